Source: an optimization exercise on an open RTL-to-GDS flow (aim: small area, a short achievable clock period and few clock cycles per item). Production flows keep margins and buffers that such runs may drop.
Where RTL was checked, it was by simulation tests only, not by an equivalence proof against the original.
The runs stand in the order in which they began. Some may have run side by side, so a run need not build on the results above it, and the first need not be the original design.
Some runs may be left out. An edit can pass the tests and still lose a function that they never use.
For runs 2 to 5, 7, 10 and 15 to 17, only the layout was checked, not whether the RTL still works.

<file path="design/flow/design.v">
`default_nettype none
package rhc_pkg;
  localparam int unsigned ChanWidth = 8;
  localparam int unsigned HueWidth  = 15;
  localparam int unsigned QuoWidth  = 12;
  localparam int unsigned NumCells  = QuoWidth;
  localparam logic [15:0] HueFullTurn  = 16'd23040;
  localparam logic [15:0] HueBaseRed   = 16'd0;
  localparam logic [15:0] HueBaseGreen = 16'd7680;
  localparam logic [15:0] HueBaseBlue  = 16'd15360;
  typedef struct packed {
    logic [ChanWidth-1:0] red;
    logic [ChanWidth-1:0] green;
    logic [ChanWidth-1:0] blue;
  } rhc_pixel_t;
  typedef struct packed {
    logic [HueWidth-1:0]  hue;
    logic [ChanWidth-1:0] saturation;
    logic [ChanWidth-1:0] value;
  } rhc_hsv_t;
  typedef enum logic [1:0] {
    SecRed,
    SecGreen,
    SecBlue
  } rhc_sector_e;
  typedef struct packed {
    logic [ChanWidth-1:0] rem;
    logic [QuoWidth-1:0]  num;
    logic [ChanWidth-1:0] den;
    logic [QuoWidth-1:0]  quo;
  } rhc_lane_t;
  typedef struct packed {
    rhc_lane_t            sat;
    rhc_lane_t            hue;
    logic [ChanWidth-1:0] value;
    rhc_sector_e          sector;
    logic                 neg;
    logic                 grey;
  } rhc_div_t;
  localparam int unsigned DivWidth = 2 * (2 * ChanWidth + 2 * QuoWidth) + ChanWidth + 4;
endpackage
`default_nettype wire
`default_nettype none
module rhc_front (
  input  wire logic       clk_i,
  input  wire logic       rst_ni,
  input  wire logic       en_i,
  input  wire logic       valid_i,
  input  rhc_pkg::rhc_pixel_t word_i,
  output logic            valid_o,
  output rhc_pkg::rhc_div_t        word_o
);
  logic [7:0]  hi;
  logic [7:0]  lo;
  logic [7:0]  delta;
  logic [8:0]  diff;
  logic [7:0]  mag;
  logic [15:0] sat_num;
  logic [19:0] hue_num;
  rhc_pkg::rhc_sector_e sector;
  rhc_pkg::rhc_div_t    word_d;
  rhc_pkg::rhc_div_t    word_q;
  logic        valid_q;
  always_comb begin
    hi = word_i.blue;
    if (hi < word_i.green) hi = word_i.green;
    if (hi < word_i.red)   hi = word_i.red;
    lo = word_i.blue;
    if (lo > word_i.green) lo = word_i.green;
    if (lo > word_i.red)   lo = word_i.red;
    delta = hi - lo;
  end
  always_comb begin
    priority if (word_i.red == hi) begin
      sector = rhc_pkg::SecRed;
      diff   = {1'b0, word_i.green} - {1'b0, word_i.blue};
    end else if (word_i.green == hi) begin
      sector = rhc_pkg::SecGreen;
      diff   = {1'b0, word_i.blue} - {1'b0, word_i.red};
    end else begin
      sector = rhc_pkg::SecBlue;
      diff   = {1'b0, word_i.red} - {1'b0, word_i.green};
    end
    mag = diff[8] ? 8'(-diff) : diff[7:0];
  end
  always_comb begin
    sat_num = {delta, 8'd0} - {8'd0, delta};
    hue_num = {mag, 12'd0} - {4'd0, mag, 8'd0};
    word_d.sat.rem = {4'd0, sat_num[15:12]};
    word_d.sat.num = sat_num[11:0];
    word_d.sat.den = hi;
    word_d.sat.quo = '0;
    word_d.hue.rem = hue_num[19:12];
    word_d.hue.num = hue_num[11:0];
    word_d.hue.den = delta;
    word_d.hue.quo = '0;
    word_d.value   = hi;
    word_d.sector  = sector;
    word_d.neg     = diff[8];
    word_d.grey    = (delta == 8'd0);
  end
  always_ff @(posedge clk_i or negedge rst_ni) begin
    if (!rst_ni) begin
      valid_q <= 1'b0;
    end else if (en_i) begin
      valid_q <= valid_i;
    end
  end
  always_ff @(posedge clk_i) begin
    if (en_i) begin
      word_q <= word_d;
    end
  end
  assign valid_o = valid_q;
  assign word_o  = word_q;
endmodule
`default_nettype wire
`default_nettype none
module rhc_div_cell (
  input  wire logic     clk_i,
  input  wire logic     rst_ni,
  input  wire logic     en_i,
  input  wire logic     valid_i,
  input  rhc_pkg::rhc_div_t word_i,
  output logic          valid_o,
  output rhc_pkg::rhc_div_t      word_o
);
  function automatic rhc_pkg::rhc_lane_t lane_step(rhc_pkg::rhc_lane_t l);
    rhc_pkg::rhc_lane_t  r;
    logic [8:0] trial;
    r     = l;
    trial = {l.rem, l.num[rhc_pkg::QuoWidth-1]};
    r.num = {l.num[rhc_pkg::QuoWidth-2:0], 1'b0};
    if (trial >= {1'b0, l.den}) begin
      r.rem = 8'(trial - {1'b0, l.den});
      r.quo = {l.quo[rhc_pkg::QuoWidth-2:0], 1'b1};
    end else begin
      r.rem = trial[7:0];
      r.quo = {l.quo[rhc_pkg::QuoWidth-2:0], 1'b0};
    end
    lane_step = r;
  endfunction
  rhc_pkg::rhc_div_t word_d;
  rhc_pkg::rhc_div_t word_q;
  logic     valid_q;
  always_comb begin
    word_d     = word_i;
    word_d.sat = lane_step(word_i.sat);
    word_d.hue = lane_step(word_i.hue);
  end
  always_ff @(posedge clk_i or negedge rst_ni) begin
    if (!rst_ni) begin
      valid_q <= 1'b0;
    end else if (en_i) begin
      valid_q <= valid_i;
    end
  end
  always_ff @(posedge clk_i) begin
    if (en_i) begin
      word_q <= word_d;
    end
  end
  assign valid_o = valid_q;
  assign word_o  = word_q;
endmodule
`default_nettype wire
`default_nettype none
module rhc_back (
  input  wire logic     clk_i,
  input  wire logic     rst_ni,
  input  wire logic     en_i,
  input  wire logic     valid_i,
  input  rhc_pkg::rhc_div_t word_i,
  output logic          valid_o,
  output rhc_pkg::rhc_hsv_t      word_o
);
  logic [15:0] base;
  logic [15:0] offset;
  logic [15:0] sum;
  logic [15:0] hue;
  rhc_pkg::rhc_hsv_t    word_d;
  rhc_pkg::rhc_hsv_t    word_q;
  logic        valid_q;
  always_comb begin
    unique case (word_i.sector)
      rhc_pkg::SecRed:   base = rhc_pkg::HueBaseRed;
      rhc_pkg::SecGreen: base = rhc_pkg::HueBaseGreen;
      rhc_pkg::SecBlue:  base = rhc_pkg::HueBaseBlue;
      default:  base = rhc_pkg::HueBaseRed;
    endcase
  end
  always_comb begin
    offset = {4'd0, word_i.hue.quo};
    sum    = word_i.neg ? (base - offset) : (base + offset);
    priority if (sum[15]) begin
      hue = sum + rhc_pkg::HueFullTurn;
    end else if (sum >= rhc_pkg::HueFullTurn) begin
      hue = sum - rhc_pkg::HueFullTurn;
    end else begin
      hue = sum;
    end
    word_d.value = word_i.value;
    if (word_i.grey) begin
      word_d.hue        = '0;
      word_d.saturation = '0;
    end else begin
      word_d.hue        = hue[rhc_pkg::HueWidth-1:0];
      word_d.saturation = word_i.sat.quo[rhc_pkg::ChanWidth-1:0];
    end
  end
  always_ff @(posedge clk_i or negedge rst_ni) begin
    if (!rst_ni) begin
      valid_q <= 1'b0;
    end else if (en_i) begin
      valid_q <= valid_i;
    end
  end
  always_ff @(posedge clk_i) begin
    if (en_i) begin
      word_q <= word_d;
    end
  end
  assign valid_o = valid_q;
  assign word_o  = word_q;
endmodule
`default_nettype wire
`default_nettype none
module rgb_to_hsv_converter (
  input  wire logic        clk_i,
  input  wire logic        rst_ni,
  input  wire logic        in_valid_i,
  output logic             in_stall_o,
  input  wire logic [23:0] in_word_i,
  output logic             out_valid_o,
  input  wire logic        out_stall_i,
  output logic [30:0]      out_word_o
);
  logic       advance;
  logic [rhc_pkg::NumCells:0] chain_valid;
  logic [rhc_pkg::NumCells:0][rhc_pkg::DivWidth-1:0] chain_word;
  rhc_pkg::rhc_pixel_t in_pixel;
  rhc_pkg::rhc_hsv_t   out_hsv;
  assign in_pixel   = rhc_pkg::rhc_pixel_t'(in_word_i);
  assign out_word_o = out_hsv;
  assign advance    = !(out_valid_o && out_stall_i);
  assign in_stall_o = !advance;
  rhc_front u_front (
    .clk_i   (clk_i),
    .rst_ni  (rst_ni),
    .en_i    (advance),
    .valid_i (in_valid_i),
    .word_i  (in_pixel),
    .valid_o (chain_valid[0]),
    .word_o  (chain_word[0])
  );
  for (genvar i = 0; i < rhc_pkg::NumCells; i++) begin : g_cell
    rhc_div_cell u_cell (
      .clk_i   (clk_i),
      .rst_ni  (rst_ni),
      .en_i    (advance),
      .valid_i (chain_valid[i]),
      .word_i  (chain_word[i]),
      .valid_o (chain_valid[i+1]),
      .word_o  (chain_word[i+1])
    );
  end
  rhc_back u_back (
    .clk_i   (clk_i),
    .rst_ni  (rst_ni),
    .en_i    (advance),
    .valid_i (chain_valid[rhc_pkg::NumCells]),
    .word_i  (chain_word[rhc_pkg::NumCells]),
    .valid_o (out_valid_o),
    .word_o  (out_hsv)
  );
endmodule
`default_nettype wire
</file>
<file path="design/flow/run.sh">
#!/bin/bash
# synth_recipe.tcl (not shown) runs the flow's synth.tcl, then flattens the netlist and writes it again
# the make line also repeats each setting of config.mk as NAME=value (left out here)
make -C /OpenROAD-flow-scripts/flow DESIGN_CONFIG=/design/flow/config.mk WORK_HOME=/design/flow/orfs CLKGATE_MAP_FILE= SYNTH_SCRIPT=/design/flow/synth_recipe.tcl finish
</file>
<file path="design/flow/config.mk">
export PLATFORM = sky130hd
export DESIGN_NAME = rgb_to_hsv_converter
export DESIGN_NICKNAME = rgb_to_hsv_converter
export VERILOG_FILES = /design/flow/design.v
export SDC_FILE = /design/flow/constraint.sdc
export NUM_CORES = 4
export LEC_CHECK = 0
export CAP_MARGIN = 20
export CORE_MARGIN = 2
export CORE_UTILIZATION = 40
export SLEW_MARGIN = 20
</file>
<file path="design/flow/constraint.sdc">
create_clock -name core_clock -period 7.5 [get_ports {clk_i}]
set_input_delay 1.5000 -clock core_clock [delete_from_list [all_inputs] [get_ports {clk_i}]]
set_output_delay 1.5000 -clock core_clock [all_outputs]
set_load 0.01 [all_outputs]
</file>
==> results of run 1 <==
[stage by stage]
step / setup WS [ns] / cells / setup TNS [ns]
after global placement: -0.3923 / 3899 / -1.931
final: 0.1967 / 4037 / 0
after CTS: 0.02972 / 4031 / 0
after floorplan: 0.0001057 / 2649 / 0
after global routing: -0.08427 / 4037 / -0.1824
after detailed placement: -0.6217 / 3899 / -4.302
[flip-flops by register name, indices dropped and copies added, names as in the netlist]
register / flops
g_cell.u_cell.valid_q: 12
g_cell.u_cell.word_q: 583
u_back.valid_q: 1
u_back.word_q: 31
u_front.valid_q: 1
u_front.word_q: 47
[cell type report]
class | count | area (um^2) | area share
sequential | 675 | 20200 | 0.5183
multi-input combinational | 1624 | 12090 | 0.3102
clock buffer | 90 | 1922 | 0.04932
timing repair buffer | 221 | 1867 | 0.04790
tap | 1070 | 1339 | 0.03435
inverter | 315 | 1182 | 0.03034
clock inverter | 42 | 370.4 | 0.009504
[final timing paths]
check | from | end | slack, ns | depth (start not counted)
hold / removal | g_cell[4].u_cell.word_q[81] | g_cell[5].u_cell.word_q[82] | 0.41 | 0
setup / recovery | in_word_i[2] | u_front.word_q[50] | 0.20 | 31
min in group asynchronous | rst_ni | u_back.valid_q | 1.28 | 1
setup reg to reg | g_cell[11].u_cell.word_q[3] | u_back.word_q[27] | 3.82 | 13
hold reg to reg | g_cell[4].u_cell.word_q[81] | g_cell[5].u_cell.word_q[82] | 0.41 | 0
max in group asynchronous | rst_ni | g_cell[3].u_cell.valid_q | 5.83 | 1
[routing by layer]
metal	global-route usage	vias to the layer above
li1	-	10074
met1	0.1522	9529
met2	0.2700	287
met3	0.02201	117
met4	0.05216	0
met5	0	-
[Yosys cell counts (4+ instances only)]
cell / instances
o22ai_1: 4
dfrtp_1: 14
a31oi_1: 5
or3_1: 5
inv_1: 313
and2_1: 46
xnor2_1: 67
ha_1: 256
nor4_1: 6
nand2b_1: 65
o21ai_0: 257
nor3_1: 4
o21bai_1: 10
mux2i_1: 16
clkbuf_1: 30
fa_1: 27
a21boi_0: 8
nand2_1: 189
o211ai_1: 7
edfxtp_1: 661
xor2_1: 74
a21oi_1: 77
o31ai_1: 45
nand4_1: 37
nor2_1: 143
nor2b_1: 73
nand3_1: 14
a21o_1: 61
mux2_2: 13
or4_1: 20
o211a_1: 18
o21ai_1: 4
a211oi_1: 5
o21a_1: 4
[critical path, delay by kind of cell]
family	cells	cell delay, ns
XOR/XNOR	1	0.20
AO/OA/AOI/OAI	14	3.12
adder cells (fa/ha/maj)	4	1.03
AND/OR/NAND/NOR	6	0.87
buffers and inverters	6	0.91
[cell families after synthesis]
| logic type | after synthesis | synth area share |
|---|---|---|
| fa+ha+maj | 283 | 0.1120 |
| compound gates | 550 | 0.1043 |
| mux | 29 | 0.009175 |
| simple gates | 620 | 0.09272 |
| buf+inv | 350 | 0.03973 |
| xor+xnor | 142 | 0.03745 |
| flops | 675 | 0.6046 |
[repair_timing]
action | 4_1_cts | 5_1_grt
setup buffers | 0 | 6
endpoints found under the setup margin | 2 | 6
pin swaps | 0 | 21
gates resized for setup | 1 | 40
==> results.txt, run 1 <==
- Status: no timing/DRC/antenna violations
- Max layer used: met4
- Final period util: 0.9738
- Via density per instance: slightly below 5
- Routed wl met2: between 30 and 40 mm
- Hold slack final: 0.4086 ns
- Mapped Area: 33,410 um^2
- HPWL after DPL: 43.38 mm
- Max-cap check violation count: 0
- Synthesized netlist cell count: approximately 2,600
- Slew Viols, Final: 0
- Critical path required time: 7.86 ns
- Syn Area/Cell: 12.61 um^2
- Clk root buf: clkbuf_16
- Synth unique cells: 81
- YS warnings: 3
- Rel. slew slack: 0.2742
- Wirelength per Cell: 14.78 um
- Die area: 85,860 um^2
- Crit path kind: in2reg
- Peak Freq: ~140 MHz
- Worst-Skew Late Latency: 0.60 ns
- Antenna Cells: 0
- Die X: 293.0 um
- GR Util All Layers: 0.1398
- Slowest-stage cell, CP: clkdlybuf4s50_1
- DRC viols: 0
- Synth area leader: edfxtp_1
- H-tree Lvls: 3
- Clock Skew: 0.01840 ns
- Crit path time final: 7.303 ns
- Clk sinks: approximately 680
- Detailed Route Iter0 Violations: 890
- Sequential share of the synthesized area: 0.6046
- CP peak stage delay: 0.48 ns
- Share of layout cells above drive strength 1: 0.1122
- Most common cell after layout, fill and taps aside: edfxtp_1
- Routed vias: between 20,000 and 25,000
- Antenna viol nets, final: 0
- M1 WL: 24.07 mm
- Dominant cells by area after synthesis: edfxtp_1, ha_1, o21ai_0
- Worst Hold Class: reg2reg
- EDFF count, synth: 661
- RePlAce Congestion: 0.9192
- Area Overhead vs Synth: 16.63%
- Wire length on met3: between 1.5 and 2 mm
- First-pass GRT wire length: 98.50 mm
- Post-placement cell area: 36,440 um^2
- # IOs: 61
- FFs w/ async S/R, synth: 0.02074
- Std cell rows: around 110
- Post-synthesis sequential element count: 675
- Final setup fails: 0
- Nets: 3,220
- Vias in the first global route: around 20,000
- Fillers: 7,165
- Ys flop type: edfxtp_1
- Post-Syn Nets: 2,960
- Die Ht: 293.0 um
- Starting Density: 0.4056
- Final Util: 0.4731
- Arrival time at the worst endpoint: 7.66 ns
- CTS clk-pin slew, worst paths: ~0.06 ns
- # port buffers: 60
- Total gr overflow: 0
- Hold-fix buffers, CTS: 0
- Core region area: 82,370 um^2
- Design Area, Final: 38,970 um^2
- Commonest cells after routing, fill and taps aside: edfxtp_1, inv_1, o21ai_0, ha_1, nand2_1
- Cts bufs inserted: 72
- Final Hold Vio Count: 0
- CP dominant cell by count: inv_1
- CTS tree: built
- Initial antenna violation count: 0
- Crit end category: flop
- Largest net degree at the start of global routing: 193
- Critical path peak fanout: 9
- Yosys top cell area share: 0.5941
- CTS max path bufs: 3
- CP startpoint kind: primary input
- Worst Tran Pin Value: 1.089 ns
- Pre-antenna DRT Iters: 5
- WL final: 59.68 mm
Testbench counts, summed over its fixed seeds: cycles 24,112, pixels 24,000.
Power of run 1 is not shown: the default activity estimate is doubtful for this run.
==> run 2, diff against run 1 <==
==> design/flow/design.v (replaced) <==
`default_nettype none
module rgb_to_hsv_converter (
  input  wire logic        clk_i,
  input  wire logic        rst_ni,
  input  wire logic        in_valid_i,
  output logic             in_stall_o,
  input  wire logic [23:0] in_word_i,
  output logic             out_valid_o,
  input  wire logic        out_stall_i,
  output logic [30:0]      out_word_o
);
  logic adv;
  logic [7:0] x1_r;
  logic [7:0] x1_g;
  logic [7:0] x1_b;
  logic x1_ge_rg;
  logic x1_ge_rb;
  logic x1_ge_gb;
  assign x1_r = in_word_i[23:16];
  assign x1_g = in_word_i[15:8];
  assign x1_b = in_word_i[7:0];
  assign x1_ge_rg = (x1_r >= x1_g);
  assign x1_ge_rb = (x1_r >= x1_b);
  assign x1_ge_gb = (x1_g >= x1_b);
  logic x1_isr;
  logic x1_isg;
  logic x1_neg;
  logic [7:0] x1_M;
  logic [7:0] x1_mid;
  logic [7:0] x1_mn;
  assign x1_isr = x1_ge_rg & x1_ge_rb;
  assign x1_isg = ~x1_isr & x1_ge_gb;
  always_comb begin
    if (x1_isr) begin x1_M = x1_r; x1_mid = x1_ge_gb ? x1_g : x1_b; x1_neg = ~x1_ge_gb; end
    else if (x1_isg) begin x1_M = x1_g; x1_mid = x1_ge_rb ? x1_r : x1_b; x1_neg = x1_ge_rb; end
    else begin x1_M = x1_b; x1_mid = x1_ge_rg ? x1_r : x1_g; x1_neg = ~x1_ge_rg; end
    if (x1_ge_rg) x1_mn = x1_ge_gb ? x1_b : x1_g;
    else x1_mn = x1_ge_rb ? x1_b : x1_r;
  end
  logic q1_isr;
  logic q1_isg;
  logic q1_neg;
  logic [7:0] q1_M;
  logic [7:0] q1_mid;
  logic [7:0] q1_mn;
  logic q1_v;
  logic [7:0] x2_mag;
  logic [7:0] x2_D;
  logic [11:0] x2_x;
  assign x2_D = q1_M - q1_mn;
  assign x2_mag = q1_mid - q1_mn;
  assign x2_x = {x2_mag, 4'd0} - {4'd0, x2_mag};
  logic [7:0] x2_hr;
  logic [3:0] x2_hn;
  assign x2_hr = x2_x[11:4];
  assign x2_hn = x2_x[3:0];
  logic [7:0] x2_sr;
  assign x2_sr = q1_M + ~q1_mn;
  logic [7:0] x2_nd;
  assign x2_nd = q1_mn - q1_M;
  logic q2_isr;
  logic q2_isg;
  logic q2_neg;
  logic [7:0] q2_M;
  logic [7:0] q2_D;
  logic [7:0] q2_hr;
  logic [3:0] q2_hn;
  logic [7:0] q2_sr;
  logic [7:0] q2_nd;
  logic q2_v;
  logic [8:0] x3_ht;
  logic [8:0] x3_hd;
  logic [7:0] x3_hr;
  assign x3_ht = {q2_hr, q2_hn[3]};
  assign x3_hd = x3_ht - {1'b0, q2_D};
  assign x3_hr = x3_hd[8] ? x3_ht[7:0] : x3_hd[7:0];
  logic x3_hq;
  assign x3_hq = ~x3_hd[8];
  logic [8:0] x4_ht;
  logic [8:0] x4_hd;
  logic [7:0] x4_hr;
  assign x4_ht = {x3_hr, q2_hn[2]};
  assign x4_hd = x4_ht - {1'b0, q2_D};
  assign x4_hr = x4_hd[8] ? x4_ht[7:0] : x4_hd[7:0];
  logic [1:0] x4_hq;
  assign x4_hq = {x3_hq, ~x4_hd[8]};
  logic q3_isr;
  logic q3_isg;
  logic q3_neg;
  logic [7:0] q3_M;
  logic [7:0] q3_D;
  logic [7:0] q3_hr;
  logic [3:0] q3_hn;
  logic [7:0] q3_sr;
  logic [7:0] q3_nd;
  logic [1:0] q3_hq;
  logic q3_v;
  logic [8:0] x5_ht;
  logic [8:0] x5_hd;
  logic [7:0] x5_hr;
  assign x5_ht = {q3_hr, q3_hn[1]};
  assign x5_hd = x5_ht - {1'b0, q3_D};
  assign x5_hr = x5_hd[8] ? x5_ht[7:0] : x5_hd[7:0];
  logic [2:0] x5_hq;
  assign x5_hq = {q3_hq, ~x5_hd[8]};
  logic [8:0] x6_ht;
  logic [8:0] x6_hd;
  logic [7:0] x6_hr;
  assign x6_ht = {x5_hr, q3_hn[0]};
  assign x6_hd = x6_ht - {1'b0, q3_D};
  assign x6_hr = x6_hd[8] ? x6_ht[7:0] : x6_hd[7:0];
  logic [3:0] x6_hq;
  assign x6_hq = {x5_hq, ~x6_hd[8]};
  logic q4_isr;
  logic q4_isg;
  logic q4_neg;
  logic [7:0] q4_M;
  logic [7:0] q4_D;
  logic [7:0] q4_hr;
  logic [7:0] q4_sr;
  logic [7:0] q4_nd;
  logic [3:0] q4_hq;
  logic q4_v;
  logic [8:0] x7_ht;
  logic [8:0] x7_hd;
  logic [7:0] x7_hr;
  assign x7_ht = {q4_hr, 1'b0};
  assign x7_hd = x7_ht - {1'b0, q4_D};
  assign x7_hr = x7_hd[8] ? x7_ht[7:0] : x7_hd[7:0];
  logic [4:0] x7_hq;
  assign x7_hq = {q4_hq, ~x7_hd[8]};
  logic x7_sb;
  assign x7_sb = q4_nd[7];
  logic [8:0] x7_st;
  logic [8:0] x7_sd;
  logic [7:0] x7_sr;
  assign x7_st = {q4_sr, x7_sb};
  assign x7_sd = x7_st - {1'b0, q4_M};
  assign x7_sr = x7_sd[8] ? x7_st[7:0] : x7_sd[7:0];
  logic x7_sq;
  assign x7_sq = ~x7_sd[8];
  logic [8:0] x8_ht;
  logic [8:0] x8_hd;
  logic [7:0] x8_hr;
  assign x8_ht = {x7_hr, 1'b0};
  assign x8_hd = x8_ht - {1'b0, q4_D};
  assign x8_hr = x8_hd[8] ? x8_ht[7:0] : x8_hd[7:0];
  logic [5:0] x8_hq;
  assign x8_hq = {x7_hq, ~x8_hd[8]};
  logic x8_sb;
  assign x8_sb = q4_nd[6];
  logic [8:0] x8_st;
  logic [8:0] x8_sd;
  logic [7:0] x8_sr;
  assign x8_st = {x7_sr, x8_sb};
  assign x8_sd = x8_st - {1'b0, q4_M};
  assign x8_sr = x8_sd[8] ? x8_st[7:0] : x8_sd[7:0];
  logic [1:0] x8_sq;
  assign x8_sq = {x7_sq, ~x8_sd[8]};
  logic q5_isr;
  logic q5_isg;
  logic q5_neg;
  logic [7:0] q5_M;
  logic [7:0] q5_D;
  logic [7:0] q5_hr;
  logic [7:0] q5_sr;
  logic [7:0] q5_nd;
  logic [5:0] q5_hq;
  logic [1:0] q5_sq;
  logic q5_v;
  logic [8:0] x9_ht;
  logic [8:0] x9_hd;
  logic [7:0] x9_hr;
  assign x9_ht = {q5_hr, 1'b0};
  assign x9_hd = x9_ht - {1'b0, q5_D};
  assign x9_hr = x9_hd[8] ? x9_ht[7:0] : x9_hd[7:0];
  logic [6:0] x9_hq;
  assign x9_hq = {q5_hq, ~x9_hd[8]};
  logic x9_sb;
  assign x9_sb = q5_nd[5];
  logic [8:0] x9_st;
  logic [8:0] x9_sd;
  logic [7:0] x9_sr;
  assign x9_st = {q5_sr, x9_sb};
  assign x9_sd = x9_st - {1'b0, q5_M};
  assign x9_sr = x9_sd[8] ? x9_st[7:0] : x9_sd[7:0];
  logic [2:0] x9_sq;
  assign x9_sq = {q5_sq, ~x9_sd[8]};
  logic [8:0] x10_ht;
  logic [8:0] x10_hd;
  logic [7:0] x10_hr;
  assign x10_ht = {x9_hr, 1'b0};
  assign x10_hd = x10_ht - {1'b0, q5_D};
  assign x10_hr = x10_hd[8] ? x10_ht[7:0] : x10_hd[7:0];
  logic [7:0] x10_hq;
  assign x10_hq = {x9_hq, ~x10_hd[8]};
  logic x10_sb;
  assign x10_sb = q5_nd[4];
  logic [8:0] x10_st;
  logic [8:0] x10_sd;
  logic [7:0] x10_sr;
  assign x10_st = {x9_sr, x10_sb};
  assign x10_sd = x10_st - {1'b0, q5_M};
  assign x10_sr = x10_sd[8] ? x10_st[7:0] : x10_sd[7:0];
  logic [3:0] x10_sq;
  assign x10_sq = {x9_sq, ~x10_sd[8]};
  logic q6_isr;
  logic q6_isg;
  logic q6_neg;
  logic [7:0] q6_M;
  logic [7:0] q6_D;
  logic [7:0] q6_hr;
  logic [7:0] q6_sr;
  logic [7:0] q6_nd;
  logic [7:0] q6_hq;
  logic [3:0] q6_sq;
  logic q6_v;
  logic [8:0] x11_ht;
  logic [8:0] x11_hd;
  logic [7:0] x11_hr;
  assign x11_ht = {q6_hr, 1'b0};
  assign x11_hd = x11_ht - {1'b0, q6_D};
  assign x11_hr = x11_hd[8] ? x11_ht[7:0] : x11_hd[7:0];
  logic [8:0] x11_hq;
  assign x11_hq = {q6_hq, ~x11_hd[8]};
  logic x11_sb;
  assign x11_sb = q6_nd[3];
  logic [8:0] x11_st;
  logic [8:0] x11_sd;
  logic [7:0] x11_sr;
  assign x11_st = {q6_sr, x11_sb};
  assign x11_sd = x11_st - {1'b0, q6_M};
  assign x11_sr = x11_sd[8] ? x11_st[7:0] : x11_sd[7:0];
  logic [4:0] x11_sq;
  assign x11_sq = {q6_sq, ~x11_sd[8]};
  logic [8:0] x12_ht;
  logic [8:0] x12_hd;
  logic [7:0] x12_hr;
  assign x12_ht = {x11_hr, 1'b0};
  assign x12_hd = x12_ht - {1'b0, q6_D};
  assign x12_hr = x12_hd[8] ? x12_ht[7:0] : x12_hd[7:0];
  logic [9:0] x12_hq;
  assign x12_hq = {x11_hq, ~x12_hd[8]};
  logic x12_sb;
  assign x12_sb = q6_nd[2];
  logic [8:0] x12_st;
  logic [8:0] x12_sd;
  logic [7:0] x12_sr;
  assign x12_st = {x11_sr, x12_sb};
  assign x12_sd = x12_st - {1'b0, q6_M};
  assign x12_sr = x12_sd[8] ? x12_st[7:0] : x12_sd[7:0];
  logic [5:0] x12_sq;
  assign x12_sq = {x11_sq, ~x12_sd[8]};
  logic q7_isr;
  logic q7_isg;
  logic q7_neg;
  logic [7:0] q7_M;
  logic [7:0] q7_D;
  logic [7:0] q7_hr;
  logic [7:0] q7_sr;
  logic [7:0] q7_nd;
  logic [9:0] q7_hq;
  logic [5:0] q7_sq;
  logic q7_v;
  logic [8:0] x13_ht;
  logic [8:0] x13_hd;
  logic [7:0] x13_hr;
  assign x13_ht = {q7_hr, 1'b0};
  assign x13_hd = x13_ht - {1'b0, q7_D};
  assign x13_hr = x13_hd[8] ? x13_ht[7:0] : x13_hd[7:0];
  logic [10:0] x13_hq;
  assign x13_hq = {q7_hq, ~x13_hd[8]};
  logic x13_sb;
  assign x13_sb = q7_nd[1];
  logic [8:0] x13_st;
  logic [8:0] x13_sd;
  logic [7:0] x13_sr;
  assign x13_st = {q7_sr, x13_sb};
  assign x13_sd = x13_st - {1'b0, q7_M};
  assign x13_sr = x13_sd[8] ? x13_st[7:0] : x13_sd[7:0];
  logic [6:0] x13_sq;
  assign x13_sq = {q7_sq, ~x13_sd[8]};
  logic [8:0] x14_ht;
  logic [8:0] x14_hd;
  logic [7:0] x14_hr;
  assign x14_ht = {x13_hr, 1'b0};
  assign x14_hd = x14_ht - {1'b0, q7_D};
  assign x14_hr = x14_hd[8] ? x14_ht[7:0] : x14_hd[7:0];
  logic [11:0] x14_hq;
  assign x14_hq = {x13_hq, ~x14_hd[8]};
  logic x14_sb;
  assign x14_sb = q7_nd[0];
  logic [8:0] x14_st;
  logic [8:0] x14_sd;
  logic [7:0] x14_sr;
  assign x14_st = {x13_sr, x14_sb};
  assign x14_sd = x14_st - {1'b0, q7_M};
  assign x14_sr = x14_sd[8] ? x14_st[7:0] : x14_sd[7:0];
  logic [7:0] x14_sq;
  assign x14_sq = {x13_sq, ~x14_sd[8]};
  logic x14_grey;
  assign x14_grey = (q7_D == 8'd0);
  logic q8_isr;
  logic q8_isg;
  logic q8_neg;
  logic [7:0] q8_M;
  logic [11:0] q8_hq;
  logic [7:0] q8_sq;
  logic q8_grey;
  logic q8_v;
  logic [14:0] x15_base;
  logic [14:0] x15_off;
  logic [14:0] x15_hue;
  always_comb begin
    if (q8_isr) x15_base = q8_neg ? 15'd23040 : 15'd0;
    else if (q8_isg) x15_base = 15'd7680;
    else x15_base = 15'd15360;
  end
  assign x15_off = q8_neg ? -{3'd0, q8_hq} : {3'd0, q8_hq};
  assign x15_hue = x15_base + x15_off;
  logic [30:0] x15_word;
  assign x15_word = q8_grey ? {23'd0, q8_M} : {x15_hue, q8_sq, q8_M};
  assign adv        = ~(out_valid_o & out_stall_i);
  assign in_stall_o = ~adv;
  always_ff @(posedge clk_i or negedge rst_ni) begin
    if (!rst_ni) begin
      q1_v <= 1'b0;
      q2_v <= 1'b0;
      q3_v <= 1'b0;
      q4_v <= 1'b0;
      q5_v <= 1'b0;
      q6_v <= 1'b0;
      q7_v <= 1'b0;
      q8_v <= 1'b0;
    end else if (adv) begin
      q1_v <= in_valid_i;
      q2_v <= q1_v;
      q3_v <= q2_v;
      q4_v <= q3_v;
      q5_v <= q4_v;
      q6_v <= q5_v;
      q7_v <= q6_v;
      q8_v <= q7_v;
    end
  end
  always_ff @(posedge clk_i) begin
    if (adv) begin
      q1_isr <= x1_isr;
      q1_isg <= x1_isg;
      q1_neg <= x1_neg;
      q1_M <= x1_M;
      q1_mid <= x1_mid;
      q1_mn <= x1_mn;
      q2_isr <= q1_isr;
      q2_isg <= q1_isg;
      q2_neg <= q1_neg;
      q2_M <= q1_M;
      q2_D <= x2_D;
      q2_hr <= x2_hr;
      q2_hn <= x2_hn;
      q2_sr <= x2_sr;
      q2_nd <= x2_nd;
      q3_isr <= q2_isr;
      q3_isg <= q2_isg;
      q3_neg <= q2_neg;
      q3_M <= q2_M;
      q3_D <= q2_D;
      q3_hr <= x4_hr;
      q3_hn <= q2_hn;
      q3_sr <= q2_sr;
      q3_nd <= q2_nd;
      q3_hq <= x4_hq;
      q4_isr <= q3_isr;
      q4_isg <= q3_isg;
      q4_neg <= q3_neg;
      q4_M <= q3_M;
      q4_D <= q3_D;
      q4_hr <= x6_hr;
      q4_sr <= q3_sr;
      q4_nd <= q3_nd;
      q4_hq <= x6_hq;
      q5_isr <= q4_isr;
      q5_isg <= q4_isg;
      q5_neg <= q4_neg;
      q5_M <= q4_M;
      q5_D <= q4_D;
      q5_hr <= x8_hr;
      q5_sr <= x8_sr;
      q5_nd <= q4_nd;
      q5_hq <= x8_hq;
      q5_sq <= x8_sq;
      q6_isr <= q5_isr;
      q6_isg <= q5_isg;
      q6_neg <= q5_neg;
      q6_M <= q5_M;
      q6_D <= q5_D;
      q6_hr <= x10_hr;
      q6_sr <= x10_sr;
      q6_nd <= q5_nd;
      q6_hq <= x10_hq;
      q6_sq <= x10_sq;
      q7_isr <= q6_isr;
      q7_isg <= q6_isg;
      q7_neg <= q6_neg;
      q7_M <= q6_M;
      q7_D <= q6_D;
      q7_hr <= x12_hr;
      q7_sr <= x12_sr;
      q7_nd <= q6_nd;
      q7_hq <= x12_hq;
      q7_sq <= x12_sq;
      q8_isr <= q7_isr;
      q8_isg <= q7_isg;
      q8_neg <= q7_neg;
      q8_M <= q7_M;
      q8_hq <= x14_hq;
      q8_sq <= x14_sq;
      q8_grey <= x14_grey;
    end
  end
  assign out_valid_o = q8_v;
  assign out_word_o  = x15_word;
endmodule
`default_nettype wire
--- a/design/flow/config.mk
+++ b/design/flow/config.mk
@@ -7,5 +7,6 @@
 export LEC_CHECK = 0
+export ABC_CLOCK_PERIOD_IN_PS = 4000
 export CAP_MARGIN = 20
 export CORE_MARGIN = 2
-export CORE_UTILIZATION = 40
+export CORE_UTILIZATION = 60
 export SLEW_MARGIN = 20
==> run 2 against run 1 <==
Still clean on timing, DRC and antenna. First-iteration DRC count shrank 13%. Synthesized cell count shrank 26%. Synthesized area shrank 34%. Largest cell class is now multi-input combinational cells. Highest routed layer unchanged.
==> results.txt, run 2 <==
- Peak Freq: 181.3 MHz
- CTS clk-pin slew, worst paths: roughly 0.060 ns
- Mapped Area: about 22,000 um^2
- Synthesized netlist cell count: 1,958
- Worst Tran Pin Value: 0.9871 ns
- # port buffers: 60
- Die area: about 39,000 um^2
- Cts bufs inserted: 39
- Wire length on met3: roughly 1.4 mm
- Largest net degree at the start of global routing: 204
- Detailed Route Iter0 Violations: 778
- Pre-antenna DRT Iters: 5
- Crit end category: flop
- Yosys top cell area share: 0.4694
- Area Overhead vs Synth: 10.93%
- RSZ-0062 raised after global routing: no
- Top Registers: q8_hq (12), q7_hq (10)
- Synth cell count leaders: edfxtp_1, ha_1, inv_1
- Clk root buf: clkbuf_16
- Core region area: roughly 37,000 um^2
- HPWL after DPL: 31.89 mm
- RePlAce Congestion: 0.8903
- Worst-Skew Late Latency: 0.54 ns
- Most flops, register: q8_hq
- Arrival time at the worst endpoint: approximately 5.8 ns
- Initial antenna violation count: 0
- Starting Density: 0.6078
- Final setup fails: 0
- CP peak stage delay: 0.67 ns
- Slowest-stage cell, CP: xor2_1
- EDFF count, synth: 347
- Max-cap check violation count: 0
- Slew Viols, Final: 0
- Nets: roughly 2,300
- Crit-path leading delay family: compound AO/OA/AOI/OAI gates
- Count leader, synth: edfxtp_1
- Post-synthesis sequential element count: 355
- Commonest cells after routing, fill and taps aside: edfxtp_1, ha_1, inv_1
- Critical path required time: around 8 ns
- M1 WL: 18.09 mm
- Wirelength per Cell: 16.62 um
- CTS tree: built
- Setup TNS Final: 0 ns
- Synth unique cells: 84
- Crit path kind: reg2reg
- H-tree Lvls: 2
- Final Hold Vio Count: 0
- Post-cts sizing count: 0
- Critical path peak fanout: 11
- CTS max path bufs: 3
- FFs w/ async S/R, synth: 0.02254
- CP dominant cell by count: o21ai_0
- Vias in the first global route: 14,975
- Routed vias: 14,764
- DRC viols: 0
- Clock Skew: 0.01771 ns
- Total gr overflow: 0
- Max layer used: met4
- CP startpoint kind: flop
- Most common cell after layout, fill and taps aside: edfxtp_1
- # IOs: 61
- Post-CTS Setup Bufs: 0
- Worst Hold Class: reg2reg
- Std cell rows: 70
- Max reg flops: 12
- Rel. slew slack: 0.3419
- Die Ht: 196.3 um
- Syn Area/Cell: 11.34 um^2
- Antenna Cells: 0
- Share of layout cells above drive strength 1: 0.08072
- Final period util: 0.7353
- Crit-path cells: inv_1 > ha_1 > inv_1 > fa_1 > a211oi_1 > o21ai_0 > a31oi_1 > xor2_1 > o21ai_0 > fa_1 > a211oi_1 > o21ai_0 > a31oi_1 > o21ai_0 > nor3b_2 > nor2_2 > mux2_2
- Clk sinks: 355
- Antenna viol nets, final: 0
- GR Util All Layers: 0.2242
- YS warnings: 1
- Post-Syn Nets: 2,210
- Synth area leader: edfxtp_1
- Sequential share of the synthesized area: 0.4784
- Crit path time final: 5.515 ns
- Status: no timing/DRC/antenna violations
- Dominant cells by area after synthesis: edfxtp_1, ha_1, xnor2_1
- Die X: ~200 um
- First-pass GRT wire length: around 71 mm
- Via density per instance: ~5.8
- Worst Path Buf+Inv: 2
- Ys flop type: edfxtp_1
- Routed wl met2: approximately 21 mm
- Hold-fix buffers, CTS: 0
- WL final: 42.17 mm
-- run 2: path summary, 6_finish.rpt --
kind / startpoint / slack, ns / depth (start not counted) / endpoint
max: q5_nd[5] / 1.99 / 17 / q6_sr[5]
min: q2_neg / 0.40 / 0 / q3_neg
max reg2reg: q5_nd[5] / 1.99 / 17 / q6_sr[5]
min reg2reg: q2_neg / 0.40 / 0 / q3_neg
max in group asynchronous: rst_ni / 5.97 / 1 / q5_v
min in group asynchronous: rst_ni / 1.26 / 1 / q1_v
-- run 2: metrics by stage --
step	worst slack, ns	hold WS [ns]	cells	cell area (um^2)	util
after floorplan	1.771	0.4003	1958	22210	-
after global placement	2.229	0.4018	2465	23350	0.6393
after detailed placement	2.111	0.4045	2465	23350	0.6393
after CTS	2.015	0.4019	2537	24620	0.6742
after global routing	1.517	0.4210	2537	24620	0.6742
final	1.985	0.4017	2537	24620	0.6742
-- run 2: area by class of cell --
cell class / count / area, um^2
fillers: 2833 / 11900
multi-input cells: 1387 / 10780
flip-flops and latches: 355 / 10620
clock buffers: 42 / 987.2
inverters: 189 / 709.4
repair buffers: 66 / 658.1
well taps: 468 / 585.6
clock inverters: 30 / 287.8
-- run 2: layer usage --
| metal | GRT usage | up-vias |
|---|---|---|
| met5 | 0 | - |
| li1 | - | 7403 |
| met4 | 0.08418 | 0 |
| met1 | 0.2728 | 7005 |
| met3 | 0.02875 | 93 |
| met2 | 0.4074 | 263 |
-- run 2: cells by family after synthesis --
group                      Yosys count  share of synthesized area
and+or+nand+nor                    422                    0.09577
AOI/OAI and AO/OA                  493                     0.1476
DFF                                355                     0.4784
adders and majority gates          224                     0.1327
muxes                               83                    0.04070
xor gates and xnor gates           165                    0.06775
buffers and inverters              216                    0.03703
Power of run 2 is not shown: default switching activity piles up to over one toggle a cycle in this logic, so the estimate is an artifact.
==> run 3, diff against run 2 <==
--- a/design/flow/config.mk
+++ b/design/flow/config.mk
@@ -11,2 +11,3 @@
 export CORE_UTILIZATION = 60
+export SETUP_SLACK_MARGIN = 3.3
 export SLEW_MARGIN = 20
==> run 3 against run 2 <==
Still clean on timing, DRC and antenna. Register-to-register slack improved by 1.2 ns. Final cell count is 6.5% higher. Synthesized cell count is the same. Count of clock-buffer cells in the layout rose by 5. Routed wire length rose by 17%. Clock skew barely moved. Die area unchanged. Worst hold slack improved by 0.011 ns. Largest cell class unchanged.
==> results.txt, run 3 <==
- Critical path required time: 6.00 ns
- Arrival time at the worst endpoint: 3.09 ns
- Die X: 196.3 um
- Nets: around 2,500
- H-tree Lvls: 2
- Die area: roughly 39,000 um^2
- Final Hold Vio Count: 0
- Clk sinks: 355
- # IOs: 61
- Crit path launch: q8_hq[1]
- Crit path time final: 4.590 ns
- Std cell rows: 70
- Max reg flops: 12
- Clk root buf: clkbuf_16
- Detailed Route Iter0 Violations: 891
- YS warnings: 1
- Via density per instance: 5.916
- WL final: 49.44 mm
- Fillers: 2,340
- Rel. slew slack: 0.4301
- Synth unique cells: 84
- HPWL after DPL: 32.32 mm
- Count leader, synth: edfxtp_1
- Worst-Skew Late Latency: 0.54 ns
- Synth cell count leaders: edfxtp_1, ha_1, inv_1
- Post-synthesis sequential element count: ~360
- Commonest cells after routing, fill and taps aside: edfxtp_1, inv_1, ha_1
- RSZ-0062 raised after global routing: yes
- Antenna viol nets, final: 0
- Peak Freq: roughly 220 MHz
- Core region area: 36,520 um^2
- Worst Hold Class: reg2reg
- Final setup fails: 0
- CTS tree: built
- Final Util: 0.7597
- CP startpoint kind: flop
- Syn Area/Cell: 11.34 um^2
- CTS clk-pin slew, worst paths: 0.06 ns
- Worst r2r path cells: 20
- Post-Syn Nets: 2,210
- Max-cap check violation count: 0
- EDFF count, synth: 347
- Hold slack final: 0.4123 ns
- Initial antenna violation count: 0
- Non-Filler Instances: 2,703
- FF-to-FF End: q6_sr[7]
- Starting Density: 0.6078
- Cts bufs inserted: 38
- Antenna Cells: 0
- Ys flop type: edfxtp_1
- Wirelength per Cell: between 15 and 20 um
- Top Registers: q8_hq (12), q7_hq (10)
- Mapped Area: 22,200 um^2
- DRC viols: 0
- DP Cell Count: 2,465
- Dominant cells by area after synthesis: edfxtp_1, ha_1, xnor2_1
- Crit path kind: reg2out
- Routed vias: 15,990
- Most flops, register: q8_hq
- Synth area leader: edfxtp_1
- Final period util: 0.6120
- Critical path peak fanout: 5
- CTS max path bufs: 3
- Yosys top cell area share: 0.4694
- Sequential share of the synthesized area: 0.4784
- R2r setup slk: roughly 3.2 ns
- First-pass GRT wire length: 75.55 mm
- Total gr overflow: 0
- Clock Skew: 0.01763 ns
- Pre-antenna DRT Iters: 5
- Synthesized netlist cell count: 1,958
- FFs w/ async S/R, synth: 0.02254
- Worst Tran Pin Value: 0.8549 ns
- GR Util All Layers: 0.2413
- Die Ht: 196.3 um
- # port buffers: 60
- Crit end category: output pin
- Status: no timing/DRC/antenna violations
- Share of layout cells above drive strength 1: 0.2430
- Area Overhead vs Synth: 25.00%
- Worst setup endpoint: out_word_o[30]
- Vias in the first global route: 15,742
- RePlAce Congestion: 0.8919
- Most common cell after layout, fill and taps aside: edfxtp_1
- Slew Viols, Final: 0
- Worst r2r src: q5_nd[5]
- Largest net degree at the start of global routing: 164
- Setup TNS Final: 0 ns
run 3: cell types whose count changed in the layout (fill, tap and decap cells not counted), sizes merged:
cell / before / now
buf: 6 / 178
bufinv: 4 / 6
clkbuf: 42 / 48
clkdlybuf4s50: 60 / 53
clkinv: 15 / 11
clkinvlp: 5 / 3
dlygate4sd2: 0 / 1
inv: 195 / 190
nand2: 98 / 100
xnor2: 108 / 109
run 3: cell type report:
type                    count  area [um^2]  area share
clock buffers              47         1069     0.03851
clock inverters            21        262.8    0.009469
well taps                 468        585.6     0.02110
inverters                 189        716.9     0.02584
flip-flops and latches    355        10620      0.3827
repair buffers            233         2049     0.07386
multi-input cells        1390        12440      0.4485
run 3: worst max-delay path: stages (launching register included):
cell and delay, ns:
edfxtp_1 0.47, inv_1 0.10, ha_2 0.21, nand3b_1 0.13
o41ai_2 0.25, xnor2_1 0.20, ha_1 0.28, a21o_1 0.17
a21oi_2 0.12, inv_2 0.06, and3_4 0.17, a211oi_2 0.15
nor3_1 0.08, buf_2 0.18
run 3: how the worst min path moves through the flow:
stage	start	to	depth (start not counted)
2_1_floorplan	q1_isg	q2_isg	0
3_3_place_gp	q6_isg	q7_isg	0
3_5_place_dp	q2_M[2]	q3_M[2]	0
4_1_cts	q7_neg	q8_neg	0
5_1_grt	q4_isr	q5_isr	0
6_report	q2_sr[3]	q3_sr[3]	0
run 3: timing repair:
| item | 4_1_cts | 5_1_grt |
|---|---|---|
| pin swaps | 79 | 104 |
| gates cloned | 2 | 2 |
| resized for setup | 173 | 176 |
| setup buffers | 98 | 68 |
| hold buffers | 0 | 0 |
| endpoints found under the setup margin | 95 | 90 |
run 3: cell families (layout without fill, tap and decap cells):
kind of cell	count (synthesis)	in the layout	synth area share
compound gates	493	493	0.1476
buf+inv	216	490	0.03703
xor+xnor	165	166	0.06775
simple gates	422	424	0.09577
fa+ha+maj	224	224	0.1327
mux	83	83	0.04070
flops	355	355	0.4784
run 3: routing by layer:
layer	vias up	routed length (um)	global-route usage	share of wire
li1	7730	-	-	-
met1	7733	19830	0.2840	0.40
met3	130	1789	0.03029	0.036
met5	-	0	0	0
met2	397	26100	0.4515	0.53
met4	0	1721	0.08726	0.035
run 3: stage by stage:
| stage | area [um^2] | setup WS [ns] |
|---|---|---|
| after floorplan | 22400 | 2.890 |
| after global placement | 23500 | 2.401 |
| after detailed placement | 23500 | 2.163 |
| after CTS | 26310 | 2.793 |
| after global routing | 27750 | 2.747 |
| final | 27750 | 2.910 |
Power of run 3 is left out for the same reason.
==> run 4, diff against run 3 <==
--- a/design/flow/design.v
+++ b/design/flow/design.v
@@ -26,3 +26,3 @@
   logic x1_isg;
-  logic x1_neg;
+  logic [2:0] x1_k;
   logic [7:0] x1_M;
@@ -33,5 +33,5 @@
   always_comb begin
-    if (x1_isr) begin x1_M = x1_r; x1_mid = x1_ge_gb ? x1_g : x1_b; x1_neg = ~x1_ge_gb; end
-    else if (x1_isg) begin x1_M = x1_g; x1_mid = x1_ge_rb ? x1_r : x1_b; x1_neg = x1_ge_rb; end
-    else begin x1_M = x1_b; x1_mid = x1_ge_rg ? x1_r : x1_g; x1_neg = ~x1_ge_rg; end
+    if (x1_isr) begin x1_M = x1_r; x1_mid = x1_ge_gb ? x1_g : x1_b; x1_k = x1_ge_gb ? 3'd0 : 3'd5; end
+    else if (x1_isg) begin x1_M = x1_g; x1_mid = x1_ge_rb ? x1_r : x1_b; x1_k = x1_ge_rb ? 3'd1 : 3'd2; end
+    else begin x1_M = x1_b; x1_mid = x1_ge_rg ? x1_r : x1_g; x1_k = x1_ge_rg ? 3'd4 : 3'd3; end
     if (x1_ge_rg) x1_mn = x1_ge_gb ? x1_b : x1_g;
@@ -39,5 +39,3 @@
   end
-  logic q1_isr;
-  logic q1_isg;
-  logic q1_neg;
+  logic [2:0] q1_k;
   logic [7:0] q1_M;
@@ -50,3 +48,3 @@
   assign x2_D = q1_M - q1_mn;
-  assign x2_mag = q1_mid - q1_mn;
+  assign x2_mag = q1_k[0] ? q1_M - q1_mid : q1_mid - q1_mn;
   assign x2_x = {x2_mag, 4'd0} - {4'd0, x2_mag};
@@ -59,6 +57,4 @@
   logic [7:0] x2_nd;
-  assign x2_nd = q1_mn - q1_M;
-  logic q2_isr;
-  logic q2_isg;
-  logic q2_neg;
+  assign x2_nd = ~x2_sr;
+  logic [2:0] q2_k;
   logic [7:0] q2_M;
@@ -86,5 +82,3 @@
   assign x4_hq = {x3_hq, ~x4_hd[8]};
-  logic q3_isr;
-  logic q3_isg;
-  logic q3_neg;
+  logic [2:0] q3_k;
   logic [7:0] q3_M;
@@ -113,5 +107,3 @@
   assign x6_hq = {x5_hq, ~x6_hd[8]};
-  logic q4_isr;
-  logic q4_isg;
-  logic q4_neg;
+  logic [2:0] q4_k;
   logic [7:0] q4_M;
@@ -126,3 +118,3 @@
   logic [7:0] x7_hr;
-  assign x7_ht = {q4_hr, 1'b0};
+  assign x7_ht = {q4_hr, (q4_k[0] & ~q4_nd[7])};
   assign x7_hd = x7_ht - {1'b0, q4_D};
@@ -131,4 +123,2 @@
   assign x7_hq = {q4_hq, ~x7_hd[8]};
-  logic x7_sb;
-  assign x7_sb = q4_nd[7];
   logic [8:0] x7_st;
@@ -136,3 +126,3 @@
   logic [7:0] x7_sr;
-  assign x7_st = {q4_sr, x7_sb};
+  assign x7_st = {q4_sr, q4_nd[7]};
   assign x7_sd = x7_st - {1'b0, q4_M};
@@ -144,3 +134,3 @@
   logic [7:0] x8_hr;
-  assign x8_ht = {x7_hr, 1'b0};
+  assign x8_ht = {x7_hr, (q4_k[0] & ~q4_nd[6])};
   assign x8_hd = x8_ht - {1'b0, q4_D};
@@ -149,4 +139,2 @@
   assign x8_hq = {x7_hq, ~x8_hd[8]};
-  logic x8_sb;
-  assign x8_sb = q4_nd[6];
   logic [8:0] x8_st;
@@ -154,3 +142,3 @@
   logic [7:0] x8_sr;
-  assign x8_st = {x7_sr, x8_sb};
+  assign x8_st = {x7_sr, q4_nd[6]};
   assign x8_sd = x8_st - {1'b0, q4_M};
@@ -159,5 +147,3 @@
   assign x8_sq = {x7_sq, ~x8_sd[8]};
-  logic q5_isr;
-  logic q5_isg;
-  logic q5_neg;
+  logic [2:0] q5_k;
   logic [7:0] q5_M;
@@ -173,3 +159,3 @@
   logic [7:0] x9_hr;
-  assign x9_ht = {q5_hr, 1'b0};
+  assign x9_ht = {q5_hr, (q5_k[0] & ~q5_nd[5])};
   assign x9_hd = x9_ht - {1'b0, q5_D};
@@ -178,4 +164,2 @@
   assign x9_hq = {q5_hq, ~x9_hd[8]};
-  logic x9_sb;
-  assign x9_sb = q5_nd[5];
   logic [8:0] x9_st;
@@ -183,3 +167,3 @@
   logic [7:0] x9_sr;
-  assign x9_st = {q5_sr, x9_sb};
+  assign x9_st = {q5_sr, q5_nd[5]};
   assign x9_sd = x9_st - {1'b0, q5_M};
@@ -191,3 +175,3 @@
   logic [7:0] x10_hr;
-  assign x10_ht = {x9_hr, 1'b0};
+  assign x10_ht = {x9_hr, (q5_k[0] & ~q5_nd[4])};
   assign x10_hd = x10_ht - {1'b0, q5_D};
@@ -196,4 +180,2 @@
   assign x10_hq = {x9_hq, ~x10_hd[8]};
-  logic x10_sb;
-  assign x10_sb = q5_nd[4];
   logic [8:0] x10_st;
@@ -201,3 +183,3 @@
   logic [7:0] x10_sr;
-  assign x10_st = {x9_sr, x10_sb};
+  assign x10_st = {x9_sr, q5_nd[4]};
   assign x10_sd = x10_st - {1'b0, q5_M};
@@ -206,5 +188,3 @@
   assign x10_sq = {x9_sq, ~x10_sd[8]};
-  logic q6_isr;
-  logic q6_isg;
-  logic q6_neg;
+  logic [2:0] q6_k;
   logic [7:0] q6_M;
@@ -220,3 +200,3 @@
   logic [7:0] x11_hr;
-  assign x11_ht = {q6_hr, 1'b0};
+  assign x11_ht = {q6_hr, (q6_k[0] & ~q6_nd[3])};
   assign x11_hd = x11_ht - {1'b0, q6_D};
@@ -225,4 +205,2 @@
   assign x11_hq = {q6_hq, ~x11_hd[8]};
-  logic x11_sb;
-  assign x11_sb = q6_nd[3];
   logic [8:0] x11_st;
@@ -230,3 +208,3 @@
   logic [7:0] x11_sr;
-  assign x11_st = {q6_sr, x11_sb};
+  assign x11_st = {q6_sr, q6_nd[3]};
   assign x11_sd = x11_st - {1'b0, q6_M};
@@ -238,3 +216,3 @@
   logic [7:0] x12_hr;
-  assign x12_ht = {x11_hr, 1'b0};
+  assign x12_ht = {x11_hr, (q6_k[0] & ~q6_nd[2])};
   assign x12_hd = x12_ht - {1'b0, q6_D};
@@ -243,4 +221,2 @@
   assign x12_hq = {x11_hq, ~x12_hd[8]};
-  logic x12_sb;
-  assign x12_sb = q6_nd[2];
   logic [8:0] x12_st;
@@ -248,3 +224,3 @@
   logic [7:0] x12_sr;
-  assign x12_st = {x11_sr, x12_sb};
+  assign x12_st = {x11_sr, q6_nd[2]};
   assign x12_sd = x12_st - {1'b0, q6_M};
@@ -253,5 +229,3 @@
   assign x12_sq = {x11_sq, ~x12_sd[8]};
-  logic q7_isr;
-  logic q7_isg;
-  logic q7_neg;
+  logic [2:0] q7_k;
   logic [7:0] q7_M;
@@ -267,3 +241,3 @@
   logic [7:0] x13_hr;
-  assign x13_ht = {q7_hr, 1'b0};
+  assign x13_ht = {q7_hr, (q7_k[0] & ~q7_nd[1])};
   assign x13_hd = x13_ht - {1'b0, q7_D};
@@ -272,4 +246,2 @@
   assign x13_hq = {q7_hq, ~x13_hd[8]};
-  logic x13_sb;
-  assign x13_sb = q7_nd[1];
   logic [8:0] x13_st;
@@ -277,3 +249,3 @@
   logic [7:0] x13_sr;
-  assign x13_st = {q7_sr, x13_sb};
+  assign x13_st = {q7_sr, q7_nd[1]};
   assign x13_sd = x13_st - {1'b0, q7_M};
@@ -285,3 +257,3 @@
   logic [7:0] x14_hr;
-  assign x14_ht = {x13_hr, 1'b0};
+  assign x14_ht = {x13_hr, (q7_k[0] & ~q7_nd[0])};
   assign x14_hd = x14_ht - {1'b0, q7_D};
@@ -290,4 +262,2 @@
   assign x14_hq = {x13_hq, ~x14_hd[8]};
-  logic x14_sb;
-  assign x14_sb = q7_nd[0];
   logic [8:0] x14_st;
@@ -295,3 +265,3 @@
   logic [7:0] x14_sr;
-  assign x14_st = {x13_sr, x14_sb};
+  assign x14_st = {x13_sr, q7_nd[0]};
   assign x14_sd = x14_st - {1'b0, q7_M};
@@ -302,22 +272,12 @@
   assign x14_grey = (q7_D == 8'd0);
-  logic q8_isr;
-  logic q8_isg;
-  logic q8_neg;
+  logic [6:0] x14_hh;
+  assign x14_hh = {q7_k, 4'd0} - {4'd0, q7_k} + {3'd0, x14_hq[11:8]};
   logic [7:0] q8_M;
-  logic [11:0] q8_hq;
   logic [7:0] q8_sq;
   logic q8_grey;
+  logic [6:0] q8_hh;
+  logic [7:0] q8_hq8;
   logic q8_v;
-  logic [14:0] x15_base;
-  logic [14:0] x15_off;
-  logic [14:0] x15_hue;
-  always_comb begin
-    if (q8_isr) x15_base = q8_neg ? 15'd23040 : 15'd0;
-    else if (q8_isg) x15_base = 15'd7680;
-    else x15_base = 15'd15360;
-  end
-  assign x15_off = q8_neg ? -{3'd0, q8_hq} : {3'd0, q8_hq};
-  assign x15_hue = x15_base + x15_off;
   logic [30:0] x15_word;
-  assign x15_word = q8_grey ? {23'd0, q8_M} : {x15_hue, q8_sq, q8_M};
+  assign x15_word = q8_grey ? {23'd0, q8_M} : {q8_hh, q8_hq8, q8_sq, q8_M};
   assign adv        = ~(out_valid_o & out_stall_i);
@@ -347,5 +307,3 @@
     if (adv) begin
-      q1_isr <= x1_isr;
-      q1_isg <= x1_isg;
-      q1_neg <= x1_neg;
+      q1_k <= x1_k;
       q1_M <= x1_M;
@@ -353,5 +311,3 @@
       q1_mn <= x1_mn;
-      q2_isr <= q1_isr;
-      q2_isg <= q1_isg;
-      q2_neg <= q1_neg;
+      q2_k <= q1_k;
       q2_M <= q1_M;
@@ -362,5 +318,3 @@
       q2_nd <= x2_nd;
-      q3_isr <= q2_isr;
-      q3_isg <= q2_isg;
-      q3_neg <= q2_neg;
+      q3_k <= q2_k;
       q3_M <= q2_M;
@@ -372,5 +326,3 @@
       q3_hq <= x4_hq;
-      q4_isr <= q3_isr;
-      q4_isg <= q3_isg;
-      q4_neg <= q3_neg;
+      q4_k <= q3_k;
       q4_M <= q3_M;
@@ -381,5 +333,3 @@
       q4_hq <= x6_hq;
-      q5_isr <= q4_isr;
-      q5_isg <= q4_isg;
-      q5_neg <= q4_neg;
+      q5_k <= q4_k;
       q5_M <= q4_M;
@@ -391,5 +341,3 @@
       q5_sq <= x8_sq;
-      q6_isr <= q5_isr;
-      q6_isg <= q5_isg;
-      q6_neg <= q5_neg;
+      q6_k <= q5_k;
       q6_M <= q5_M;
@@ -401,5 +349,3 @@
       q6_sq <= x10_sq;
-      q7_isr <= q6_isr;
-      q7_isg <= q6_isg;
-      q7_neg <= q6_neg;
+      q7_k <= q6_k;
       q7_M <= q6_M;
@@ -411,9 +357,7 @@
       q7_sq <= x12_sq;
-      q8_isr <= q7_isr;
-      q8_isg <= q7_isg;
-      q8_neg <= q7_neg;
       q8_M <= q7_M;
-      q8_hq <= x14_hq;
       q8_sq <= x14_sq;
       q8_grey <= x14_grey;
+      q8_hh <= x14_hh;
+      q8_hq8 <= x14_hq[7:0];
     end
--- a/design/flow/config.mk
+++ b/design/flow/config.mk
@@ -7,3 +7,3 @@
 export LEC_CHECK = 0
-export ABC_CLOCK_PERIOD_IN_PS = 4000
+export ABC_AREA = 1
 export CAP_MARGIN = 20
@@ -11,3 +11,3 @@
 export CORE_UTILIZATION = 60
-export SETUP_SLACK_MARGIN = 3.3
+export SETUP_SLACK_MARGIN = 3.6
 export SLEW_MARGIN = 20
==> run 4 against run 3 <==
Register-to-register slack improved by 0.69 ns. Still clean on timing, DRC and antenna. Synthesized area rose by 5.9%. Worst hold slack barely moved. Critical path type is now in2out.
==> results.txt, run 4 <==
- Rel. slew slack: 0.3085
- Worst r2r src: q3_hn[1]
- Hold slack final: 0.4121 ns
- Largest net degree at the start of global routing: a little under 200
- Syn Area/Cell: 9.266 um^2
- Fillers: about 3,000
- CTS clk-pin slew, worst paths: 0.06 ns
- Dominant cells by area after synthesis: edfxtp_1, ha_1, nand2_1
- Antenna Cells: 0
- Commonest cells after routing, fill and taps aside: nand2_1, inv_1, edfxtp_1
- Synth cell count leaders: nand2_1, inv_1, edfxtp_1
- Worst Tran Pin Value: just over 1 ns
- # port buffers: 60
- Total gr overflow: 0
- Clock Skew: 0.01491 ns
- Via density per instance: 5.457
- Synthesized netlist cell count: 2,536
- Synth unique cells: 48
- Worst-Skew Late Latency: 0.54 ns
- DRC viols: 0
- Starting Density: 0.6080
- Area Overhead vs Synth: 11.91%
- GR Util All Layers: 0.2330
- Synth area leader: edfxtp_1
- Post-synthesis sequential element count: 355
- YS warnings: 1
- Final setup fails: 0
- Design Area, Final: 26,300 um^2
- Detailed Route Iter0 Violations: 1,045
- Initial antenna violation count: 0
- Routed vias: 17,352
- Crit end category: output pin
- Max reg flops: 10
- Final Util: 0.6804
- RSZ-0062 raised after global routing: yes
- CP startpoint kind: primary input
- Yosys top cell area share: 0.4435
- Die area: between 40,000 and 50,000 um^2
- Hold-fix buffers, CTS: 0
- EDFF count, synth: approximately 350
- Std cell rows: 72
- Share of layout cells above drive strength 1: 0.09504
- Mapped Area: 23,500 um^2
- Peak Freq: around 260 MHz
- Crit path kind: in2out
- Pre-antenna DRT Iters: 6
- Sequential share of the synthesized area: 0.4520
- Antenna viol nets, final: 0
- Post-Syn Nets: 2,799
- H-tree Lvls: 2
- Hold path start: q2_nd[1]
- RePlAce Congestion: between 0.8 and 0.9
- Arrival time at the worst endpoint: 2.38 ns
- Cts bufs inserted: 39
- Vias in the first global route: around 17,000
- Clk sinks: 355
- Core region area: just under 40,000 um^2
- CTS max path bufs: 3
- Die X: 201.9 um
- Most common cell after layout, fill and taps aside: nand2_1
- Crit path launch: out_stall_i
- Max-cap check violation count: 0
- Ys flop type: edfxtp_1
- Most flops, register: q7_hq
- Worst Hold Class: reg2reg
- First-pass GRT wire length: 79.30 mm
- Critical path required time: 6.00 ns
- FFs w/ async S/R, synth: 0.02254
- Critical path peak fanout: 7
- Crit path time final: 3.880 ns
- Count leader, synth: nand2_1
- Wirelength per Cell: 14.63 um
- Final Hold Vio Count: 0
- Final period util: 0.5173
- Clk root buf: clkbuf_16
- Slew Viols, Final: 0
- Die Ht: 201.9 um
- CTS tree: built
- Post-placement cell area: 24,690 um^2
- Setup TNS Final: 0 ns
- WL final: 46.51 mm
- Nets: 2,897
- Status: no timing/DRC/antenna violations
- HPWL after DPL: 35.29 mm
- # IOs: 61
run 4: cell types whose count changed in the layout (fill, tap and decap cells not counted), sizes merged, moves of 46 or more:
cell | before | now
buf | 178 | 12
xnor2 | 109 | 26
nand2 | 100 | 616
nand3 | 11 | 381
nor2b | 46 | 0
nor2 | 116 | 52
a21oi | 100 | 147
inv | 190 | 421
mux2 | 55 | 0
run 4: path summary, 6_finish.rpt:
path / slack, ns / end / cells past startpoint
min in group asynchronous: 1.25 / q2_v / 1
max in group asynchronous: 5.98 / q8_v / 1
hold reg to reg: 0.41 / q3_nd[1] / 0
hold / removal: 0.41 / q3_nd[1] / 0
setup / recovery: 3.62 / in_stall_o / 4
setup reg to reg: 3.85 / q4_hr[0] / 20
run 4: cells by family (layout without fill, tap and decap cells):
logic type | Yosys count | count (layout) | share of synthesized area
buffers and inverters | 438 | 564 | 0.07194
AND/OR/NAND/NOR | 1113 | 1113 | 0.2357
XOR/XNOR | 94 | 94 | 0.03504
AO/OA/AOI/OAI | 301 | 301 | 0.07284
flip-flops | 355 | 355 | 0.4520
adder cells (fa/ha/maj) | 235 | 235 | 0.1325
run 4: worst max-delay path, stage by stage:
cell and delay, ns:
clkdlybuf4s50_1 0.50, nand2_4 0.08, inv_4 0.08, clkdlybuf4s15_2 0.22
run 4: through the flow:
stage               setup WS [ns]  std cells
global route                3.583       3180
floorplan                   4.008       2536
detailed placement          3.138       3102
CTS                         3.593       3171
global placement            3.191       3102
finish                      3.620       3180
run 4: cell type report:
type                    instances  area (um^2)  area share
flip-flops and latches        355        10620      0.4039
inverters                     423         1598     0.06076
clock buffers                  48         1041     0.03959
multi-input cells            1743        11390      0.4330
well taps                     518        648.1     0.02465
repair buffers                 72        737.0     0.02802
clock inverters                21        266.5     0.01013
run 4: metal layers:
layer / global-route usage / vias to the layer above / part of all wire
met4: 0.06696 / 0 / 0.023
met1: 0.2741 / 8070 / 0.42
met2: 0.4426 / 354 / 0.52
li1: - / 8839 / -
met3: 0.02983 / 89 / 0.038
met5: 0 / - / 0
run 4: what timing repair did:
item	4_1_cts	5_1_grt
pin swaps	0	7
endpoints found under the setup margin	3	73
resized for setup	6	38
setup buffers	0	8
Power of run 4 is left out for the same reason.
==> run 5, diff against run 4 <==
--- a/design/flow/config.mk
+++ b/design/flow/config.mk
@@ -7,3 +7,2 @@
 export LEC_CHECK = 0
-export ABC_AREA = 1
 export CAP_MARGIN = 20
==> run 5 against run 4 <==
Still clean. Synthesized cell count is 24% lower. Sequential share of layout area down 2.8 points. Synthesized area fell by 5.6%. First-iteration DRC count shrank 4.3%. Count of clock-buffer cells in the layout is 3 lower. Routed wire length is 11% higher. Die area decreased by 5.5%. Register-to-register slack got worse by 0.76 ns. Flip-flop and latch count unchanged. Utilization grew 9.3 points. Non-clock buffer count rose by 189. Critical path type is now reg2reg.
==> results.txt, run 5 <==
- CTS max path bufs: 3
- HPWL after DPL: around 33 mm
- Crit path kind: reg2reg
- Cts bufs inserted: 40
- Max reg flops: 10
- Worst r2r src: q3_hn[1]
- GR Layer Usage met3: 0.03455
- CTS clk-pin slew, worst paths: ~0.06 ns
- Commonest cells after routing, fill and taps aside: edfxtp_1, inv_1, ha_1
- Antenna Cells: 0
- Worst Hold Class: reg2reg
- Worst r2r path cells: 20
- CP peak stage delay: 0.41 ns
- Core region area: 36,520 um^2
- WL final: 51.62 mm
- Sequential share of the synthesized area: 0.4789
- Starting Density: 0.6072
- Arrival time at the worst endpoint: 4.67 ns
- Area Overhead vs Synth: 27.35%
- Yosys top cell area share: 0.4699
- Antenna viol nets, final: 0
- # port buffers: 60
- Share of layout cells above drive strength 1: 0.2764
- Peak Freq: 226.8 MHz
- Clk sinks: 355
- Rel. slew slack: 0.3039
- Nets: roughly 2,500
- Most common cell after layout, fill and taps aside: edfxtp_1
- Critical path required time: 7.76 ns
- R2r setup slk: 3.09 ns
- Synthesized netlist cell count: around 1,900
- EDFF count, synth: 347
- Crit path launch: q3_hn[1]
- RePlAce Congestion: 0.8971
- Wirelength per Cell: 19.04 um
- CP dominant cell by count: o21a_1
- Largest net degree at the start of global routing: 192
- Post-synthesis sequential element count: 355
- Most Crowded Layer GR: met2
- Vias in the first global route: 16,041
- Initial antenna violation count: 0
- Via density per instance: 5.921
- FFs w/ async S/R, synth: 0.02254
- Final setup fails: 0
- Clock Skew: roughly 0.011 ns
- Final Hold Vio Count: 0
- First-pass GRT wire length: 79.94 mm
- Max-cap check violation count: 0
- Die Ht: 196.3 um
- Worst Tran Pin Value: 1.044 ns
- Slew Viols, Final: 0
- Total gr overflow: 0
- Worst-Skew Late Latency: 0.54 ns
- Most flops, register: q7_hq
- Die area: 38,510 um^2
- CTS tree: built
- FF-to-FF End: q4_hr[7]
- Crit path time final: 4.409 ns
- Synth cell count leaders: edfxtp_1, inv_1, ha_1
- Syn Area/Cell: between 10 and 15 um^2
- Synth unique cells: 68
- GR Layer Usage met2: 0.4738
- Fillers: approximately 2,200
- Std cell rows: 70
- Critical path peak fanout: 5
- Ys flop type: edfxtp_1
- Mapped Area: approximately 22,000 um^2
- YS warnings: 1
- Post-Syn Nets: ~2,200
- GR Util All Layers: 0.2590
- Detailed Route Iter0 Violations: 1,000
- Crit-path cells: inv_2 > ha_4 > inv_2 > fa_2 > a211oi_2 > o21ai_1 > a31oi_2 > xor2_2 > buf_6 > buf_6 > clkinvlp_4 > a21oi_4 > ha_1 > nor2b_1 > o21a_1 > o21a_1 > o21a_1 > o41ai_2 > xor2_1 > o221ai_1
- Design Area, Final: 28,240 um^2
- Setup TNS Final: 0 ns
- Met1 usage: 0.3116
- Routed vias: 16,053
- DRC viols: 0
- Crit end category: flop
- Worst setup endpoint: q4_hr[7]
- Status: no timing/DRC/antenna violations
- Post-placement cell area: 23,720 um^2
- Dominant cells by area after synthesis: edfxtp_1, ha_1, inv_1
- Die X: 196.3 um
- Final Util: 0.7733
- H-tree Lvls: 2
- RSZ-0062 raised after global routing: yes
- # IOs: 61
- Synth area leader: edfxtp_1
- CP startpoint kind: flop
- Count leader, synth: edfxtp_1
- Slowest-stage cell, CP: edfxtp_1
- Pre-antenna DRT Iters: 5
- Final period util: 0.5878
- Hold-fix buffers, CTS: 0
- Clk root buf: clkbuf_16
-- run 5: cell type report --
cell class	instances	area [um^2]	area share
Multi-Input combinational cell	1330	12460	0.4412
Sequential cell	355	10620	0.3760
Timing Repair Buffer	261	2399	0.08493
Clock buffer	45	1051	0.03721
Inverter	229	917.1	0.03247
Tap cell	468	585.6	0.02073
Clock inverter	21	193.9	0.006867
Timing Repair inverter	2	15.01	0.0005316
-- run 5: cells by family after synthesis --
family / Yosys count / share of synthesized area
buffers and inverters: 249 / 0.04226
flip-flops: 355 / 0.4789
multiplexers: 52 / 0.02714
AO/OA/AOI/OAI: 479 / 0.1518
XOR/XNOR: 156 / 0.06951
adder cells (fa/ha/maj): 235 / 0.1404
AND/OR/NAND/NOR: 404 / 0.08999
-- run 5: worst min-delay path by stage --
stage          depth (start not counted)       end  startpoint  slack, ns
5_1_grt                                0  q4_nd[2]    q3_nd[2]       0.41
2_1_floorplan                          0   q2_k[1]     q1_k[1]       0.40
3_5_place_dp                           0   q2_k[2]     q1_k[2]       0.40
6_report                               0  q6_hq[4]    q5_hq[2]       0.41
3_3_place_gp                           0  q4_sr[4]    q3_sr[4]       0.40
4_1_cts                                0  q4_nd[6]    q3_nd[6]       0.41
-- run 5: metrics by stage --
stage                     hold WS, ns  instances  setup slack, ns
final                          0.4120       2711            3.091
after global routing           0.4130       2711            2.966
after CTS                      0.4121       2633            3.181
after detailed placement       0.4045       2441            2.708
after global placement         0.4008       2441            2.838
after floorplan                0.4003       1930            2.890
-- run 5: critical path, delay by kind of cell (launching register included) --
family / cells / cell delay [ns]
XOR/XNOR: 2 / 0.41
buffers and inverters: 5 / 0.54
AO/OA/AOI/OAI: 9 / 1.86
flip-flops: 1 / 0.41
adder cells (fa/ha/maj): 3 / 0.76
AND/OR/NAND/NOR: 1 / 0.14
-- run 5: timing repair --
item | CTS | global route
resized for setup | 185 | 188
setup buffers | 121 | 77
endpoints found under the setup margin | 92 | 92
pin swaps | 115 | 161
gates cloned | 5 | 1
-- run 5: layer usage --
metal | vias up | wire length [um]
met5 | - | 0
met4 | 0 | 1910
met3 | 148 | 2396
met2 | 470 | 26420
met1 | 7736 | 20900
li1 | 7699 | -
Power of run 5 is left out for the same reason.
==> run 6, diff against run 5 <==
--- a/design/flow/design.v
+++ b/design/flow/design.v
@@ -54,6 +54,4 @@
   assign x2_hn = x2_x[3:0];
-  logic [7:0] x2_sr;
-  assign x2_sr = q1_M + ~q1_mn;
   logic [7:0] x2_nd;
-  assign x2_nd = ~x2_sr;
+  assign x2_nd = q1_mn - q1_M;
   logic [2:0] q2_k;
@@ -63,3 +61,2 @@
   logic [3:0] q2_hn;
-  logic [7:0] q2_sr;
   logic [7:0] q2_nd;
@@ -87,3 +84,2 @@
   logic [3:0] q3_hn;
-  logic [7:0] q3_sr;
   logic [7:0] q3_nd;
@@ -111,3 +107,2 @@
   logic [7:0] q4_hr;
-  logic [7:0] q4_sr;
   logic [7:0] q4_nd;
@@ -126,3 +121,3 @@
   logic [7:0] x7_sr;
-  assign x7_st = {q4_sr, q4_nd[7]};
+  assign x7_st = {~q4_nd, q4_nd[7]};
   assign x7_sd = x7_st - {1'b0, q4_M};
@@ -151,5 +146,5 @@
   logic [7:0] q5_hr;
-  logic [7:0] q5_sr;
   logic [7:0] q5_nd;
   logic [5:0] q5_hq;
+  logic [7:0] q5_sr;
   logic [1:0] q5_sq;
@@ -192,5 +187,5 @@
   logic [7:0] q6_hr;
-  logic [7:0] q6_sr;
   logic [7:0] q6_nd;
   logic [7:0] q6_hq;
+  logic [7:0] q6_sr;
   logic [3:0] q6_sq;
@@ -233,5 +228,5 @@
   logic [7:0] q7_hr;
-  logic [7:0] q7_sr;
   logic [7:0] q7_nd;
   logic [9:0] q7_hq;
+  logic [7:0] q7_sr;
   logic [5:0] q7_sq;
@@ -316,3 +311,2 @@
       q2_hn <= x2_hn;
-      q2_sr <= x2_sr;
       q2_nd <= x2_nd;
@@ -323,3 +317,2 @@
       q3_hn <= q2_hn;
-      q3_sr <= q2_sr;
       q3_nd <= q2_nd;
@@ -330,3 +323,2 @@
       q4_hr <= x6_hr;
-      q4_sr <= q3_sr;
       q4_nd <= q3_nd;
@@ -337,5 +329,5 @@
       q5_hr <= x8_hr;
-      q5_sr <= x8_sr;
       q5_nd <= q4_nd;
       q5_hq <= x8_hq;
+      q5_sr <= x8_sr;
       q5_sq <= x8_sq;
@@ -345,5 +337,5 @@
       q6_hr <= x10_hr;
-      q6_sr <= x10_sr;
       q6_nd <= q5_nd;
       q6_hq <= x10_hq;
+      q6_sr <= x10_sr;
       q6_sq <= x10_sq;
@@ -353,5 +345,5 @@
       q7_hr <= x12_hr;
-      q7_sr <= x12_sr;
       q7_nd <= q6_nd;
       q7_hq <= x12_hq;
+      q7_sr <= x12_sr;
       q7_sq <= x12_sq;
--- a/design/flow/config.mk
+++ b/design/flow/config.mk
@@ -7,2 +7,3 @@
 export LEC_CHECK = 0
+export ABC_AREA = 1
 export CAP_MARGIN = 20
@@ -10,3 +11,3 @@
 export CORE_UTILIZATION = 60
-export SETUP_SLACK_MARGIN = 3.6
+export SETUP_SLACK_MARGIN = 4.3
 export SLEW_MARGIN = 20
==> run 6 against run 5 <==
Worst hold slack got worse by 0.016 ns. Largest cell class unchanged. Critical endpoint is now q6_hr[5]. Sequential share of layout area is 5.7 points lower. First-iteration DRC count rose by 40%. Setup slack better by 0.99 ns. Global-route usage grew 2.1 points. Synthesized area is 2.3% higher. Routed wire length up 22%.
==> results.txt, run 6 <==
- Status: no timing/DRC/antenna violations
- RSZ-0062 raised after global routing: yes
- Die area: 39,380 um^2
- CTS clk-pin slew, worst paths: approximately 0.07 ns
- Vias in the first global route: between 15,000 and 20,000
- Post-synthesis sequential element count: 331
- Synth unique cells: 45
- Max-cap check violation count: 0
- Synthesized netlist cell count: ~2,500
- Synth cell count leaders: nand2_1, inv_1, edfxtp_1
- Wirelength per Cell: around 18 um
- Hold-fix buffers, CTS: 0
- Worst r2r src: q5_D[3]
- H-tree Lvls: 2
- Slew Viols, Final: 0
- Yosys top cell area share: 0.4276
- Non-Filler Instances: 3,428
- Most flops, register: q7_hq
- Total gr overflow: 0
- Clk sinks: 331
- Routed vias: 19,825
- Core region area: around 37,000 um^2
- Worst-Skew Late Latency: 0.54 ns
- Crit path time final: between 3 and 4 ns
- EDFF count, synth: about 320
- Die Ht: a little under 200 um
- Pre-antenna DRT Iters: 5
- Count leader, synth: nand2_1
- Peak Freq: 292.5 MHz
- Crit path kind: reg2reg
- Rel. slew slack: 0.2593
- Synth area leader: edfxtp_1
- Crit path launch: q5_D[3]
- # IOs: 61
- Most common cell after layout, fill and taps aside: nand2_1
- Starting Density: 0.6051
- GR Util All Layers: 0.2797
- Final Hold Vio Count: 0
- DP Cell Count: 3,065
- Critical path required time: about 8 ns
- Std cell rows: 71
- Area Overhead vs Synth: 36.98%
- Sequential share of the synthesized area: 0.4364
- Die X: between 150 and 200 um
- YS warnings: 1
- Initial antenna violation count: 0
- CP dominant cell by count: nand2_1
- Antenna viol nets, final: 0
- WL final: 63.21 mm
- Worst Tran Pin Value: 1.111 ns
- FFs w/ async S/R, synth: 0.02417
- Hold path start: q3_k[1]
- Syn Area/Cell: 9.030 um^2
- Final setup fails: 0
- Worst Hold Class: reg2reg
- Hold slack final: 0.3960 ns
- HPWL after DPL: around 36 mm
- Max reg flops: 10
- Final period util: 0.4558
- RePlAce Congestion: 0.8969
- Antenna Cells: 0
- Commonest cells after routing, fill and taps aside: nand2_1, edfxtp_1, inv_1
- Slowest-stage cell, CP: ha_1
- CP peak stage delay: 0.43 ns
- Via density per instance: about 5.8
- Fillers: 2,093
- Nets: roughly 3,200
- Detailed Route Iter0 Violations: 1,401
- Crit-path cells: inv_1 > ha_1 > nand2_1 > nand3_4 > nand4_4 > nand3_4 > buf_6 > nand3_1 > nand2_2 > ha_4 > a21oi_1 > nand2_1 > nand2_1 > nand2_1 > a21oi_2 > xnor2_1 > nand3_2 > nand2_1
- Critical path peak fanout: 5
- Post-Syn Nets: between 2,000 and 3,000
- Cts bufs inserted: 37
- CTS tree: built
- Pre-CTS setup slack: 2.329 ns
- Ys flop type: edfxtp_1
- Largest net degree at the start of global routing: 203
- CTS max path bufs: 3
- First-pass GRT wire length: 89.60 mm
- # port buffers: 60
- Arrival time at the worst endpoint: 3.70 ns
- DRC viols: 0
- Crit end category: flop
- Dominant cells by area after synthesis: edfxtp_1, ha_1, nand2_1
- Final worst setup slack: roughly 4.1 ns
- Share of layout cells above drive strength 1: 0.3452
- CP startpoint kind: flop
- Clock Skew: 0.02919 ns
- Setup TNS Final: 0 ns
- Clk root buf: clkbuf_16
- Mapped Area: between 20,000 and 25,000 um^2
run 6: changes by cell type in the layout (fill, tap and decap cells not counted), moves of 58 or more:
| cell | delta |
|---|---|
| buf_4 | +75 |
| inv_1 | +121 |
| nand2_1 | +391 |
| nand2_2 | +81 |
| nand2_4 | +60 |
| nand3_1 | +142 |
| nand3_2 | +130 |
| nand3_4 | +58 |
run 6: repair_timing:
item / CTS / global route
endpoints found under the setup margin: 183 / 160
pin swaps: 142 / 222
endpoints found under the hold margin: 0 / 0
cloned: 21 / 11
setup buffers: 119 / 146
gates resized for setup: 392 / 373
run 6: critical path: cells and delay by family (launching register included):
family	cells	cell delay (ns)
fa+ha+maj	2	0.66
buf+inv	2	0.27
flops	1	0.40
xor+xnor	1	0.09
compound gates	2	0.35
simple gates	11	1.37
run 6: path summary, 6_finish.rpt:
path                             to  slack (ns)  cells after the start
max                        q6_hr[5]        4.08                     18
min                         q4_k[1]        0.40                      0
max reg2reg                q6_hr[5]        4.08                     18
min reg2reg                 q4_k[1]        0.40                      0
max in group asynchronous      q8_v        5.99                      1
min in group asynchronous      q6_v        1.23                      1
run 6: per-layer routing:
metal	global-route usage	wire length, um	vias up
met5	0	0	-
met4	0.1244	3282	0
met3	0.03086	2730	294
met2	0.5310	33560	743
met1	0.3153	23630	9439
li1	-	-	9349
run 6: cell families after synthesis:
family / count (synthesis) / synth area share
AO/OA/AOI/OAI: 314 / 0.08003
adder cells (fa/ha/maj): 240 / 0.1400
flip-flops: 331 / 0.4364
XOR/XNOR: 100 / 0.03861
buffers and inverters: 423 / 0.07143
AND/OR/NAND/NOR: 1104 / 0.2335
run 6: through the flow:
| step | util | instance area, um^2 |
|---|---|---|
| after detailed placement | 0.6386 | 23940 |
| after global placement | 0.6386 | 23940 |
| after floorplan | - | 22790 |
| after CTS | 0.7483 | 28050 |
| final | 0.8289 | 31070 |
| after global routing | 0.8289 | 31070 |
run 6: area by class of cell:
type                    instances  area (um^2)  area share
clock buffers                  45         1018     0.03278
repair buffers                328         2894     0.09313
flip-flops and latches        331         9899      0.3186
repair inverters                1        7.507   0.0002416
inverters                     402         1574     0.05065
clock inverters                21        155.1    0.004993
multi-input cells            1789        14890      0.4790
well taps                     511        639.4     0.02058
Testbench counts for the RTL of run 6, summed over its fixed seeds: cycles 24,064, pixels 24,000.
Power of run 6 is left out for the same reason.
==> run 7, diff against run 6 <==
--- a/design/flow/design.v
+++ b/design/flow/design.v
@@ -277,4 +277,18 @@
   assign x15_word = q8_grey ? {23'd0, q8_M} : {q8_hh, q8_hq8, q8_sq, q8_M};
-  assign adv        = ~(out_valid_o & out_stall_i);
-  assign in_stall_o = ~adv;
+  logic        sk_v;
+  logic [30:0] sk_w;
+  assign adv        = ~sk_v;
+  assign in_stall_o = sk_v;
+  always_ff @(posedge clk_i or negedge rst_ni) begin
+    if (!rst_ni) begin
+      sk_v <= 1'b0;
+    end else if (sk_v) begin
+      if (!out_stall_i) sk_v <= 1'b0;
+    end else begin
+      sk_v <= q8_v & out_stall_i;
+    end
+  end
+  always_ff @(posedge clk_i) begin
+    if (!sk_v) sk_w <= x15_word;
+  end
   always_ff @(posedge clk_i or negedge rst_ni) begin
@@ -356,4 +370,4 @@
   end
-  assign out_valid_o = q8_v;
-  assign out_word_o  = x15_word;
+  assign out_valid_o = sk_v | q8_v;
+  assign out_word_o  = sk_v ? sk_w : x15_word;
 endmodule
--- a/design/flow/config.mk
+++ b/design/flow/config.mk
@@ -11,3 +11,3 @@
 export CORE_UTILIZATION = 60
-export SETUP_SLACK_MARGIN = 4.3
+export SETUP_SLACK_MARGIN = 4.0
 export SLEW_MARGIN = 20
==> run 7 against run 6 <==
Critical endpoint is now out_word_o[5]. First-iteration DRC count down 29%. Highest routed layer unchanged. Register-to-register slack is essentially flat. Via count fell by 7.6%. Critical path depth shrank 13.
==> results.txt, run 7 <==
- Status: no timing/DRC/antenna violations
- Final setup fails: 0
- Crit path kind: reg2out
- Slew Viols, Final: 0
- Post-synthesis sequential element count: ~360
- Hold path start: q7_sq[4]
- Most common cell after layout, fill and taps aside: nand2_1
- EDFF count, synth: between 300 and 400
- Worst Tran Pin Value: roughly 0.76 ns
- Ys flop type: edfxtp_1
- RSZ-0062 raised after global routing: yes
- Hold-fix buffers, CTS: 0
- Antenna viol nets, final: 0
- Yosys top cell area share: 0.4120
- Max reg flops: 31
- RePlAce Congestion: 0.8731
- GR Util All Layers: 0.2504
- Most flops, register: sk_w
- Syn Area/Cell: 9.104 um^2
- # IOs: between 60 and 70
- Die X: approximately 200 um
- Starting Density: 0.6092
- Final worst setup slack: 4.054 ns
- H-tree Lvls: 2
- Critical path required time: roughly 6.0 ns
- Mapped Area: 23,540 um^2
- # port buffers: 60
- Peak Freq: 290.2 MHz
- R2r setup slk: slightly above 4 ns
- Wirelength per Cell: ~16 um
- Pre-antenna DRT Iters: 6
- Die Ht: 202.1 um
- Core region area: just under 40,000 um^2
- Final period util: 0.4594
- Count leader, synth: nand2_1
- Clock Skew: roughly 0.013 ns
- DRC viols: 0
- FFs w/ async S/R, synth: 0.02479
- Synth cell count leaders: nand2_1, inv_1, edfxtp_1
- Detailed Route Iter0 Violations: around 990
- HPWL after DPL: 36.42 mm
- WL final: 53.34 mm
- Via density per instance: between 5 and 6
- Synth unique cells: 45
- CTS tree: built
- CTS max path bufs: 3
- Final Hold Vio Count: 0
- Rel. slew slack: 0.4949
- Max-cap check violation count: 0
- Arrival time at the worst endpoint: slightly below 2 ns
- Routed vias: around 18,000
- Cts bufs inserted: 40
- Die area: between 40,000 and 50,000 um^2
- Std cell rows: 72
- Clk root buf: clkbuf_16
- YS warnings: 1
- Dominant cells by area after synthesis: edfxtp_1, ha_1, nand2_1
- Synthesized netlist cell count: 2,586
- Antenna Cells: 0
- Worst Hold Class: reg2reg
- Pre-CTS setup slack: about 2.8 ns
- Clk sinks: around 360
- Worst r2r path cells: 19
- Total gr overflow: 0
- Synth area leader: edfxtp_1
- Final Util: 0.7238
- First-pass GRT wire length: 83.62 mm
- Crit path launch: sk_v
- Largest net degree at the start of global routing: roughly 210
- Worst-Skew Late Latency: 0.55 ns
- CTS clk-pin slew, worst paths: around 0.060 ns
- Critical path peak fanout: 18
- Hold Crit Depth: 0
- Worst r2r src: q4_k[0]
- Commonest cells after routing, fill and taps aside: nand2_1, inv_1, edfxtp_1
- Initial antenna violation count: 0
- Nets: 3,029
- Crit path time final: between 3 and 4 ns
- Post-Syn Nets: 2,854
- Top Registers: sk_w (31), q7_hq (10)
- Area Overhead vs Synth: 18.82%
- Setup TNS Final: 0 ns
- Sequential share of the synthesized area: 0.4479
- Share of layout cells above drive strength 1: 0.1795
- Vias in the first global route: 17,707
- Crit end category: output pin
- CP startpoint kind: flop
## run 7: cell types whose count changed in the layout (fill, tap and decap cells not counted), moves of 25 or more
cell     before  now
ha_4         61   24
nand3_2     134   42
ha_1        150  181
inv_2        59   22
nand2_1     463  543
dfxtp_1       0   31
nand2_2      99   55
nand2_4      69   30
a21oi_1      92  134
buf_4       218   72
inv_1       320  381
nand3_4      58   33
buf_6        37    2
nand3_1     156  273
## run 7: cell families (layout without fill, tap and decap cells)
logic type	Yosys count	after routing	share of synthesized area
AO/OA/AOI/OAI	344	344	0.08184
buffers and inverters	428	622	0.06951
flip-flops	363	363	0.4479
XOR/XNOR	100	100	0.03720
adder cells (fa/ha/maj)	240	240	0.1349
AND/OR/NAND/NOR	1111	1122	0.2287
## run 7: final cells by class
| cell class | count | area, um^2 |
|---|---|---|
| inverter | 406 | 1548 |
| clock inverter | 20 | 182.7 |
| multi-input combinational | 1806 | 12640 |
| sequential | 363 | 10550 |
| timing repair inverter | 3 | 26.28 |
| tap | 518 | 648.1 |
| timing repair buffer | 141 | 1265 |
| fill | 2808 | 10670 |
| clock buffer | 52 | 1120 |
## run 7: metrics by stage
step	cell area [um^2]	instances	hold slack [ns]
2_1_floorplan	23570	2586	0.4003
3_3_place_gp	24720	3144	0.4006
3_5_place_dp	24720	3144	0.4045
4_1_cts	26650	3251	0.4083
5_1_grt	27970	3309	0.4198
6_report	27970	3309	0.4122
## run 7: per-layer routing
metal  routed length, um  up-vias  GRT usage  part of all wire
li1                    -     9158          -                 -
met1               21870     8653     0.2916              0.41
met2               28140      396     0.4775              0.53
met3                1826      114    0.03515             0.034
met4                1507        0    0.07065             0.028
met5                   0        -          0                 0
## run 7: repair_timing
action | 4_1_cts | 5_1_grt
resized for setup | 154 | 190
endpoints found under the setup margin | 132 | 112
cloned | 8 | 8
setup buffers | 27 | 49
pin swaps | 22 | 47
## run 7: path summary, 6_finish.rpt
kind / end
worst max-delay path: out_word_o[5]
worst min-delay path: q8_sq[6]
worst max register to register: q5_hr[7]
worst min register to register: q8_sq[6]
max in group asynchronous: sk_v
min in group asynchronous: q1_v
## run 7: critical path, stage by stage (launching register included)
cell             delay [ns]
dfrtp_2                0.43
buf_12                 0.17
inv_16                 0.11
nand2_1                0.06
nand2_1                0.07
clkdlybuf4s50_1        0.54
Power of run 7 is left out for the same reason.
==> run 8, diff against run 7 <==
--- a/design/flow/design.v
+++ b/design/flow/design.v
@@ -277,18 +277,4 @@
   assign x15_word = q8_grey ? {23'd0, q8_M} : {q8_hh, q8_hq8, q8_sq, q8_M};
-  logic        sk_v;
-  logic [30:0] sk_w;
-  assign adv        = ~sk_v;
-  assign in_stall_o = sk_v;
-  always_ff @(posedge clk_i or negedge rst_ni) begin
-    if (!rst_ni) begin
-      sk_v <= 1'b0;
-    end else if (sk_v) begin
-      if (!out_stall_i) sk_v <= 1'b0;
-    end else begin
-      sk_v <= q8_v & out_stall_i;
-    end
-  end
-  always_ff @(posedge clk_i) begin
-    if (!sk_v) sk_w <= x15_word;
-  end
+  assign adv        = ~(out_valid_o & out_stall_i);
+  assign in_stall_o = ~adv;
   always_ff @(posedge clk_i or negedge rst_ni) begin
@@ -370,4 +356,4 @@
   end
-  assign out_valid_o = sk_v | q8_v;
-  assign out_word_o  = sk_v ? sk_w : x15_word;
+  assign out_valid_o = q8_v;
+  assign out_word_o  = x15_word;
 endmodule
--- a/design/flow/config.mk
+++ b/design/flow/config.mk
@@ -11,2 +11,3 @@
 export CORE_UTILIZATION = 60
+export CTS_BUF_LIST = sky130_fd_sc_hd__clkbuf_4 sky130_fd_sc_hd__clkbuf_8
 export SETUP_SLACK_MARGIN = 4.0
==> run 8 against run 7 <==
Critical path depth decreased by 1. Sequential share of layout area fell by 1.0 points. Global-route usage grew 0.28 points. Flip-flop and latch count is 32 lower. Synthesized cell count shrank 2.9%. Non-clock buffer count is 1 lower. Clock skew grew 0.021 ns. Via count shrank 3.1%. Count of clock-buffer cells in the layout rose by 18.
==> results.txt, run 8 <==
- DRC viols: 0
- Pre-antenna DRT Iters: 12
- Detailed Route Iter0 Violations: 833
- Critical path required time: 6.00 ns
- Crit end category: output pin
- Setup TNS Final: 0 ns
- CTS tree: built
- RePlAce Congestion: 0.9020
- Hold-fix buffers, CTS: 0
- Crit-path cells: buf_6 > nand2_8 > inv_6 > clkbuf_2
- Die X: 198.4 um
- Final worst setup slack: 4.084 ns
- Rel. slew slack: 0.2992
- Wirelength per Cell: 15.42 um
- Die area: between 30,000 and 40,000 um^2
- Worst Tran Pin Value: 1.051 ns
- Core region area: 37,490 um^2
- Largest net degree at the start of global routing: 198
- Dominant cells by area after synthesis: edfxtp_1, ha_1, nand2_1
- Ys flop type: edfxtp_1
- Vias in the first global route: 17,134
- Nets: 2,964
- Post-synthesis sequential element count: 331
- Clk sinks: 331
- Critical path peak fanout: 7
- Crit path time final: around 3.4 ns
- Clock Skew: roughly 0.034 ns
- Cts bufs inserted: 54
- HPWL after DPL: 35.58 mm
- Status: no timing/DRC/antenna violations
- Die Ht: 198.4 um
- Antenna viol nets, final: 0
- CTS clk-pin slew, worst paths: 0.06 ns
- RSZ-0062 raised after global routing: yes
- EDFF count, synth: 323
- Final Util: 0.7203
- Synth cell count leaders: nand2_1, inv_1, edfxtp_1
- Count leader, synth: nand2_1
- Routed vias: 17,747
- Starting Density: 0.6051
- YS warnings: 1
- CP startpoint kind: primary input
- Synth unique cells: 45
- Max-cap check violation count: 0
- # port buffers: 60
- Synth area leader: edfxtp_1
- Slowest-stage cell, CP: buf_6
- Peak Freq: 292.8 MHz
- # IOs: 61
- GR Util All Layers: 0.2532
- Worst Path Buf+Inv: 3
- H-tree Lvls: 2
- Final setup fails: 0
- Final Hold Vio Count: 0
- Syn Area/Cell: roughly 9 um^2
- Crit path kind: in2out
- Area Overhead vs Synth: 19.03%
- Slew Viols, Final: 0
- Initial antenna violation count: 0
- Final period util: 0.4554
- WL final: 50.13 mm
- CP peak stage delay: 0.13 ns
- Synthesized netlist cell count: 2,512
- CTS max path bufs: 3
- Share of layout cells above drive strength 1: 0.1902
- Most common cell after layout, fill and taps aside: nand2_1
- Std cell rows: 71
- Antenna Cells: 0
- Sequential share of the synthesized area: 0.4364
- First-pass GRT wire length: 80.54 mm
- Clk root buf: clkbuf_8
- Worst Hold Class: reg2reg
- FFs w/ async S/R, synth: 0.02417
- Commonest cells after routing, fill and taps aside: nand2_1, inv_1, edfxtp_1
- Yosys top cell area share: 0.4276
- Post-Syn Nets: ~2,800
- Arrival time at the worst endpoint: 1.92 ns
- Pre-CTS setup slack: 2.275 ns
- Total gr overflow: 0
- Mapped Area: 22,680 um^2
- Crit-path leading delay family: buffers and inverters
- Worst-Skew Late Latency: 0.62 ns
- Most flops, register: q7_hq
- Max reg flops: 10
- Via density per instance: around 5.5
-- run 8: changes by cell type after synthesis, moves of 9 or more --
| cell | change |
|---|---|
| a21oi_1 | -12 |
| dfxtp_1 | -31 |
| inv_1 | -40 |
| inv_2 | +28 |
| o21ai_0 | -40 |
| o21ai_1 | +9 |
-- run 8: through the flow --
stage               instance area (um^2)  hold WS, ns  instances
floorplan                          22690       0.4003       2512
global placement                   23850       0.4010       3064
detailed placement                 23850       0.4045       3064
CTS                                25800       0.4109       3201
global route                       27000       0.4189       3250
finish                             27000       0.4123       3250
-- run 8: path summary, 6_finish.rpt --
kind                              from    endpoint  slack [ns]  cells past startpoint
max                        out_stall_i  in_stall_o        4.08                      4
min                           q2_hn[1]    q3_hn[1]        0.41                      0
max reg2reg                    q5_k[0]    q6_hr[6]        4.10                     20
min reg2reg                   q2_hn[1]    q3_hn[1]        0.41                      0
max in group asynchronous       rst_ni        q4_v        6.05                      1
min in group asynchronous       rst_ni        q2_v        1.18                      1
-- run 8: cells by family after synthesis --
logic type | count (synthesis) | synth area share
simple gates | 1104 | 0.2335
buf+inv | 423 | 0.07143
flops | 331 | 0.4364
compound gates | 314 | 0.08003
fa+ha+maj | 240 | 0.1400
xor+xnor | 100 | 0.03861
-- run 8: final cells by class --
cell class              count  area, um^2
repair buffers            140        1242
flip-flops and latches    331        9899
clock buffers              70       875.8
inverters                 402        1529
fillers                  2844       10490
clock inverters            29       311.5
multi-input cells        1767       12500
well taps                 511       639.4
-- run 8: metal layers --
metal  global-route usage  vias up  wire, um
li1                     -     8905         -
met1               0.2903     8314     19940
met3              0.02967      121      1805
met5                    0        -         0
met2               0.4801      407     26710
met4              0.09895        0      1670
-- run 8: timing repair --
item / CTS / global route
gates cloned: 4 / 5
endpoints found under the hold margin: 0 / 0
resized for setup: 89 / 162
setup buffers: 34 / 44
pin swaps: 20 / 57
setup endpoints to repair: 211 / 182
Testbench counts for the RTL of run 8, summed over its fixed seeds: cycles 24,064, pixels 24,000.
Power of run 8 is left out for the same reason.
==> run 9, diff against run 8 <==
--- a/design/flow/config.mk
+++ b/design/flow/config.mk
@@ -11,4 +11,3 @@
 export CORE_UTILIZATION = 60
-export CTS_BUF_LIST = sky130_fd_sc_hd__clkbuf_4 sky130_fd_sc_hd__clkbuf_8
-export SETUP_SLACK_MARGIN = 4.0
+export SETUP_SLACK_MARGIN = 3.9
 export SLEW_MARGIN = 20
==> run 9 against run 8 <==
Clock skew down 0.013 ns. Final cell count shrank 1.8%. Critical path type unchanged. Die area did not move. Maximum frequency down 3.8%. Worst hold slack worse by 0.015 ns. Non-clock buffer count fell by 23. Routed wire length is 3.2% lower. Sequential share of layout area increased by 0.87 points. Register-to-register slack worse by 0.06 ns. Synthesized cell count unchanged. Global-route usage fell by 0.70 points.
==> results.txt, run 9 <==
- Die Ht: just under 200 um
- CP startpoint kind: primary input
- Detailed Route Iter0 Violations: 878
- Crit path time final: 3.550 ns
- Total gr overflow: 0
- CTS tree: built
- RePlAce Congestion: 0.9020
- Share of layout cells above drive strength 1: 0.1511
- Cts bufs inserted: 36
- Reg area: about 9900 um^2
- FFs w/ async S/R, synth: 0.02417
- R2r setup slk: 4.04 ns
- Final Hold Vio Count: 0
- Clk root buf: clkbuf_16
- Syn Area/Cell: 9.030 um^2
- Vias in the first global route: 16,732
- CTS max path bufs: 3
- Final setup fails: 0
- Worst Hold Class: reg2reg
- Nets: 2,921
- Crit path kind: in2out
- EDFF count, synth: 323
- Synthesized netlist cell count: 2,512
- Synth area leader: edfxtp_1
- Via density per instance: ~5.4
- GR Layer Usage met3: 0.02679
- Most common cell after layout, fill and taps aside: nand2_1
- Antenna Cells: 0
- Synth cell count leaders: nand2_1, inv_1, edfxtp_1
- CTS clk-pin slew, worst paths: 0.06 ns
- Peak Freq: around 280 MHz
- H-tree Lvls: 2
- Die area: between 30,000 and 40,000 um^2
- Die X: between 150 and 200 um
- WL final: about 49 mm
- Area Overhead vs Synth: 16.27%
- Initial antenna violation count: 0
- Setup TNS Final: 0 ns
- Count leader, synth: nand2_1
- # IOs: 61
- Mapped Area: 22,680 um^2
- HPWL after DPL: approximately 36 mm
- Critical path peak fanout: 7
- Clock Skew: 0.02053 ns
- RSZ-0062 raised after global routing: yes
- Core region area: 37,490 um^2
- Hold-fix buffers, CTS: 0
- Post-synthesis sequential element count: roughly 330
- Hold Crit Depth: 0
- Pre-antenna DRT Iters: 5
- First-pass GRT wire length: 78.89 mm
- Wirelength per Cell: 15.21 um
- Crit end category: output pin
- GR Util All Layers: 0.2461
- Final period util: 0.4734
- Most Crowded Layer GR: met2
- Multi-input logic area: 12,070 um^2
- Critical path required time: roughly 6 ns
- Routed vias: 17,337
- Fillers: 2,924
- Max reg flops: 10
- Met1 usage: 0.2885
- Arrival time at the worst endpoint: a little over 2 ns
- Rel. slew slack: 0.3004
- Worst Tran Pin Value: between 1 and 1.5 ns
- Ys flop type: edfxtp_1
- Commonest cells after routing, fill and taps aside: nand2_1, inv_1, edfxtp_1
- Antenna viol nets, final: 0
- Most flops, register: q7_hq
- Starting Density: 0.6051
- GR Layer Usage met2: 0.4708
- Worst r2r path cells: 20
- Worst-Skew Late Latency: 0.53 ns
- Dominant cells by area after synthesis: edfxtp_1, ha_1, nand2_1
- Yosys top cell area share: 0.4276
- Post-Syn Nets: 2,780
- # port buffers: 60
- Status: no timing/DRC/antenna violations
- Std cell rows: 71
- DRC viols: 0
- Largest net degree at the start of global routing: slightly below 200
- Clk sinks: around 330
- Synth unique cells: 45
- Slew Viols, Final: 0
- YS warnings: 1
- Sequential share of the synthesized area: 0.4364
- Max-cap check violation count: 0
[run 9: cell counts after synthesis]
Identical to the previous run, type by type.
[run 9: path summary, 6_finish.rpt]
path,startpoint,end
setup / recovery,out_stall_i,in_stall_o
hold / removal,q3_k[0],q4_k[0]
setup reg to reg,q6_nd[3],q7_sr[4]
hold reg to reg,q3_k[0],q4_k[0]
max in group asynchronous,rst_ni,q6_v
min in group asynchronous,rst_ni,q5_v
[run 9: through the flow]
step	instance area (um^2)	cells	hold WS [ns]	setup WS (ns)	utilization
after floorplan	22690	2512	0.4003	4.107	-
after global placement	23850	3064	0.4010	2.459	0.6361
after detailed placement	23850	3064	0.4045	2.275	0.6361
after CTS	25410	3148	0.4029	3.770	0.6779
after global routing	26370	3192	0.4157	3.868	0.7035
final	26370	3192	0.3974	3.950	0.7035
[run 9: area by class of cell]
cell class / instances / share of cell area
flip-flops and latches: 331 / 0.3754
clock buffers: 41 / 0.03568
inverters: 402 / 0.05750
multi-input cells: 1765 / 0.4575
well taps: 511 / 0.02424
clock inverters: 25 / 0.01020
repair buffers: 117 / 0.03957
[run 9: worst max-delay path: stages]
cell	delay, ns
buf_6	0.14
nand2_8	0.08
inv_6	0.10
clkdlybuf4s15_1	0.23
[run 9: per-layer routing]
metal  share of wire  vias to the layer above
li1                -                     8810
met1            0.41                     8105
met2            0.54                      325
met3           0.030                       97
met4           0.025                        0
met5               0                        -
[run 9: cells by family after synthesis]
group	synth area share
DFF	0.4364
buffers and inverters	0.07143
adders and majority gates	0.1400
xor gates and xnor gates	0.03861
AOI/OAI and AO/OA	0.08003
and+or+nand+nor	0.2335
[run 9: repair_timing]
action / 4_1_cts / 5_1_grt
gates resized for setup: 52 / 113
setup buffers: 16 / 39
cloned: 2 / 5
endpoints found under the setup margin: 179 / 180
pin swaps: 11 / 29
Power of run 9 is left out for the same reason.
==> run 10, diff against run 9 <==
--- a/design/flow/design.v
+++ b/design/flow/design.v
@@ -67,3 +67,3 @@
   assign x3_ht = {q2_hr, q2_hn[3]};
-  assign x3_hd = x3_ht - {1'b0, q2_D};
+  assign x3_hd = {~(x3_ht >= {1'b0, q2_D}), x3_ht[7:0] - q2_D};
   assign x3_hr = x3_hd[8] ? x3_ht[7:0] : x3_hd[7:0];
@@ -75,3 +75,3 @@
   assign x4_ht = {x3_hr, q2_hn[2]};
-  assign x4_hd = x4_ht - {1'b0, q2_D};
+  assign x4_hd = {~(x4_ht >= {1'b0, q2_D}), x4_ht[7:0] - q2_D};
   assign x4_hr = x4_hd[8] ? x4_ht[7:0] : x4_hd[7:0];
@@ -91,3 +91,3 @@
   assign x5_ht = {q3_hr, q3_hn[1]};
-  assign x5_hd = x5_ht - {1'b0, q3_D};
+  assign x5_hd = {~(x5_ht >= {1'b0, q3_D}), x5_ht[7:0] - q3_D};
   assign x5_hr = x5_hd[8] ? x5_ht[7:0] : x5_hd[7:0];
@@ -99,3 +99,3 @@
   assign x6_ht = {x5_hr, q3_hn[0]};
-  assign x6_hd = x6_ht - {1'b0, q3_D};
+  assign x6_hd = {~(x6_ht >= {1'b0, q3_D}), x6_ht[7:0] - q3_D};
   assign x6_hr = x6_hd[8] ? x6_ht[7:0] : x6_hd[7:0];
@@ -114,3 +114,3 @@
   assign x7_ht = {q4_hr, (q4_k[0] & ~q4_nd[7])};
-  assign x7_hd = x7_ht - {1'b0, q4_D};
+  assign x7_hd = {~(x7_ht >= {1'b0, q4_D}), x7_ht[7:0] - q4_D};
   assign x7_hr = x7_hd[8] ? x7_ht[7:0] : x7_hd[7:0];
@@ -122,3 +122,3 @@
   assign x7_st = {~q4_nd, q4_nd[7]};
-  assign x7_sd = x7_st - {1'b0, q4_M};
+  assign x7_sd = {~(x7_st >= {1'b0, q4_M}), x7_st[7:0] - q4_M};
   assign x7_sr = x7_sd[8] ? x7_st[7:0] : x7_sd[7:0];
@@ -130,3 +130,3 @@
   assign x8_ht = {x7_hr, (q4_k[0] & ~q4_nd[6])};
-  assign x8_hd = x8_ht - {1'b0, q4_D};
+  assign x8_hd = {~(x8_ht >= {1'b0, q4_D}), x8_ht[7:0] - q4_D};
   assign x8_hr = x8_hd[8] ? x8_ht[7:0] : x8_hd[7:0];
@@ -138,3 +138,3 @@
   assign x8_st = {x7_sr, q4_nd[6]};
-  assign x8_sd = x8_st - {1'b0, q4_M};
+  assign x8_sd = {~(x8_st >= {1'b0, q4_M}), x8_st[7:0] - q4_M};
   assign x8_sr = x8_sd[8] ? x8_st[7:0] : x8_sd[7:0];
@@ -155,3 +155,3 @@
   assign x9_ht = {q5_hr, (q5_k[0] & ~q5_nd[5])};
-  assign x9_hd = x9_ht - {1'b0, q5_D};
+  assign x9_hd = {~(x9_ht >= {1'b0, q5_D}), x9_ht[7:0] - q5_D};
   assign x9_hr = x9_hd[8] ? x9_ht[7:0] : x9_hd[7:0];
@@ -163,3 +163,3 @@
   assign x9_st = {q5_sr, q5_nd[5]};
-  assign x9_sd = x9_st - {1'b0, q5_M};
+  assign x9_sd = {~(x9_st >= {1'b0, q5_M}), x9_st[7:0] - q5_M};
   assign x9_sr = x9_sd[8] ? x9_st[7:0] : x9_sd[7:0];
@@ -171,3 +171,3 @@
   assign x10_ht = {x9_hr, (q5_k[0] & ~q5_nd[4])};
-  assign x10_hd = x10_ht - {1'b0, q5_D};
+  assign x10_hd = {~(x10_ht >= {1'b0, q5_D}), x10_ht[7:0] - q5_D};
   assign x10_hr = x10_hd[8] ? x10_ht[7:0] : x10_hd[7:0];
@@ -179,3 +179,3 @@
   assign x10_st = {x9_sr, q5_nd[4]};
-  assign x10_sd = x10_st - {1'b0, q5_M};
+  assign x10_sd = {~(x10_st >= {1'b0, q5_M}), x10_st[7:0] - q5_M};
   assign x10_sr = x10_sd[8] ? x10_st[7:0] : x10_sd[7:0];
@@ -196,3 +196,3 @@
   assign x11_ht = {q6_hr, (q6_k[0] & ~q6_nd[3])};
-  assign x11_hd = x11_ht - {1'b0, q6_D};
+  assign x11_hd = {~(x11_ht >= {1'b0, q6_D}), x11_ht[7:0] - q6_D};
   assign x11_hr = x11_hd[8] ? x11_ht[7:0] : x11_hd[7:0];
@@ -204,3 +204,3 @@
   assign x11_st = {q6_sr, q6_nd[3]};
-  assign x11_sd = x11_st - {1'b0, q6_M};
+  assign x11_sd = {~(x11_st >= {1'b0, q6_M}), x11_st[7:0] - q6_M};
   assign x11_sr = x11_sd[8] ? x11_st[7:0] : x11_sd[7:0];
@@ -212,3 +212,3 @@
   assign x12_ht = {x11_hr, (q6_k[0] & ~q6_nd[2])};
-  assign x12_hd = x12_ht - {1'b0, q6_D};
+  assign x12_hd = {~(x12_ht >= {1'b0, q6_D}), x12_ht[7:0] - q6_D};
   assign x12_hr = x12_hd[8] ? x12_ht[7:0] : x12_hd[7:0];
@@ -220,3 +220,3 @@
   assign x12_st = {x11_sr, q6_nd[2]};
-  assign x12_sd = x12_st - {1'b0, q6_M};
+  assign x12_sd = {~(x12_st >= {1'b0, q6_M}), x12_st[7:0] - q6_M};
   assign x12_sr = x12_sd[8] ? x12_st[7:0] : x12_sd[7:0];
@@ -237,3 +237,3 @@
   assign x13_ht = {q7_hr, (q7_k[0] & ~q7_nd[1])};
-  assign x13_hd = x13_ht - {1'b0, q7_D};
+  assign x13_hd = {~(x13_ht >= {1'b0, q7_D}), x13_ht[7:0] - q7_D};
   assign x13_hr = x13_hd[8] ? x13_ht[7:0] : x13_hd[7:0];
@@ -245,3 +245,3 @@
   assign x13_st = {q7_sr, q7_nd[1]};
-  assign x13_sd = x13_st - {1'b0, q7_M};
+  assign x13_sd = {~(x13_st >= {1'b0, q7_M}), x13_st[7:0] - q7_M};
   assign x13_sr = x13_sd[8] ? x13_st[7:0] : x13_sd[7:0];
@@ -253,3 +253,3 @@
   assign x14_ht = {x13_hr, (q7_k[0] & ~q7_nd[0])};
-  assign x14_hd = x14_ht - {1'b0, q7_D};
+  assign x14_hd = {~(x14_ht >= {1'b0, q7_D}), x14_ht[7:0] - q7_D};
   assign x14_hr = x14_hd[8] ? x14_ht[7:0] : x14_hd[7:0];
@@ -261,3 +261,3 @@
   assign x14_st = {x13_sr, q7_nd[0]};
-  assign x14_sd = x14_st - {1'b0, q7_M};
+  assign x14_sd = {~(x14_st >= {1'b0, q7_M}), x14_st[7:0] - q7_M};
   assign x14_sr = x14_sd[8] ? x14_st[7:0] : x14_sd[7:0];
@@ -277,4 +277,18 @@
   assign x15_word = q8_grey ? {23'd0, q8_M} : {q8_hh, q8_hq8, q8_sq, q8_M};
-  assign adv        = ~(out_valid_o & out_stall_i);
-  assign in_stall_o = ~adv;
+  logic        sk_v;
+  logic [30:0] sk_w;
+  assign adv        = ~sk_v;
+  assign in_stall_o = sk_v;
+  always_ff @(posedge clk_i or negedge rst_ni) begin
+    if (!rst_ni) begin
+      sk_v <= 1'b0;
+    end else if (sk_v) begin
+      if (!out_stall_i) sk_v <= 1'b0;
+    end else begin
+      sk_v <= q8_v & out_stall_i;
+    end
+  end
+  always_ff @(posedge clk_i) begin
+    if (!sk_v) sk_w <= x15_word;
+  end
   always_ff @(posedge clk_i or negedge rst_ni) begin
@@ -356,4 +370,4 @@
   end
-  assign out_valid_o = q8_v;
-  assign out_word_o  = x15_word;
+  assign out_valid_o = sk_v | q8_v;
+  assign out_word_o  = sk_v ? sk_w : x15_word;
 endmodule
--- a/design/flow/config.mk
+++ b/design/flow/config.mk
@@ -11,3 +11,3 @@
 export CORE_UTILIZATION = 60
-export SETUP_SLACK_MARGIN = 3.9
+export SETUP_SLACK_MARGIN = 4.25
 export SLEW_MARGIN = 20
==> run 10 against run 9 <==
Critical path type is now reg2out. Die area up 4.6%. Setup slack better by 0.12 ns. Still clean. Largest cell class unchanged. Via count up 13%.
==> results.txt, run 10 <==
- Most flops, register: sk_w
- CP startpoint kind: flop
- Fillers: 2,639
- Max reg flops: 31
- Die area: 41,180 um^2
- Detailed Route Iter0 Violations: 1,287
- Slew Viols, Final: 0
- Routed vias: 19,526
- FFs w/ async S/R, synth: 0.02479
- WL final: around 60 mm
- Hold Crit Depth: 0
- DRC viols: 0
- Simple-gate share of the synthesized area: 0.2359
- Std cell rows: between 70 and 80
- Initial antenna violation count: 0
- Die X: 202.9 um
- RSZ-0062 raised after global routing: yes
- Total gr overflow: 0
- Worst r2r path cells: 19
- Worst Tran Pin Value: approximately 0.80 ns
- WHS Endpoint: q4_nd[7]
- Worst r2r src: q5_D[4]
- Worst Path Buf+Inv: 3
- Final Util: 0.7688
- CP peak stage delay: slightly above 0.5 ns
- Share of layout cells above drive strength 1: 0.2591
- Multi-input logic area: 13,580 um^2
- Crit end category: output pin
- Post-synthesis mux area share: 0
- Starting Density: 0.6115
- Synth unique cells: 59
- Synth cell count leaders: nand2_1, inv_1, edfxtp_1
- Final period util: 0.4574
- Synth area leader: edfxtp_1
- Most common cell after layout, fill and taps aside: nand2_1
- Yosys top cell area share: 0.4085
- Critical path peak fanout: 8
- Sequential share of the synthesized area: 0.4441
- XOR/XNOR share of the synthesized area: 0.04131
- Antenna Cells: 0
- Post-synthesis compound-gate area fraction: 0.07425
- HPWL after DPL: 37.86 mm
- Synthesized netlist cell count: about 2,600
- Max-cap check violation count: 0
- Mapped Area: 23,740 um^2
- Crit-path cells: buf_12 > or2_4 > buf_6 > o21ai_2 > buf_2
- Setup TNS Final: 0 ns
- Ys flop type: edfxtp_1
- Arrival time at the worst endpoint: 1.93 ns
- Wirelength per Cell: 17.38 um
- First-pass GRT wire length: 88.48 mm
- Core region area: around 39,000 um^2
- Commonest cells after routing, fill and taps aside: nand2_1, edfxtp_1, inv_1
- Hold slack final: 0.4092 ns
- Clk sinks: 363
- GR Util All Layers: 0.2646
- H-tree Lvls: 2
- DP Cell Count: 3,177
- Top Registers: sk_w (31), q7_hq (10)
- Final Hold Vio Count: 0
- CTS tree: built
- EDFF count, synth: 323
- Worst-Skew Late Latency: 0.55 ns
- YS warnings: 1
- Clock Skew: 0.01515 ns
- Largest family of logic cells by synthesized area: simple AND/OR/NAND/NOR gates
- # IOs: 61
- Crit-path leading delay family: flip-flops
- CTS max path bufs: 3
- Worst Hold Class: reg2reg
- Rel. slew slack: 0.4682
- Pre-antenna DRT Iters: 6
- Count leader, synth: nand2_1
- Nets: 3,178
- Cts bufs inserted: 40
- Reg area: 10,550 um^2
- Critical path required time: 6.00 ns
- Status: no timing/DRC/antenna violations
- Syn Area/Cell: 9.045 um^2
- RePlAce Congestion: 0.9414
- Post-Syn Nets: 2,896
- Hold path start: q3_nd[7]
- Area Overhead vs Synth: 25.71%
- Die Ht: 202.9 um
- CTS clk-pin slew, worst paths: 0.06 ns
- Final setup fails: 0
- Crit path time final: 3.430 ns
- FF-to-FF End: q6_hr[5]
- Clk root buf: clkbuf_16
- Largest net degree at the start of global routing: slightly above 90
- Post-synthesis sequential element count: 363
- Adder and majority cell fraction of the synthesized area: 0.1353
- Non-Filler Instances: 3,455
- Slowest-stage cell, CP: dfrtp_4
- Crit path kind: reg2out
- Dominant cells by area after synthesis: edfxtp_1, ha_1, nand2_1
- # port buffers: 60
- R2r setup slk: 4.17 ns
- Peak Freq: 291.5 MHz
- Vias in the first global route: 18,417
- Via density per instance: 5.652
- Antenna viol nets, final: 0
-- run 10: cell type report --
type / instances / share of cell area
clock buffers: 53 / 0.03886
clock inverters: 19 / 0.006372
inverters: 380 / 0.04976
multi-input cells: 1872 / 0.4550
flip-flops and latches: 363 / 0.3534
well taps: 518 / 0.02171
repair buffers: 241 / 0.07151
repair inverters: 9 / 0.003395
-- run 10: how the worst max path moves through the flow --
stage	to	from	slack [ns]	depth (start not counted)
floorplan	out_word_o[0]	sk_v	4.28	4
global placement	q1_mid[2]	in_word_i[15]	3.17	14
detailed placement	q1_mid[3]	in_word_i[15]	3.06	14
CTS	out_word_o[10]	sk_v	4.06	5
global route	out_word_o[27]	sk_v	4.02	5
finish	out_word_o[27]	sk_v	4.07	5
-- run 10: what timing repair did --
item / CTS / global route
cloned: 16 / 14
endpoints found under the setup margin: 222 / 138
pin swaps: 32 / 114
setup buffers: 63 / 113
resized for setup: 254 / 379
hold buffers: 0 / 0
-- run 10: cell families after synthesis --
| family | count (synthesis) |
|---|---|
| simple gates | 1190 |
| buf+inv | 409 |
| flops | 363 |
| compound gates | 308 |
| fa+ha+maj | 243 |
| xor+xnor | 112 |
-- run 10: layer usage --
| metal | up-vias | global-route usage | part of all wire |
|---|---|---|---|
| li1 | 9497 | - | - |
| met1 | 9191 | 0.3208 | 0.40 |
| met2 | 644 | 0.4774 | 0.51 |
| met3 | 194 | 0.03162 | 0.050 |
| met4 | 0 | 0.1095 | 0.043 |
| met5 | - | 0 | 0 |
-- run 10: metrics by stage --
| step | instance area, um^2 | setup WS, ns |
|---|---|---|
| after floorplan | 23770 | 4.283 |
| after global routing | 29850 | 4.022 |
| final | 29850 | 4.070 |
| after CTS | 27290 | 4.060 |
| after detailed placement | 24830 | 3.057 |
| after global placement | 24830 | 3.166 |
Power of run 10 is left out for the same reason.
==> run 11, diff against run 10 <==
--- a/design/flow/design.v
+++ b/design/flow/design.v
@@ -277,18 +277,4 @@
   assign x15_word = q8_grey ? {23'd0, q8_M} : {q8_hh, q8_hq8, q8_sq, q8_M};
-  logic        sk_v;
-  logic [30:0] sk_w;
-  assign adv        = ~sk_v;
-  assign in_stall_o = sk_v;
-  always_ff @(posedge clk_i or negedge rst_ni) begin
-    if (!rst_ni) begin
-      sk_v <= 1'b0;
-    end else if (sk_v) begin
-      if (!out_stall_i) sk_v <= 1'b0;
-    end else begin
-      sk_v <= q8_v & out_stall_i;
-    end
-  end
-  always_ff @(posedge clk_i) begin
-    if (!sk_v) sk_w <= x15_word;
-  end
+  assign adv        = ~(out_valid_o & out_stall_i);
+  assign in_stall_o = ~adv;
   always_ff @(posedge clk_i or negedge rst_ni) begin
@@ -370,4 +356,4 @@
   end
-  assign out_valid_o = sk_v | q8_v;
-  assign out_word_o  = sk_v ? sk_w : x15_word;
+  assign out_valid_o = q8_v;
+  assign out_word_o  = x15_word;
 endmodule
--- a/design/flow/config.mk
+++ b/design/flow/config.mk
@@ -11,3 +11,3 @@
 export CORE_UTILIZATION = 60
-export SETUP_SLACK_MARGIN = 4.25
+export SETUP_SLACK_MARGIN = 4.0
 export SLEW_MARGIN = 20
==> run 11 against run 10 <==
Still clean on timing, DRC and antenna. Routed wire length down 18%. Synthesized cell count down 4.4%. Maximum frequency down 0.35%. Critical path depth down 1. Non-clock buffer count down 122. Sequential share of layout area up 2.8 points. Highest routed layer unchanged.
==> results.txt, run 11 <==
- Adder and majority cell fraction of the synthesized area: 0.1423
- Yosys top cell area share: 0.4295
- Nets: about 2,900
- Peak Freq: 290.5 MHz
- FFs w/ async S/R, synth: 0.02417
- Setup TNS Final: 0 ns
- Crit end category: output pin
- Arrival time at the worst endpoint: 1.94 ns
- Synth area leader: edfxtp_1
- Clk sinks: 331
- Worst r2r src: q4_M[6]
- Post-synthesis compound-gate area fraction: 0.07297
- RePlAce Congestion: 0.9021
- Initial antenna violation count: 1
- Simple-gate share of the synthesized area: 0.2284
- Fillers: roughly 2,900
- Post-Syn Nets: roughly 2,800
- DRC viols: 0
- Starting Density: 0.6038
- Ys flop type: edfxtp_1
- Antenna viol nets, final: 0
- Std cell rows: 71
- Sequential share of the synthesized area: 0.4384
- Area Overhead vs Synth: 14.96%
- CTS max path bufs: 3
- Slew Viols, Final: 0
- Vias in the first global route: 16,746
- Most common cell after layout, fill and taps aside: nand2_1
- Worst Tran Pin Value: 0.9492 ns
- Synthesized netlist cell count: 2,510
- Detailed Route Iter0 Violations: 1,001
- Max-cap check violation count: 0
- Share of layout cells above drive strength 1: 0.1060
- Final Util: 0.6942
- Dominant cells by area after synthesis: edfxtp_1, ha_1, nand2_1
- Routed vias: 17,322
- WL final: 49.48 mm
- GR Util All Layers: 0.2518
- Crit path launch: out_stall_i
- Worst Hold Class: reg2reg
- Final setup fails: 0
- Max reg flops: 10
- # IOs: 61
- XOR/XNOR share of the synthesized area: 0.04576
- Most flops, register: q7_hq
- Commonest cells after routing, fill and taps aside: nand2_1, inv_1, edfxtp_1
- Status: no timing/DRC/antenna violations
- H-tree Lvls: 2
- CTS tree: built
- Via density per instance: 5.430
- Critical path required time: 6.00 ns
- Pre-CTS setup slack: 2.430 ns
- HPWL after DPL: 36.23 mm
- Crit path time final: 3.442 ns
- Largest family of logic cells by synthesized area: simple AND/OR/NAND/NOR gates
- Syn Area/Cell: 8.997 um^2
- Pre-antenna DRT Iters: 6
- Final Hold Vio Count: 0
- Total gr overflow: 0
- First-pass GRT wire length: 79.07 mm
- Rel. slew slack: 0.3672
- YS warnings: 1
- CTS clk-pin slew, worst paths: roughly 0.07 ns
- Multi-input logic area: 11,520 um^2
- RSZ-0062 raised after global routing: yes
- Synth cell count leaders: nand2_1, inv_1, edfxtp_1
- Reg area: 9899 um^2
- Final worst setup slack: 4.058 ns
- Clock Skew: ~0.023 ns
- DP Cell Count: 3,054
- Count leader, synth: nand2_1
- CP startpoint kind: primary input
- Hold path start: q3_k[2]
- Synth unique cells: 55
- Largest net degree at the start of global routing: 173
- Die area: 39,210 um^2
- Post-synthesis sequential element count: 331
- Post-synthesis mux area share: 0
- Final period util: 0.4590
- Core region area: between 30,000 and 40,000 um^2
- # port buffers: 60
- Non-Filler Instances: 3,190
- Wirelength per Cell: approximately 16 um
- Die Ht: around 200 um
- Worst-Skew Late Latency: 0.54 ns
- EDFF count, synth: 323
- Clk root buf: clkbuf_16
- Critical path peak fanout: 4
- Mapped Area: roughly 23,000 um^2
- Cts bufs inserted: 37
- Crit path kind: in2out
- Die X: around 200 um
run 11: layout make-up:
class,count,share of cell area
sequential,331,0.3813
timing repair buffer,119,0.04145
clock inverter,27,0.01581
antenna,1,0.00009639
multi-input combinational,1784,0.4438
clock buffer,41,0.03788
tap,511,0.02463
inverter,376,0.05499
run 11: stage by stage:
step                hold WS (ns)  instance area [um^2]
finish                    0.4138                 25960
floorplan                 0.4003                 22590
detailed placement        0.4045                 23650
CTS                       0.4121                 25270
global placement          0.4006                 23650
global route              0.4193                 25960
run 11: worst paths after layout:
path                            cells after the start    endpoint  slack [ns]
worst min-delay path                                0     q4_k[2]        0.41
worst max-delay path                                4  in_stall_o        4.06
min in group asynchronous                           1        q7_v        1.24
max in group asynchronous                           1        q6_v        6.00
worst max register to register                     20    q5_sr[2]        4.11
worst min register to register                      0     q4_k[2]        0.41
run 11: cells by family after synthesis:
kind of cell             count (synthesis)
flip-flops                             331
XOR/XNOR                               118
AO/OA/AOI/OAI                          286
adder cells (fa/ha/maj)                243
buffers and inverters                  405
AND/OR/NAND/NOR                       1127
run 11: repair_timing:
action,4_1_cts,5_1_grt
pin swaps,3,21
resized for setup,31,70
cloned,5,5
hold buffers,0,0
setup endpoints to repair,172,99
setup buffers,6,51
run 11: layer usage:
layer | vias up | track usage | wire (um)
li1 | 8788 | - | -
met1 | 8013 | 0.3127 | 21210
met2 | 415 | 0.4465 | 24480
met3 | 106 | 0.03509 | 2197
met4 | 0 | 0.09496 | 1592
met5 | - | 0 | 0
run 11: critical path, cell delays in order:
cell	delay (ns)
buf_8	0.13
nand2_8	0.07
clkinvlp_4	0.10
clkbuf_2	0.13
Testbench counts for the RTL of run 11, summed over its fixed seeds: cycles 24,064, pixels 24,000.
Power of run 11 is left out for the same reason.
==> run 12, diff against run 11 <==
--- a/design/flow/config.mk
+++ b/design/flow/config.mk
@@ -13 +13,2 @@
 export SLEW_MARGIN = 20
+export TNS_END_PERCENT = 10
==> run 12 against run 11 <==
Still clean on timing, DRC and antenna. Register-to-register slack got worse by 0.07 ns. Critical path depth unchanged. Worst hold slack got worse by 0.0016 ns. Final cell count decreased by 1.1%. Largest cell class unchanged.
==> results.txt, run 12 <==
- Die Ht: 198.0 um
- Post-Syn Nets: 2,781
- Crit path kind: in2out
- Die X: roughly 200 um
- Sequential share of the synthesized area: 0.4384
- Wirelength per Cell: about 15 um
- Clk sinks: around 330
- Synth area leader: edfxtp_1
- Simple-gate share of the synthesized area: 0.2284
- CTS max path bufs: 3
- Worst Tran Pin Value: 0.8941 ns
- # port buffers: 60
- Synthesized netlist cell count: 2,510
- Critical path required time: roughly 6 ns
- CTS clk-pin slew, worst paths: 0.07 ns
- First-pass GRT wire length: 78.83 mm
- Hold-fix buffers, CTS: 0
- Std cell rows: 71
- FFs w/ async S/R, synth: 0.02417
- Starting Density: 0.6038
- GR Layer Usage met3: 0.03509
- Post-synthesis compound-gate area fraction: 0.07297
- Nets: 2,886
- Hold slack final: approximately 0.41 ns
- Pre-CTS setup slack: 2.430 ns
- Peak Freq: 277.8 MHz
- Final setup fails: 0
- H-tree Lvls: 2
- Core region area: between 30,000 and 40,000 um^2
- Most Crowded Layer GR: met2
- Adder and majority cell fraction of the synthesized area: 0.1423
- Rel. slew slack: 0.4039
- CP peak stage delay: just under 0.3 ns
- Worst Path Buf+Inv: 3
- Status: no timing/DRC/antenna violations
- Most common cell after layout, fill and taps aside: nand2_1
- Cts bufs inserted: 37
- Max-cap check violation count: 0
- Crit-path cells: buf_6 > nand2_8 > clkinvlp_4 > dlygate4sd2_1
- Clk root buf: clkbuf_16
- Share of layout cells above drive strength 1: 0.08926
- Max reg flops: 10
- Mapped Area: 22,580 um^2
- HPWL after DPL: 36.23 mm
- Count leader, synth: nand2_1
- RePlAce Congestion: 0.9021
- GR Util All Layers: 0.2510
- Worst-Skew Late Latency: between 0.5 and 0.6 ns
- GR Layer Usage met2: 0.4444
- CTS tree: built
- Antenna viol nets, final: 0
- Worst Hold Class: reg2reg
- Final Util: 0.6843
- RSZ-0062 raised after global routing: yes
- Met1 usage: 0.3125
- Post-synthesis mux area share: 0
- Routed vias: 17,123
- Synth cell count leaders: nand2_1, inv_1, edfxtp_1
- Most flops, register: q7_hq
- Clock Skew: 0.02260 ns
- Post-synthesis sequential element count: 331
- Final Hold Vio Count: 0
- Final worst setup slack: slightly below 4 ns
- R2r setup slk: 4.04 ns
- Pre-antenna DRT Iters: 6
- YS warnings: 1
- Yosys top cell area share: 0.4295
- # IOs: 61
- Crit end category: output pin
- Commonest cells after routing, fill and taps aside: nand2_1, inv_1, edfxtp_1
- XOR/XNOR share of the synthesized area: 0.04576
- Die area: approximately 39,000 um^2
- Vias in the first global route: 16,671
- Syn Area/Cell: 8.997 um^2
- Critical path peak fanout: 4
- Total gr overflow: 0
- EDFF count, synth: 323
- Synth unique cells: 55
- Ys flop type: edfxtp_1
- DRC viols: 0
- Largest net degree at the start of global routing: 173
- Dominant cells by area after synthesis: edfxtp_1, ha_1, nand2_1
- Initial antenna violation count: 1
- Final period util: 0.4799
- Arrival time at the worst endpoint: about 2.1 ns
- Slew Viols, Final: 0
- Crit-path leading delay family: buffers and inverters
- Largest family of logic cells by synthesized area: simple AND/OR/NAND/NOR gates
- Detailed Route Iter0 Violations: 828
- Area Overhead vs Synth: 13.32%
- CP startpoint kind: primary input
- Via density per instance: 5.426
- WL final: 48.42 mm
- Setup TNS Final: 0 ns
- Slowest-stage cell, CP: dlygate4sd2_1
- Crit path time final: 3.599 ns
run 12: cell counts after synthesis:
Identical to the previous run, type by type.
run 12: cells by family (layout without fill, tap and decap cells):
family | after synthesis | count (layout)
compound gates | 286 | 286
other cells | 0 | 1
flops | 331 | 331
simple gates | 1127 | 1133
fa+ha+maj | 243 | 243
xor+xnor | 118 | 118
buf+inv | 405 | 533
run 12: through the flow:
step,std cells,area [um^2]
finish,3156,25590
floorplan,2510,22590
CTS,3129,25180
global placement,3054,23650
detailed placement,3054,23650
global route,3155,25590
run 12: metal layers:
metal,vias to the layer above,part of all wire
li1,8716,-
met1,7952,0.43
met2,359,0.50
met3,96,0.039
met4,0,0.031
met5,-,0
run 12: path summary, 6_finish.rpt:
path / from / depth (start not counted) / end
min reg2reg: q3_k[2] / 0 / q4_k[2]
min: q3_k[2] / 0 / q4_k[2]
max reg2reg: q2_D[6] / 17 / q3_hr[6]
max in group asynchronous: rst_ni / 1 / q6_v
min in group asynchronous: rst_ni / 1 / q7_v
max: out_stall_i / 4 / in_stall_o
run 12: area by class of cell:
type                            instances  area (um^2)
Timing Repair Buffer                   89        850.8
Fill cell                            2949        11810
Antenna cell                            1        2.502
Tap cell                              511        639.4
Inverter                              376         1428
Clock buffer                           41        983.4
Sequential cell                       331         9899
Clock inverter                         27        410.4
Multi-Input combinational cell       1780        11380
run 12: repair_timing:
item                       CTS  global route
pin swaps                    2            10
cloned                       4             2
setup endpoints to repair  172           118
hold endpoints to repair     0             0
setup buffers                3            24
resized for setup           20            56
Power of run 12 is left out for the same reason.
==> run 13, diff against run 12 <==
--- a/design/flow/config.mk
+++ b/design/flow/config.mk
@@ -10,5 +10,4 @@
 export CORE_MARGIN = 2
-export CORE_UTILIZATION = 60
+export CORE_UTILIZATION = 75
 export SETUP_SLACK_MARGIN = 4.0
 export SLEW_MARGIN = 20
-export TNS_END_PERCENT = 10
==> run 13 against run 12 <==
Clock skew shrank 0.0066 ns. Global-route usage increased by 8.8 points. Synthesized cell count did not move. Highest routed layer unchanged. Via count increased by 13%. Final cell count down 2.8%. Utilization increased by 19 points. Die area fell by 20%. Setup slack worse by 0.12 ns. Still clean. First-iteration DRC count rose to 3.1 times the previous value.
==> results.txt, run 13 <==
- Clk root buf: clkbuf_16
- Worst r2r src: q5_nd[5]
- # port buffers: 60
- Die X: 177.5 um
- Final period util: 0.4955
- Crit end category: flop
- Largest net degree at the start of global routing: 209
- Worst Path Buf+Inv: 4
- First-pass GRT wire length: 85.37 mm
- Area Overhead vs Synth: 14.16%
- Hold slack final: roughly 0.41 ns
- DP Cell Count: 2,933
- HPWL after DPL: 37.80 mm
- Hold path start: q3_nd[7]
- Dominant cells by area after synthesis: edfxtp_1, ha_1, nand2_1
- Routed vias: a little under 20,000
- CTS max path bufs: 3
- Antenna viol nets, final: 0
- Synth cell count leaders: nand2_1, inv_1, edfxtp_1
- H-tree Lvls: 2
- Slowest-stage cell, CP: edfxtp_1
- Yosys top cell area share: 0.4295
- Detailed Route Iter0 Violations: 2,535
- Final setup fails: 0
- Synth unique cells: 55
- Post-synthesis sequential element count: 331
- RSZ-0062 raised after global routing: no
- YS warnings: 1
- Initial antenna violation count: 0
- Synth area leader: edfxtp_1
- RePlAce Congestion: 0.9493
- Rel. slew slack: 0.2595
- Sequential share of the synthesized area: 0.4384
- Clk sinks: 331
- Final Hold Vio Count: 0
- Max reg flops: 10
- CTS clk-pin slew, worst paths: 0.07 ns
- Design Area, Final: 25,780 um^2
- Hold-fix buffers, CTS: 0
- Die area: 31,520 um^2
- Clock Skew: around 0.016 ns
- Slew Viols, Final: 0
- Post-Syn Nets: between 2,000 and 3,000
- WL final: 58.85 mm
- Critical path peak fanout: 9
- Antenna Cells: 0
- Core region area: 29,640 um^2
- Cts bufs inserted: 34
- Worst Tran Pin Value: 1.111 ns
- GR Util All Layers: 0.3390
- Total gr overflow: 0
- Starting Density: 0.7619
- Status: no timing/DRC/antenna violations
- Non-Filler Instances: 3,069
- Setup TNS Final: 0 ns
- CTS tree: built
- Die Ht: 177.5 um
- Count leader, synth: nand2_1
- Post-placement cell area: 23,490 um^2
- Vias in the first global route: 18,097
- Crit path kind: reg2reg
- Share of layout cells above drive strength 1: 0.1194
- Most common cell after layout, fill and taps aside: nand2_1
- Max-cap check violation count: 0
- Ys flop type: edfxtp_1
- Wirelength per Cell: around 19 um
- Crit path time final: 3.716 ns
- Most flops, register: q7_hq
- Via density per instance: 6.313
- Peak Freq: approximately 270 MHz
- Commonest cells after routing, fill and taps aside: nand2_1, inv_1, edfxtp_1
- Nets: 2,926
- Fillers: 1,458
- FFs w/ async S/R, synth: 0.02417
- CP startpoint kind: flop
- Arrival time at the worst endpoint: 3.99 ns
- Crit-path cells: inv_1 > nand2_1 > ha_1 > nand2_1 > nor2_1 > nand2_1 > nand3_1 > inv_1 > nand2_4 > inv_6 > nand2_1 > o21ai_1 > ha_4 > nand4_1 > nor2_2 > nor2_1 > nand2_1 > nor2_4 > buf_4 > nand3b_1 > nand2_1
- Worst-Skew Late Latency: 0.52 ns
- Critical path required time: just under 8 ns
- Synthesized netlist cell count: about 2,500
- DRC viols: 0
- Worst Hold Class: reg2reg
- EDFF count, synth: 323
- Pre-antenna DRT Iters: 7
- Syn Area/Cell: 8.997 um^2
- CP dominant cell by count: nand2_1
- Std cell rows: between 60 and 70
- CP peak stage delay: 0.41 ns
- Crit-path leading delay family: simple AND/OR/NAND/NOR gates
- # IOs: 61
- Mapped Area: ~23,000 um^2
- Crit path launch: q5_nd[5]
[run 13: cell counts after synthesis]
Identical to the previous run, type by type.
[run 13: stage by stage]
step / worst slack (ns) / utilization
finish: 3.784 / 0.8698
global route: 3.741 / 0.8698
CTS: 3.893 / 0.8383
detailed placement: 2.687 / 0.7927
global placement: 2.805 / 0.7927
floorplan: 4.106 / -
[run 13: layer usage]
layer	share of wire	GRT usage
met5	0	0
met3	0.077	0.04220
met2	0.51	0.6174
met1	0.35	0.3886
met4	0.061	0.1790
[run 13: layout make-up]
type,count,area [um^2],share of cell area
clock buffer,41,940.9,0.03650
clock inverter,19,148.9,0.005776
inverter,376,1435,0.05567
multi-input combinational,1782,11720,0.4546
sequential,331,9899,0.3840
tap,390,488.0,0.01893
timing repair buffer,130,1149,0.04455
[run 13: kinds of logic (layout without fill, tap and decap cells)]
family,after synthesis,in the layout,share of synthesized area
fa+ha+maj,243,243,0.1423
flops,331,331,0.4384
simple gates,1127,1135,0.2284
xor+xnor,118,118,0.04576
compound gates,286,286,0.07297
buf+inv,405,566,0.07225
[run 13: final timing paths]
| check | end | slack, ns | cells past startpoint |
|---|---|---|---|
| worst max register to register | q6_hr[0] | 3.78 | 21 |
| worst min register to register | q4_nd[7] | 0.41 | 0 |
| min in group asynchronous | q3_v | 1.26 | 1 |
| worst min-delay path | q4_nd[7] | 0.41 | 0 |
| max in group asynchronous | q7_v | 5.98 | 1 |
| worst max-delay path | q6_hr[0] | 3.78 | 21 |
[run 13: what timing repair did]
item                       CTS  global route
setup endpoints to repair  305           320
cloned                       4             4
gates resized for setup     35           117
pin swaps                    6            22
setup buffers               12            56
Power of run 13 is left out for the same reason.
==> run 14, diff against run 13 <==
--- a/design/flow/config.mk
+++ b/design/flow/config.mk
@@ -10,3 +10,3 @@
 export CORE_MARGIN = 2
-export CORE_UTILIZATION = 75
+export CORE_UTILIZATION = 45
 export SETUP_SLACK_MARGIN = 4.0
==> run 14 against run 13 <==
Clock skew rose by 0.021 ns. Flip-flop and latch count did not move. Synthesized area did not move. Setup slack improved by 0.24 ns. Synthesized cell count did not move. First-iteration DRC count fell by 63%. Sequential share of layout area fell by 0.30 points. Routed wire length fell by 15%. Critical path depth fell by 9. Still clean on timing, DRC and antenna.
==> results.txt, run 14 <==
- Max-cap check violation count: 0
- Hold-fix buffers, CTS: 0
- First-pass GRT wire length: 82.73 mm
- H-tree Lvls: 2
- Clk sinks: between 300 and 400
- CP peak stage delay: 0.65 ns
- Crit end category: flop
- Hold path start: q2_M[0]
- Pre-CTS setup slack: 2.661 ns
- Mapped Area: between 20,000 and 25,000 um^2
- WHS Endpoint: q3_M[0]
- Syn Area/Cell: 8.997 um^2
- CP startpoint kind: primary input
- Status: no timing/DRC/antenna violations
- Dominant cells by area after synthesis: edfxtp_1, ha_1, nand2_1
- Antenna Cells: 0
- Most flops, register: q7_hq
- Synth cell count leaders: nand2_1, inv_1, edfxtp_1
- Via density per instance: 5.144
- Vias in the first global route: about 17,000
- Yosys top cell area share: 0.4295
- Routed vias: 17,191
- Non-Filler Instances: 3,342
- Final Hold Vio Count: 0
- Setup TNS Final: 0 ns
- Clk root buf: clkbuf_16
- Post-synthesis sequential element count: 331
- Detailed Route Iter0 Violations: 950
- Crit-path cells: clkdlybuf4s50_1 > ha_1 > a21oi_1 > o21ai_0 > nand2_2 > nand3_4 > nand2_8 > nand2_2 > nand2_1 > nand2_1 > nand2_1 > nand2_1
- CTS max path bufs: 3
- Final worst setup slack: about 4 ns
- Crit-path leading delay family: simple AND/OR/NAND/NOR gates
- HPWL after DPL: 37.19 mm
- Core region area: 49,860 um^2
- # port buffers: 60
- Starting Density: 0.4529
- Pre-antenna DRT Iters: 6
- Nets: 2,912
- DP Cell Count: 3,215
- Peak Freq: 288.0 MHz
- Worst r2r src: q3_D[6]
- Synth area leader: edfxtp_1
- GR Util All Layers: 0.1918
- Synth unique cells: 55
- Count leader, synth: nand2_1
- Largest net degree at the start of global routing: 192
- Final period util: 0.4630
- Clock Skew: 0.03651 ns
- Hold slack final: 0.4111 ns
- Slowest-stage cell, CP: clkdlybuf4s50_1
- Std cell rows: slightly above 80
- Synthesized netlist cell count: 2,510
- Area Overhead vs Synth: 15.06%
- Worst-Skew Late Latency: 0.56 ns
- Antenna viol nets, final: 0
- Hold Crit Depth: 0
- CP dominant cell by count: nand2_1
- Worst Hold Class: reg2reg
- Worst Tran Pin Value: 0.9043 ns
- FF-to-FF End: q4_hr[6]
- Worst r2r path cells: 19
- Die area: 51,990 um^2
- Commonest cells after routing, fill and taps aside: nand2_1, inv_1, edfxtp_1
- Max reg flops: 10
- Rel. slew slack: 0.3972
- RSZ-0062 raised after global routing: no
- Wirelength per Cell: 15.06 um
- Critical path required time: 7.80 ns
- Total gr overflow: 0
- Initial antenna violation count: 0
- # IOs: 61
- Post-Syn Nets: between 2,000 and 3,000
- R2r setup slk: 4.18 ns
- FFs w/ async S/R, synth: 0.02417
- Crit path time final: 3.472 ns
- Slew Viols, Final: 0
- Arrival time at the worst endpoint: 3.77 ns
- Sequential share of the synthesized area: 0.4384
- Final setup fails: 0
- Die Ht: 228.0 um
- Worst Path Buf+Inv: 1
- RePlAce Congestion: 0.9268
- Most common cell after layout, fill and taps aside: nand2_1
- CTS tree: built
- Critical path peak fanout: 14
- Share of layout cells above drive strength 1: 0.1056
- Cts bufs inserted: 38
- Die X: 228.0 um
- Crit path kind: in2reg
- CTS clk-pin slew, worst paths: around 0.060 ns
- Ys flop type: edfxtp_1
- WL final: 50.31 mm
- DRC viols: 0
- EDFF count, synth: approximately 320
- YS warnings: 1
==> run 14: changes by cell type in the layout (fill, tap and decap cells not counted), sizes merged <==
cell / before / now
buf: 69 / 53
clkbuf: 44 / 48
inv: 377 / 381
bufinv: 2 / 4
clkdlybuf4s50: 53 / 55
clkinv: 15 / 14
clkinvlp: 1 / 0
dlygate4sd2: 1 / 0
dlymetal6s2s: 4 / 3
nand2: 667 / 666
nand4: 74 / 73
nor2: 144 / 145
==> run 14: how the worst max path moves through the flow <==
stage / cells after the start / from / slack (ns) / end
after global routing: 19 / q6_D[2] / 3.94 / q7_hr[7]
after detailed placement: 4 / out_stall_i / 2.66 / in_stall_o
after global placement: 4 / out_stall_i / 2.68 / in_stall_o
after CTS: 4 / out_stall_i / 3.92 / in_stall_o
after floorplan: 2 / out_stall_i / 4.11 / q1_M[0]
final: 12 / in_word_i[19] / 4.03 / q1_mid[5]
==> run 14: stage by stage <==
| step | utilization | instance area, um^2 |
|---|---|---|
| finish | 0.5211 | 25980 |
| global route | 0.5211 | 25980 |
| CTS | 0.5082 | 25340 |
| detailed placement | 0.4782 | 23850 |
| global placement | 0.4782 | 23850 |
| floorplan | - | 22590 |
==> run 14: logic make-up (layout without fill, tap and decap cells) <==
logic type               count (synthesis)  after routing  synth area share
AND/OR/NAND/NOR                       1127           1134            0.2284
buffers and inverters                  405            558           0.07225
flip-flops                             331            331            0.4384
AO/OA/AOI/OAI                          286            286           0.07297
adder cells (fa/ha/maj)                243            243            0.1423
XOR/XNOR                               118            118           0.04576
==> run 14: final cells by class <==
| class | instances | area [um^2] |
|---|---|---|
| Clock inverter | 23 | 276.5 |
| Sequential cell | 331 | 9899 |
| Inverter | 376 | 1426 |
| Timing Repair Buffer | 113 | 1023 |
| Multi-Input combinational cell | 1781 | 11510 |
| Tap cell | 672 | 840.8 |
| Clock buffer | 46 | 1011 |
| Fill cell | 4599 | 23880 |
==> run 14: repair_timing <==
| action | 4_1_cts | 5_1_grt |
|---|---|---|
| gates resized for setup | 30 | 77 |
| pin swaps | 5 | 21 |
| setup buffers | 9 | 42 |
| endpoints found under the setup margin | 166 | 188 |
| cloned | 4 | 3 |
==> run 14: layer usage <==
layer / global-route usage / up-vias / share of wire
met5: 0 / - / 0
met4: 0.06577 / 0 / 0.028
met3: 0.02588 / 100 / 0.036
met2: 0.3447 / 334 / 0.50
met1: 0.2363 / 7988 / 0.43
li1: - / 8769 / -
Power of run 14 is left out for the same reason.
==> run 15, diff against run 14 <==
--- a/design/flow/design.v
+++ b/design/flow/design.v
@@ -12,40 +12,45 @@
   logic adv;
-  logic [7:0] x1_r;
-  logic [7:0] x1_g;
-  logic [7:0] x1_b;
-  logic x1_ge_rg;
-  logic x1_ge_rb;
-  logic x1_ge_gb;
-  assign x1_r = in_word_i[23:16];
-  assign x1_g = in_word_i[15:8];
-  assign x1_b = in_word_i[7:0];
-  assign x1_ge_rg = (x1_r >= x1_g);
-  assign x1_ge_rb = (x1_r >= x1_b);
-  assign x1_ge_gb = (x1_g >= x1_b);
-  logic x1_isr;
-  logic x1_isg;
-  logic [2:0] x1_k;
-  logic [7:0] x1_M;
-  logic [7:0] x1_mid;
-  logic [7:0] x1_mn;
-  assign x1_isr = x1_ge_rg & x1_ge_rb;
-  assign x1_isg = ~x1_isr & x1_ge_gb;
-  always_comb begin
-    if (x1_isr) begin x1_M = x1_r; x1_mid = x1_ge_gb ? x1_g : x1_b; x1_k = x1_ge_gb ? 3'd0 : 3'd5; end
-    else if (x1_isg) begin x1_M = x1_g; x1_mid = x1_ge_rb ? x1_r : x1_b; x1_k = x1_ge_rb ? 3'd1 : 3'd2; end
-    else begin x1_M = x1_b; x1_mid = x1_ge_rg ? x1_r : x1_g; x1_k = x1_ge_rg ? 3'd4 : 3'd3; end
-    if (x1_ge_rg) x1_mn = x1_ge_gb ? x1_b : x1_g;
-    else x1_mn = x1_ge_rb ? x1_b : x1_r;
-  end
-  logic [2:0] q1_k;
-  logic [7:0] q1_M;
-  logic [7:0] q1_mid;
-  logic [7:0] q1_mn;
+  logic [23:0] q1_pix;
   logic q1_v;
-  logic [7:0] x2_mag;
+  logic [7:0] x2_r;
+  logic [7:0] x2_g;
+  logic [7:0] x2_b;
+  logic [8:0] x2_drg;
+  logic [8:0] x2_drb;
+  logic [8:0] x2_dgb;
+  logic [7:0] x2_arg;
+  logic [7:0] x2_arb;
+  logic [7:0] x2_agb;
+  logic [2:0] x2_k;
+  logic [7:0] x2_M;
   logic [7:0] x2_D;
+  logic [7:0] x2_mag;
   logic [11:0] x2_x;
-  assign x2_D = q1_M - q1_mn;
-  assign x2_mag = q1_k[0] ? q1_M - q1_mid : q1_mid - q1_mn;
+  logic [7:0] x2_nd;
+  assign x2_r = q1_pix[23:16];
+  assign x2_g = q1_pix[15:8];
+  assign x2_b = q1_pix[7:0];
+  assign x2_drg = {1'b0, x2_r} - {1'b0, x2_g};
+  assign x2_arg = x2_drg[8] ? x2_g - x2_r : x2_drg[7:0];
+  assign x2_drb = {1'b0, x2_r} - {1'b0, x2_b};
+  assign x2_arb = x2_drb[8] ? x2_b - x2_r : x2_drb[7:0];
+  assign x2_dgb = {1'b0, x2_g} - {1'b0, x2_b};
+  assign x2_agb = x2_dgb[8] ? x2_b - x2_g : x2_dgb[7:0];
+  always_comb begin
+    if (~x2_drg[8] & ~x2_drb[8]) begin
+      x2_M = x2_r;
+      if (~x2_dgb[8]) begin x2_k = 3'd0; x2_D = x2_arb; x2_mag = x2_agb; end
+      else begin x2_k = 3'd5; x2_D = x2_arg; x2_mag = x2_arb; end
+    end else if (~x2_dgb[8]) begin
+      x2_M = x2_g;
+      if (~x2_drb[8]) begin x2_k = 3'd1; x2_D = x2_agb; x2_mag = x2_arg; end
+      else begin x2_k = 3'd2; x2_D = x2_arg; x2_mag = x2_arb; end
+    end else begin
+      x2_M = x2_b;
+      if (~x2_drg[8]) begin x2_k = 3'd4; x2_D = x2_agb; x2_mag = x2_arg; end
+      else begin x2_k = 3'd3; x2_D = x2_arb; x2_mag = x2_agb; end
+    end
+  end
   assign x2_x = {x2_mag, 4'd0} - {4'd0, x2_mag};
+  assign x2_nd = 8'd0 - x2_D;
   logic [7:0] x2_hr;
@@ -54,4 +59,2 @@
   assign x2_hn = x2_x[3:0];
-  logic [7:0] x2_nd;
-  assign x2_nd = q1_mn - q1_M;
   logic [2:0] q2_k;
@@ -59,5 +62,5 @@
   logic [7:0] q2_D;
+  logic [7:0] q2_nd;
   logic [7:0] q2_hr;
   logic [3:0] q2_hn;
-  logic [7:0] q2_nd;
   logic q2_v;
@@ -82,5 +85,5 @@
   logic [7:0] q3_D;
+  logic [7:0] q3_nd;
   logic [7:0] q3_hr;
   logic [3:0] q3_hn;
-  logic [7:0] q3_nd;
   logic [1:0] q3_hq;
@@ -106,4 +109,4 @@
   logic [7:0] q4_D;
-  logic [7:0] q4_hr;
   logic [7:0] q4_nd;
+  logic [7:0] q4_hr;
   logic [3:0] q4_hq;
@@ -145,4 +148,4 @@
   logic [7:0] q5_D;
-  logic [7:0] q5_hr;
   logic [7:0] q5_nd;
+  logic [7:0] q5_hr;
   logic [5:0] q5_hq;
@@ -186,4 +189,4 @@
   logic [7:0] q6_D;
-  logic [7:0] q6_hr;
   logic [7:0] q6_nd;
+  logic [7:0] q6_hr;
   logic [7:0] q6_hq;
@@ -227,4 +230,4 @@
   logic [7:0] q7_D;
-  logic [7:0] q7_hr;
   logic [7:0] q7_nd;
+  logic [7:0] q7_hr;
   logic [9:0] q7_hq;
@@ -302,12 +305,9 @@
     if (adv) begin
-      q1_k <= x1_k;
-      q1_M <= x1_M;
-      q1_mid <= x1_mid;
-      q1_mn <= x1_mn;
-      q2_k <= q1_k;
-      q2_M <= q1_M;
+      q1_pix <= in_word_i;
+      q2_k <= x2_k;
+      q2_M <= x2_M;
       q2_D <= x2_D;
+      q2_nd <= x2_nd;
       q2_hr <= x2_hr;
       q2_hn <= x2_hn;
-      q2_nd <= x2_nd;
       q3_k <= q2_k;
@@ -315,5 +315,5 @@
       q3_D <= q2_D;
+      q3_nd <= q2_nd;
       q3_hr <= x4_hr;
       q3_hn <= q2_hn;
-      q3_nd <= q2_nd;
       q3_hq <= x4_hq;
@@ -322,4 +322,4 @@
       q4_D <= q3_D;
-      q4_hr <= x6_hr;
       q4_nd <= q3_nd;
+      q4_hr <= x6_hr;
       q4_hq <= x6_hq;
@@ -328,4 +328,4 @@
       q5_D <= q4_D;
-      q5_hr <= x8_hr;
       q5_nd <= q4_nd;
+      q5_hr <= x8_hr;
       q5_hq <= x8_hq;
@@ -336,4 +336,4 @@
       q6_D <= q5_D;
-      q6_hr <= x10_hr;
       q6_nd <= q5_nd;
+      q6_hr <= x10_hr;
       q6_hq <= x10_hq;
@@ -344,4 +344,4 @@
       q7_D <= q6_D;
-      q7_hr <= x12_hr;
       q7_nd <= q6_nd;
+      q7_hr <= x12_hr;
       q7_hq <= x12_hq;
--- a/design/flow/config.mk
+++ b/design/flow/config.mk
@@ -10,3 +10,5 @@
 export CORE_MARGIN = 2
-export CORE_UTILIZATION = 45
+export CORE_UTILIZATION = 60
+export CTS_CLUSTER_DIAMETER = 80
+export CTS_CLUSTER_SIZE = 24
 export SETUP_SLACK_MARGIN = 4.0
==> run 15 against run 14 <==
Maximum frequency decreased by 11%. Via count increased by 9.3%. Utilization increased by 29 points. Design area increased by 13%. Routed wire length increased by 18%. Synthesized area decreased by 2.5%.
==> results.txt, run 15 <==
- CTS max path bufs: 3
- Final setup fails: 0
- Arrival time at the worst endpoint: 4.20 ns
- Post-Syn Nets: about 2,700
- Ys flop type: edfxtp_1
- DRC viols: 0
- Share of layout cells above drive strength 1: 0.3360
- H-tree Lvls: 1
- Clk sinks: roughly 330
- Largest net degree at the start of global routing: 195
- Crit end category: flop
- Top Registers: q1_pix (24), q7_hq (10)
- Synth unique cells: 53
- # port buffers: 60
- CTS clk-pin slew, worst paths: 0.09 ns
- Worst Tran Pin Value: roughly 1.1 ns
- Core region area: 36,350 um^2
- Area Overhead vs Synth: 33.91%
- Worst Hold Class: reg2reg
- Starting Density: 0.6055
- Initial antenna violation count: 0
- Setup TNS Final: 0 ns
- Max reg flops: 24
- GR Util All Layers: 0.2905
- First-pass GRT wire length: 89.69 mm
- WL final: approximately 60 mm
- Peak Freq: 257.0 MHz
- Worst Path Buf+Inv: 2
- Std cell rows: 70
- Antenna Cells: 0
- YS warnings: 1
- Worst-Skew Late Latency: 0.55 ns
- Critical path required time: a little under 8 ns
- FFs w/ async S/R, synth: 0.02439
- Slowest-stage cell, CP: edfxtp_1
- Final period util: 0.5188
- Die Ht: 195.5 um
- Crit path time final: 3.891 ns
- Mapped Area: 22,010 um^2
- Dominant cells by area after synthesis: edfxtp_1, ha_1, nand2_1
- Pre-antenna DRT Iters: 6
- Post-placement cell area: 23,290 um^2
- Synth area leader: edfxtp_1
- Sequential share of the synthesized area: 0.4457
- EDFF count, synth: 320
- Detailed Route Iter0 Violations: roughly 1,200
- RePlAce Congestion: 0.9191
- Nets: 3,168
- Pre-CTS setup slack: 2.579 ns
- Die area: 38,230 um^2
- Design Area, Final: 29,470 um^2
- Yosys top cell area share: 0.4366
- Total gr overflow: 0
- Post-synthesis sequential element count: 328
- CP dominant cell by count: nand2_4
- CTS tree: built
- Via density per instance: 5.554
- Wirelength per Cell: 17.59 um
- Crit-path leading delay family: simple AND/OR/NAND/NOR gates
- Count leader, synth: nand2_1
- RSZ-0062 raised after global routing: yes
- Synthesized netlist cell count: 2,458
- # IOs: 61
- Routed vias: about 19,000
- HPWL after DPL: 35.13 mm
- Clk root buf: clkbuf_16
- Antenna viol nets, final: 0
- Hold-fix buffers, CTS: 0
- Die X: 195.5 um
- Most common cell after layout, fill and taps aside: nand2_1
- Syn Area/Cell: 8.953 um^2
- Rel. slew slack: 0.2867
- Crit path kind: reg2reg
- Slew Viols, Final: 0
- Synth cell count leaders: nand2_1, inv_1, edfxtp_1
- Vias in the first global route: 18,435
- Critical path peak fanout: 7
- Final worst setup slack: 3.609 ns
- Cts bufs inserted: 22
- Max-cap check violation count: 0
- Final Hold Vio Count: 0
- Most flops, register: q1_pix
- Commonest cells after routing, fill and taps aside: nand2_1, buf_4, edfxtp_1
- Clock Skew: 0.02384 ns
- Status: no timing/DRC/antenna violations
- CP startpoint kind: flop
- CP peak stage delay: 0.45 ns
-- run 15: cell types whose count changed in the layout (fill, tap and decap cells not counted), sizes merged, moves of 11 or more --
cell / before / now
o21ai: 93 / 108
nand3: 207 / 93
a21o: 17 / 3
o21bai: 6 / 17
inv: 381 / 408
clkbuf: 48 / 27
xnor2: 32 / 43
nor2: 145 / 178
a21oi: 130 / 176
buf: 53 / 380
nand4: 73 / 26
-- run 15: metrics by stage --
stage                       util  cells  hold WS (ns)
final                     0.8108   3382        0.4232
after global placement    0.6407   2957        0.4018
after floorplan                -   2458        0.4003
after global routing      0.8108   3382        0.4282
after CTS                 0.7569   3271        0.4242
after detailed placement  0.6407   2957        0.4045
-- run 15: worst paths after layout --
path,start,end,slack [ns],depth (start not counted)
max in group asynchronous,rst_ni,q3_v,6.02,1
min in group asynchronous,rst_ni,q6_v,1.22,1
hold / removal,q3_M[2],q4_M[2],0.42,0
hold reg to reg,q3_M[2],q4_M[2],0.42,0
setup / recovery,q4_hr[3],q5_hr[1],3.61,27
setup reg to reg,q4_hr[3],q5_hr[1],3.61,27
-- run 15: final cells by class --
type | instances | area, um^2
well taps | 468 | 585.6
multi-input cells | 1706 | 13040
clock buffers | 25 | 583.1
inverters | 403 | 1605
flip-flops and latches | 328 | 9809
clock inverters | 11 | 173.9
repair inverters | 1 | 7.507
repair buffers | 440 | 3666
fillers | 2163 | 6878
-- run 15: per-layer routing --
| metal | track usage | share of wire | vias to the layer above |
|---|---|---|---|
| met2 | 0.5403 | 0.52 | 649 |
| met1 | 0.3433 | 0.39 | 8940 |
| li1 | - | - | 9000 |
| met5 | 0 | 0 | - |
| met4 | 0.1221 | 0.042 | 0 |
| met3 | 0.02694 | 0.045 | 193 |
-- run 15: timing repair --
action / CTS / global route
pin swaps: 180 / 219
resized for setup: 343 / 279
cloned: 12 / 3
setup buffers: 266 / 108
setup endpoints to repair: 110 / 80
-- run 15: logic make-up after synthesis --
family	count (synthesis)	synth area share
AND/OR/NAND/NOR	995	0.1961
buffers and inverters	436	0.07886
AO/OA/AOI/OAI	335	0.08517
flip-flops	328	0.4457
adder cells (fa/ha/maj)	238	0.1438
XOR/XNOR	125	0.04975
multiplexers	1	0.0005116
Power of run 15 is left out for the same reason.
==> run 16, diff against run 15 <==
--- a/design/flow/config.mk
+++ b/design/flow/config.mk
@@ -11,4 +11,4 @@
 export CORE_UTILIZATION = 60
-export CTS_CLUSTER_DIAMETER = 80
-export CTS_CLUSTER_SIZE = 24
+export CTS_CLUSTER_DIAMETER = 100
+export CTS_CLUSTER_SIZE = 30
 export SETUP_SLACK_MARGIN = 4.0
==> run 16 against run 15 <==
Count of clock-buffer cells in the layout fell by 7. Design area decreased by 1.3%. Still clean on timing, DRC and antenna. Largest cell class unchanged. Global-route usage down 0.087 points. Highest routed layer unchanged.
==> results.txt, run 16 <==
- # IOs: 61
- Count leader, synth: nand2_1
- CTS clk-pin slew, worst paths: 0.11 ns
- Synth cell count leaders: nand2_1, inv_1, edfxtp_1
- Slowest-stage cell, CP: edfxtp_1
- Critical path peak fanout: 6
- Worst Tran Pin Value: roughly 1.0 ns
- Crit path time final: 3.894 ns
- Most common cell after layout, fill and taps aside: nand2_1
- Crit-path leading delay family: simple AND/OR/NAND/NOR gates
- Area Overhead vs Synth: 32.16%
- Post-synthesis sequential element count: 328
- Dominant cells by area after synthesis: edfxtp_1, ha_1, nand2_1
- Share of layout cells above drive strength 1: 0.3242
- Arrival time at the worst endpoint: 4.19 ns
- Top Registers: q1_pix (24), q7_hq (10)
- Critical path required time: 7.80 ns
- Status: no timing/DRC/antenna violations
- WL final: 58.68 mm
- Final period util: 0.5192
- Commonest cells after routing, fill and taps aside: nand2_1, buf_4, edfxtp_1
- YS warnings: 1
- Hold-fix buffers, CTS: 0
- Vias in the first global route: 18,312
- EDFF count, synth: 320
- Clk root buf: clkbuf_16
- Worst Hold Class: reg2reg
- Die Ht: just under 200 um
- Final setup fails: 0
- RePlAce Congestion: 0.9191
- Wirelength per Cell: 17.43 um
- Post-placement cell area: about 23,000 um^2
- Nets: 3,158
- Pre-CTS setup slack: 2.579 ns
- Crit end category: flop
- Max reg flops: 24
- Worst-Skew Late Latency: 0.53 ns
- Setup TNS Final: 0 ns
- First-pass GRT wire length: 89.34 mm
- Clock Skew: 0.02426 ns
- DP Cell Count: 2,957
- GR Util All Layers: 0.2896
- Synth unique cells: 53
- Peak Freq: between 200 and 300 MHz
- Max-cap check violation count: 0
- H-tree Lvls: 1
- Non-Filler Instances: 3,367
- Mapped Area: between 20,000 and 25,000 um^2
- Worst Path Buf+Inv: 3
- Final worst setup slack: approximately 3.6 ns
- Clk sinks: 328
- CTS tree: built
- Largest net degree at the start of global routing: 195
- Routed vias: 18,610
- Pre-antenna DRT Iters: 5
- HPWL after DPL: 35.13 mm
- Slew Viols, Final: 0
- Via density per instance: between 5 and 6
- Final Hold Vio Count: 0
- CP peak stage delay: 0.45 ns
- Design Area, Final: 29,090 um^2
- Antenna Cells: 0
- Std cell rows: 70
- Sequential share of the synthesized area: 0.4457
- Initial antenna violation count: 0
- Syn Area/Cell: 8.953 um^2
- # port buffers: 60
- Yosys top cell area share: 0.4366
- Rel. slew slack: 0.3028
- Die X: 195.5 um
- Synth area leader: edfxtp_1
- CP startpoint kind: flop
- Detailed Route Iter0 Violations: about 1,200
- DRC viols: 0
- Post-Syn Nets: 2,724
- FFs w/ async S/R, synth: 0.02439
- Most flops, register: q1_pix
- Total gr overflow: 0
- RSZ-0062 raised after global routing: yes
- Synthesized netlist cell count: 2,458
- Ys flop type: edfxtp_1
- CTS max path bufs: 3
- Antenna viol nets, final: 0
- Starting Density: 0.6055
- Cts bufs inserted: 16
- Die area: roughly 38,000 um^2
- Crit path kind: reg2reg
- Core region area: 36,350 um^2
run 16: logic make-up after synthesis:
family	after synthesis	share of synthesized area
compound gates	335	0.08517
xor+xnor	125	0.04975
fa+ha+maj	238	0.1438
buf+inv	436	0.07886
flops	328	0.4457
mux	1	0.0005116
simple gates	995	0.1961
run 16: final timing paths:
kind | endpoint | start | depth (start not counted) | slack, ns
setup / recovery | q5_hr[0] | q4_D[2] | 25 | 3.61
hold / removal | q3_nd[2] | q2_nd[2] | 0 | 0.42
setup reg to reg | q5_hr[0] | q4_D[2] | 25 | 3.61
hold reg to reg | q3_nd[2] | q2_nd[2] | 0 | 0.42
max in group asynchronous | q3_v | rst_ni | 1 | 5.97
min in group asynchronous | q7_v | rst_ni | 1 | 1.25
run 16: timing repair:
action | in CTS | in global routing
cloned | 11 | 1
gates resized for setup | 350 | 249
pin swaps | 162 | 176
setup buffers | 261 | 112
endpoints found under the setup margin | 109 | 80
run 16: area by class of cell:
| type | count | area, um^2 |
|---|---|---|
| multi-input cells | 1704 | 12910 |
| flip-flops and latches | 328 | 9809 |
| fillers | 2230 | 7262 |
| repair buffers | 438 | 3670 |
| inverters | 403 | 1595 |
| well taps | 468 | 585.6 |
| clock buffers | 18 | 429.2 |
| clock inverters | 7 | 80.08 |
| repair inverters | 1 | 7.507 |
run 16: metrics by stage:
| step | util | hold WS [ns] |
|---|---|---|
| finish | 0.8002 | 0.4178 |
| global route | 0.8002 | 0.4249 |
| CTS | 0.7502 | 0.4192 |
| detailed placement | 0.6407 | 0.4045 |
| global placement | 0.6407 | 0.4018 |
| floorplan | - | 0.4003 |
run 16: per-layer routing:
metal  GRT usage  up-vias  share of wire
met3     0.02746      210          0.045
met4      0.1221        0          0.046
met2      0.5421      600           0.52
met5           0        -              0
met1      0.3389     8819           0.39
li1            -     8981              -
Power of run 16 is left out for the same reason.
==> run 17, diff against run 16 <==
==> design/flow/design.v (replaced) <==
`default_nettype none
module rgb_to_hsv_converter (
  input  wire logic        clk_i,
  input  wire logic        rst_ni,
  input  wire logic        in_valid_i,
  output logic             in_stall_o,
  input  wire logic [23:0] in_word_i,
  output logic             out_valid_o,
  input  wire logic        out_stall_i,
  output logic [30:0]      out_word_o
);
  logic adv;
  logic [7:0] x1_r;
  logic [7:0] x1_g;
  logic [7:0] x1_b;
  logic x1_ge_rg;
  logic x1_ge_rb;
  logic x1_ge_gb;
  assign x1_r = in_word_i[23:16];
  assign x1_g = in_word_i[15:8];
  assign x1_b = in_word_i[7:0];
  assign x1_ge_rg = (x1_r >= x1_g);
  assign x1_ge_rb = (x1_r >= x1_b);
  assign x1_ge_gb = (x1_g >= x1_b);
  logic x1_isr;
  logic x1_isg;
  logic [2:0] x1_k;
  logic [7:0] x1_M;
  logic [7:0] x1_mid;
  logic [7:0] x1_mn;
  assign x1_isr = x1_ge_rg & x1_ge_rb;
  assign x1_isg = ~x1_isr & x1_ge_gb;
  always_comb begin
    if (x1_isr) begin x1_M = x1_r; x1_mid = x1_ge_gb ? x1_g : x1_b; x1_k = x1_ge_gb ? 3'd0 : 3'd5; end
    else if (x1_isg) begin x1_M = x1_g; x1_mid = x1_ge_rb ? x1_r : x1_b; x1_k = x1_ge_rb ? 3'd1 : 3'd2; end
    else begin x1_M = x1_b; x1_mid = x1_ge_rg ? x1_r : x1_g; x1_k = x1_ge_rg ? 3'd4 : 3'd3; end
    if (x1_ge_rg) x1_mn = x1_ge_gb ? x1_b : x1_g;
    else x1_mn = x1_ge_rb ? x1_b : x1_r;
  end
  logic [2:0] q1_k;
  logic [7:0] q1_Mn;
  logic [7:0] u1_M;
  assign u1_M = ~q1_Mn;
  logic [7:0] q1_mid;
  logic [7:0] q1_mn;
  logic q1_v;
  logic [7:0] x2_mag;
  logic [7:0] x2_D;
  logic [11:0] x2_x;
  assign x2_D = u1_M - q1_mn;
  assign x2_mag = q1_k[0] ? u1_M - q1_mid : q1_mid - q1_mn;
  assign x2_x = {x2_mag, 4'd0} - {4'd0, x2_mag};
  logic [7:0] x2_hr;
  logic [3:0] x2_hn;
  assign x2_hr = x2_x[11:4];
  assign x2_hn = x2_x[3:0];
  logic [7:0] x2_nd;
  assign x2_nd = q1_mn - u1_M;
  logic [2:0] q2_k;
  logic [7:0] q2_Mn;
  logic [7:0] u2_M;
  assign u2_M = ~q2_Mn;
  logic [7:0] q2_Dn;
  logic [7:0] u2_D;
  assign u2_D = ~q2_Dn;
  logic [7:0] q2_hr;
  logic [3:0] q2_hn;
  logic [7:0] q2_nd;
  logic q2_v;
  logic [8:0] x3_ht;
  logic [8:0] x3_hd;
  logic [7:0] x3_hr;
  assign x3_ht = {q2_hr, q2_hn[3]};
  assign x3_hd = {~(x3_ht >= {1'b0, u2_D}), x3_ht[7:0] - u2_D};
  assign x3_hr = x3_hd[8] ? x3_ht[7:0] : x3_hd[7:0];
  logic x3_hq;
  assign x3_hq = ~x3_hd[8];
  logic [8:0] x4_ht;
  logic [8:0] x4_hd;
  logic [7:0] x4_hr;
  assign x4_ht = {x3_hr, q2_hn[2]};
  assign x4_hd = {~(x4_ht >= {1'b0, u2_D}), x4_ht[7:0] - u2_D};
  assign x4_hr = x4_hd[8] ? x4_ht[7:0] : x4_hd[7:0];
  logic [1:0] x4_hq;
  assign x4_hq = {x3_hq, ~x4_hd[8]};
  logic [2:0] q3_k;
  logic [7:0] q3_Mn;
  logic [7:0] u3_M;
  assign u3_M = ~q3_Mn;
  logic [7:0] q3_Dn;
  logic [7:0] u3_D;
  assign u3_D = ~q3_Dn;
  logic [7:0] q3_hr;
  logic [3:0] q3_hn;
  logic [7:0] q3_nd;
  logic [1:0] q3_hq;
  logic q3_v;
  logic [8:0] x5_ht;
  logic [8:0] x5_hd;
  logic [7:0] x5_hr;
  assign x5_ht = {q3_hr, q3_hn[1]};
  assign x5_hd = {~(x5_ht >= {1'b0, u3_D}), x5_ht[7:0] - u3_D};
  assign x5_hr = x5_hd[8] ? x5_ht[7:0] : x5_hd[7:0];
  logic [2:0] x5_hq;
  assign x5_hq = {q3_hq, ~x5_hd[8]};
  logic [8:0] x6_ht;
  logic [8:0] x6_hd;
  logic [7:0] x6_hr;
  assign x6_ht = {x5_hr, q3_hn[0]};
  assign x6_hd = {~(x6_ht >= {1'b0, u3_D}), x6_ht[7:0] - u3_D};
  assign x6_hr = x6_hd[8] ? x6_ht[7:0] : x6_hd[7:0];
  logic [3:0] x6_hq;
  assign x6_hq = {x5_hq, ~x6_hd[8]};
  logic [2:0] q4_k;
  logic [7:0] q4_Mn;
  logic [7:0] u4_M;
  assign u4_M = ~q4_Mn;
  logic [7:0] q4_Dn;
  logic [7:0] u4_D;
  assign u4_D = ~q4_Dn;
  logic [7:0] q4_hr;
  logic [7:0] q4_nd;
  logic [3:0] q4_hq;
  logic q4_v;
  logic [8:0] x7_ht;
  logic [8:0] x7_hd;
  logic [7:0] x7_hr;
  assign x7_ht = {q4_hr, (q4_k[0] & ~q4_nd[7])};
  assign x7_hd = {~(x7_ht >= {1'b0, u4_D}), x7_ht[7:0] - u4_D};
  assign x7_hr = x7_hd[8] ? x7_ht[7:0] : x7_hd[7:0];
  logic [4:0] x7_hq;
  assign x7_hq = {q4_hq, ~x7_hd[8]};
  logic [8:0] x7_st;
  logic [8:0] x7_sd;
  logic [7:0] x7_sr;
  assign x7_st = {~q4_nd, q4_nd[7]};
  assign x7_sd = {~(x7_st >= {1'b0, u4_M}), x7_st[7:0] - u4_M};
  assign x7_sr = x7_sd[8] ? x7_st[7:0] : x7_sd[7:0];
  logic x7_sq;
  assign x7_sq = ~x7_sd[8];
  logic [8:0] x8_ht;
  logic [8:0] x8_hd;
  logic [7:0] x8_hr;
  assign x8_ht = {x7_hr, (q4_k[0] & ~q4_nd[6])};
  assign x8_hd = {~(x8_ht >= {1'b0, u4_D}), x8_ht[7:0] - u4_D};
  assign x8_hr = x8_hd[8] ? x8_ht[7:0] : x8_hd[7:0];
  logic [5:0] x8_hq;
  assign x8_hq = {x7_hq, ~x8_hd[8]};
  logic [8:0] x8_st;
  logic [8:0] x8_sd;
  logic [7:0] x8_sr;
  assign x8_st = {x7_sr, q4_nd[6]};
  assign x8_sd = {~(x8_st >= {1'b0, u4_M}), x8_st[7:0] - u4_M};
  assign x8_sr = x8_sd[8] ? x8_st[7:0] : x8_sd[7:0];
  logic [1:0] x8_sq;
  assign x8_sq = {x7_sq, ~x8_sd[8]};
  logic [2:0] q5_k;
  logic [7:0] q5_Mn;
  logic [7:0] u5_M;
  assign u5_M = ~q5_Mn;
  logic [7:0] q5_Dn;
  logic [7:0] u5_D;
  assign u5_D = ~q5_Dn;
  logic [7:0] q5_hr;
  logic [7:0] q5_nd;
  logic [5:0] q5_hq;
  logic [7:0] q5_sr;
  logic [1:0] q5_sq;
  logic q5_v;
  logic [8:0] x9_ht;
  logic [8:0] x9_hd;
  logic [7:0] x9_hr;
  assign x9_ht = {q5_hr, (q5_k[0] & ~q5_nd[5])};
  assign x9_hd = {~(x9_ht >= {1'b0, u5_D}), x9_ht[7:0] - u5_D};
  assign x9_hr = x9_hd[8] ? x9_ht[7:0] : x9_hd[7:0];
  logic [6:0] x9_hq;
  assign x9_hq = {q5_hq, ~x9_hd[8]};
  logic [8:0] x9_st;
  logic [8:0] x9_sd;
  logic [7:0] x9_sr;
  assign x9_st = {q5_sr, q5_nd[5]};
  assign x9_sd = {~(x9_st >= {1'b0, u5_M}), x9_st[7:0] - u5_M};
  assign x9_sr = x9_sd[8] ? x9_st[7:0] : x9_sd[7:0];
  logic [2:0] x9_sq;
  assign x9_sq = {q5_sq, ~x9_sd[8]};
  logic [8:0] x10_ht;
  logic [8:0] x10_hd;
  logic [7:0] x10_hr;
  assign x10_ht = {x9_hr, (q5_k[0] & ~q5_nd[4])};
  assign x10_hd = {~(x10_ht >= {1'b0, u5_D}), x10_ht[7:0] - u5_D};
  assign x10_hr = x10_hd[8] ? x10_ht[7:0] : x10_hd[7:0];
  logic [7:0] x10_hq;
  assign x10_hq = {x9_hq, ~x10_hd[8]};
  logic [8:0] x10_st;
  logic [8:0] x10_sd;
  logic [7:0] x10_sr;
  assign x10_st = {x9_sr, q5_nd[4]};
  assign x10_sd = {~(x10_st >= {1'b0, u5_M}), x10_st[7:0] - u5_M};
  assign x10_sr = x10_sd[8] ? x10_st[7:0] : x10_sd[7:0];
  logic [3:0] x10_sq;
  assign x10_sq = {x9_sq, ~x10_sd[8]};
  logic [2:0] q6_k;
  logic [7:0] q6_Mn;
  logic [7:0] u6_M;
  assign u6_M = ~q6_Mn;
  logic [7:0] q6_Dn;
  logic [7:0] u6_D;
  assign u6_D = ~q6_Dn;
  logic [7:0] q6_hr;
  logic [7:0] q6_nd;
  logic [7:0] q6_hq;
  logic [7:0] q6_sr;
  logic [3:0] q6_sq;
  logic q6_v;
  logic [8:0] x11_ht;
  logic [8:0] x11_hd;
  logic [7:0] x11_hr;
  assign x11_ht = {q6_hr, (q6_k[0] & ~q6_nd[3])};
  assign x11_hd = {~(x11_ht >= {1'b0, u6_D}), x11_ht[7:0] - u6_D};
  assign x11_hr = x11_hd[8] ? x11_ht[7:0] : x11_hd[7:0];
  logic [8:0] x11_hq;
  assign x11_hq = {q6_hq, ~x11_hd[8]};
  logic [8:0] x11_st;
  logic [8:0] x11_sd;
  logic [7:0] x11_sr;
  assign x11_st = {q6_sr, q6_nd[3]};
  assign x11_sd = {~(x11_st >= {1'b0, u6_M}), x11_st[7:0] - u6_M};
  assign x11_sr = x11_sd[8] ? x11_st[7:0] : x11_sd[7:0];
  logic [4:0] x11_sq;
  assign x11_sq = {q6_sq, ~x11_sd[8]};
  logic [8:0] x12_ht;
  logic [8:0] x12_hd;
  logic [7:0] x12_hr;
  assign x12_ht = {x11_hr, (q6_k[0] & ~q6_nd[2])};
  assign x12_hd = {~(x12_ht >= {1'b0, u6_D}), x12_ht[7:0] - u6_D};
  assign x12_hr = x12_hd[8] ? x12_ht[7:0] : x12_hd[7:0];
  logic [9:0] x12_hq;
  assign x12_hq = {x11_hq, ~x12_hd[8]};
  logic [8:0] x12_st;
  logic [8:0] x12_sd;
  logic [7:0] x12_sr;
  assign x12_st = {x11_sr, q6_nd[2]};
  assign x12_sd = {~(x12_st >= {1'b0, u6_M}), x12_st[7:0] - u6_M};
  assign x12_sr = x12_sd[8] ? x12_st[7:0] : x12_sd[7:0];
  logic [5:0] x12_sq;
  assign x12_sq = {x11_sq, ~x12_sd[8]};
  logic [2:0] q7_k;
  logic [7:0] q7_Mn;
  logic [7:0] u7_M;
  assign u7_M = ~q7_Mn;
  logic [7:0] q7_Dn;
  logic [7:0] u7_D;
  assign u7_D = ~q7_Dn;
  logic [7:0] q7_hr;
  logic [7:0] q7_nd;
  logic [9:0] q7_hq;
  logic [7:0] q7_sr;
  logic [5:0] q7_sq;
  logic q7_v;
  logic [8:0] x13_ht;
  logic [8:0] x13_hd;
  logic [7:0] x13_hr;
  assign x13_ht = {q7_hr, (q7_k[0] & ~q7_nd[1])};
  assign x13_hd = {~(x13_ht >= {1'b0, u7_D}), x13_ht[7:0] - u7_D};
  assign x13_hr = x13_hd[8] ? x13_ht[7:0] : x13_hd[7:0];
  logic [10:0] x13_hq;
  assign x13_hq = {q7_hq, ~x13_hd[8]};
  logic [8:0] x13_st;
  logic [8:0] x13_sd;
  logic [7:0] x13_sr;
  assign x13_st = {q7_sr, q7_nd[1]};
  assign x13_sd = {~(x13_st >= {1'b0, u7_M}), x13_st[7:0] - u7_M};
  assign x13_sr = x13_sd[8] ? x13_st[7:0] : x13_sd[7:0];
  logic [6:0] x13_sq;
  assign x13_sq = {q7_sq, ~x13_sd[8]};
  logic [8:0] x14_ht;
  logic [8:0] x14_hd;
  logic [7:0] x14_hr;
  assign x14_ht = {x13_hr, (q7_k[0] & ~q7_nd[0])};
  assign x14_hd = {~(x14_ht >= {1'b0, u7_D}), x14_ht[7:0] - u7_D};
  assign x14_hr = x14_hd[8] ? x14_ht[7:0] : x14_hd[7:0];
  logic [11:0] x14_hq;
  assign x14_hq = {x13_hq, ~x14_hd[8]};
  logic [8:0] x14_st;
  logic [8:0] x14_sd;
  logic [7:0] x14_sr;
  assign x14_st = {x13_sr, q7_nd[0]};
  assign x14_sd = {~(x14_st >= {1'b0, u7_M}), x14_st[7:0] - u7_M};
  assign x14_sr = x14_sd[8] ? x14_st[7:0] : x14_sd[7:0];
  logic [7:0] x14_sq;
  assign x14_sq = {x13_sq, ~x14_sd[8]};
  logic x14_grey;
  assign x14_grey = (u7_D == 8'd0);
  logic [6:0] x14_hh;
  assign x14_hh = {q7_k, 4'd0} - {4'd0, q7_k} + {3'd0, x14_hq[11:8]};
  logic [7:0] q8_Mn;
  logic [7:0] u8_M;
  assign u8_M = ~q8_Mn;
  logic [7:0] q8_sq;
  logic q8_grey;
  logic [6:0] q8_hh;
  logic [7:0] q8_hq8;
  logic q8_v;
  logic [30:0] x15_word;
  assign x15_word = q8_grey ? {23'd0, u8_M} : {q8_hh, q8_hq8, q8_sq, u8_M};
  assign adv        = ~(out_valid_o & out_stall_i);
  assign in_stall_o = ~adv;
  always_ff @(posedge clk_i or negedge rst_ni) begin
    if (!rst_ni) begin
      q1_v <= 1'b0;
      q2_v <= 1'b0;
      q3_v <= 1'b0;
      q4_v <= 1'b0;
      q5_v <= 1'b0;
      q6_v <= 1'b0;
      q7_v <= 1'b0;
      q8_v <= 1'b0;
    end else if (adv) begin
      q1_v <= in_valid_i;
      q2_v <= q1_v;
      q3_v <= q2_v;
      q4_v <= q3_v;
      q5_v <= q4_v;
      q6_v <= q5_v;
      q7_v <= q6_v;
      q8_v <= q7_v;
    end
  end
  always_ff @(posedge clk_i) begin
    if (adv) begin
      q1_k <= x1_k;
      q1_Mn <= ~x1_M;
      q1_mid <= x1_mid;
      q1_mn <= x1_mn;
      q2_k <= q1_k;
      q2_Mn <= ~u1_M;
      q2_Dn <= ~x2_D;
      q2_hr <= x2_hr;
      q2_hn <= x2_hn;
      q2_nd <= x2_nd;
      q3_k <= q2_k;
      q3_Mn <= ~u2_M;
      q3_Dn <= ~u2_D;
      q3_hr <= x4_hr;
      q3_hn <= q2_hn;
      q3_nd <= q2_nd;
      q3_hq <= x4_hq;
      q4_k <= q3_k;
      q4_Mn <= ~u3_M;
      q4_Dn <= ~u3_D;
      q4_hr <= x6_hr;
      q4_nd <= q3_nd;
      q4_hq <= x6_hq;
      q5_k <= q4_k;
      q5_Mn <= ~u4_M;
      q5_Dn <= ~u4_D;
      q5_hr <= x8_hr;
      q5_nd <= q4_nd;
      q5_hq <= x8_hq;
      q5_sr <= x8_sr;
      q5_sq <= x8_sq;
      q6_k <= q5_k;
      q6_Mn <= ~u5_M;
      q6_Dn <= ~u5_D;
      q6_hr <= x10_hr;
      q6_nd <= q5_nd;
      q6_hq <= x10_hq;
      q6_sr <= x10_sr;
      q6_sq <= x10_sq;
      q7_k <= q6_k;
      q7_Mn <= ~u6_M;
      q7_Dn <= ~u6_D;
      q7_hr <= x12_hr;
      q7_nd <= q6_nd;
      q7_hq <= x12_hq;
      q7_sr <= x12_sr;
      q7_sq <= x12_sq;
      q8_Mn <= ~u7_M;
      q8_sq <= x14_sq;
      q8_grey <= x14_grey;
      q8_hh <= x14_hh;
      q8_hq8 <= x14_hq[7:0];
    end
  end
  assign out_valid_o = q8_v;
  assign out_word_o  = x15_word;
endmodule
`default_nettype wire
==> run 17 against run 16 <==
Via count fell by 12%. Setup slack improved by 0.46 ns. Flip-flop and latch count is 9 higher. Routed wire length fell by 19%. Non-clock buffer count down 256. Synthesized area shrank 0.32%. First-iteration DRC count decreased by 18%. Register-to-register slack better by 0.47 ns. Design area decreased by 12%. Critical endpoint is now q1_mid[5]. Still clean on timing, DRC and antenna. Worst hold slack got worse by 0.0018 ns. Global-route usage down 4.8 points.
==> results.txt, run 17 <==
- EDFF count, synth: 329
- Routed vias: approximately 16,000
- Hold slack final: about 0.42 ns
- Crit path kind: in2reg
- Die area: 38,110 um^2
- Largest net degree at the start of global routing: 183
- Critical path peak fanout: 12
- Count leader, synth: nand2_1
- YS warnings: 1
- H-tree Lvls: 1
- Crit end category: flop
- FF-to-FF End: q5_sr[7]
- Commonest cells after routing, fill and taps aside: nand2_1, edfxtp_1, inv_1
- Synth cell count leaders: nand2_1, edfxtp_1, inv_1
- Hold path start: q3_nd[6]
- Post-synthesis sequential element count: 337
- # IOs: slightly above 60
- Rel. slew slack: 0.3417
- WL final: 47.63 mm
- R2r setup slk: around 4.1 ns
- GR Util All Layers: 0.2414
- Starting Density: 0.6035
- Fillers: roughly 2,700
- Most flops, register: q7_hq
- Setup TNS Final: 0 ns
- Most common cell after layout, fill and taps aside: nand2_1
- Final Hold Vio Count: 0
- Core region area: ~36,000 um^2
- Critical path required time: 7.78 ns
- Synthesized netlist cell count: 2,301
- Std cell rows: 70
- Max reg flops: 10
- Final setup fails: 0
- Clk root buf: clkbuf_16
- Die X: 195.2 um
- Slew Viols, Final: 0
- Area Overhead vs Synth: 16.09%
- Max-cap check violation count: 0
- Wirelength per Cell: between 15 and 20 um
- Sequential share of the synthesized area: 0.4595
- Cts bufs inserted: 16
- Clock Skew: 0.01516 ns
- CP startpoint kind: primary input
- Initial antenna violation count: 0
- WHS Endpoint: q4_nd[6]
- Synth area leader: edfxtp_1
- Final period util: 0.4579
- Vias in the first global route: approximately 16,000
- RePlAce Congestion: 0.9179
- Detailed Route Iter0 Violations: 998
- RSZ-0062 raised after global routing: yes
- HPWL after DPL: 33.72 mm
- # port buffers: 60
- Status: no timing/DRC/antenna violations
- Worst Tran Pin Value: 0.9874 ns
- DRC viols: 0
- Pre-antenna DRT Iters: 6
- First-pass GRT wire length: around 75 mm
- CTS tree: built
- Post-Syn Nets: between 2,000 and 3,000
- Via density per instance: 5.523
- Die Ht: 195.2 um
- Antenna viol nets, final: 0
- Mapped Area: 21,940 um^2
- Ys flop type: edfxtp_1
- Antenna Cells: 0
- CTS clk-pin slew, worst paths: 0.11 ns
- Worst Hold Class: reg2reg
- Yosys top cell area share: 0.4504
- Worst-Skew Late Latency: 0.52 ns
- FFs w/ async S/R, synth: 0.02374
- Crit path time final: 3.435 ns
- Hold Crit Depth: 0
- Arrival time at the worst endpoint: 3.72 ns
- CTS max path bufs: 3
- Peak Freq: just under 300 MHz
- Nets: 2,762
- Synth unique cells: 56
- Crit path launch: in_word_i[7]
- Total gr overflow: 0
- Worst r2r src: q4_Mn[2]
- Dominant cells by area after synthesis: edfxtp_1, ha_1, nand2_1
- Worst r2r path cells: 16
- Share of layout cells above drive strength 1: 0.1514
- Syn Area/Cell: 9.534 um^2
- Clk sinks: 337
-- run 17: changes by cell type in the layout (fill, tap and decap cells not counted), sizes merged, moves of 12 or more --
cell    before  now
a21o         3   19
o21bai      17    4
o21ai      108  135
nand3       93  138
nor2       178  148
inv        403  308
nand4       26   38
buf        379  123
nand2      664  528
-- run 17: logic make-up (layout without fill, tap and decap cells) --
| logic type | after synthesis | count (layout) | synth area share |
|---|---|---|---|
| adders and majority gates | 243 | 243 | 0.1465 |
| AOI/OAI and AO/OA | 381 | 383 | 0.1072 |
| and+or+nand+nor | 886 | 895 | 0.1776 |
| xor gates and xnor gates | 126 | 126 | 0.05031 |
| DFF | 337 | 337 | 0.4595 |
| buffers and inverters | 328 | 512 | 0.05897 |
-- run 17: layout make-up --
| type | instances | area, um^2 | area share |
|---|---|---|---|
| inverters | 307 | 1165 | 0.04574 |
| clock buffers | 17 | 425.4 | 0.01670 |
| flip-flops and latches | 337 | 10080 | 0.3958 |
| clock inverters | 6 | 63.81 | 0.002506 |
| multi-input cells | 1647 | 11540 | 0.4532 |
| well taps | 468 | 585.6 | 0.02299 |
| repair buffers | 182 | 1605 | 0.06303 |
-- run 17: how the worst max path moves through the flow --
stage                             to  slack, ns  cells after the start
after floorplan             q1_Mn[0]       4.08                      2
after global placement    in_stall_o       2.49                      4
after detailed placement  in_stall_o       2.43                      4
after CTS                 in_stall_o       3.87                      4
after global routing        q5_sr[7]       3.93                     16
final                      q1_mid[5]       4.07                     12
-- run 17: stage by stage --
step | setup slack, ns | instance area, um^2 | std cells | utilization
4_1_cts | 3.866 | 23980 | 2869 | 0.6598
5_1_grt | 3.929 | 25470 | 2964 | 0.7007
2_1_floorplan | 4.082 | 21950 | 2301 | -
6_report | 4.065 | 25470 | 2964 | 0.7007
3_3_place_gp | 2.491 | 23020 | 2811 | 0.6335
3_5_place_dp | 2.426 | 23020 | 2811 | 0.6335
-- run 17: timing repair --
action / in CTS / in global routing
cloned: 5 / 6
endpoints found under the setup margin: 146 / 99
pin swaps: 14 / 52
setup buffers: 30 / 89
hold buffers: 0 / 0
gates resized for setup: 48 / 145
-- run 17: worst max-delay path, stage by stage --
cell	delay, ns
clkdlybuf4s50_1	0.50
inv_1	0.09
ha_1	0.31
nand2_1	0.10
nor2_1	0.16
nand4_1	0.15
nand3_4	0.16
nand2_8	0.10
nand2_2	0.09
clkinvlp_4	0.22
a22oi_1	0.25
nand2_1	0.07
-- run 17: per-layer routing --
metal | vias up | global-route usage | share of wire
met4 | 0 | 0.07860 | 0.031
met5 | - | 0 | 0
met3 | 93 | 0.01796 | 0.031
li1 | 8252 | - | -
met1 | 7671 | 0.2896 | 0.41
met2 | 354 | 0.4587 | 0.53
Power of run 17 is left out for the same reason.
==> run 18, diff against run 17 <==
==> design/flow/design.v: back to that of run 11 <==
--- a/design/flow/config.mk
+++ b/design/flow/config.mk
@@ -13,3 +13,3 @@
 export CTS_CLUSTER_SIZE = 30
-export SETUP_SLACK_MARGIN = 4.0
+export SETUP_SLACK_MARGIN = 4.1
 export SLEW_MARGIN = 20
==> run 18 against run 17 <==
Global-route usage is 0.64 points higher. Maximum frequency rose by 1.1%. Register-to-register slack gained 0.10 ns. Flip-flop and latch count shrank 6. Utilization is 1.0 points lower. Final cell count grew 7.5%. Setup slack improved by 0.037 ns. Synthesized area rose by 2.9%. Critical endpoint is now in_stall_o. Largest cell class unchanged.
==> results.txt, run 18 <==
- Worst r2r path cells: 20
- Antenna Cells: 0
- Mapped Area: ~23,000 um^2
- Final period util: 0.4530
- Setup TNS Final: 0 ns
- Crit path time final: 3.397 ns
- Arrival time at the worst endpoint: 1.90 ns
- Rel. slew slack: 0.3768
- Std cell rows: 71
- Largest net degree at the start of global routing: between 150 and 200
- CTS clk-pin slew, worst paths: between 0.1 and 0.15 ns
- Initial antenna violation count: 1
- Final Hold Vio Count: 0
- Post-Syn Nets: about 2,800
- Worst-Skew Late Latency: 0.52 ns
- Synthesized netlist cell count: 2,510
- Status: no timing/DRC/antenna violations
- GR Util All Layers: 0.2479
- Pre-antenna DRT Iters: 6
- Area Overhead vs Synth: 14.31%
- Syn Area/Cell: 8.997 um^2
- Most flops, register: q7_hq
- Cts bufs inserted: 16
- Starting Density: 0.6038
- Peak Freq: 294.4 MHz
- WL final: ~50 mm
- # port buffers: 60
- RSZ-0062 raised after global routing: yes
- Synth area leader: edfxtp_1
- CP startpoint kind: primary input
- DRC viols: 0
- FF-to-FF End: q5_sr[6]
- Yosys top cell area share: 0.4295
- Max reg flops: 10
- Via density per instance: 5.492
- Worst Hold Class: reg2reg
- Vias in the first global route: 16,517
- Total gr overflow: 0
- Hold slack final: 0.4135 ns
- H-tree Lvls: 1
- Crit path launch: out_stall_i
- EDFF count, synth: 323
- Clock Skew: 0.01718 ns
- RePlAce Congestion: around 0.90
- Crit path kind: in2out
- Final setup fails: 0
- Critical path required time: approximately 6.0 ns
- Slew Viols, Final: 0
- Die X: 198.0 um
- Max-cap check violation count: 0
- Worst Tran Pin Value: between 0.9 and 1 ns
- Share of layout cells above drive strength 1: 0.1260
- CTS max path bufs: 3
- Most common cell after layout, fill and taps aside: nand2_1
- Post-synthesis sequential element count: 331
- Crit end category: output pin
- Sequential share of the synthesized area: 0.4384
- Clk sinks: 331
- Die area: about 40,000 um^2
- Commonest cells after routing, fill and taps aside: nand2_1, inv_1, edfxtp_1
- Worst r2r src: q4_nd[0]
- First-pass GRT wire length: 78.34 mm
- Core region area: between 30,000 and 40,000 um^2
- Die Ht: 198.0 um
- Synth cell count leaders: nand2_1, inv_1, edfxtp_1
- CTS tree: built
- Wirelength per Cell: 15.74 um
- Synth unique cells: 55
- # IOs: 61
- Worst setup endpoint: in_stall_o
- Antenna viol nets, final: 0
- Critical path peak fanout: 2
- Detailed Route Iter0 Violations: ~970
- R2r setup slk: 4.18 ns
- YS warnings: 1
- HPWL after DPL: 36.23 mm
- Ys flop type: edfxtp_1
- Dominant cells by area after synthesis: edfxtp_1, ha_1, nand2_1
- Count leader, synth: nand2_1
- Routed vias: 17,498
- FFs w/ async S/R, synth: 0.02417
- Clk root buf: clkbuf_16
- Nets: 2,940
- Hold-fix buffers, CTS: 0
## run 18: changes by cell type after synthesis, moves of 8 or more
cell,change
nand2_1,+143
inv_1,+62
nand3_1,+56
o21ai_0,-41
nand4_1,+35
a21oi_1,-21
a21oi_2,-21
nor2_1,-14
o21ai_1,+11
nand3_4,+8
nor2_4,+8
o21ai_2,-8
## run 18: critical path, stage by stage
cell,delay (ns)
buf_12,0.11
nand2_8,0.06
clkinvlp_4,0.10
buf_6,0.13
## run 18: what timing repair did
item / in CTS / in global routing
gates cloned: 6 / 9
pin swaps: 5 / 41
setup buffers: 15 / 78
setup endpoints to repair: 200 / 201
resized for setup: 44 / 143
## run 18: logic make-up (layout without fill, tap and decap cells)
logic type               count (synthesis)  in the layout  share of synthesized area
AO/OA/AOI/OAI                          286            286                    0.07297
buffers and inverters                  405            555                    0.07225
AND/OR/NAND/NOR                       1127           1142                     0.2284
XOR/XNOR                               118            118                    0.04576
flip-flops                             331            331                     0.4384
adder cells (fa/ha/maj)                243            243                     0.1423
## run 18: final cells by class
type | instances | area (um^2)
well taps | 511 | 639.4
fillers | 2919 | 11590
flip-flops and latches | 331 | 9901
repair buffers | 155 | 1435
clock inverters | 7 | 100.1
multi-input cells | 1789 | 11880
clock buffers | 17 | 425.4
inverters | 376 | 1433
## run 18: routing by layer
metal  global-route usage  part of all wire
met5                    0                 0
met4              0.07435             0.032
met3              0.02265             0.042
met2               0.4487              0.50
met1               0.3156              0.43
## run 18: through the flow
stage,setup slack (ns),util,std cells,cell area (um^2)
floorplan,4.106,-,2510,22590
global placement,2.458,0.6322,3054,23650
detailed placement,2.430,0.6322,3054,23650
CTS,3.894,0.6564,3099,24550
global route,4.035,0.6902,3186,25810
finish,4.103,0.6902,3186,25810
## run 18: how the worst min path moves through the flow
| stage | startpoint | endpoint | slack, ns | cells after the start |
|---|---|---|---|---|
| 2_1_floorplan | q1_k[1] | q2_k[1] | 0.40 | 0 |
| 3_3_place_gp | q6_hq[3] | q7_hq[5] | 0.40 | 0 |
| 3_5_place_dp | q2_M[2] | q3_M[2] | 0.40 | 0 |
| 4_1_cts | q2_M[2] | q3_M[2] | 0.42 | 0 |
| 5_1_grt | q6_hq[3] | q7_hq[5] | 0.43 | 0 |
| 6_report | q3_k[2] | q4_k[2] | 0.41 | 0 |
Testbench counts for the RTL of run 18, summed over its fixed seeds: cycles 24,064, pixels 24,000.
Power of run 18 is left out for the same reason.
==> run 19, diff against run 18 <==
--- a/design/flow/config.mk
+++ b/design/flow/config.mk
@@ -13,3 +13,3 @@
 export CTS_CLUSTER_SIZE = 30
-export SETUP_SLACK_MARGIN = 4.1
+export SETUP_SLACK_MARGIN = 4.0
 export SLEW_MARGIN = 20
==> run 19 against run 18 <==
Flip-flop and latch count stayed put. Largest cell class unchanged. Utilization decreased by 1.8 points. Global-route usage is 0.21 points lower.
==> results.txt, run 19 <==
- Status: no timing/DRC/antenna violations
- Post-Syn Nets: 2,781
- # IOs: between 60 and 70
- Most common cell after layout, fill and taps aside: nand2_1
- Crit path kind: in2out
- RSZ-0062 raised after global routing: yes
- Yosys top cell area share: 0.4295
- Initial antenna violation count: 0
- Sequential share of the synthesized area: 0.4384
- # port buffers: 60
- Peak Freq: 291.1 MHz
- CP peak stage delay: 0.13 ns
- CTS clk-pin slew, worst paths: about 0.11 ns
- Rel. slew slack: 0.3940
- Core region area: between 30,000 and 40,000 um^2
- FF-to-FF End: q5_sr[2]
- Most flops, register: q7_hq
- Clk sinks: about 330
- Wirelength per Cell: 15.55 um
- DRC viols: 0
- Worst Tran Pin Value: 0.9089 ns
- Syn Area/Cell: 8.997 um^2
- Count leader, synth: nand2_1
- Clock Skew: 0.02196 ns
- Fillers: 3,028
- Dominant cells by area after synthesis: edfxtp_1, ha_1, nand2_1
- Nets: approximately 2,900
- Crit end category: output pin
- Vias in the first global route: 16,443
- FFs w/ async S/R, synth: 0.02417
- Synth unique cells: 55
- YS warnings: 1
- Hold Crit Depth: 0
- Reg area: about 10000 um^2
- Final period util: 0.4580
- Critical path peak fanout: 4
- Starting Density: 0.6038
- Synth area leader: edfxtp_1
- Area Overhead vs Synth: 11.29%
- First-pass GRT wire length: 77.80 mm
- Arrival time at the worst endpoint: 1.94 ns
- WL final: 48.94 mm
- Share of layout cells above drive strength 1: 0.09556
- Antenna viol nets, final: 0
- Cts bufs inserted: 16
- GR Util All Layers: 0.2458
- Detailed Route Iter0 Violations: 967
- Antenna Cells: 0
- EDFF count, synth: 323
- Multi-input logic area: 11,550 um^2
- Synth cell count leaders: nand2_1, inv_1, edfxtp_1
- Std cell rows: 71
- Largest net degree at the start of global routing: 173
- Slowest-stage cell, CP: buf_8
- R2r setup slk: 4.13 ns
- RePlAce Congestion: 0.9021
- Mapped Area: 22,580 um^2
- HPWL after DPL: 36.23 mm
- Post-synthesis sequential element count: 331
- Slew Viols, Final: 0
- Synthesized netlist cell count: 2,510
- Via density per instance: 5.448
- Worst r2r path cells: 20
- Hold path start: q5_nd[2]
- Setup TNS Final: 0 ns
- Crit path time final: about 3.4 ns
- Clk root buf: clkbuf_16
- Die X: between 150 and 200 um
- Max-cap check violation count: 0
- WHS Endpoint: q6_nd[2]
- Pre-antenna DRT Iters: 5
- Worst Hold Class: reg2reg
- Crit-path cells: buf_8 > nand2_8 > clkinvlp_4 > clkbuf_2
- Die Ht: 198.0 um
- Worst-Skew Late Latency: 0.52 ns
- H-tree Lvls: 1
- CTS max path bufs: 3
- Final Hold Vio Count: 0
- Total gr overflow: 0
- Ys flop type: edfxtp_1
- Critical path required time: 6.00 ns
- CTS tree: built
- Commonest cells after routing, fill and taps aside: nand2_1, inv_1, edfxtp_1
- Max reg flops: 10
- Final Util: 0.6720
- Routed vias: 17,150
- Die area: 39,210 um^2
- Final setup fails: 0
- Worst r2r src: q4_M[6]
- CP startpoint kind: primary input
## run 19: changes by cell type in the layout (fill, tap and decap cells not counted), sizes merged
cell	previous run	this run
nand2	670	668
clkdlybuf4s50	39	58
buf	96	62
dlymetal6s2s	20	0
clkbuf	17	18
nand3	210	208
## run 19: area by class of cell
cell class | instances | area share
multi-input cells | 1785 | 0.4594
flip-flops and latches | 331 | 0.3939
clock buffers | 17 | 0.01693
repair buffers | 121 | 0.04341
well taps | 511 | 0.02544
inverters | 376 | 0.05690
clock inverters | 7 | 0.003983
## run 19: per-stage QoR
step,instance area [um^2],instances,hold WS [ns],setup slack (ns)
floorplan,22590,2510,0.4003,4.106
global placement,23650,3054,0.4006,2.458
detailed placement,23650,3054,0.4045,2.430
CTS,24420,3092,0.4202,3.894
global route,25130,3148,0.4326,3.970
finish,25130,3148,0.4174,4.065
## run 19: worst max-delay path, delay by kind of cell
| kind | cells | cell delay (ns) |
|---|---|---|
| AND/OR/NAND/NOR | 1 | 0.07 |
| buffers and inverters | 3 | 0.36 |
## run 19: worst max path at each step
| stage | from | endpoint | slack, ns |
|---|---|---|---|
| after floorplan | out_stall_i | q1_M[0] | 4.11 |
| final | out_stall_i | in_stall_o | 4.06 |
| after detailed placement | out_stall_i | in_stall_o | 2.43 |
| after CTS | out_stall_i | in_stall_o | 3.89 |
| after global routing | in_word_i[14] | q1_mn[2] | 3.97 |
| after global placement | out_stall_i | in_stall_o | 2.46 |
## run 19: routing by layer
metal | GRT usage | wire length, um
met5 | 0 | 0
met4 | 0.07296 | 1284
met3 | 0.02265 | 1714
met2 | 0.4447 | 24500
met1 | 0.3133 | 21440
## run 19: kinds of logic (layout without fill, tap and decap cells)
group	Yosys count	in the layout	synth area share
and+or+nand+nor	1127	1138	0.2284
xor gates and xnor gates	118	118	0.04576
AOI/OAI and AO/OA	286	286	0.07297
adders and majority gates	243	243	0.1423
buffers and inverters	405	521	0.07225
DFF	331	331	0.4384
## run 19: what timing repair did
item                                    CTS  global route
resized for setup                        29            77
pin swaps                                 4            26
setup buffers                             9            50
endpoints found under the setup margin  172            99
cloned                                    5             6
endpoints found under the hold margin     0             0
hold buffers                              0             0
Power of run 19 is left out for the same reason.
==> run 20, diff against run 19 <==
--- a/design/flow/config.mk
+++ b/design/flow/config.mk
@@ -13,2 +13,4 @@
 export CTS_CLUSTER_SIZE = 30
+export GPL_ROUTABILITY_DRIVEN = 0
+export PLACE_DENSITY_LB_ADDON = 0.1
 export SETUP_SLACK_MARGIN = 4.0
==> run 20 against run 19 <==
Synthesized area is the same. Critical path depth grew 17. Non-clock buffer count shrank 2. Global-route usage shrank 0.34 points. Critical path type is now reg2reg.
==> results.txt, run 20 <==
- Hold slack final: 0.4081 ns
- Commonest cells after routing, fill and taps aside: nand2_1, inv_1, edfxtp_1
- CP startpoint kind: flop
- H-tree Lvls: 1
- RSZ-0062 raised after global routing: no
- Die area: 39,210 um^2
- Ys flop type: edfxtp_1
- Clk sinks: 331
- Syn Area/Cell: approximately 9.0 um^2
- Cts bufs inserted: 16
- Dominant cells by area after synthesis: edfxtp_1, ha_1, nand2_1
- CP dominant cell by count: nand2_1
- Area Overhead vs Synth: 11.16%
- Rel. slew slack: 0.4294
- Total gr overflow: 0
- Synth area leader: edfxtp_1
- Worst Hold Class: reg2reg
- Most flops, register: q7_hq
- Critical path required time: 7.78 ns
- DP Cell Count: between 3,000 and 4,000
- Std cell rows: 71
- Pre-CTS setup slack: 2.441 ns
- FFs w/ async S/R, synth: 0.02417
- Initial antenna violation count: 0
- Fillers: around 2,900
- R2r setup slk: slightly above 4 ns
- Count leader, synth: nand2_1
- DRC viols: 0
- Max reg flops: 10
- Crit end category: flop
- Mapped Area: 22,580 um^2
- # IOs: between 60 and 70
- Crit path kind: reg2reg
- Max-cap check violation count: 0
- Worst-Skew Late Latency: 0.53 ns
- HPWL after DPL: ~35 mm
- CTS clk-pin slew, worst paths: 0.10 ns
- Arrival time at the worst endpoint: 3.74 ns
- Clock Skew: 0.02695 ns
- Yosys top cell area share: 0.4295
- Most common cell after layout, fill and taps aside: nand2_1
- Post-synthesis sequential element count: 331
- Wirelength per Cell: 15.31 um
- Antenna Cells: 0
- Slew Viols, Final: 0
- Worst Tran Pin Value: 0.8558 ns
- EDFF count, synth: 323
- Final worst setup slack: 4.049 ns
- Final Hold Vio Count: 0
- Status: no timing/DRC/antenna violations
- Starting Density: 0.6038
- Peak Freq: 289.7 MHz
- CTS max path bufs: 3
- Detailed Route Iter0 Violations: 1,137
- WL final: slightly below 50 mm
- Pre-antenna DRT Iters: 6
- Critical path peak fanout: 7
- Synthesized netlist cell count: 2,510
- Slowest-stage cell, CP: edfxtp_1
- Die Ht: between 150 and 200 um
- Final setup fails: 0
- Non-Filler Instances: 3,146
- Clk root buf: clkbuf_16
- Crit path time final: 3.451 ns
- Synth unique cells: 55
- Routed vias: 17,360
- Nets: 2,899
- Vias in the first global route: around 17,000
- # port buffers: 60
- Post-Syn Nets: ~2,800
- Sequential share of the synthesized area: 0.4384
- CTS tree: built
- Antenna viol nets, final: 0
- Share of layout cells above drive strength 1: 0.09564
- YS warnings: 1
- Setup TNS Final: 0 ns
- Crit-path cells: inv_1 > ha_4 > nand2_1 > nor2_1 > nand2_1 > nand3_2 > nand3_2 > nand2_4 > inv_2 > nand2_1 > o21ai_1 > ha_1 > buf_4 > nand2_1 > nor3_2 > a21oi_1 > nand2_1 > inv_1 > nand3_4 > nand2_1 > nand2_1
- First-pass GRT wire length: 77.88 mm
- Core region area: 37,400 um^2
- GR Util All Layers: 0.2424
- Via density per instance: 5.518
- CP peak stage delay: 0.50 ns
- Die X: 198.0 um
- Final period util: 0.4602
- Synth cell count leaders: nand2_1, inv_1, edfxtp_1
- Largest net degree at the start of global routing: 173
run 20: final timing paths:
kind / cells after the start / startpoint / to
max in group asynchronous: 1 / rst_ni / q3_v
min in group asynchronous: 1 / rst_ni / q8_v
min reg2reg: 0 / q5_hq[3] / q6_hq[5]
max reg2reg: 21 / q4_nd[0] / q5_sr[3]
max: 21 / q4_nd[0] / q5_sr[3]
min: 0 / q5_hq[3] / q6_hq[5]
run 20: critical path: cells and delay by family (launching register included):
kind | cells | cell delay (ns)
AND/OR/NAND/NOR | 13 | 1.29
adder cells (fa/ha/maj) | 2 | 0.64
buffers and inverters | 4 | 0.56
flip-flops | 1 | 0.50
AO/OA/AOI/OAI | 2 | 0.24
run 20: cell type report:
cell class / count / area [um^2] / area share
Clock buffer: 16 / 400.4 / 0.01595
Clock inverter: 9 / 113.9 / 0.004535
Inverter: 376 / 1429 / 0.05692
Multi-Input combinational cell: 1784 / 11540 / 0.4596
Sequential cell: 331 / 9899 / 0.3943
Tap cell: 511 / 639.4 / 0.02547
Timing Repair Buffer: 119 / 1085 / 0.04321
run 20: metal layers:
metal / vias to the layer above / wire length [um] / GRT usage
li1: 8694 / - / -
met1: 8042 / 19370 / 0.2841
met2: 489 / 25150 / 0.4632
met3: 135 / 1931 / 0.01771
met4: 0 / 1707 / 0.08800
met5: - / 0 / 0
run 20: stage by stage:
step | instance area (um^2) | utilization
final | 25100 | 0.6712
after CTS | 24370 | 0.6516
after floorplan | 22590 | -
after global placement | 23650 | 0.6322
after detailed placement | 23650 | 0.6322
after global routing | 25100 | 0.6712
run 20: timing repair:
| item | 4_1_cts | 5_1_grt |
|---|---|---|
| setup buffers | 5 | 52 |
| hold buffers | 0 | 0 |
| resized for setup | 33 | 73 |
| pin swaps | 4 | 26 |
| gates cloned | 5 | 5 |
| setup endpoints to repair | 172 | 98 |
run 20: cells by family (layout without fill, tap and decap cells):
group / Yosys count / after routing / synth area share
AO/OA/AOI/OAI: 286 / 286 / 0.07297
flip-flops: 331 / 331 / 0.4384
XOR/XNOR: 118 / 118 / 0.04576
buffers and inverters: 405 / 520 / 0.07225
adder cells (fa/ha/maj): 243 / 243 / 0.1423
AND/OR/NAND/NOR: 1127 / 1137 / 0.2284
Power of run 20 is left out for the same reason.
==> run 21, diff against run 20 <==
--- a/design/flow/config.mk
+++ b/design/flow/config.mk
@@ -11,6 +11,4 @@
 export CORE_UTILIZATION = 60
-export CTS_CLUSTER_DIAMETER = 100
-export CTS_CLUSTER_SIZE = 30
-export GPL_ROUTABILITY_DRIVEN = 0
-export PLACE_DENSITY_LB_ADDON = 0.1
+export CTS_CLUSTER_DIAMETER = 90
+export CTS_CLUSTER_SIZE = 36
 export SETUP_SLACK_MARGIN = 4.0
==> run 21 against run 20 <==
Final cell count is 0.16% higher. Critical path type is now in2out. Synthesized cell count stayed put. Die area stayed put. Synthesized area stayed put. Worst hold slack better by 0.014 ns. Maximum frequency is 0.95% lower. Setup slack worse by 0.033 ns. First-iteration DRC count is 17% lower. Global-route usage is 0.31 points higher. Critical path depth is 17 lower. Flip-flop and latch count stayed put.
==> results.txt, run 21 <==
- Worst-Skew Late Latency: 0.53 ns
- Clock Skew: about 0.025 ns
- Pre-antenna DRT Iters: 7
- Final setup fails: 0
- Worst r2r path cells: 20
- Crit path kind: in2out
- Max-cap check violation count: 0
- Final period util: 0.4646
- Setup TNS Final: 0 ns
- Largest net degree at the start of global routing: 173
- Commonest cells after routing, fill and taps aside: nand2_1, inv_1, edfxtp_1
- Arrival time at the worst endpoint: just under 2 ns
- Cts bufs inserted: 16
- Vias in the first global route: 16,424
- Worst Tran Pin Value: ~0.95 ns
- Routed vias: ~17,000
- Total gr overflow: 0
- R2r setup slk: 4.12 ns
- YS warnings: 1
- H-tree Lvls: 1
- Final Hold Vio Count: 0
- Rel. slew slack: 0.3636
- Via density per instance: around 5.5
- First-pass GRT wire length: 77.74 mm
- Clk sinks: 331
- Critical path peak fanout: 4
- DRC viols: 0
- Die Ht: between 150 and 200 um
- RePlAce Congestion: between 0.9 and 1
- WL final: ~49 mm
- Synth unique cells: 55
- CTS max path bufs: 3
- FFs w/ async S/R, synth: 0.02417
- Sequential share of the synthesized area: 0.4384
- Share of layout cells above drive strength 1: 0.09773
- Syn Area/Cell: 8.997 um^2
- Crit path time final: 3.485 ns
- Std cell rows: 71
- Synthesized netlist cell count: 2,510
- Post-Syn Nets: 2,781
- Critical path required time: 6.00 ns
- Clk root buf: clkbuf_16
- Dominant cells by area after synthesis: edfxtp_1, ha_1, nand2_1
- Max reg flops: 10
- Antenna Cells: 0
- Hold-fix buffers, CTS: 0
- Worst setup endpoint: in_stall_o
- CTS tree: built
- CP startpoint kind: primary input
- Post-synthesis sequential element count: roughly 330
- Core region area: around 37,000 um^2
- Starting Density: 0.6038
- Synth area leader: edfxtp_1
- Synth cell count leaders: nand2_1, inv_1, edfxtp_1
- Worst Hold Class: reg2reg
- Peak Freq: between 200 and 300 MHz
- Die X: 198.0 um
- Crit end category: output pin
- Most common cell after layout, fill and taps aside: nand2_1
- Count leader, synth: nand2_1
- EDFF count, synth: 323
- GR Util All Layers: 0.2454
- Yosys top cell area share: 0.4295
- Slew Viols, Final: 0
- Die area: around 39,000 um^2
- Mapped Area: 22,580 um^2
- Detailed Route Iter0 Violations: 945
- Initial antenna violation count: 0
- Area Overhead vs Synth: 11.85%
- Crit path launch: out_stall_i
- Antenna viol nets, final: 0
- RSZ-0062 raised after global routing: yes
- FF-to-FF End: q5_sr[1]
- HPWL after DPL: 36.23 mm
- Most flops, register: q7_hq
- Wirelength per Cell: 15.55 um
- # IOs: 61
- Nets: a little under 3,000
- Status: no timing/DRC/antenna violations
- CTS clk-pin slew, worst paths: around 0.12 ns
- Worst r2r src: q4_M[6]
- Ys flop type: edfxtp_1
- # port buffers: 60
run 21: cell counts after synthesis:
Identical to the previous run, type by type.
run 21: cells by family (layout without fill, tap and decap cells):
group,count (synthesis),count (layout),synth area share
AND/OR/NAND/NOR,1127,1137,0.2284
buffers and inverters,405,525,0.07225
flip-flops,331,331,0.4384
AO/OA/AOI/OAI,286,286,0.07297
adder cells (fa/ha/maj),243,243,0.1423
XOR/XNOR,118,118,0.04576
run 21: layout make-up:
cell class / count / area (um^2)
fill: 2989 / 12140
multi-input combinational: 1784 / 11560
sequential: 331 / 9899
inverter: 376 / 1433
timing repair buffer: 122 / 1111
tap: 511 / 639.4
clock buffer: 18 / 429.2
clock inverter: 9 / 186.4
run 21: worst min path at each step:
stage,slack (ns),from,to,depth (start not counted)
2_1_floorplan,0.40,q1_k[1],q2_k[1],0
3_3_place_gp,0.40,q6_hq[3],q7_hq[5],0
3_5_place_dp,0.40,q2_M[2],q3_M[2],0
4_1_cts,0.43,q5_hq[1],q6_hq[3],0
5_1_grt,0.42,q5_hq[1],q6_hq[3],0
6_report,0.42,q5_hq[1],q6_hq[3],0
run 21: metrics by stage:
stage	hold slack (ns)	instances	worst slack (ns)	utilization	instance area, um^2
6_report	0.4218	3151	4.015	0.6754	25260
3_3_place_gp	0.4006	3054	2.458	0.6322	23650
4_1_cts	0.4263	3095	3.854	0.6556	24520
3_5_place_dp	0.4045	3054	2.430	0.6322	23650
5_1_grt	0.4241	3151	3.949	0.6754	25260
2_1_floorplan	0.4003	2510	4.106	-	22590
run 21: layer usage:
metal	global-route usage	routed length [um]
met1	0.3118	21310
met2	0.4464	24730
met3	0.02385	1695
met4	0.06850	1243
met5	0	0
run 21: worst max-delay path, stage by stage:
cell and delay, ns:
buf_8 0.13, nand2_8 0.09, clkinvlp_4 0.11, buf_2 0.15
run 21: repair_timing:
item | CTS | global route
setup endpoints to repair | 172 | 158
gates cloned | 5 | 5
setup buffers | 9 | 51
gates resized for setup | 33 | 79
pin swaps | 4 | 23
Power of run 21 is left out for the same reason.
==> run 22, diff against run 21 <==
--- a/design/flow/config.mk
+++ b/design/flow/config.mk
@@ -10,5 +10,5 @@
 export CORE_MARGIN = 2
-export CORE_UTILIZATION = 60
-export CTS_CLUSTER_DIAMETER = 90
-export CTS_CLUSTER_SIZE = 36
+export CORE_UTILIZATION = 55
+export CTS_CLUSTER_DIAMETER = 100
+export CTS_CLUSTER_SIZE = 30
 export SETUP_SLACK_MARGIN = 4.0
==> run 22 against run 21 <==
Die area rose by 8.9%. Non-clock buffer count down 2. Setup slack gained 0.070 ns. Still clean. Global-route usage shrank 1.6 points.
==> results.txt, run 22 <==
- Status: no timing/DRC/antenna violations
- Ys flop type: edfxtp_1
- Nets: roughly 2,900
- Via density per instance: 5.377
- Synth area leader: edfxtp_1
- Most common cell after layout, fill and taps aside: nand2_1
- Die area: 42,700 um^2
- Starting Density: 0.5556
- # IOs: 61
- # port buffers: 60
- Crit path time final: roughly 3.4 ns
- Antenna viol nets, final: 0
- DRC viols: 0
- CTS tree: built
- Rel. slew slack: 0.3102
- Most flops, register: q7_hq
- Die X: 206.6 um
- Worst Hold Class: reg2reg
- Die Ht: 206.6 um
- Share of layout cells above drive strength 1: 0.09377
- CP startpoint kind: primary input
- Pre-antenna DRT Iters: 5
- Synth cell count leaders: nand2_1, inv_1, edfxtp_1
- Reg area: 9899 um^2
- Post-synthesis sequential element count: approximately 330
- Cts bufs inserted: 16
- Largest net degree at the start of global routing: 201
- Core region area: 40,650 um^2
- FFs w/ async S/R, synth: 0.02417
- Max-cap check violation count: 0
- Final Hold Vio Count: 0
- WL final: 48.83 mm
- Area Overhead vs Synth: 11.04%
- Routed vias: 17,025
- Crit path launch: out_stall_i
- Setup TNS Final: 0 ns
- Arrival time at the worst endpoint: 1.91 ns
- Critical path peak fanout: 7
- Post-Syn Nets: between 2,000 and 3,000
- Final period util: 0.4553
- Yosys top cell area share: 0.4295
- Worst r2r path cells: 20
- Worst setup endpoint: in_stall_o
- Mapped Area: 22,580 um^2
- Syn Area/Cell: 8.997 um^2
- Crit path kind: in2out
- R2r setup slk: 4.19 ns
- Antenna Cells: 0
- Std cell rows: 74
- GR Layer Usage met2: 0.4197
- Commonest cells after routing, fill and taps aside: nand2_1, inv_1, edfxtp_1
- Synthesized netlist cell count: 2,510
- Slowest-stage cell, CP: buf_6
- GR Util All Layers: 0.2291
- Worst-Skew Late Latency: 0.53 ns
- H-tree Lvls: 1
- Dominant cells by area after synthesis: edfxtp_1, ha_1, nand2_1
- Peak Freq: 292.8 MHz
- Crit-path cells: buf_6 > nand2_8 > inv_6 > clkbuf_2
- Initial antenna violation count: 0
- Detailed Route Iter0 Violations: 982
- HPWL after DPL: 36.79 mm
- Clock Skew: 0.02128 ns
- Worst r2r src: q4_M[1]
- Multi-input logic area: about 12,000 um^2
- Count leader, synth: nand2_1
- Clk sinks: 331
- CTS clk-pin slew, worst paths: approximately 0.10 ns
- Max reg flops: 10
- RSZ-0062 raised after global routing: yes
- Sequential share of the synthesized area: 0.4384
- Total gr overflow: 0
- Critical path required time: 6.00 ns
- YS warnings: 1
- Crit end category: output pin
- CP peak stage delay: approximately 0.13 ns
- Vias in the first global route: about 16,000
- CTS max path bufs: 3
- Wirelength per Cell: 15.42 um
- Most Crowded Layer GR: met2
- Met1 usage: 0.2845
- FF-to-FF End: q5_sr[3]
- First-pass GRT wire length: 79.00 mm
- Synth unique cells: 55
- Worst Tran Pin Value: 1.035 ns
- Clk root buf: clkbuf_16
- Final setup fails: 0
- EDFF count, synth: 323
- Fillers: around 3,500
- RePlAce Congestion: about 0.88
- Slew Viols, Final: 0
- GR Layer Usage met3: 0.02198
-- run 22: cell counts after synthesis --
No cell type changed its count.
-- run 22: timing repair --
item / 4_1_cts / 5_1_grt
pin swaps: 4 / 21
endpoints found under the setup margin: 94 / 98
cloned: 4 / 4
hold buffers: 0 / 0
setup buffers: 7 / 51
resized for setup: 31 / 74
-- run 22: area by class of cell --
cell class / instances / share of cell area
tap: 532 / 0.02654
multi-input combinational: 1782 / 0.4590
clock inverter: 6 / 0.002944
sequential: 331 / 0.3948
timing repair buffer: 120 / 0.04246
clock buffer: 19 / 0.01726
inverter: 376 / 0.05698
-- run 22: through the flow --
step | instance area, um^2 | hold slack, ns | utilization | cells | worst slack (ns)
6_report | 25080 | 0.4232 | 0.6169 | 3166 | 4.085
3_3_place_gp | 23670 | 0.4013 | 0.5824 | 3075 | 2.731
2_1_floorplan | 22590 | 0.4003 | - | 2510 | 4.106
5_1_grt | 25080 | 0.4316 | 0.6169 | 3166 | 3.924
4_1_cts | 24380 | 0.4236 | 0.5998 | 3111 | 3.899
3_5_place_dp | 23670 | 0.4045 | 0.5824 | 3075 | 2.696
-- run 22: how the worst min path moves through the flow --
stage	from	end	slack (ns)	depth (start not counted)
floorplan	q1_k[1]	q2_k[1]	0.40	0
global placement	q5_hq[1]	q6_hq[3]	0.40	0
detailed placement	q2_nd[1]	q3_nd[1]	0.40	0
CTS	q3_M[0]	q4_M[0]	0.42	0
global route	q2_M[4]	q3_M[4]	0.43	0
finish	q5_hq[4]	q6_hq[6]	0.42	0
-- run 22: logic make-up (layout without fill, tap and decap cells) --
family / Yosys count / after routing / share of synthesized area
xor+xnor: 118 / 118 / 0.04576
simple gates: 1127 / 1135 / 0.2284
buf+inv: 405 / 521 / 0.07225
compound gates: 286 / 286 / 0.07297
flops: 331 / 331 / 0.4384
fa+ha+maj: 243 / 243 / 0.1423
-- run 22: layer usage --
layer  wire length, um  part of all wire  up-vias
li1                  -                 -     8698
met1             21120              0.43     7890
met2             24630              0.50      342
met3              1623             0.033       95
met4              1454             0.030        0
met5                 0                 0        -
-- run 22: critical path: cells and delay by family --
family / cells / cell delay (ns)
buf+inv: 3 / 0.35
simple gates: 1 / 0.07
Power of run 22 is left out for the same reason.
==> run 23, diff against run 22 <==
--- a/design/flow/design.v
+++ b/design/flow/design.v
@@ -54,4 +54,2 @@
   assign x2_hn = x2_x[3:0];
-  logic [7:0] x2_nd;
-  assign x2_nd = q1_mn - q1_M;
   logic [2:0] q2_k;
@@ -61,3 +59,2 @@
   logic [3:0] q2_hn;
-  logic [7:0] q2_nd;
   logic q2_v;
@@ -84,5 +81,6 @@
   logic [3:0] q3_hn;
-  logic [7:0] q3_nd;
   logic [1:0] q3_hq;
   logic q3_v;
+  logic [7:0] x5_nd;
+  assign x5_nd = 8'd0 - q3_D;
   logic [8:0] x5_ht;
@@ -103,2 +101,10 @@
   assign x6_hq = {x5_hq, ~x6_hd[8]};
+  logic [8:0] x6_st;
+  logic [8:0] x6_sd;
+  logic [7:0] x6_sr;
+  assign x6_st = {~x5_nd, x5_nd[7]};
+  assign x6_sd = {~(x6_st >= {1'b0, q3_M}), x6_st[7:0] - q3_M};
+  assign x6_sr = x6_sd[8] ? x6_st[7:0] : x6_sd[7:0];
+  logic x6_sq;
+  assign x6_sq = ~x6_sd[8];
   logic [2:0] q4_k;
@@ -107,4 +113,6 @@
   logic [7:0] q4_hr;
-  logic [7:0] q4_nd;
   logic [3:0] q4_hq;
+  logic [7:0] q4_nd;
+  logic [7:0] q4_sr;
+  logic q4_sq;
   logic q4_v;
@@ -121,7 +129,7 @@
   logic [7:0] x7_sr;
-  assign x7_st = {~q4_nd, q4_nd[7]};
+  assign x7_st = {q4_sr, q4_nd[6]};
   assign x7_sd = {~(x7_st >= {1'b0, q4_M}), x7_st[7:0] - q4_M};
   assign x7_sr = x7_sd[8] ? x7_st[7:0] : x7_sd[7:0];
-  logic x7_sq;
-  assign x7_sq = ~x7_sd[8];
+  logic [1:0] x7_sq;
+  assign x7_sq = {q4_sq, ~x7_sd[8]};
   logic [8:0] x8_ht;
@@ -137,6 +145,6 @@
   logic [7:0] x8_sr;
-  assign x8_st = {x7_sr, q4_nd[6]};
+  assign x8_st = {x7_sr, q4_nd[5]};
   assign x8_sd = {~(x8_st >= {1'b0, q4_M}), x8_st[7:0] - q4_M};
   assign x8_sr = x8_sd[8] ? x8_st[7:0] : x8_sd[7:0];
-  logic [1:0] x8_sq;
+  logic [2:0] x8_sq;
   assign x8_sq = {x7_sq, ~x8_sd[8]};
@@ -146,6 +154,6 @@
   logic [7:0] q5_hr;
-  logic [7:0] q5_nd;
   logic [5:0] q5_hq;
+  logic [7:0] q5_nd;
   logic [7:0] q5_sr;
-  logic [1:0] q5_sq;
+  logic [2:0] q5_sq;
   logic q5_v;
@@ -162,6 +170,6 @@
   logic [7:0] x9_sr;
-  assign x9_st = {q5_sr, q5_nd[5]};
+  assign x9_st = {q5_sr, q5_nd[4]};
   assign x9_sd = {~(x9_st >= {1'b0, q5_M}), x9_st[7:0] - q5_M};
   assign x9_sr = x9_sd[8] ? x9_st[7:0] : x9_sd[7:0];
-  logic [2:0] x9_sq;
+  logic [3:0] x9_sq;
   assign x9_sq = {q5_sq, ~x9_sd[8]};
@@ -178,6 +186,6 @@
   logic [7:0] x10_sr;
-  assign x10_st = {x9_sr, q5_nd[4]};
+  assign x10_st = {x9_sr, q5_nd[3]};
   assign x10_sd = {~(x10_st >= {1'b0, q5_M}), x10_st[7:0] - q5_M};
   assign x10_sr = x10_sd[8] ? x10_st[7:0] : x10_sd[7:0];
-  logic [3:0] x10_sq;
+  logic [4:0] x10_sq;
   assign x10_sq = {x9_sq, ~x10_sd[8]};
@@ -187,6 +195,6 @@
   logic [7:0] q6_hr;
-  logic [7:0] q6_nd;
   logic [7:0] q6_hq;
+  logic [7:0] q6_nd;
   logic [7:0] q6_sr;
-  logic [3:0] q6_sq;
+  logic [4:0] q6_sq;
   logic q6_v;
@@ -203,6 +211,6 @@
   logic [7:0] x11_sr;
-  assign x11_st = {q6_sr, q6_nd[3]};
+  assign x11_st = {q6_sr, q6_nd[2]};
   assign x11_sd = {~(x11_st >= {1'b0, q6_M}), x11_st[7:0] - q6_M};
   assign x11_sr = x11_sd[8] ? x11_st[7:0] : x11_sd[7:0];
-  logic [4:0] x11_sq;
+  logic [5:0] x11_sq;
   assign x11_sq = {q6_sq, ~x11_sd[8]};
@@ -219,6 +227,6 @@
   logic [7:0] x12_sr;
-  assign x12_st = {x11_sr, q6_nd[2]};
+  assign x12_st = {x11_sr, q6_nd[1]};
   assign x12_sd = {~(x12_st >= {1'b0, q6_M}), x12_st[7:0] - q6_M};
   assign x12_sr = x12_sd[8] ? x12_st[7:0] : x12_sd[7:0];
-  logic [5:0] x12_sq;
+  logic [6:0] x12_sq;
   assign x12_sq = {x11_sq, ~x12_sd[8]};
@@ -228,6 +236,6 @@
   logic [7:0] q7_hr;
-  logic [7:0] q7_nd;
   logic [9:0] q7_hq;
+  logic [7:0] q7_nd;
   logic [7:0] q7_sr;
-  logic [5:0] q7_sq;
+  logic [6:0] q7_sq;
   logic q7_v;
@@ -244,6 +252,6 @@
   logic [7:0] x13_sr;
-  assign x13_st = {q7_sr, q7_nd[1]};
+  assign x13_st = {q7_sr, q7_nd[0]};
   assign x13_sd = {~(x13_st >= {1'b0, q7_M}), x13_st[7:0] - q7_M};
   assign x13_sr = x13_sd[8] ? x13_st[7:0] : x13_sd[7:0];
-  logic [6:0] x13_sq;
+  logic [7:0] x13_sq;
   assign x13_sq = {q7_sq, ~x13_sd[8]};
@@ -257,10 +265,2 @@
   assign x14_hq = {x13_hq, ~x14_hd[8]};
-  logic [8:0] x14_st;
-  logic [8:0] x14_sd;
-  logic [7:0] x14_sr;
-  assign x14_st = {x13_sr, q7_nd[0]};
-  assign x14_sd = {~(x14_st >= {1'b0, q7_M}), x14_st[7:0] - q7_M};
-  assign x14_sr = x14_sd[8] ? x14_st[7:0] : x14_sd[7:0];
-  logic [7:0] x14_sq;
-  assign x14_sq = {x13_sq, ~x14_sd[8]};
   logic x14_grey;
@@ -311,3 +311,2 @@
       q2_hn <= x2_hn;
-      q2_nd <= x2_nd;
       q3_k <= q2_k;
@@ -317,3 +316,2 @@
       q3_hn <= q2_hn;
-      q3_nd <= q2_nd;
       q3_hq <= x4_hq;
@@ -323,4 +321,6 @@
       q4_hr <= x6_hr;
-      q4_nd <= q3_nd;
       q4_hq <= x6_hq;
+      q4_nd <= x5_nd;
+      q4_sr <= x6_sr;
+      q4_sq <= x6_sq;
       q5_k <= q4_k;
@@ -329,4 +329,4 @@
       q5_hr <= x8_hr;
-      q5_nd <= q4_nd;
       q5_hq <= x8_hq;
+      q5_nd <= q4_nd;
       q5_sr <= x8_sr;
@@ -337,4 +337,4 @@
       q6_hr <= x10_hr;
-      q6_nd <= q5_nd;
       q6_hq <= x10_hq;
+      q6_nd <= q5_nd;
       q6_sr <= x10_sr;
@@ -345,4 +345,4 @@
       q7_hr <= x12_hr;
-      q7_nd <= q6_nd;
       q7_hq <= x12_hq;
+      q7_nd <= q6_nd;
       q7_sr <= x12_sr;
@@ -350,3 +350,3 @@
       q8_M <= q7_M;
-      q8_sq <= x14_sq;
+      q8_sq <= x13_sq;
       q8_grey <= x14_grey;
==> run 23 against run 22 <==
Still clean. Synthesized cell count shrank 2.0%. Critical path depth is the same. Count of clock-buffer cells in the layout is the same. Routed wire length shrank 3.1%. Synthesized area shrank 1.6%. Die area shrank 1.6%. Register-to-register slack lost 0.08 ns. Critical endpoint unchanged. Largest cell class unchanged.
==> results.txt, run 23 <==
- Worst r2r src: q4_M[6]
- Crit end category: output pin
- Max reg flops: 10
- # port buffers: 60
- Dominant cells by area after synthesis: edfxtp_1, ha_1, nand2_1
- Hold Crit Depth: 0
- Largest net degree at the start of global routing: 83
- Total gr overflow: 0
- WL final: 47.31 mm
- Synthesized netlist cell count: roughly 2,500
- Syn Area/Cell: 9.036 um^2
- Clk root buf: clkbuf_16
- Post-Syn Nets: 2,722
- Final Util: 0.6288
- Antenna Cells: 0
- CP startpoint kind: primary input
- Final setup fails: 0
- Cts bufs inserted: 17
- Synth unique cells: 60
- Final Hold Vio Count: 0
- Std cell rows: 73
- Yosys top cell area share: 0.4338
- Hold path start: q2_M[4]
- Most flops, register: q7_hq
- # IOs: 61
- Routed vias: 16,723
- Crit path kind: in2out
- Peak Freq: between 200 and 300 MHz
- CTS tree: built
- Pre-antenna DRT Iters: 5
- Worst r2r path cells: 18
- Nets: 2,864
- Die area: 42,020 um^2
- Synth cell count leaders: nand2_1, inv_1, edfxtp_1
- Crit path time final: 3.414 ns
- Starting Density: 0.5579
- Die Ht: between 200 and 250 um
- Clock Skew: 0.01667 ns
- DRC viols: 0
- Vias in the first global route: 16,094
- RSZ-0062 raised after global routing: yes
- HPWL after DPL: approximately 36 mm
- Final period util: 0.4552
- Worst Tran Pin Value: between 0.9 and 1 ns
- Worst Hold Class: reg2reg
- Commonest cells after routing, fill and taps aside: nand2_1, inv_1, edfxtp_1
- GR Util All Layers: 0.2237
- First-pass GRT wire length: 76.80 mm
- Max-cap check violation count: 0
- Critical path peak fanout: 7
- H-tree Lvls: 1
- YS warnings: 1
- Rel. slew slack: 0.3362
- Slowest-stage cell, CP: buf_6
- WHS Endpoint: q3_M[4]
- Slew Viols, Final: 0
- Status: no timing/DRC/antenna violations
- Critical path required time: approximately 6.0 ns
- Core region area: 39,820 um^2
- Wirelength per Cell: between 15 and 20 um
- Detailed Route Iter0 Violations: 705
- FFs w/ async S/R, synth: 0.02432
- Synth area leader: edfxtp_1
- Antenna viol nets, final: 0
- Setup TNS Final: 0 ns
- Worst-Skew Late Latency: approximately 0.52 ns
- R2r setup slk: 4.11 ns
- Area Overhead vs Synth: 12.69%
- Crit-path cells: buf_6 > nand2_8 > inv_6 > clkbuf_2
- Post-synthesis sequential element count: around 330
- Clk sinks: 329
- Count leader, synth: nand2_1
- CTS clk-pin slew, worst paths: 0.11 ns
- Arrival time at the worst endpoint: about 1.9 ns
- Initial antenna violation count: 0
- CTS max path bufs: 3
- CP peak stage delay: 0.13 ns
- EDFF count, synth: 321
- Sequential share of the synthesized area: 0.4428
- Via density per instance: between 5 and 6
- Share of layout cells above drive strength 1: 0.1158
- Ys flop type: edfxtp_1
- FF-to-FF End: q5_sq[0]
- Mapped Area: 22,220 um^2
- RePlAce Congestion: 0.8985
- Die X: 205.0 um
- Most common cell after layout, fill and taps aside: nand2_1
run 23: cell count changes in the layout (fill, tap and decap cells not counted), moves of 12 or more:
cell	previous run	this run
nand3_1	181	155
nor2_1	126	164
ha_1	207	195
a21oi_1	118	136
nand2_1	627	564
o21ai_0	60	72
run 23: cell families (layout without fill, tap and decap cells):
logic type      count (synthesis)  after routing  synth area share
xor+xnor                      113            113           0.04488
buf+inv                       392            534           0.06949
simple gates                 1088           1095            0.2279
flops                         329            329            0.4428
compound gates                302            303           0.07512
fa+ha+maj                     235            235            0.1398
run 23: repair_timing:
item,CTS,global route
resized for setup,30,103
setup buffers,7,61
endpoints found under the setup margin,140,122
pin swaps,4,29
cloned,2,6
endpoints found under the hold margin,0,0
hold buffers,0,0
run 23: critical path: cells and delay by family:
| kind | cells | cell delay, ns |
|---|---|---|
| buffers and inverters | 3 | 0.35 |
| AND/OR/NAND/NOR | 1 | 0.07 |
run 23: cell type report:
type | count | area, um^2
Tap cell | 525 | 656.9
Sequential cell | 329 | 9839
Inverter | 375 | 1443
Timing Repair Buffer | 132 | 1150
Clock buffer | 19 | 442.9
Clock inverter | 8 | 128.9
Multi-Input combinational cell | 1746 | 11380
Fill cell | 3390 | 14780
run 23: how the worst max path moves through the flow:
stage / startpoint / cells after the start / endpoint
floorplan: out_stall_i / 2 / q1_M[0]
global placement: out_stall_i / 4 / in_stall_o
detailed placement: out_stall_i / 4 / in_stall_o
CTS: out_stall_i / 4 / in_stall_o
global route: q4_M[3] / 19 / q5_sr[6]
finish: out_stall_i / 4 / in_stall_o
run 23: per-layer routing:
layer | vias up | track usage | wire length (um)
li1 | 8581 | - | -
met1 | 7768 | 0.2711 | 20290
met2 | 291 | 0.4189 | 24380
met3 | 83 | 0.01973 | 1320
met4 | 0 | 0.06912 | 1326
met5 | - | 0 | 0
run 23: stage by stage:
| stage | std cells | area (um^2) | hold WS (ns) | setup WS, ns |
|---|---|---|---|---|
| final | 3134 | 25040 | 0.4150 | 4.086 |
| after global placement | 3031 | 23380 | 0.4002 | 2.745 |
| after detailed placement | 3031 | 23380 | 0.4045 | 2.721 |
| after floorplan | 2459 | 22230 | 0.4003 | 4.114 |
| after global routing | 3134 | 25040 | 0.4295 | 3.942 |
| after CTS | 3067 | 24120 | 0.4217 | 3.944 |
Testbench counts for the RTL of run 23, summed over its fixed seeds: cycles 24,064, pixels 24,000.
Power of run 23 is left out for the same reason.
==> run 24, diff against run 23 <==
--- a/design/flow/config.mk
+++ b/design/flow/config.mk
@@ -13,3 +13,3 @@
 export CTS_CLUSTER_SIZE = 30
-export SETUP_SLACK_MARGIN = 4.0
+export SETUP_SLACK_MARGIN = 4.1
 export SLEW_MARGIN = 20
==> run 24 against run 23 <==
Final cell count is 1.2% higher. Count of clock-buffer cells in the layout stayed put. Maximum frequency is 1.2% higher. Flip-flop and latch count stayed put. Routed wire length is 3.0% higher. Clock skew hardly changed. Register-to-register slack better by 0.12 ns.
==> results.txt, run 24 <==
- Final setup fails: 0
- Synth area leader: edfxtp_1
- Hold path start: q2_M[4]
- Worst r2r path cells: 20
- Initial antenna violation count: 0
- Most Crowded Layer GR: met2
- Starting Density: 0.5579
- Clk sinks: 329
- Nets: 2,902
- Worst Hold Class: reg2reg
- Worst r2r src: q4_D[2]
- Area Overhead vs Synth: 15.73%
- Routed vias: about 17,000
- Final Util: 0.6457
- Total gr overflow: 0
- R2r setup slk: 4.23 ns
- Clock Skew: ~0.017 ns
- Antenna viol nets, final: 0
- GR Layer Usage met2: 0.4210
- Antenna Cells: 0
- Ys flop type: edfxtp_1
- CTS clk-pin slew, worst paths: 0.11 ns
- Post-synthesis sequential element count: 329
- Share of layout cells above drive strength 1: 0.1511
- Final Hold Vio Count: 0
- Commonest cells after routing, fill and taps aside: nand2_1, inv_1, edfxtp_1
- RePlAce Congestion: around 0.9
- Crit path time final: 3.372 ns
- Syn Area/Cell: about 9.0 um^2
- Synthesized netlist cell count: 2,459
- Sequential share of the synthesized area: 0.4428
- Synth unique cells: 60
- Max reg flops: 10
- Dominant cells by area after synthesis: edfxtp_1, ha_1, nand2_1
- GR Layer Usage met3: 0.02020
- Mapped Area: 22,220 um^2
- Fillers: 3,306
- CTS max path bufs: 3
- Cts bufs inserted: 17
- Clk root buf: clkbuf_16
- Synth cell count leaders: nand2_1, inv_1, edfxtp_1
- Hold Crit Depth: 0
- FFs w/ async S/R, synth: 0.02432
- H-tree Lvls: 1
- Post-Syn Nets: around 2,700
- CTS tree: built
- First-pass GRT wire length: 77.40 mm
- Detailed Route Iter0 Violations: 900
- Worst Tran Pin Value: ~1.0 ns
- Count leader, synth: nand2_1
- DRC viols: 0
- WHS Endpoint: q3_M[4]
- Die area: around 42,000 um^2
- Rel. slew slack: 0.3280
- Std cell rows: 73
- # IOs: 61
- Peak Freq: between 200 and 300 MHz
- Most flops, register: q7_hq
- Wirelength per Cell: 15.37 um
- Die Ht: 205.0 um
- Pre-antenna DRT Iters: 5
- Worst-Skew Late Latency: 0.52 ns
- Core region area: 39,820 um^2
- Setup TNS Final: 0 ns
- GR Util All Layers: 0.2258
- Crit path kind: in2out
- Die X: 205.0 um
- Critical path required time: 6.00 ns
- Slew Viols, Final: 0
- YS warnings: 1
- Via density per instance: 5.370
- Vias in the first global route: between 15,000 and 20,000
- Most common cell after layout, fill and taps aside: nand2_1
- Arrival time at the worst endpoint: 1.87 ns
- Max-cap check violation count: 0
- Crit end category: output pin
- Largest net degree at the start of global routing: 83
- Yosys top cell area share: 0.4338
- HPWL after DPL: 35.90 mm
- CP startpoint kind: primary input
- Status: no timing/DRC/antenna violations
- Met1 usage: 0.2724
- Critical path peak fanout: 6
- RSZ-0062 raised after global routing: yes
- EDFF count, synth: 321
- FF-to-FF End: q5_hr[6]
- Final period util: 0.4496
- # port buffers: 60
- WL final: 48.75 mm
==> run 24: changes by cell type in the layout (fill, tap and decap cells not counted), sizes merged <==
| cell | previous run | this run |
|---|---|---|
| clkbuf | 21 | 19 |
| inv | 380 | 381 |
| buf | 72 | 109 |
| nand3 | 179 | 180 |
| nand4 | 73 | 75 |
| clkinv | 2 | 1 |
| dlymetal6s2s | 0 | 1 |
| clkdlybuf4s50 | 58 | 57 |
==> run 24: timing repair <==
action / CTS / global route
pin swaps: 12 / 55
hold buffers: 0 / 0
gates cloned: 4 / 7
endpoints found under the setup margin: 166 / 102
resized for setup: 53 / 171
setup buffers: 18 / 85
==> run 24: cell type report <==
type | instances | area, um^2 | area share
Inverter | 375 | 1453 | 0.05649
Timing Repair Buffer | 167 | 1444 | 0.05615
Sequential cell | 329 | 9839 | 0.3826
Clock inverter | 8 | 128.9 | 0.005012
Clock buffer | 19 | 442.9 | 0.01722
Tap cell | 525 | 656.9 | 0.02554
Multi-Input combinational cell | 1749 | 11750 | 0.4569
==> run 24: metal layers <==
layer	wire, um	vias to the layer above	share of wire
met5	0	-	0
met4	1499	0	0.031
met3	1533	101	0.031
met2	25240	311	0.52
met1	20480	7938	0.42
li1	-	8685	-
==> run 24: logic make-up after synthesis <==
logic type	synth area share
buffers and inverters	0.06949
AND/OR/NAND/NOR	0.2279
adder cells (fa/ha/maj)	0.1398
flip-flops	0.4428
AO/OA/AOI/OAI	0.07512
XOR/XNOR	0.04488
==> run 24: worst max-delay path by stage <==
stage	from	cells after the start	endpoint	slack (ns)
after floorplan	out_stall_i	2	q1_M[0]	4.11
after global placement	out_stall_i	4	in_stall_o	2.74
after detailed placement	out_stall_i	4	in_stall_o	2.72
after CTS	out_stall_i	4	in_stall_o	3.97
after global routing	q4_D[2]	20	q5_hr[4]	3.99
final	out_stall_i	4	in_stall_o	4.13
==> run 24: worst max-delay path, stage by stage <==
cell and delay [ns]:
buf_12 0.11, nand2_8 0.06, inv_8 0.08, buf_2 0.12
==> run 24: per-stage QoR <==
stage / worst slack, ns / instance area, um^2 / hold WS, ns / cells
finish: 4.128 / 25710 / 0.4168 / 3172
global route: 3.985 / 25710 / 0.4295 / 3172
CTS: 3.975 / 24290 / 0.4217 / 3080
detailed placement: 2.721 / 23380 / 0.4045 / 3031
global placement: 2.745 / 23380 / 0.4002 / 3031
floorplan: 4.114 / 22230 / 0.4003 / 2459
Power of run 24 is left out for the same reason.
==> run 25, diff against run 24 <==
--- a/design/flow/config.mk
+++ b/design/flow/config.mk
@@ -10,6 +10,6 @@
 export CORE_MARGIN = 2
-export CORE_UTILIZATION = 55
+export CORE_UTILIZATION = 50
 export CTS_CLUSTER_DIAMETER = 100
 export CTS_CLUSTER_SIZE = 30
-export SETUP_SLACK_MARGIN = 4.1
+export SETUP_SLACK_MARGIN = 4.0
 export SLEW_MARGIN = 20
==> run 25 against run 24 <==
Clock skew decreased by 0.0044 ns. Critical endpoint unchanged. Utilization fell by 7.6 points. Design area down 2.4%. Synthesized area unchanged. Worst hold slack better by 0.0017 ns. Maximum frequency decreased by 1.6%. Non-clock buffer count decreased by 38. First-iteration DRC count down 4.3%.
==> results.txt, run 25 <==
- Arrival time at the worst endpoint: 1.93 ns
- Vias in the first global route: 15,959
- Worst Hold Class: reg2reg
- Largest net degree at the start of global routing: 83
- Slew Viols, Final: 0
- RSZ-0062 raised after global routing: yes
- Clock Skew: 0.01250 ns
- Largest family of logic cells by synthesized area: simple AND/OR/NAND/NOR gates
- Starting Density: 0.5046
- Final Hold Vio Count: 0
- Syn Area/Cell: 9.036 um^2
- Ys flop type: edfxtp_1
- Post-synthesis compound-gate area fraction: 0.07512
- Crit path launch: out_stall_i
- Routed vias: between 15,000 and 20,000
- DRC viols: 0
- Adder and majority cell fraction of the synthesized area: 0.1398
- Via density per instance: 5.202
- Antenna Cells: 0
- Post-synthesis mux area share: 0
- Worst Tran Pin Value: 0.9949 ns
- Crit path time final: 3.426 ns
- CTS tree: built
- Crit path kind: in2out
- CTS max path bufs: 3
- Yosys top cell area share: 0.4338
- Cts bufs inserted: 16
- YS warnings: 1
- Nets: about 2,900
- Die area: 46,140 um^2
- Synthesized netlist cell count: 2,459
- Dominant cells by area after synthesis: edfxtp_1, ha_1, nand2_1
- Synth area leader: edfxtp_1
- Max-cap check violation count: 0
- Critical path required time: 6.00 ns
- RePlAce Congestion: 0.9212
- Area Overhead vs Synth: 12.93%
- WL final: 47.34 mm
- Clk root buf: clkbuf_16
- H-tree Lvls: 1
- Synth cell count leaders: nand2_1, inv_1, edfxtp_1
- FFs w/ async S/R, synth: 0.02432
- Core region area: 44,030 um^2
- GR Util All Layers: 0.2006
- Most common cell after layout, fill and taps aside: nand2_1
- Sequential share of the synthesized area: 0.4428
- Detailed Route Iter0 Violations: ~860
- Worst r2r src: q5_k[0]
- # port buffers: 60
- Final setup fails: 0
- Synth unique cells: 60
- Clk sinks: between 300 and 400
- Setup TNS Final: 0 ns
- Count leader, synth: nand2_1
- Worst-Skew Late Latency: 0.53 ns
- First-pass GRT wire length: 77.03 mm
- Max reg flops: 10
- Post-Syn Nets: 2,722
- Rel. slew slack: 0.3368
- Antenna viol nets, final: 0
- Simple-gate share of the synthesized area: 0.2279
- Initial antenna violation count: 0
- Die Ht: 214.8 um
- CTS clk-pin slew, worst paths: 0.11 ns
- XOR/XNOR share of the synthesized area: 0.04488
- # IOs: between 60 and 70
- Pre-antenna DRT Iters: 5
- Final period util: 0.4568
- Status: no timing/DRC/antenna violations
- Post-synthesis sequential element count: 329
- Share of layout cells above drive strength 1: 0.1164
- Std cell rows: 77
- Peak Freq: 291.9 MHz
- Total gr overflow: 0
- Die X: around 210 um
- Hold path start: q6_hq[0]
- HPWL after DPL: 35.92 mm
- Most flops, register: q7_hq
- Commonest cells after routing, fill and taps aside: nand2_1, inv_1, edfxtp_1
- Crit end category: output pin
- Critical path peak fanout: 3
- EDFF count, synth: ~320
- Wirelength per Cell: 14.81 um
- CP startpoint kind: primary input
- Mapped Area: 22,220 um^2
run 25: worst max-delay path: stages:
cell and delay [ns]:
buf_6 0.13, nand2_8 0.08, clkinvlp_4 0.09, clkbuf_2 0.13
run 25: logic make-up after synthesis:
group / Yosys count
xor gates and xnor gates: 113
adders and majority gates: 235
DFF: 329
AOI/OAI and AO/OA: 302
and+or+nand+nor: 1088
buffers and inverters: 392
run 25: per-stage QoR:
| step | hold WS (ns) | worst slack, ns | utilization | std cells | instance area [um^2] |
|---|---|---|---|---|---|
| detailed placement | 0.4045 | 2.731 | 0.5330 | 3098 | 23470 |
| floorplan | 0.4003 | 4.114 | - | 2459 | 22230 |
| CTS | 0.4252 | 3.927 | 0.5499 | 3138 | 24210 |
| global route | 0.4356 | 3.953 | 0.5699 | 3196 | 25090 |
| finish | 0.4185 | 4.074 | 0.5699 | 3196 | 25090 |
| global placement | 0.4008 | 2.761 | 0.5330 | 3098 | 23470 |
run 25: final cells by class:
class                      instances  area [um^2]
inverter                         375         1436
clock inverter                     6        73.82
timing repair buffer             129         1144
clock buffer                      20        446.7
tap                              592        740.7
sequential                       329         9839
fill                            3891        18940
multi-input combinational       1745        11410
run 25: what timing repair did:
action,4_1_cts,5_1_grt
endpoints found under the setup margin,238,95
gates resized for setup,32,106
pin swaps,6,33
hold buffers,0,0
gates cloned,3,4
setup buffers,11,54
run 25: worst paths after layout:
kind / to / slack (ns) / depth (start not counted)
max: in_stall_o / 4.07 / 4
min: q7_hq[2] / 0.42 / 0
max reg2reg: q6_hr[1] / 4.17 / 21
min reg2reg: q7_hq[2] / 0.42 / 0
max in group asynchronous: q4_v / 6.02 / 1
min in group asynchronous: q1_v / 1.23 / 1
run 25: per-layer routing:
layer | vias up | routed length [um] | GRT usage
met3 | 72 | 1496 | 0.02010
met4 | 0 | 1105 | 0.04954
met5 | - | 0 | 0
li1 | 8561 | - | -
met2 | 301 | 24540 | 0.3824
met1 | 7693 | 20190 | 0.2407
Power of run 25 is left out for the same reason.
==> run 26, diff against run 25 <==
--- a/design/flow/config.mk
+++ b/design/flow/config.mk
@@ -10,3 +10,3 @@
 export CORE_MARGIN = 2
-export CORE_UTILIZATION = 50
+export CORE_UTILIZATION = 45
 export CTS_CLUSTER_DIAMETER = 100
==> run 26 against run 25 <==
Worst hold slack is essentially flat. Global-route usage shrank 1.4 points. Largest cell class unchanged. Routed wire length grew 1.8%. Critical path depth shrank 1. Flip-flop and latch count is the same.
==> results.txt, run 26 <==
- Crit-path leading delay family: buffers and inverters
- Std cell rows: 81
- Vias in the first global route: ~16,000
- Crit end category: output pin
- RePlAce Congestion: 0.9051
- Setup TNS Final: 0 ns
- Synth area leader: edfxtp_1
- Largest net degree at the start of global routing: 77
- Initial antenna violation count: 0
- GR Layer Usage met3: 0.01887
- RSZ-0062 raised after global routing: yes
- Worst Hold Class: reg2reg
- Fillers: 4,491
- CTS clk-pin slew, worst paths: about 0.11 ns
- Worst Path Buf+Inv: 2
- Worst Tran Pin Value: approximately 0.94 ns
- Synthesized netlist cell count: between 2,000 and 2,500
- Non-Filler Instances: 3,276
- H-tree Lvls: 1
- Post-Syn Nets: 2,722
- Area Overhead vs Synth: 13.63%
- Final setup fails: 0
- Max reg flops: 10
- Crit-path cells: buf_4 > nor2_2 > clkdlybuf4s50_1
- Sequential share of the synthesized area: 0.4428
- Clock Skew: 0.03063 ns
- Rel. slew slack: 0.3750
- Most flops, register: q7_hq
- Slowest-stage cell, CP: clkdlybuf4s50_1
- # IOs: 61
- Routed vias: 16,582
- CTS tree: built
- Nets: 2,866
- # port buffers: 60
- Antenna viol nets, final: 0
- GR Util All Layers: 0.1868
- Synth unique cells: 60
- Post-synthesis sequential element count: approximately 330
- Met1 usage: 0.2267
- Final Util: 0.5169
- Core region area: ~49,000 um^2
- WL final: between 40 and 50 mm
- CP peak stage delay: roughly 0.57 ns
- Pre-antenna DRT Iters: 6
- Hold-fix buffers, CTS: 0
- Antenna Cells: 0
- Synth cell count leaders: nand2_1, inv_1, edfxtp_1
- Crit path kind: reg2out
- R2r setup slk: 4.17 ns
- EDFF count, synth: 321
- Via density per instance: 5.062
- Final period util: 0.4599
- CTS max path bufs: 3
- Clk sinks: 329
- Crit path time final: 3.449 ns
- Clk root buf: clkbuf_16
- Die Ht: 226.2 um
- Ys flop type: edfxtp_1
- Most Crowded Layer GR: met2
- Detailed Route Iter0 Violations: 801
- Starting Density: 0.4548
- Final worst setup slack: 4.051 ns
- YS warnings: 1
- Most common cell after layout, fill and taps aside: nand2_1
- Share of layout cells above drive strength 1: 0.1183
- Max-cap check violation count: 0
- Die area: slightly above 50,000 um^2
- DP Cell Count: between 3,000 and 4,000
- Worst-Skew Late Latency: 0.55 ns
- Critical path peak fanout: 3
- DRC viols: 0
- HPWL after DPL: 36.35 mm
- Die X: ~230 um
- Slew Viols, Final: 0
- Cts bufs inserted: 17
- Syn Area/Cell: approximately 9 um^2
- Commonest cells after routing, fill and taps aside: nand2_1, inv_1, edfxtp_1
- Wirelength per Cell: 14.71 um
- Total gr overflow: 0
- Dominant cells by area after synthesis: edfxtp_1, ha_1, nand2_1
- Pre-CTS setup slack: between 2 and 3 ns
- First-pass GRT wire length: 78.27 mm
- Yosys top cell area share: 0.4338
- Final Hold Vio Count: 0
- Count leader, synth: nand2_1
- CP startpoint kind: flop
- Peak Freq: 289.9 MHz
- Critical path required time: 6.00 ns
- GR Layer Usage met2: 0.3530
- Arrival time at the worst endpoint: 1.95 ns
- Status: no timing/DRC/antenna violations
- Mapped Area: between 20,000 and 25,000 um^2
- FFs w/ async S/R, synth: 0.02432
-- run 26: cell types whose count changed in the layout (fill, tap and decap cells not counted), sizes merged, moves of 2 or more --
cell / previous run / this run
buf: 69 / 73
clkinv: 4 / 6
dlygate4sd2: 0 / 2
nand4: 74 / 76
-- run 26: stage by stage --
step                cell area, um^2  hold slack [ns]
global route                  25250           0.4327
global placement              23560           0.4006
detailed placement            23560           0.4045
CTS                           24340           0.4256
finish                        25250           0.4190
floorplan                     22230           0.4003
-- run 26: layout make-up --
cell class	instances	area [um^2]	share of cell area
inverter	375	1435	0.05684
multi-input combinational	1746	11400	0.4516
clock inverter	10	152.6	0.006046
sequential	329	9839	0.3897
timing repair buffer	134	1159	0.04589
tap	664	830.8	0.03291
clock buffer	18	429.2	0.01700
-- run 26: kinds of logic (layout without fill, tap and decap cells) --
kind of cell,Yosys count,count (layout),share of synthesized area
simple gates,1088,1095,0.2279
buf+inv,392,537,0.06949
flops,329,329,0.4428
compound gates,302,303,0.07512
fa+ha+maj,235,235,0.1398
xor+xnor,113,113,0.04488
-- run 26: worst paths after layout --
path,end,cells after the start,from
setup / recovery,out_word_o[23],3,q8_grey
hold / removal,q7_sq[6],0,q6_sq[4]
setup reg to reg,q5_hr[4],19,q4_D[2]
hold reg to reg,q7_sq[6],0,q6_sq[4]
max in group asynchronous,q6_v,1,rst_ni
min in group asynchronous,q2_v,1,rst_ni
-- run 26: what timing repair did --
action | in CTS | in global routing
setup endpoints to repair | 182 | 115
pin swaps | 4 | 28
gates cloned | 2 | 6
setup buffers | 12 | 58
resized for setup | 31 | 109
-- run 26: layer usage --
layer | share of wire | vias to the layer above
met4 | 0.025 | 0
met2 | 0.52 | 227
met5 | 0 | -
met1 | 0.43 | 7683
li1 | - | 8595
met3 | 0.025 | 77
Power of run 26 is left out for the same reason.
==> run 27, diff against run 26 <==
--- a/design/flow/config.mk
+++ b/design/flow/config.mk
@@ -10,6 +10,6 @@
 export CORE_MARGIN = 2
-export CORE_UTILIZATION = 45
+export CORE_UTILIZATION = 50
 export CTS_CLUSTER_DIAMETER = 100
 export CTS_CLUSTER_SIZE = 30
-export SETUP_SLACK_MARGIN = 4.0
+export SETUP_SLACK_MARGIN = 3.9
 export SLEW_MARGIN = 20
==> run 27 against run 26 <==
Still clean. Non-clock buffer count is 33 lower. Utilization rose by 4.3 points. Design area is 2.4% lower. Clock skew is 0.017 ns lower. Setup slack got worse by 0.016 ns. Count of clock-buffer cells in the layout grew 2. Flip-flop and latch count is the same. Synthesized area did not move. Via count fell by 0.78%.
==> results.txt, run 27 <==
- Clk sinks: 329
- Final Hold Vio Count: 0
- CTS max path bufs: 3
- Std cell rows: 77
- Post-synthesis sequential element count: approximately 330
- Fillers: slightly below 4,000
- Dominant cells by area after synthesis: edfxtp_1, ha_1, nand2_1
- WL final: between 40 and 50 mm
- Slew Viols, Final: 0
- R2r setup slk: 4.13 ns
- Synthesized netlist cell count: 2,459
- Wirelength per Cell: 14.68 um
- Max reg flops: 10
- Worst Hold Class: reg2reg
- Rel. slew slack: 0.3394
- Critical path required time: 6.00 ns
- CP peak stage delay: 0.17 ns
- Critical path peak fanout: 3
- Core region area: 44,030 um^2
- CTS clk-pin slew, worst paths: 0.11 ns
- Synth area leader: edfxtp_1
- Worst Tran Pin Value: 0.9909 ns
- Commonest cells after routing, fill and taps aside: nand2_1, inv_1, edfxtp_1
- RePlAce Congestion: ~0.92
- Yosys top cell area share: 0.4338
- Sequential share of the synthesized area: 0.4428
- DRC viols: 0
- # IOs: 61
- Worst Path Buf+Inv: 3
- FF-to-FF End: q5_hr[3]
- YS warnings: 1
- Clock Skew: ~0.013 ns
- Die Ht: 214.8 um
- CP Depth: 4
- Syn Area/Cell: 9.036 um^2
- Crit-path cells: buf_6 > nand2_8 > clkinvlp_4 > dlymetal6s2s_1
- Clk root buf: clkbuf_16
- Largest net degree at the start of global routing: 83
- Routed vias: ~16,000
- Count leader, synth: nand2_1
- Area Overhead vs Synth: 10.95%
- Worst setup endpoint: in_stall_o
- Mapped Area: 22,220 um^2
- Final period util: 0.4621
- Share of layout cells above drive strength 1: 0.09398
- Cts bufs inserted: 16
- Arrival time at the worst endpoint: a little under 2 ns
- Nets: 2,830
- Crit path kind: in2out
- Crit-path leading delay family: buffers and inverters
- GR Util All Layers: 0.1996
- Crit end category: output pin
- Die X: 214.8 um
- Most flops, register: q7_hq
- HPWL after DPL: 35.92 mm
- Vias in the first global route: around 16,000
- First-pass GRT wire length: about 77 mm
- Ys flop type: edfxtp_1
- Starting Density: 0.5046
- # port buffers: 60
- Setup TNS Final: 0 ns
- Max-cap check violation count: 0
- Worst r2r src: q4_D[6]
- Slowest-stage cell, CP: dlymetal6s2s_1
- RSZ-0062 raised after global routing: yes
- CTS tree: built
- FFs w/ async S/R, synth: 0.02432
- Initial antenna violation count: 0
- Synth unique cells: 60
- Via density per instance: 5.195
- Crit path launch: out_stall_i
- Final setup fails: 0
- Crit path time final: 3.466 ns
- Most common cell after layout, fill and taps aside: nand2_1
- Pre-antenna DRT Iters: 5
- EDFF count, synth: 321
- Antenna Cells: 0
- Antenna viol nets, final: 0
- Die area: ~46,000 um^2
- Total gr overflow: 0
- CP startpoint kind: primary input
- Worst-Skew Late Latency: 0.53 ns
- Post-Syn Nets: 2,722
- Worst r2r path cells: 19
- Peak Freq: 288.6 MHz
- Status: no timing/DRC/antenna violations
- Hold path start: q6_hq[0]
- H-tree Lvls: 1
- Detailed Route Iter0 Violations: 820
- Synth cell count leaders: nand2_1, inv_1, edfxtp_1
-- run 27: changes by cell type in the layout (fill, tap and decap cells not counted), moves of 4 or more --
cell	before	now
inv_1	344	349
buf_4	69	37
ha_1	191	203
o21ai_1	23	18
ha_2	11	6
ha_4	11	4
o21ai_0	71	76
inv_2	22	18
-- run 27: logic make-up (layout without fill, tap and decap cells) --
kind of cell	after synthesis	count (layout)	share of synthesized area
AOI/OAI and AO/OA	302	303	0.07512
buffers and inverters	392	502	0.06949
DFF	329	329	0.4428
xor gates and xnor gates	113	113	0.04488
adders and majority gates	235	235	0.1398
and+or+nand+nor	1088	1093	0.2279
-- run 27: area by class of cell --
| cell class | instances | area [um^2] | share of cell area |
|---|---|---|---|
| clock buffers | 20 | 446.7 | 0.01812 |
| inverters | 375 | 1429 | 0.05796 |
| well taps | 592 | 740.7 | 0.03005 |
| flip-flops and latches | 329 | 9839 | 0.3991 |
| clock inverters | 6 | 73.82 | 0.002994 |
| multi-input cells | 1744 | 11180 | 0.4537 |
| repair buffers | 101 | 938.4 | 0.03807 |
-- run 27: per-layer routing --
layer	vias to the layer above	wire (um)	global-route usage
met2	261	24180	0.3803
met4	0	971	0.04838
li1	8509	-	-
met3	64	1513	0.01982
met1	7618	19830	0.2403
met5	-	0	0
-- run 27: how the worst min path moves through the flow --
| stage | slack, ns | cells past startpoint | endpoint |
|---|---|---|---|
| floorplan | 0.40 | 0 | q2_k[1] |
| global placement | 0.40 | 0 | q8_hq8[7] |
| detailed placement | 0.40 | 0 | q4_k[2] |
| CTS | 0.43 | 0 | q3_M[0] |
| global route | 0.44 | 0 | q8_hq8[7] |
| finish | 0.42 | 0 | q7_hq[2] |
-- run 27: stage by stage --
stage,area [um^2],utilization,setup slack (ns),std cells,hold slack [ns]
finish,24650,0.5599,4.034,3167,0.4200
detailed placement,23470,0.5330,2.731,3098,0.4045
floorplan,22230,-,4.114,2459,0.4003
global placement,23470,0.5330,2.761,3098,0.4008
CTS,24150,0.5485,3.635,3136,0.4252
global route,24650,0.5599,3.845,3167,0.4356
-- run 27: what timing repair did --
action | CTS | global route
pin swaps | 4 | 19
gates resized for setup | 20 | 66
gates cloned | 2 | 4
hold buffers | 0 | 0
setup buffers | 10 | 27
endpoints found under the setup margin | 201 | 149
Power of run 27 is left out for the same reason.

[static timing again, ports no longer ideal]
How much do the figures lean on ideal ports? The routed layouts below were timed once more, with nothing changed but the port constraints. Step 1 assumes that a clkbuf_16 drives the clock port and a buf_2 every other input. Step 2, shift: input delay + t, output delay - t, t = (earliest + latest rising clock arrival at the registers) / 2. This alone moves slack from input paths to output paths. Slacks: ideal / step 1 / step 2; pairs: ideal / step 1.
run	t, ns	slack for setup (ns)	worst hold slack (ns)	latest minus earliest clock arrival (ns)	worst slew at a driven data input, ns
run 1	0.653	0.197 / 0.231 / -0.421	0.409 / 0.409 / 0.409	0.021 / 0.021	0.05
run 2	0.582	1.985 / 1.985 / 1.985	0.402 / 0.402 / 0.402	0.019 / 0.020	0.03
run 3	0.588	2.910 / 2.850 / 3.021	0.412 / 0.412 / 0.412	0.018 / 0.018	0.04
run 4	0.584	3.620 / 3.587 / 3.237	0.412 / 0.412 / 0.412	0.016 / 0.016	0.04
run 5	0.590	3.091 / 3.091 / 3.091	0.412 / 0.412 / 0.412	0.016 / 0.016	0.04
run 6	0.582	4.081 / 4.081 / 3.752	0.396 / 0.396 / 0.396	0.032 / 0.032	0.04
run 7	0.607	4.054 / 3.994 / 3.531	0.412 / 0.412 / 0.412	0.013 / 0.013	0.04
run 8	0.657	4.084 / 4.046 / 3.545	0.412 / 0.412 / 0.412	0.034 / 0.034	0.04
run 9	0.575	3.950 / 3.913 / 3.535	0.397 / 0.397 / 0.397	0.023 / 0.022	0.04
run 10	0.607	4.070 / 4.009 / 3.705	0.409 / 0.409 / 0.409	0.017 / 0.017	0.03
run 11	0.587	4.058 / 4.006 / 3.505	0.414 / 0.414 / 0.414	0.026 / 0.026	0.06
run 12	0.587	3.901 / 3.870 / 3.440	0.412 / 0.412 / 0.412	0.025 / 0.025	0.04
run 13	0.568	3.784 / 3.784 / 3.488	0.415 / 0.415 / 0.415	0.017 / 0.018	0.04
run 14	0.595	4.028 / 4.031 / 3.460	0.411 / 0.411 / 0.411	0.036 / 0.037	0.04
run 15	0.597	3.609 / 3.609 / 3.609	0.423 / 0.423 / 0.423	0.028 / 0.028	0.03
run 16	0.574	3.606 / 3.606 / 3.606	0.418 / 0.418 / 0.418	0.030 / 0.030	0.04
run 17	0.570	4.065 / 4.055 / 3.531	0.416 / 0.416 / 0.416	0.022 / 0.023	0.04
run 18	0.566	4.103 / 4.057 / 3.602	0.414 / 0.414 / 0.414	0.023 / 0.024	0.06
run 19	0.565	4.065 / 4.012 / 3.529	0.417 / 0.417 / 0.417	0.027 / 0.027	0.06
run 20	0.571	4.049 / 4.026 / 3.559	0.408 / 0.408 / 0.408	0.029 / 0.029	0.05
run 21	0.577	4.015 / 3.971 / 3.491	0.422 / 0.422 / 0.422	0.028 / 0.028	0.06
run 22	0.574	4.085 / 4.049 / 3.535	0.423 / 0.423 / 0.423	0.026 / 0.026	0.04
run 23	0.573	4.086 / 4.047 / 3.611	0.415 / 0.415 / 0.415	0.018 / 0.017	0.04
run 24	0.568	4.128 / 4.066 / 3.632	0.417 / 0.417 / 0.417	0.017 / 0.017	0.06
run 25	0.581	4.074 / 4.038 / 3.584	0.418 / 0.418 / 0.418	0.016 / 0.016	0.04
run 26	0.587	4.051 / 3.996 / 3.505	0.419 / 0.419 / 0.419	0.033 / 0.033	0.04
run 27	0.580	4.034 / 4.002 / 3.489	0.420 / 0.420 / 0.420	0.014 / 0.014	0.04
Met with ideal ports but missed after step 2: setup timing in run 1. For run 1, which loses most, drivers alone change the setup slack by +0.034 ns; drivers and shift together by -0.618 ns.
